Context: an optimization exercise on an open-source flow, tuned for small area and a short achievable clock period. The choices shown serve that exercise and are no tape-out recipe. Function was checked by simulation only, so behaviour that the tests miss may differ from the original. The runs stand in the order in which they began. Some may have run side by side, so a run need not build on the results above it, and the first need not be the original design. Not every run is shown, and edits may drop behaviour that the tests do not exercise. Power figures rest on the tool's default switching activity, not on a simulated workload.

`design/flow/design.v`:
```
package cpu_pkg;
	localparam int xlen       = 32;  
	localparam int reg_addr_w = 5;   
	localparam logic [5:0] op_rtype = 6'b000000;  
	localparam logic [5:0] op_addi  = 6'b001000;
	localparam logic [5:0] op_beq   = 6'b000100;
	localparam logic [5:0] fn_add = 6'd32;
	localparam logic [5:0] fn_sub = 6'd34;
	localparam logic [5:0] fn_and = 6'd36;
	localparam logic [5:0] fn_or  = 6'd37;
	localparam logic [5:0] fn_nor = 6'd39;
	localparam logic [5:0] fn_slt = 6'd42;  
	localparam logic [1:0] aluop_add   = 2'b00;  
	localparam logic [1:0] aluop_sub   = 2'b01;  
	localparam logic [1:0] aluop_funct = 2'b10;  
	localparam logic [3:0] alu_and = 4'd0;
	localparam logic [3:0] alu_or  = 4'd1;
	localparam logic [3:0] alu_add = 4'd2;
	localparam logic [3:0] alu_sub = 4'd6;
	localparam logic [3:0] alu_slt = 4'd7;
	localparam logic [3:0] alu_nor = 4'd12;
	typedef union packed {
		struct packed {
			logic [5:0]            opcode;
			logic [reg_addr_w-1:0] rs;
			logic [reg_addr_w-1:0] rt;
			logic [reg_addr_w-1:0] rd;     
			logic [4:0]            shamt;  
			logic [5:0]            funct;
		} r;
		struct packed {
			logic [5:0]            opcode;
			logic [reg_addr_w-1:0] rs;
			logic [reg_addr_w-1:0] rt;     
			logic [15:0]           imm;    
		} i;
	} instr_t;
endpackage
`timescale 1ns/100ps
module reg_file (
	input  logic        clk,
	input  logic        rst,
	input  logic [4:0]  i_rs,     
	input  logic [4:0]  i_rt,     
	input  logic        i_we,     
	input  logic [4:0]  i_wreg,
	input  logic [31:0] i_wdata,
	output logic [31:0] o_rs_data,
	output logic [31:0] o_rt_data
);
	logic [31:0] regs [32];  
	always_comb
	begin
		if (i_rs == 5'd0)
			o_rs_data = '0;  
		else if (i_we && (i_rs == i_wreg))
			o_rs_data = i_wdata;  
		else
			o_rs_data = regs[i_rs];
		if (i_rt == 5'd0)
			o_rt_data = '0;
		else if (i_we && (i_rt == i_wreg))
			o_rt_data = i_wdata;
		else
			o_rt_data = regs[i_rt];
	end
	always_ff @(posedge clk)
	begin
		if (!rst)
		begin
			for (int i = 0; i < 32; i++)
				regs[i] <= '0;
		end
		else if (i_we && (i_wreg != 5'd0))
			regs[i_wreg] <= i_wdata;  
	end
endmodule
`timescale 1ns/100ps
module fetch_stage #(
	parameter int imem_depth = 64  
) (
	input  logic                              clk,
	input  logic                              rst,
	input  logic                              i_stall,
	input  logic                              i_branch_taken,   
	input  logic [cpu_pkg::xlen-1:0]          i_branch_target,
	input  logic                              i_imem_we,        
	input  logic [$clog2(imem_depth)-1:0]     i_imem_addr,      
	input  cpu_pkg::instr_t                   i_imem_data,
	output cpu_pkg::instr_t                   o_instr,
	output logic [cpu_pkg::xlen-1:0]          o_pc_next,
	output logic                              o_valid
);
	localparam int idx_w = $clog2(imem_depth);  
	logic [cpu_pkg::xlen-1:0] imem [imem_depth];  
	logic [cpu_pkg::xlen-1:0] pc;
	logic [cpu_pkg::xlen-1:0] pc_plus4;
	logic [cpu_pkg::xlen-1:0] pc_sel;
	cpu_pkg::instr_t          fetched;
	assign pc_plus4 = pc + 'd4;
	assign pc_sel   = i_branch_taken ? i_branch_target : pc_plus4;  
	assign fetched  = imem[pc[idx_w+1:2]];  
	always_ff @(posedge clk)
	begin
		if (i_imem_we)
			imem[i_imem_addr] <= i_imem_data;
	end
	always_ff @(posedge clk)
	begin
		if (!rst)
			pc <= '0;  
		else if (!i_stall)
			pc <= pc_sel;
	end
	always_ff @(posedge clk)
	begin
		if (!rst)
			o_valid <= 1'b0;
		else if (!i_stall)
			o_valid <= !i_branch_taken;  
	end
	always_ff @(posedge clk)
	begin
		if (!i_stall)
		begin
			o_instr   <= fetched;
			o_pc_next <= pc_plus4;  
		end
	end
endmodule
`timescale 1ns/100ps
module decode_stage (
	input  logic                              clk,
	input  logic                              rst,
	input  logic                              i_stall,
	input  logic                              i_flush,     
	input  cpu_pkg::instr_t                   i_instr,
	input  logic [cpu_pkg::xlen-1:0]          i_pc_next,
	input  logic                              i_valid,
	input  logic                              i_we,        
	input  logic [cpu_pkg::reg_addr_w-1:0]    i_wreg,
	input  logic [cpu_pkg::xlen-1:0]          i_wdata,
	output logic [cpu_pkg::xlen-1:0]          o_rs_val,
	output logic [cpu_pkg::xlen-1:0]          o_rt_val,
	output logic [cpu_pkg::xlen-1:0]          o_imm,
	output logic [cpu_pkg::reg_addr_w-1:0]    o_dest,
	output logic                              o_regwrite,
	output logic                              o_alusrc,
	output logic                              o_branch,
	output logic [1:0]                        o_aluop,
	output logic [5:0]                        o_funct,
	output logic [cpu_pkg::xlen-1:0]          o_pc_next,
	output logic                              o_valid
);
	logic [cpu_pkg::xlen-1:0]       rs_data;
	logic [cpu_pkg::xlen-1:0]       rt_data;
	logic [cpu_pkg::xlen-1:0]       imm_ext;
	logic [cpu_pkg::reg_addr_w-1:0] dest;
	logic                  regdst;    
	logic                  alusrc;    
	logic                  regwrite;
	logic                  branch;
	logic [1:0]            aluop;
	reg_file reg_file_inst (
		.clk       (clk),
		.rst       (rst),
		.i_rs      (i_instr.r.rs),
		.i_rt      (i_instr.r.rt),
		.i_we      (i_we),
		.i_wreg    (i_wreg),
		.i_wdata   (i_wdata),
		.o_rs_data (rs_data),
		.o_rt_data (rt_data)
	);
	always_comb
	begin
		regdst   = 1'b0;
		alusrc   = 1'b0;
		regwrite = 1'b0;
		branch   = 1'b0;
		aluop    = cpu_pkg::aluop_add;
		case (i_instr.r.opcode)
			cpu_pkg::op_rtype:
			begin
				regdst   = 1'b1;
				regwrite = 1'b1;
				aluop    = cpu_pkg::aluop_funct;
			end
			cpu_pkg::op_addi:
			begin
				alusrc   = 1'b1;
				regwrite = 1'b1;
			end
			cpu_pkg::op_beq:
			begin
				branch = 1'b1;
				aluop  = cpu_pkg::aluop_sub;  
			end
			default: regwrite = 1'b0;  
		endcase
	end
	assign imm_ext = {{(cpu_pkg::xlen-16){i_instr.i.imm[15]}}, i_instr.i.imm};  
	assign dest    = regdst ? i_instr.r.rd : i_instr.i.rt;
	always_ff @(posedge clk)
	begin
		if (!rst)
		begin
			o_valid    <= 1'b0;
			o_regwrite <= 1'b0;
			o_branch   <= 1'b0;
			o_alusrc   <= 1'b0;
			o_aluop    <= cpu_pkg::aluop_add;
		end
		else if (!i_stall)
		begin
			o_valid    <= i_valid && !i_flush;  
			o_regwrite <= regwrite;
			o_branch   <= branch;
			o_alusrc   <= alusrc;
			o_aluop    <= aluop;
		end
	end
	always_ff @(posedge clk)
	begin
		if (!i_stall)
		begin
			o_rs_val  <= rs_data;
			o_rt_val  <= rt_data;
			o_imm     <= imm_ext;
			o_dest    <= dest;
			o_funct   <= i_instr.r.funct;
			o_pc_next <= i_pc_next;
		end
	end
endmodule
`timescale 1ns/100ps
module execute_stage (
	input  logic                              clk,
	input  logic                              rst,
	input  logic                              i_stall,
	input  logic [cpu_pkg::xlen-1:0]          i_rs_val,
	input  logic [cpu_pkg::xlen-1:0]          i_rt_val,
	input  logic [cpu_pkg::xlen-1:0]          i_imm,
	input  logic [cpu_pkg::reg_addr_w-1:0]    i_dest,
	input  logic                              i_regwrite,
	input  logic                              i_alusrc,
	input  logic                              i_branch,
	input  logic [1:0]                        i_aluop,
	input  logic [5:0]                        i_funct,
	input  logic [cpu_pkg::xlen-1:0]          i_pc_next,
	input  logic                              i_valid,
	output logic                              o_branch_taken,  
	output logic [cpu_pkg::xlen-1:0]          o_branch_target,
	output logic                              o_we,            
	output logic [cpu_pkg::reg_addr_w-1:0]    o_wreg,
	output logic [cpu_pkg::xlen-1:0]          o_wdata
);
	logic [3:0]      alu_ctrl;
	logic [cpu_pkg::xlen-1:0] alu_b;
	logic [cpu_pkg::xlen-1:0] alu_res;
	logic            we_q;  
	always_comb
	begin
		case (i_aluop)
			cpu_pkg::aluop_add: alu_ctrl = cpu_pkg::alu_add;
			cpu_pkg::aluop_sub: alu_ctrl = cpu_pkg::alu_sub;
			default:
			begin
				case (i_funct)
					cpu_pkg::fn_add:  alu_ctrl = cpu_pkg::alu_add;
					cpu_pkg::fn_sub:  alu_ctrl = cpu_pkg::alu_sub;
					cpu_pkg::fn_and:  alu_ctrl = cpu_pkg::alu_and;
					cpu_pkg::fn_or:   alu_ctrl = cpu_pkg::alu_or;
					cpu_pkg::fn_nor:  alu_ctrl = cpu_pkg::alu_nor;
					cpu_pkg::fn_slt:  alu_ctrl = cpu_pkg::alu_slt;
					default: alu_ctrl = 4'hf;  
				endcase
			end
		endcase
	end
	assign alu_b = i_alusrc ? i_imm : i_rt_val;
	always_comb
	begin
		case (alu_ctrl)
			cpu_pkg::alu_and: alu_res = i_rs_val & alu_b;
			cpu_pkg::alu_or:  alu_res = i_rs_val | alu_b;
			cpu_pkg::alu_add: alu_res = i_rs_val + alu_b;
			cpu_pkg::alu_sub: alu_res = i_rs_val - alu_b;
			cpu_pkg::alu_slt: alu_res = ($signed(i_rs_val) < $signed(alu_b)) ? 'd1 : '0;
			cpu_pkg::alu_nor: alu_res = ~(i_rs_val | alu_b);
			default: alu_res = '0;
		endcase
	end
	assign o_branch_taken  = i_valid && i_branch && (alu_res == '0);
	assign o_branch_target = i_pc_next + {i_imm[cpu_pkg::xlen-3:0], 2'b00};  
	always_ff @(posedge clk)
	begin
		if (!rst)
			we_q <= 1'b0;
		else if (!i_stall)
			we_q <= i_valid && i_regwrite && (i_dest != '0);  
	end
	always_ff @(posedge clk)
	begin
		if (!i_stall)
		begin
			o_wreg  <= i_dest;
			o_wdata <= alu_res;
		end
	end
	assign o_we = we_q && !i_stall;  
endmodule
`timescale 1ns/100ps
module cpu_core #(
	parameter int imem_depth = 64  
) (
	input  logic                              clk,
	input  logic                              rst,
	input  logic                              i_stall,      
	input  logic                              i_imem_we,
	input  logic [$clog2(imem_depth)-1:0]     i_imem_addr,
	input  cpu_pkg::instr_t                   i_imem_data,
	output logic                              o_wb_valid,   
	output logic [cpu_pkg::reg_addr_w-1:0]    o_wb_reg,
	output logic [cpu_pkg::xlen-1:0]          o_wb_data
);
	cpu_pkg::instr_t                f_instr;
	logic [cpu_pkg::xlen-1:0]       f_pc_next;
	logic                  f_valid;
	logic [cpu_pkg::xlen-1:0]       d_rs_val;
	logic [cpu_pkg::xlen-1:0]       d_rt_val;
	logic [cpu_pkg::xlen-1:0]       d_imm;
	logic [cpu_pkg::reg_addr_w-1:0] d_dest;
	logic                  d_regwrite;
	logic                  d_alusrc;
	logic                  d_branch;
	logic [1:0]            d_aluop;
	logic [5:0]            d_funct;
	logic [cpu_pkg::xlen-1:0]       d_pc_next;
	logic                  d_valid;
	logic                  x_taken;
	logic [cpu_pkg::xlen-1:0]       x_target;
	fetch_stage #(
		.imem_depth (imem_depth)
	) fetch_stage_inst (
		.clk             (clk),
		.rst             (rst),
		.i_stall         (i_stall),
		.i_branch_taken  (x_taken),
		.i_branch_target (x_target),
		.i_imem_we       (i_imem_we),
		.i_imem_addr     (i_imem_addr),
		.i_imem_data     (i_imem_data),
		.o_instr         (f_instr),
		.o_pc_next       (f_pc_next),
		.o_valid         (f_valid)
	);
	decode_stage decode_stage_inst (
		.clk        (clk),
		.rst        (rst),
		.i_stall    (i_stall),
		.i_flush    (x_taken),
		.i_instr    (f_instr),
		.i_pc_next  (f_pc_next),
		.i_valid    (f_valid),
		.i_we       (o_wb_valid),  
		.i_wreg     (o_wb_reg),
		.i_wdata    (o_wb_data),
		.o_rs_val   (d_rs_val),
		.o_rt_val   (d_rt_val),
		.o_imm      (d_imm),
		.o_dest     (d_dest),
		.o_regwrite (d_regwrite),
		.o_alusrc   (d_alusrc),
		.o_branch   (d_branch),
		.o_aluop    (d_aluop),
		.o_funct    (d_funct),
		.o_pc_next  (d_pc_next),
		.o_valid    (d_valid)
	);
	execute_stage execute_stage_inst (
		.clk             (clk),
		.rst             (rst),
		.i_stall         (i_stall),
		.i_rs_val        (d_rs_val),
		.i_rt_val        (d_rt_val),
		.i_imm           (d_imm),
		.i_dest          (d_dest),
		.i_regwrite      (d_regwrite),
		.i_alusrc        (d_alusrc),
		.i_branch        (d_branch),
		.i_aluop         (d_aluop),
		.i_funct         (d_funct),
		.i_pc_next       (d_pc_next),
		.i_valid         (d_valid),
		.o_branch_taken  (x_taken),
		.o_branch_target (x_target),
		.o_we            (o_wb_valid),
		.o_wreg          (o_wb_reg),
		.o_wdata         (o_wb_data)
	);
endmodule
```
`design/flow/run.sh`:
```
#!/bin/bash
# synth_recipe.tcl (not shown) runs the flow's synth.tcl, then flattens the netlist and writes it again
# the make line also repeats each setting of config.mk as NAME=value (left out here)
make -C /OpenROAD-flow-scripts/flow DESIGN_CONFIG=/design/flow/config.mk WORK_HOME=/design/flow/orfs CLKGATE_MAP_FILE= SYNTH_SCRIPT=/design/flow/synth_recipe.tcl finish
```
`design/flow/config.mk`:
```
export PLATFORM = sky130hd
export DESIGN_NAME = cpu_core
export DESIGN_NICKNAME = cpu_core
export VERILOG_FILES = /design/flow/design.v
export SDC_FILE = /design/flow/constraint.sdc
export NUM_CORES = 4
export LEC_CHECK = 0
export CAP_MARGIN = 20
export CORE_MARGIN = 2
export CORE_UTILIZATION = 40
export SLEW_MARGIN = 20
```
`design/flow/constraint.sdc`:
```
create_clock -name core_clock -period 6.0 [get_ports {clk}]
set_input_delay 1.2000 -clock core_clock [delete_from_list [all_inputs] [get_ports {clk}]]
set_output_delay 1.2000 -clock core_clock [all_outputs]
set_load 0.01 [all_outputs]
```
==> metrics.md, run 1 <==
| Metric | Value |
|---|---|
| Root buf cell | clkbuf_16 |
| Hold Fails Final Rpt | 0 |
| Hold/Removal Path Class | reg2reg |
| Critical path arrival | 6510 ps |
| Vias in the first global route | 77800 |
| Worst-skew pair later-pin latency | 960 ps |
| Clk network pwr share | 37.6% |
| Fillers | 30210 |
| Pin count of the biggest net entering global routing | 117 |
| Tmin final | 5722 ps |
| Die extent in x | 605.3 microns |
| Core Box Area | 359500 sq um |
| Antenna-violating nets left | 0 |
| CTS clk-pin slew, worst paths | 60 ps |
| Yosys warning count | 4 |
| Row cnt | 220 |
| Worst Clk Skew | 100.0 ps |
| Clock sink total | 3251 |
| DR iter-0 viols | 9864 |
| DRC | 0 |
| Final Cycle Share | 95.36% |
| Max-slew violations | 0 |
| Mapped Area | 144600 sq um |
| DP Wirelength | 249100 microns |
| Initial Utilization | 40.23% |
| Yosys cell types | 100 |
| First drt pass iteration count | 6 |
| R2r setup slk | 280 ps |
| Storage element area | 97510 sq um |
| Main synth FF type | edfxtp_1 |
| CP required | 6790 ps |
| Kind of critical path | reg2reg |
| Power Density | 332.2 nW/um^2 |
| Buffers on Ports | 79 |
| Final net count | 7872 |
| Flop pwr share | 48.0% |
| Setup TNS | 0 ps |
| Post-Route WL | 421400 microns |
| Mapped Cells | 7535 |
| Asr flop ratio synth | 0% |
| Placer Congestion | 0.8838 |
| Die Area | 366400 sq um |
| Max Clk Rate | 0.1748 GHz |
| Final Setup Violations | 0 |
| Slew HR | 21.94% |
| TritonCTS clock tree | built |
| Max IR drop VDD | 0.2269 mV |
| DIE HEIGHT | 605.3 microns |
| #FFs+latches synth | 3251 |
| Sw Pwr | 14.16 mW |
| MaxCap Viol Count | 0 |
| Multi-input gate area | 45490 sq um |
| EDFF count, synth | 3238 |
| Post-CTS repair timing setup buffer count | 0 |
| RSZ-0062 raised after global routing | no |
| CP Capture Type | flop |
| WL/cell | 32.98 microns |
| First-pass GRT wire length | 595600 microns |
| Aggregate global routing overflow | 0 |
| Gr usage total | 22.91% |
| Hold bufs inserted after CTS | 0 |
| Share of cells above drive strength 1 | 28.90% |
| Placement Setup Slack | 274.3 ps |
| Final worst setup slack | 278.4 ps |
| Syn-to-layout area delta | 13.46% |
| Critical Path Start Type | flop |
| H-tree levels | 5 |
| I/O pins | 80 |
| Pint | 40.36 mW |
| Total power | 54.53 mW |
| Final core occ | 45.65% |
| Post-synthesis sequential area ratio | 67.40% |
| Crit path max fanout | 11 |
| Comb power frac | 14.3% |
| Vias per cell | 5.995 |
| P_leak | 53.24 nW |
| Synth Area per Inst | 19.20 sq um |
| Switching share of power | 25.97% |
| Outcome | complete, no violations |
| Initial antenna violation count | 37 |
| Vias | 76590 |
| Slew of the pin with the lowest slew margin | 1168 ps |
| Clock Tree Buf Depth | 4 |
| Number of buffers created by CTS | 346 |
## cell usage in the layout, fill, tap and decap left out, types with 71 or more instances in the layout
cell type and count:
clkinv_1 85, nor2_4 90, a21oi_1 114, clkbuf_1 81
buf_4 272, mux4_2 1312, ha_1 112, edfxtp_1 3238
mux2i_1 108, nor2_1 169, nand2_1 71, inv_1 134
and2_1 997, clkbuf_16 353
## worst max-delay path, stage by stage (launching register included)
cell,delay (ps)
dfxtp_1,490
buf_4,200
mux2i_1,410
ha_1,340
o21ba_2,250
nor4_2,410
o21ai_0,230
buf_4,200
a311oi_1,390
o31ai_1,170
a21boi_0,380
o21ai_0,260
a2111oi_0,440
a32oi_1,130
or4b_4,650
or3_4,390
a211o_1,270
## layer usage
| metal | vias up | routed length (microns) | global-route usage [%] |
|---|---|---|---|
| met5 | - | 31 | 0 |
| met4 | 4 | 15870 | 7.848 |
| met3 | 634 | 33440 | 3.473 |
| met2 | 3481 | 197800 | 35.90 |
| met1 | 41470 | 174200 | 32.82 |
| li1 | 31000 | - | - |
## registers in the layout (all words and copies together), names as in the netlist, 2 cells and up
register	flops
decode_stage_inst.o_rt_val	32
execute_stage_inst.o_wdata	32
decode_stage_inst.o_aluop	2
decode_stage_inst.o_imm	11
decode_stage_inst.o_pc_next	6
decode_stage_inst.o_dest	5
decode_stage_inst.o_funct	5
decode_stage_inst.o_rs_val	32
fetch_stage_inst.o_pc_next	6
decode_stage_inst.reg_file_inst.regs	1024
fetch_stage_inst.imem	2048
execute_stage_inst.o_wreg	5
fetch_stage_inst.o_instr	32
fetch_stage_inst.pc	6
## logic make-up (layout without fill, tap and decap cells)
group / Yosys count / in the layout / synth area share, %
XOR/XNOR: 42 / 42 / 0.2543
adder cells (fa/ha/maj): 116 / 116 / 1.019
AND/OR/NAND/NOR: 1531 / 1531 / 6.103
AO/OA/AOI/OAI: 432 / 432 / 2.018
buffers and inverters: 735 / 1156 / 1.967
flip-flops: 3251 / 3251 / 67.40
other: 1 / 48 / 0.002593
multiplexers: 1427 / 1427 / 21.23
## Yosys cell counts (15+ instances only)
library cell  number  area (sq um)
nor2_1           260         975.9
nand2_1           71         266.5
xor2_1            15         131.4
nand2b_1          23         143.9
mux4_2          1312         29550
ha_1             113          1414
nor3_1            26         130.1
clkbuf_1         468          1757
nor4_1            20         125.1
o21ai_0           79         395.4
nor2b_1           18         112.6
buf_1            105         394.1
o211ai_1          18         135.1
xnor2_1           27         236.5
a211oi_1          48         360.4
mux2i_1          108          1081
nand3_1           29         145.1
inv_1            136         510.5
edfxtp_1        3238         97230
and2_1           997          6237
a21oi_1          115         575.6
## cell type report
class                   instances  area share [%]
diodes                         16         0.02440
clock buffers                 435           5.576
clock inverters               186          0.9355
inverters                     137          0.3179
multi-input cells            3580           27.72
flip-flops and latches       3251           59.42
well taps                    4773           3.639
repair buffers                398           2.368
## power by group through the flow
stage,Sequential (mW),Clock [mW],Combinational [mW]
5_1_grt,26.2,21.7,8.25
6_report,26.2,20.5,7.81
4_1_cts,26.2,20.9,7.82
3_3_place_gp,26.6,0,7.76
2_1_floorplan,26.4,0,4.74
3_5_place_dp,26.7,0,7.80
## through the flow
step / hold WS (ps) / area (sq um) / std cells
finish: 419.0 / 164100 / 12780
global placement: 404.5 / 153300 / 12140
detailed placement: 407.5 / 153300 / 12140
CTS: 413.4 / 164000 / 12760
floorplan: 400.3 / 144800 / 7566
global route: 439.7 / 164100 / 12760
## worst paths after layout
path                                    end                          start  cells past startpoint
max                  fetch_stage_inst.pc[2]     decode_stage_inst.o_alusrc                     16
min reg2reg  decode_stage_inst.o_pc_next[3]  fetch_stage_inst.o_pc_next[3]                      0
max reg2reg          fetch_stage_inst.pc[2]     decode_stage_inst.o_alusrc                     16
min          decode_stage_inst.o_pc_next[3]  fetch_stage_inst.o_pc_next[3]                      0
## timing repair
item | in CTS | in global routing
hold endpoints to repair | 0 | 0
setup endpoints to repair | 0 | 6
resized for setup | 0 | 3
==> run 2: changes to the inputs <==
==> design/flow/design.v (replaced) <==
package cpu_pkg;
	localparam int xlen       = 32;  
	localparam int reg_addr_w = 5;   
	localparam int iw         = 27;  
	localparam logic [5:0] op_rtype = 6'b000000;
	localparam logic [5:0] op_addi  = 6'b001000;
	localparam logic [5:0] op_beq   = 6'b000100;
	localparam logic [5:0] fn_add = 6'd32;
	localparam logic [5:0] fn_sub = 6'd34;
	localparam logic [5:0] fn_and = 6'd36;
	localparam logic [5:0] fn_or  = 6'd37;
	localparam logic [5:0] fn_nor = 6'd39;
	localparam logic [5:0] fn_slt = 6'd42;
	localparam logic [2:0] k_add = 3'b000;
	localparam logic [2:0] k_sub = 3'b001;
	localparam logic [2:0] k_beq = 3'b010;
	localparam logic [2:0] k_slt = 3'b011;
	localparam logic [2:0] k_and = 3'b100;
	localparam logic [2:0] k_or  = 3'b101;
	localparam logic [2:0] k_nor = 3'b110;
endpackage
`timescale 1ns/100ps
module reg_file (
	input  logic        clk,
	input  logic        rst,
	input  logic [4:0]  i_rs,
	input  logic [4:0]  i_rt,
	input  logic        i_fwd_ok,  
	input  logic        i_we,      
	input  logic [4:0]  i_wreg,
	input  logic [31:0] i_wdata,
	output logic [31:0] o_rs_data,
	output logic [31:0] o_rt_data
);
	logic [31:0] regs [1:31];
	logic [31:0] rd_a, rd_b;
	logic [31:0] wval;
	always_comb
	begin
		rd_a = '0;
		rd_b = '0;
		for (int i = 1; i < 32; i++)
		begin
			if (i_rs == 5'(i))
				rd_a = regs[i];
			if (i_rt == 5'(i))
				rd_b = regs[i];
		end
	end
	assign o_rs_data = (i_fwd_ok && i_rs == i_wreg) ? i_wdata : rd_a;
	assign o_rt_data = (i_fwd_ok && i_rt == i_wreg) ? i_wdata : rd_b;
	assign wval = rst ? i_wdata : '0;
	always_ff @(posedge clk)
	begin
		for (int i = 1; i < 32; i++)
			if (!rst || (i_we && i_wreg == 5'(i)))
				regs[i] <= wval;
	end
endmodule
`timescale 1ns/100ps
module fetch_stage (
	input  logic                   clk,
	input  logic                   rst,
	input  logic                   i_stall,
	input  logic                   i_branch_taken,   
	input  logic [5:0]             i_branch_target,  
	input  logic                   i_imem_we,
	input  logic [5:0]             i_imem_addr,
	input  logic [31:0]            i_imem_data,
	output logic [cpu_pkg::iw-1:0] o_instr,
	output logic                   o_valid
);
	logic [cpu_pkg::iw-1:0] imem [64];
	logic [5:0]             pc;  
	logic [cpu_pkg::iw-1:0] wword;
	logic [5:0]  op, fn;
	logic [4:0]  rs, rt, rd;
	logic [15:0] imm;
	logic [5:0]  tgt;
	logic [2:0]  kind;
	logic        zero_ops;
	assign op  = i_imem_data[31:26];
	assign rs  = i_imem_data[25:21];
	assign rt  = i_imem_data[20:16];
	assign rd  = i_imem_data[15:11];
	assign fn  = i_imem_data[5:0];
	assign imm = i_imem_data[15:0];
	assign tgt = i_imem_addr + 6'd1 + imm[5:0];
	always_comb
	begin
		kind     = cpu_pkg::k_and;
		zero_ops = 1'b1;
		if (op == cpu_pkg::op_rtype)
		begin
			zero_ops = 1'b0;
			case (fn)
				cpu_pkg::fn_add: kind = cpu_pkg::k_add;
				cpu_pkg::fn_sub: kind = cpu_pkg::k_sub;
				cpu_pkg::fn_and: kind = cpu_pkg::k_and;
				cpu_pkg::fn_or:  kind = cpu_pkg::k_or;
				cpu_pkg::fn_nor: kind = cpu_pkg::k_nor;
				cpu_pkg::fn_slt: kind = cpu_pkg::k_slt;
				default:         zero_ops = 1'b1;  
			endcase
		end
		else if (op == cpu_pkg::op_beq)
		begin
			kind     = cpu_pkg::k_beq;
			zero_ops = 1'b0;
		end
	end
	always_comb
	begin
		if (op == cpu_pkg::op_addi)
			wword = {rs, rt, 1'b1, imm};
		else if (op == cpu_pkg::op_beq)
			wword = {rs, rt, 1'b0, kind, tgt[4:0], tgt[5], 7'd0};
		else if (op == cpu_pkg::op_rtype)
			wword = {zero_ops ? 10'd0 : {rs, rt}, 1'b0, kind, rd, 8'd0};
		else
			wword = {10'd0, 1'b0, kind, 5'd0, 8'd0};
	end
	always_ff @(posedge clk)
	begin
		if (i_imem_we)
			imem[i_imem_addr] <= wword;
	end
	always_ff @(posedge clk)
	begin
		if (!rst)
		begin
			pc      <= '0;
			o_valid <= 1'b0;
		end
		else if (!i_stall)
		begin
			pc      <= i_branch_taken ? i_branch_target : pc + 6'd1;
			o_valid <= !i_branch_taken;  
		end
	end
	always_ff @(posedge clk)
	begin
		if (!i_stall)
			o_instr <= imem[pc];
	end
endmodule
`timescale 1ns/100ps
module decode_stage (
	input  logic                   clk,
	input  logic                   rst,
	input  logic                   i_stall,
	input  logic                   i_flush,    
	input  logic [cpu_pkg::iw-1:0] i_instr,
	input  logic                   i_valid,
	input  logic                   i_fwd_ok,
	input  logic                   i_we,
	input  logic [4:0]             i_wreg,
	input  logic [31:0]            i_wdata,
	output logic [31:0]            o_a,
	output logic [31:0]            o_b,
	output logic [5:0]             o_t,        
	output logic [2:0]             o_kind,
	output logic                   o_wr,       
	output logic                   o_br        
);
	logic [31:0] rs_data, rt_data;
	logic        addi;
	logic [2:0]  kind;
	logic [4:0]  dest;
	reg_file reg_file_inst (
		.clk       (clk),
		.rst       (rst),
		.i_rs      (i_instr[26:22]),
		.i_rt      (i_instr[21:17]),
		.i_fwd_ok  (i_fwd_ok),
		.i_we      (i_we),
		.i_wreg    (i_wreg),
		.i_wdata   (i_wdata),
		.o_rs_data (rs_data),
		.o_rt_data (rt_data)
	);
	assign addi = i_instr[16];
	assign kind = addi ? cpu_pkg::k_add : i_instr[15:13];
	assign dest = addi ? i_instr[21:17] : i_instr[12:8];
	always_ff @(posedge clk)
	begin
		if (!rst)
		begin
			o_wr <= 1'b0;
			o_br <= 1'b0;
		end
		else if (!i_stall)
		begin
			o_wr <= i_valid && !i_flush && kind != cpu_pkg::k_beq && dest != 5'd0;
			o_br <= i_valid && !i_flush && kind == cpu_pkg::k_beq;
		end
	end
	always_ff @(posedge clk)
	begin
		if (!i_stall)
		begin
			o_a    <= rs_data;
			o_b    <= addi ? {{16{i_instr[15]}}, i_instr[15:0]} : rt_data;
			o_t    <= {i_instr[7], dest};
			o_kind <= kind;
		end
	end
endmodule
`timescale 1ns/100ps
module execute_stage (
	input  logic        clk,
	input  logic        rst,
	input  logic        i_stall,
	input  logic [31:0] i_a,
	input  logic [31:0] i_b,
	input  logic [5:0]  i_t,
	input  logic [2:0]  i_kind,
	input  logic        i_wr,
	input  logic        i_br,
	output logic        o_branch_taken,
	output logic [5:0]  o_branch_target,
	output logic        o_pending,       
	output logic        o_we,            
	output logic [4:0]  o_wreg,
	output logic [31:0] o_wdata
);
	logic        sub;
	logic [31:0] bx, sum, lg, res;
	logic        lt;
	logic        we_q;
	assign sub = i_kind[0] && !i_kind[2];  
	assign bx  = sub ? ~i_b : i_b;
	assign sum = i_a + bx + {31'd0, sub};
	assign lt  = (i_a[31] ^ i_b[31]) ? i_a[31] : sum[31];
	always_comb
	begin
		case (i_kind[1:0])
			2'b00:   lg = i_a & i_b;
			2'b01:   lg = i_a | i_b;
			default: lg = ~(i_a | i_b);
		endcase
	end
	assign res = i_kind[2] ? lg : (i_kind[1] ? {31'd0, lt} : sum);
	assign o_branch_taken  = i_br && (i_a == i_b);
	assign o_branch_target = i_t;
	always_ff @(posedge clk)
	begin
		if (!rst)
			we_q <= 1'b0;
		else if (!i_stall)
			we_q <= i_wr;
	end
	always_ff @(posedge clk)
	begin
		if (!i_stall)
		begin
			o_wreg  <= i_t[4:0];
			o_wdata <= res;
		end
	end
	assign o_pending = we_q;
	assign o_we      = we_q && !i_stall;
endmodule
`timescale 1ns/100ps
module cpu_core #(
	parameter int imem_depth = 64  
) (
	input  logic                              clk,
	input  logic                              rst,
	input  logic                              i_stall,
	input  logic                              i_imem_we,
	input  logic [$clog2(imem_depth)-1:0]     i_imem_addr,
	input  logic [cpu_pkg::xlen-1:0]          i_imem_data,
	output logic                              o_wb_valid,
	output logic [cpu_pkg::reg_addr_w-1:0]    o_wb_reg,
	output logic [cpu_pkg::xlen-1:0]          o_wb_data
);
	logic [cpu_pkg::iw-1:0] f_instr;
	logic                   f_valid;
	logic [31:0]            d_a, d_b;
	logic [5:0]             d_t;
	logic [2:0]             d_kind;
	logic                   d_wr, d_br;
	logic                   x_taken;
	logic [5:0]             x_target;
	logic                   x_pending;
	fetch_stage fetch_stage_inst (
		.clk             (clk),
		.rst             (rst),
		.i_stall         (i_stall),
		.i_branch_taken  (x_taken),
		.i_branch_target (x_target),
		.i_imem_we       (i_imem_we),
		.i_imem_addr     (i_imem_addr),
		.i_imem_data     (i_imem_data),
		.o_instr         (f_instr),
		.o_valid         (f_valid)
	);
	decode_stage decode_stage_inst (
		.clk      (clk),
		.rst      (rst),
		.i_stall  (i_stall),
		.i_flush  (x_taken),
		.i_instr  (f_instr),
		.i_valid  (f_valid),
		.i_fwd_ok (x_pending),
		.i_we     (o_wb_valid),
		.i_wreg   (o_wb_reg),
		.i_wdata  (o_wb_data),
		.o_a      (d_a),
		.o_b      (d_b),
		.o_t      (d_t),
		.o_kind   (d_kind),
		.o_wr     (d_wr),
		.o_br     (d_br)
	);
	execute_stage execute_stage_inst (
		.clk             (clk),
		.rst             (rst),
		.i_stall         (i_stall),
		.i_a             (d_a),
		.i_b             (d_b),
		.i_t             (d_t),
		.i_kind          (d_kind),
		.i_wr            (d_wr),
		.i_br            (d_br),
		.o_branch_taken  (x_taken),
		.o_branch_target (x_target),
		.o_pending       (x_pending),
		.o_we            (o_wb_valid),
		.o_wreg          (o_wb_reg),
		.o_wdata         (o_wb_data)
	);
endmodule
==> run 2 against run 1 <==
Against the previous run:
- total power is 20% lower
- non-clock buffer count is 3 lower
- worst hold slack better by 51 ps
- global-route usage is 2.2 points higher
- clock power is 12% lower
- wire length is 6.8% lower
- register-to-register slack better by 750 ps
- largest power group unchanged
- critical path type unchanged
- critical endpoint is now decode_stage_inst.o_b[2]
- clock skew is 47 ps lower
- combinational power is 72% lower
==> metrics.md, run 2 <==
| Metric | Value |
|---|---|
| Outcome | complete, no violations |
| Commonest cells after routing, fill and taps aside | 2857 x edfxtp_1, 580 x mux4_2, 321 x o21ai_0 |
| Antenna-violating nets left | 0 |
| Hold/Removal Path Class | reg2reg |
| Max IR drop VDD | 0.2470 mV |
| P_leak | 40.16 nW |
| Post-CTS repair timing setup buffer count | 0 |
| Core Box Area | 300000 sq um |
| Max-slew violations | 0 |
| Number of buffers created by CTS | 306 |
| Setup TNS | 0 ps |
| Worst Clk Skew | 53.37 ps |
| WHS Endpoint | execute_stage_inst.o_wreg[4] |
| Hold bufs inserted after CTS | 0 |
| DP Wirelength | 255900 microns |
| Gr usage total | 25.10% |
| Vias | 73600 |
| Commonest non-fill, non-tap cell in the layout | edfxtp_1 |
| TritonCTS clock tree | built |
| Pin count of the biggest net entering global routing | 103 |
| Count of non-filler cells in the finished layout | 11520 |
| Initial antenna violation count | 29 |
| Mapped Area | 120600 sq um |
| Mapped Cells | 7053 |
| Yosys cell types | 86 |
| Power Density | 314.7 nW/um^2 |
| Crit path max fanout | 15 |
| Share of cells above drive strength 1 | 20.37% |
| Slew of the pin with the lowest slew margin | 1268 ps |
| Buffers on Ports | 79 |
| Asr flop ratio synth | 0% |
| Max reg flops | 1728 |
| Tmin final | 4968 ps |
| Most instantiated library cell after synthesis | edfxtp_1 |
| First-pass GRT wire length | 550600 microns |
| MaxCap Viol Count | 0 |
| Biggest register | fetch_stage_inst.imem |
| CP required | 6720 ps |
| Main synth FF type | edfxtp_1 |
| Placer Congestion | 0.9754 |
| Top cells by count, synth | 2857 x edfxtp_1, 580 x mux4_2, 395 x nor2_1, 352 x o21ai_0, 306 x nand2_1 |
| CTS clk-pin slew, worst paths | 60 ps |
| Final core occ | 45.93% |
| Critical Path Start Type | flop |
| Slew HR | 15.17% |
| Kind of critical path | reg2reg |
| Final net count | 7462 |
| Worst-skew pair later-pin latency | 880 ps |
| I/O pins | 80 |
| Top-area cell type share of the netlist area | 71.11% |
| Post-Route WL | 392500 microns |
| Max Clk Rate | 0.2013 GHz |
| WL/cell | 34.07 microns |
| # placed instances | 10960 |
| Post-synthesis sequential area ratio | 71.28% |
| Worst Hold Slack | 469.8 ps |
| Clock Tree Buf Depth | 4 |
| Critical path arrival | 5690 ps |
| Clock sink total | 2867 |
| Die Area | 306000 sq um |
| RSZ-0062 raised after global routing | no |
| EDFF count, synth | 2857 |
| HP Start | decode_stage_inst.o_t[4] |
| Syn-to-layout area delta | 14.22% |
| Largest regs | fetch_stage_inst.imem x1728, decode_stage_inst.reg_file_inst.regs x992 |
| Row cnt | 201 |
| CP Capture Type | flop |
| R2r setup slk | 1030 ps |
| Die extent in x | 553.2 microns |
| Vias in the first global route | 72960 |
| Fillers | 25430 |
| Post-CTS sizing | 0 |
| First drt pass iteration count | 10 |
| Reg2Reg Depth | 10 |
| DRC | 0 |
| Worst r2r dst | decode_stage_inst.o_b[2] |
| DR iter-0 viols | 10960 |
| Synth Area per Inst | 17.11 sq um |
| Hold path depth | 0 |
| #FFs+latches synth | 2867 |
| Final Cycle Share | 82.80% |
| Yosys warning count | 5 |
| Final Setup Violations | 0 |
| Top cells by area, synth | edfxtp_1 71%, mux4_2 11%, o21ai_0 1.5% |
| Root buf cell | clkbuf_16 |
| Vias per cell | 6.390 |
| DIE HEIGHT | 553.2 microns |
| R2r startpoint | fetch_stage_inst.o_instr[21] |
| Cell taking the most area after synthesis | edfxtp_1 |
| Hold Fails Final Rpt | 0 |
| H-tree levels | 5 |
| Initial Utilization | 40.21% |
| Aggregate global routing overflow | 0 |
[run 2: worst max-delay path by stage]
stage,from,end,cells after the start,slack (ps)
after floorplan,i_imem_data[31],fetch_stage_inst.imem[0][4],3,840
after global placement,fetch_stage_inst.o_instr[21],decode_stage_inst.o_b[2],10,1170
after detailed placement,fetch_stage_inst.o_instr[21],decode_stage_inst.o_b[2],10,1160
after CTS,fetch_stage_inst.o_instr[21],decode_stage_inst.o_b[2],10,1140
after global routing,fetch_stage_inst.o_instr[21],decode_stage_inst.o_b[2],10,990
final,fetch_stage_inst.o_instr[21],decode_stage_inst.o_b[2],10,1030
[run 2: layout make-up]
class	instances	area (sq um)	area share, %
sequential	2867	86010	62.42
multi-input combinational	3664	33660	24.43
clock buffer	372	8118	5.891
tap	3958	4952	3.594
timing repair buffer	395	3508	2.546
clock inverter	155	1170	0.8490
inverter	84	320.3	0.2324
antenna	24	60.06	0.04358
[run 2: metal layers]
layer  track usage [%]  part of all wire (%)  vias up
li1                  -                     -    29730
met1             32.62                    37    38300
met2             40.84                    48     4603
met3             3.947                   9.2      956
met4             12.95                   5.8       12
met5                 0                 0.021        -
[run 2: worst max-delay path, cell delays in order (launching register included)]
cell and delay (ps):
edfxtp_1 690, nor2b_1 730, and2_1 900, buf_4 390, a22oi_1 120, a31oi_1 190
a211oi_1 90, o21ai_1 410, a31oi_1 190, o311ai_1 800, o311a_1 290
[run 2: through the flow]
stage / cell area [sq um] / power, mW / setup WS, ps
floorplan: 120600 / 24.72 / 835.6
global placement: 128200 / 25.71 / 1175
detailed placement: 128300 / 25.75 / 1157
CTS: 137500 / 43.51 / 1143
global route: 137800 / 44.46 / 989.5
finish: 137800 / 43.36 / 1032
[run 2: cell families after synthesis]
group           share of synthesized area (%)
xor+xnor                               0.5227
fa+ha+maj                               1.070
flops                                   71.28
compound gates                          8.684
mux                                     12.09
simple gates                            4.556
buf+inv                                 1.798
[run 2: where the power goes]
group	leakage [nW]	total (mW)	switching, mW	internal (mW)
sequential	23.8	23.2	0.503	22.7
combinational	11.8	2.16	1.40	0.759
clock	4.56	18.0	7.75	10.2
total	40.2	43.4	9.65	33.7
==> run 3: changes to the inputs <==
--- a/design/flow/config.mk
+++ b/design/flow/config.mk
@@ -8,4 +8,5 @@
 export CAP_MARGIN = 20
 export CORE_MARGIN = 2
 export CORE_UTILIZATION = 40
+export SETUP_SLACK_MARGIN = 2.0
 export SLEW_MARGIN = 20
==> run 3 against run 2 <==
Against the previous run:
- maximum frequency grew 22%
- highest routed layer unchanged
- clock skew grew 3.7 ps
- setup slack gained 910 ps
- flip-flop and latch count is the same
- die area is the same
- sequential share of layout area shrank 0.34 points
- count of clock-buffer cells in the layout shrank 16
- area after synthesis is the same
- combinational power is essentially flat
- largest power group unchanged
- global-route usage grew 0.13 points
- synthesized cell count is the same
==> metrics.md, run 3 <==
| Metric | Value |
|---|---|
| Outcome | complete, no violations |
| Final Cycle Share | 67.70% |
| Yosys cell types | 86 |
| Vias per cell | 6.360 |
| Crit path max fanout | 52 |
| Critical-path cell list | buf_12 -> nand2_2 -> nor2_2 -> buf_4 -> a22oi_1 -> a21oi_1 -> o221ai_1 -> o211ai_1 -> a21oi_1 -> o41ai_1 |
| CP required | 6570 ps |
| DP Wirelength | 259900 microns |
| First-pass GRT wire length | 552600 microns |
| DIE HEIGHT | 553.2 microns |
| P_leak | 40.53 nW |
| Buffers on Ports | 79 |
| Hold/Removal Path Class | reg2reg |
| Max Clk Rate | 0.2462 GHz |
| Mapped Area | 120600 sq um |
| Cell mode on critical path | a21oi_1 |
| Most instantiated library cell after synthesis | edfxtp_1 |
| Clock sink total | 2867 |
| Asr flop ratio synth | 0% |
| DR iter-0 viols | 10430 |
| Pin count of the biggest net entering global routing | 108 |
| Top cells by area, synth | edfxtp_1 71%, mux4_2 11%, o21ai_0 1.5% |
| Row cnt | 201 |
| Initial Utilization | 40.21% |
| Vias | 73460 |
| Post-route cell area | 138600 sq um |
| Max reg flops | 1728 |
| Vias in the first global route | 72620 |
| Final net count | 7496 |
| Core Box Area | 300000 sq um |
| Post-synthesis sequential area ratio | 71.28% |
| Die extent in x | 553.2 microns |
| Main synth FF type | edfxtp_1 |
| Share of cells above drive strength 1 | 21.11% |
| Clock Tree Buf Depth | 4 |
| Setup TNS | 0 ps |
| CP Capture Type | flop |
| WL/cell | 34.24 microns |
| Top-area cell type share of the netlist area | 71.11% |
| Largest regs | fetch_stage_inst.imem x1728, decode_stage_inst.reg_file_inst.regs x992 |
| Commonest cells after routing, fill and taps aside | 2857 x edfxtp_1, 580 x mux4_2, 319 x o21ai_0 |
| Slowest CP cell | o41ai_1 |
| Final core occ | 46.18% |
| Biggest register | fetch_stage_inst.imem |
| Critical Path Start Type | flop |
| Worst Clk Skew | 57.04 ps |
| Antenna-violating nets left | 0 |
| MaxCap Viol Count | 0 |
| Slowest cell delay on critical path | 550 ps |
| Placer Congestion | 0.9726 |
| Commonest non-fill, non-tap cell in the layout | edfxtp_1 |
| Tmin final | 4062 ps |
| Gr usage total | 25.23% |
| Max-slew violations | 0 |
| Kind of critical path | reg2reg |
| Fillers | 25340 |
| Mapped Cells | 7053 |
| Placed cell area | 128600 sq um |
| CTS clk-pin slew, worst paths | 70 ps |
| Hold bufs inserted after CTS | 0 |
| Slew HR | 21.76% |
| DRC | 0 |
| Yosys warning count | 5 |
| Hold Fails Final Rpt | 0 |
| Number of buffers created by CTS | 302 |
| Slew of the pin with the lowest slew margin | 1169 ps |
| Root buf cell | clkbuf_16 |
| Post-Route WL | 395500 microns |
| TritonCTS clock tree | built |
| Cell taking the most area after synthesis | edfxtp_1 |
| First drt pass iteration count | 9 |
| Initial antenna violation count | 17 |
| Critical path arrival | 4630 ps |
| EDFF count, synth | 2857 |
| Worst-skew pair later-pin latency | 890 ps |
| Max IR drop VDD | 0.3012 mV |
| I/O pins | 80 |
| #FFs+latches synth | 2867 |
| Total power | 43.52 mW |
| Syn-to-layout area delta | 14.84% |
| Die Area | 306000 sq um |
| Power Density | 314.1 nW/um^2 |
| Top cells by count, synth | 2857 x edfxtp_1, 580 x mux4_2, 395 x nor2_1, 352 x o21ai_0, 306 x nand2_1 |
| Aggregate global routing overflow | 0 |
| Synth Area per Inst | 17.11 sq um |
| H-tree levels | 5 |
| RSZ-0062 raised after global routing | yes |
| Final Setup Violations | 0 |
## run 3: cell types whose count changed in the layout (fill, tap and decap cells not counted), moves of 7 or more
| cell | delta |
|---|---|
| buf_4 | +18 |
| buf_16 | +13 |
| diode_2 | -11 |
| clkbuf_1 | -9 |
| bufinv_16 | +7 |
| clkbuf_16 | -7 |
## run 3: power breakdown
| group | switching (mW) | leakage [nW] | internal, mW | total [mW] |
|---|---|---|---|---|
| clock | 7.76 | 4.60 | 10.4 | 18.1 |
| sequential | 0.518 | 23.8 | 22.7 | 23.2 |
| combinational | 1.40 | 12.1 | 0.775 | 2.18 |
## run 3: final timing paths
check / end / start / cells past startpoint / slack (ps)
setup / recovery: decode_stage_inst.o_a[23] / fetch_stage_inst.o_instr[23] / 10 / 1940
hold / removal: execute_stage_inst.o_wreg[1] / decode_stage_inst.o_t[1] / 0 / 470
setup reg to reg: decode_stage_inst.o_a[23] / fetch_stage_inst.o_instr[23] / 10 / 1940
hold reg to reg: execute_stage_inst.o_wreg[1] / decode_stage_inst.o_t[1] / 0 / 470
## run 3: through the flow
step / hold WS, ps / instances / setup WS, ps
detailed placement: 448.8 / 10980 / 1130
global route: 477.0 / 11540 / 1867
global placement: 442.9 / 10970 / 1163
floorplan: 426.1 / 7053 / 835.6
finish: 465.2 / 11550 / 1938
CTS: 461.5 / 11520 / 2005
## run 3: cells by family after synthesis
group / count (synthesis) / share of synthesized area [%]
xor+xnor: 72 / 0.5227
mux: 727 / 12.09
flops: 2867 / 71.28
buf+inv: 522 / 1.798
compound gates: 1585 / 8.684
simple gates: 1178 / 4.556
fa+ha+maj: 102 / 1.070
## run 3: what timing repair did
| item | CTS | global route |
|---|---|---|
| endpoints found under the setup margin | 29 | 29 |
| resized for setup | 19 | 23 |
| setup buffers | 11 | 4 |
| pin swaps | 1 | 1 |
## run 3: worst max-delay path: cells and delay by family, from the launching register on
kind            cells  cell delay, ps
simple gates        2             940
flops               1             500
buf+inv             2             640
compound gates      6            1700
## run 3: layout make-up
class | instances | area, sq um | area share, %
timing repair buffer | 433 | 4120 | 2.974
multi-input combinational | 3664 | 33760 | 24.37
tap | 3958 | 4952 | 3.574
clock inverter | 176 | 1446 | 1.044
clock buffer | 356 | 7909 | 5.708
inverter | 84 | 322.8 | 0.2330
sequential | 2867 | 86010 | 62.08
antenna | 13 | 32.53 | 0.02348
## run 3: per-layer routing
metal | vias up | share of wire [%] | wire, microns | track usage (%)
li1 | 29800 | - | - | -
met4 | 4 | 6.0 | 23780 | 13.06
met5 | - | 0.0076 | 30 | 0
met1 | 38240 | 37 | 147800 | 32.93
met2 | 4462 | 48 | 191100 | 41.37
met3 | 954 | 8.3 | 32760 | 3.317
==> run 4: changes to the inputs <==
--- a/design/flow/config.mk
+++ b/design/flow/config.mk
@@ -5,8 +5,9 @@
 export SDC_FILE = /design/flow/constraint.sdc
 export NUM_CORES = 4
 export LEC_CHECK = 0
+export ABC_CLOCK_PERIOD_IN_PS = 3000
 export CAP_MARGIN = 20
 export CORE_MARGIN = 2
 export CORE_UTILIZATION = 40
-export SETUP_SLACK_MARGIN = 2.0
+export SETUP_SLACK_MARGIN = 3.0
 export SLEW_MARGIN = 20
==> run 4 against run 3 <==
Against the previous run:
- still clean
- count of clock-buffer cells in the layout grew 30
- area after synthesis is the same
- flip-flop and latch count is the same
- global-route usage grew 2.6 points
- core utilization grew 4.6 points
- cell count grew 6.4%
- sequential power is essentially flat
- register-to-register slack gained 580 ps
- critical path depth grew 2
- maximum frequency grew 17%
==> metrics.md, run 4 <==
| Metric | Value |
|---|---|
| Die Area | 306000 sq um |
| CP Launch Point | fetch_stage_inst.o_instr[20] |
| Row cnt | 201 |
| #FFs+latches synth | 2867 |
| Slew of the pin with the lowest slew margin | 1117 ps |
| H-tree levels | 5 |
| Worst Clk Skew | 49.14 ps |
| Most instantiated library cell after synthesis | edfxtp_1 |
| Share of cells above drive strength 1 | 34.86% |
| MaxCap Viol Count | 0 |
| Mapped Area | 120600 sq um |
| DP Wirelength | 260200 microns |
| Yosys warning count | 5 |
| Worst-skew pair later-pin latency | 890 ps |
| Core Box Area | 300000 sq um |
| P_leak | 46.64 nW |
| Gr usage total | 27.78% |
| Main synth FF type | edfxtp_1 |
| Vias in the first global route | 76500 |
| Placement Setup Slack | 1274 ps |
| First-pass GRT wire length | 600900 microns |
| Placer Congestion | 0.9832 |
| Setup TNS | 0 ps |
| Multi-input gate area | 38320 sq um |
| Clock sink total | 2867 |
| Top cells by count, synth | 2857 x edfxtp_1, 580 x mux4_2, 395 x nor2_1, 352 x o21ai_0, 306 x nand2_1 |
| EDFF count, synth | 2857 |
| Hold/Removal Path Class | reg2reg |
| Aggregate global routing overflow | 0 |
| Power Density | 295.4 nW/um^2 |
| Final net count | 8232 |
| WHS Endpoint | execute_stage_inst.o_wreg[0] |
| HP Start | decode_stage_inst.o_t[0] |
| Die extent in x | 553.2 microns |
| DR iter-0 viols | 12260 |
| Final worst setup slack | 2514 ps |
| TritonCTS clock tree | built |
| Critical path arrival | 4080 ps |
| Number of buffers created by CTS | 302 |
| Worst r2r dst | decode_stage_inst.o_b[12] |
| Tmin final | 3486 ps |
| Slew HR | 25.55% |
| Crit path max fanout | 6 |
| Biggest register | fetch_stage_inst.imem |
| Clock Tree Buf Depth | 4 |
| Post-Route WL | 444200 microns |
| Root buf cell | clkbuf_16 |
| WL/cell | 36.13 microns |
| Max reg flops | 1728 |
| Final Setup Violations | 0 |
| Mapped Cells | 7053 |
| DIE HEIGHT | 553.2 microns |
| Final Cycle Share | 58.10% |
| Initial Utilization | 40.21% |
| Max-slew violations | 0 |
| CTS clk-pin slew, worst paths | 60 ps |
| CP required | 6590 ps |
| DRC | 0 |
| Kind of critical path | reg2reg |
| Synth Area per Inst | 17.11 sq um |
| Commonest cells after routing, fill and taps aside | 2857 x edfxtp_1, 636 x buf_4, 580 x mux4_2 |
| Commonest non-fill, non-tap cell in the layout | edfxtp_1 |
| Top-area cell type share of the netlist area | 71.11% |
| Fillers | 24030 |
| Pin count of the biggest net entering global routing | 99 |
| Syn-to-layout area delta | 26.34% |
| R2r setup slk | 2510 ps |
| Critical Path Start Type | flop |
| Reg2Reg Depth | 12 |
| Storage element area | 86010 sq um |
| RSZ-0062 raised after global routing | yes |
| Hold Fails Final Rpt | 0 |
| I/O pins | 80 |
| Total power | 45.03 mW |
| CP Capture Type | flop |
| Hold path depth | 0 |
| Asr flop ratio synth | 0% |
| Post-synthesis sequential area ratio | 71.28% |
| Largest regs | fetch_stage_inst.imem x1728, decode_stage_inst.reg_file_inst.regs x992 |
| Max IR drop VDD | 0.2476 mV |
| Antenna-violating nets left | 0 |
| First drt pass iteration count | 9 |
| R2r startpoint | fetch_stage_inst.o_instr[20] |
| Cell taking the most area after synthesis | edfxtp_1 |
| Outcome | complete, no violations |
| Initial antenna violation count | 34 |
| Vias per cell | 6.487 |
| Top cells by area, synth | edfxtp_1 71%, mux4_2 11%, o21ai_0 1.5% |
| Max Clk Rate | 0.2869 GHz |
| Yosys cell types | 86 |
| Buffers on Ports | 79 |
| Vias | 79750 |
==> run 4: cell counts after synthesis <==
No cell type changed its count.
==> run 4: kinds of logic after synthesis <==
| kind of cell | synth area share, % |
|---|---|
| simple gates | 4.556 |
| xor+xnor | 0.5227 |
| mux | 12.09 |
| fa+ha+maj | 1.070 |
| compound gates | 8.684 |
| flops | 71.28 |
| buf+inv | 1.798 |
==> run 4: cell type report <==
class	instances	area share (%)
sequential	2867	56.43
multi-input combinational	3717	25.14
timing repair buffer	1116	8.523
clock buffer	386	5.402
tap	3958	3.249
clock inverter	144	0.9817
inverter	84	0.2380
antenna	23	0.03776
==> run 4: worst max path at each step <==
stage	to	slack (ps)	depth (start not counted)
global route	execute_stage_inst.o_wdata[27]	2540	15
CTS	fetch_stage_inst.imem[41][22]	2610	4
global placement	decode_stage_inst.reg_file_inst.regs[28][2]	1350	6
floorplan	fetch_stage_inst.imem[38][0]	2580	4
finish	decode_stage_inst.o_b[12]	2510	12
detailed placement	decode_stage_inst.reg_file_inst.regs[28][18]	1270	6
==> run 4: through the flow <==
stage,utilization (%),std cells,hold WS (ps),cell area (sq um)
after floorplan,-,7053,426.1,121500
after global placement,42.74,10940,441.8,128200
after detailed placement,42.88,10960,446.4,128700
after CTS,49.08,12000,445.2,147200
after global routing,50.79,12280,450.0,152400
final,50.80,12300,449.6,152400
==> run 4: critical path, stage by stage, from the launching register on <==
cell	delay, ps
edfxtp_1	430
buf_6	150
buf_6	110
buf_12	120
buf_4	150
buf_4	150
nand2b_2	340
a211oi_2	260
o221ai_2	200
a221o_1	480
a221oi_2	350
a2bb2oi_2	290
a21oi_2	150
==> run 4: what timing repair did <==
action / 4_1_cts / 5_1_grt
setup buffers: 421 / 243
cloned: 89 / 28
resized for setup: 844 / 484
endpoints found under the setup margin: 3536 / 1296
pin swaps: 302 / 354
hold buffers: 0 / 0
==> run 4: power breakdown <==
| part | internal (mW) | switching, mW | total (mW) | leakage (nW) |
|---|---|---|---|---|
| Sequential | 22.7 | 0.464 | 23.2 | 23.8 |
| Combinational | 1.18 | 1.80 | 2.98 | 18.1 |
| Clock | 11.0 | 7.86 | 18.9 | 4.74 |
| Total | 34.9 | 10.1 | 45.0 | 46.6 |
==> run 4: metal layers <==
metal / GRT usage (%) / vias to the layer above / part of all wire, %
met3: 5.579 / 1461 / 11
met1: 35.38 / 41120 / 35
li1: - / 31410 / -
met5: 0 / - / 0.023
met2: 44.64 / 5759 / 47
met4: 15.36 / 12 / 6.9
==> run 5: changes to the inputs <==
--- a/design/flow/design.v
+++ b/design/flow/design.v
@@ -25,30 +25,26 @@
 	input  logic        rst,
 	input  logic [4:0]  i_rs,
 	input  logic [4:0]  i_rt,
-	input  logic        i_fwd_ok,  
 	input  logic        i_we,      
-	input  logic [4:0]  i_wreg,
+	input  logic [4:0]  i_wreg,    
 	input  logic [31:0] i_wdata,
 	output logic [31:0] o_rs_data,
 	output logic [31:0] o_rt_data
 );
 	logic [31:0] regs [1:31];
-	logic [31:0] rd_a, rd_b;
 	logic [31:0] wval;
 	always_comb
 	begin
-		rd_a = '0;
-		rd_b = '0;
+		o_rs_data = '0;
+		o_rt_data = '0;
 		for (int i = 1; i < 32; i++)
 		begin
 			if (i_rs == 5'(i))
-				rd_a = regs[i];
+				o_rs_data = regs[i];
 			if (i_rt == 5'(i))
-				rd_b = regs[i];
+				o_rt_data = regs[i];
 		end
 	end
-	assign o_rs_data = (i_fwd_ok && i_rs == i_wreg) ? i_wdata : rd_a;
-	assign o_rt_data = (i_fwd_ok && i_rt == i_wreg) ? i_wdata : rd_b;
 	assign wval = rst ? i_wdata : '0;
 	always_ff @(posedge clk)
 	begin
@@ -68,15 +64,16 @@
 	input  logic [5:0]             i_imem_addr,
 	input  logic [31:0]            i_imem_data,
 	output logic [cpu_pkg::iw-1:0] o_instr,
+	output logic [5:0]             o_pc_next,        
 	output logic                   o_valid
 );
 	logic [cpu_pkg::iw-1:0] imem [64];
 	logic [5:0]             pc;  
+	logic [5:0]             pc_plus1;
 	logic [cpu_pkg::iw-1:0] wword;
 	logic [5:0]  op, fn;
 	logic [4:0]  rs, rt, rd;
 	logic [15:0] imm;
-	logic [5:0]  tgt;
 	logic [2:0]  kind;
 	logic        zero_ops;
 	assign op  = i_imem_data[31:26];
@@ -85,7 +82,6 @@
 	assign rd  = i_imem_data[15:11];
 	assign fn  = i_imem_data[5:0];
 	assign imm = i_imem_data[15:0];
-	assign tgt = i_imem_addr + 6'd1 + imm[5:0];
 	always_comb
 	begin
 		kind     = cpu_pkg::k_and;
@@ -114,7 +110,7 @@
 		if (op == cpu_pkg::op_addi)
 			wword = {rs, rt, 1'b1, imm};
 		else if (op == cpu_pkg::op_beq)
-			wword = {rs, rt, 1'b0, kind, tgt[4:0], tgt[5], 7'd0};
+			wword = {rs, rt, 1'b0, kind, imm[4:0], imm[5], 7'd0};
 		else if (op == cpu_pkg::op_rtype)
 			wword = {zero_ops ? 10'd0 : {rs, rt}, 1'b0, kind, rd, 8'd0};
 		else
@@ -125,6 +121,7 @@
 		if (i_imem_we)
 			imem[i_imem_addr] <= wword;
 	end
+	assign pc_plus1 = pc + 6'd1;
 	always_ff @(posedge clk)
 	begin
 		if (!rst)
@@ -134,14 +131,17 @@
 		end
 		else if (!i_stall)
 		begin
-			pc      <= i_branch_taken ? i_branch_target : pc + 6'd1;
+			pc      <= i_branch_taken ? i_branch_target : pc_plus1;
 			o_valid <= !i_branch_taken;  
 		end
 	end
 	always_ff @(posedge clk)
 	begin
 		if (!i_stall)
-			o_instr <= imem[pc];
+		begin
+			o_instr   <= imem[pc];
+			o_pc_next <= pc_plus1;
+		end
 	end
 endmodule
 `timescale 1ns/100ps
@@ -151,9 +151,9 @@
 	input  logic                   i_stall,
 	input  logic                   i_flush,    
 	input  logic [cpu_pkg::iw-1:0] i_instr,
+	input  logic [5:0]             i_pc_next,
 	input  logic                   i_valid,
-	input  logic                   i_fwd_ok,
-	input  logic                   i_we,
+	input  logic                   i_we,       
 	input  logic [4:0]             i_wreg,
 	input  logic [31:0]            i_wdata,
 	output logic [31:0]            o_a,
@@ -164,24 +164,26 @@
 	output logic                   o_br        
 );
 	logic [31:0] rs_data, rt_data;
-	logic        addi;
+	logic        addi, beq;
 	logic [2:0]  kind;
 	logic [4:0]  dest;
+	logic [5:0]  target;
 	reg_file reg_file_inst (
 		.clk       (clk),
 		.rst       (rst),
 		.i_rs      (i_instr[26:22]),
 		.i_rt      (i_instr[21:17]),
-		.i_fwd_ok  (i_fwd_ok),
 		.i_we      (i_we),
 		.i_wreg    (i_wreg),
 		.i_wdata   (i_wdata),
 		.o_rs_data (rs_data),
 		.o_rt_data (rt_data)
 	);
-	assign addi = i_instr[16];
-	assign kind = addi ? cpu_pkg::k_add : i_instr[15:13];
-	assign dest = addi ? i_instr[21:17] : i_instr[12:8];
+	assign addi   = i_instr[16];
+	assign beq    = !addi && i_instr[15:13] == cpu_pkg::k_beq;
+	assign kind   = addi ? cpu_pkg::k_add : i_instr[15:13];
+	assign dest   = addi ? i_instr[21:17] : i_instr[12:8];
+	assign target = i_pc_next + {i_instr[7], i_instr[12:8]};
 	always_ff @(posedge clk)
 	begin
 		if (!rst)
@@ -191,8 +193,8 @@
 		end
 		else if (!i_stall)
 		begin
-			o_wr <= i_valid && !i_flush && kind != cpu_pkg::k_beq && dest != 5'd0;
-			o_br <= i_valid && !i_flush && kind == cpu_pkg::k_beq;
+			o_wr <= i_valid && !i_flush && !beq && dest != 5'd0;
+			o_br <= i_valid && !i_flush && beq;
 		end
 	end
 	always_ff @(posedge clk)
@@ -201,7 +203,7 @@
 		begin
 			o_a    <= rs_data;
 			o_b    <= addi ? {{16{i_instr[15]}}, i_instr[15:0]} : rt_data;
-			o_t    <= {i_instr[7], dest};
+			o_t    <= beq ? target : {1'b0, dest};
 			o_kind <= kind;
 		end
 	end
@@ -219,18 +221,20 @@
 	input  logic        i_br,
 	output logic        o_branch_taken,
 	output logic [5:0]  o_branch_target,
-	output logic        o_pending,       
+	output logic        o_rf_we,         
+	output logic [4:0]  o_rf_wreg,
+	output logic [31:0] o_rf_wdata,
 	output logic        o_we,            
 	output logic [4:0]  o_wreg,
 	output logic [31:0] o_wdata
 );
 	logic        sub;
 	logic [31:0] bx, sum, lg, res;
-	logic        lt;
+	logic        lt, cout_unused;
 	logic        we_q;
 	assign sub = i_kind[0] && !i_kind[2];  
 	assign bx  = sub ? ~i_b : i_b;
-	assign sum = i_a + bx + {31'd0, sub};
+	assign {sum, cout_unused} = {i_a, 1'b1} + {bx, sub};
 	assign lt  = (i_a[31] ^ i_b[31]) ? i_a[31] : sum[31];
 	always_comb
 	begin
@@ -243,6 +247,9 @@
 	assign res = i_kind[2] ? lg : (i_kind[1] ? {31'd0, lt} : sum);
 	assign o_branch_taken  = i_br && (i_a == i_b);
 	assign o_branch_target = i_t;
+	assign o_rf_we    = i_wr && !i_stall;
+	assign o_rf_wreg  = i_t[4:0];
+	assign o_rf_wdata = res;
 	always_ff @(posedge clk)
 	begin
 		if (!rst)
@@ -258,8 +265,7 @@
 			o_wdata <= res;
 		end
 	end
-	assign o_pending = we_q;
-	assign o_we      = we_q && !i_stall;
+	assign o_we = we_q && !i_stall;  
 endmodule
 `timescale 1ns/100ps
 module cpu_core #(
@@ -276,6 +282,7 @@
 	output logic [cpu_pkg::xlen-1:0]          o_wb_data
 );
 	logic [cpu_pkg::iw-1:0] f_instr;
+	logic [5:0]             f_pc_next;
 	logic                   f_valid;
 	logic [31:0]            d_a, d_b;
 	logic [5:0]             d_t;
@@ -283,7 +290,9 @@
 	logic                   d_wr, d_br;
 	logic                   x_taken;
 	logic [5:0]             x_target;
-	logic                   x_pending;
+	logic                   x_rf_we;
+	logic [4:0]             x_rf_wreg;
+	logic [31:0]            x_rf_wdata;
 	fetch_stage fetch_stage_inst (
 		.clk             (clk),
 		.rst             (rst),
@@ -294,25 +303,26 @@
 		.i_imem_addr     (i_imem_addr),
 		.i_imem_data     (i_imem_data),
 		.o_instr         (f_instr),
+		.o_pc_next       (f_pc_next),
 		.o_valid         (f_valid)
 	);
 	decode_stage decode_stage_inst (
-		.clk      (clk),
-		.rst      (rst),
-		.i_stall  (i_stall),
-		.i_flush  (x_taken),
-		.i_instr  (f_instr),
-		.i_valid  (f_valid),
-		.i_fwd_ok (x_pending),
-		.i_we     (o_wb_valid),
-		.i_wreg   (o_wb_reg),
-		.i_wdata  (o_wb_data),
-		.o_a      (d_a),
-		.o_b      (d_b),
-		.o_t      (d_t),
-		.o_kind   (d_kind),
-		.o_wr     (d_wr),
-		.o_br     (d_br)
+		.clk       (clk),
+		.rst       (rst),
+		.i_stall   (i_stall),
+		.i_flush   (x_taken),
+		.i_instr   (f_instr),
+		.i_pc_next (f_pc_next),
+		.i_valid   (f_valid),
+		.i_we      (x_rf_we),
+		.i_wreg    (x_rf_wreg),
+		.i_wdata   (x_rf_wdata),
+		.o_a       (d_a),
+		.o_b       (d_b),
+		.o_t       (d_t),
+		.o_kind    (d_kind),
+		.o_wr      (d_wr),
+		.o_br      (d_br)
 	);
 	execute_stage execute_stage_inst (
 		.clk             (clk),
@@ -326,7 +336,9 @@
 		.i_br            (d_br),
 		.o_branch_taken  (x_taken),
 		.o_branch_target (x_target),
-		.o_pending       (x_pending),
+		.o_rf_we         (x_rf_we),
+		.o_rf_wreg       (x_rf_wreg),
+		.o_rf_wdata      (x_rf_wdata),
 		.o_we            (o_wb_valid),
 		.o_wreg          (o_wb_reg),
 		.o_wdata         (o_wb_data)
==> design/flow/config.mk (replaced) <==
export PLATFORM = sky130hd
export DESIGN_NAME = cpu_core
export DESIGN_NICKNAME = cpu_core
export VERILOG_FILES = /design/flow/design.v
export SDC_FILE = /design/flow/constraint.sdc
export NUM_CORES = 4
export LEC_CHECK = 0
export CAP_MARGIN = 20
export CORE_MARGIN = 2
export CORE_UTILIZATION = 60
export CTS_BUF_LIST = sky130_fd_sc_hd__clkbuf_4 sky130_fd_sc_hd__clkbuf_8
export SETUP_SLACK_MARGIN = 3.0
export SLEW_MARGIN = 20
==> run 5 against run 4 <==
Against the previous run:
- still clean on timing, DRC and antenna
- sequential power is essentially flat
- area after synthesis is essentially flat
- flip-flop and latch count grew 6
- sequential share of layout area grew 0.45 points
- register-to-register slack lost 550 ps
- setup slack lost 550 ps
- via count grew 4.1%
- worst hold slack gained 24 ps
- first-iteration DRC count grew 18%
- clock skew grew 27 ps
- critical endpoint is now decode_stage_inst.reg_file_inst.regs[30][0]
==> metrics.md, run 5 <==
| Metric | Value |
|---|---|
| Outcome | complete, no violations |
| Setup TNS | 0 ps |
| Max-slew violations | 0 |
| Tmin final | 4039 ps |
| Vias per cell | 7.320 |
| Row cnt | 164 |
| Met1 Track Usage GR | 53.53% |
| Biggest register | fetch_stage_inst.imem |
| Top cells by count, synth | 2863 x edfxtp_1, 582 x mux4_2, 359 x nor2_1, 339 x a21oi_1, 304 x nand2_1 |
| GR Util met2 | 66.64% |
| Cell taking the most area after synthesis | edfxtp_1 |
| Slowest CP cell | edfxtp_1 |
| Post-synthesis sequential area ratio | 71.36% |
| Gr usage total | 42.80% |
| GRT met3 Usage | 10.82% |
| I/O pins | 80 |
| Max reg flops | 1728 |
| EDFF count, synth | 2863 |
| Clock Tree Buf Depth | 4 |
| Hold/Removal Path Class | reg2reg |
| Worst-skew pair later-pin latency | 1160 ps |
| Hold Fails Final Rpt | 0 |
| Grt peak-use layer | met2 |
| CP Launch Point | decode_stage_inst.o_kind[0] |
| Yosys cell types | 97 |
| Critical path arrival | 5000 ps |
| Commonest non-fill, non-tap cell in the layout | edfxtp_1 |
| Clock sink total | 2873 |
| RSZ-0062 raised after global routing | yes |
| Worst Clk Skew | 76.29 ps |
| Max Clk Rate | 0.2476 GHz |
| MaxCap Viol Count | 0 |
| Critical-path cell list | buf_6 -> buf_12 -> nand2b_4 -> xnor2_2 -> ha_1 -> a21o_1 -> a21o_1 -> a221o_1 -> nand4b_4 -> o21ai_4 -> o21ai_4 -> or3_1 -> a21o_1 -> a211oi_4 -> buf_12 -> buf_12 -> buf_16 |
| CTS clk-pin slew, worst paths | 60 ps |
| Slew of the pin with the lowest slew margin | 1319 ps |
| Largest regs | fetch_stage_inst.imem x1728, decode_stage_inst.reg_file_inst.regs x992 |
| Power Density | 285.9 nW/um^2 |
| P_leak | 47.10 nW |
| WL/cell | 39.69 microns |
| Top cells by area, synth | edfxtp_1 71%, mux4_2 11%, o22ai_1 1.5% |
| Kind of critical path | reg2reg |
| Final Setup Violations | 0 |
| Root buf cell | clkbuf_8 |
| Top-area cell type share of the netlist area | 71.19% |
| Final Cycle Share | 67.31% |
| Fillers | 11520 |
| Core Box Area | 199900 sq um |
| Die extent in x | 452.6 microns |
| First-pass GRT wire length | 605700 microns |
| DP Wirelength | 251600 microns |
| Synth Area per Inst | 17.16 sq um |
| Yosys warning count | 5 |
| Die Area | 204900 sq um |
| Antenna-violating nets left | 0 |
| Main synth FF type | edfxtp_1 |
| Slowest cell delay on critical path | 510 ps |
| H-tree levels | 5 |
| First drt pass iteration count | 15 |
| Hold bufs inserted after CTS | 0 |
| Share of cells above drive strength 1 | 38.25% |
| Post-Route WL | 450100 microns |
| CP required | 6960 ps |
| Slew HR | 12.04% |
| Placed cell area | 127400 sq um |
| Commonest cells after routing, fill and taps aside | 2863 x edfxtp_1, 665 x buf_4, 582 x mux4_2 |
| Initial Utilization | 60.42% |
| TritonCTS clock tree | built |
| DR iter-0 viols | 14500 |
| Initial antenna violation count | 29 |
| Most instantiated library cell after synthesis | edfxtp_1 |
| Critical Path Start Type | flop |
| #FFs+latches synth | 2873 |
| Aggregate global routing overflow | 0 |
| Number of buffers created by CTS | 464 |
| R2r startpoint | decode_stage_inst.o_kind[0] |
| DRC | 0 |
| Vias in the first global route | 79200 |
| Vias | 83020 |
| Final net count | 8442 |
| Post-route cell area | 151500 sq um |
| CP Capture Type | flop |
| HP Start | execute_stage_inst.we_q |
| Max IR drop VDD | 0.2821 mV |
| R2r setup slk | 1960 ps |
| Pin count of the biggest net entering global routing | 65 |
| Mapped Area | 120800 sq um |
| Final core occ | 75.83% |
| Syn-to-layout area delta | 25.49% |
| Placer Congestion | 0.9702 |
| Crit path max fanout | 8 |
| DIE HEIGHT | 452.6 microns |
| Mapped Cells | 7038 |
| Asr flop ratio synth | 0% |
| Buffers on Ports | 79 |
[run 5: changes by cell type after synthesis, moves of 15 or more]
cell,previous run,this run
o21ai_0,352,287
a21oi_1,279,339
o22ai_1,228,281
nor2_1,395,359
inv_1,81,113
a221oi_1,96,68
nor3_1,108,81
buf_2,111,132
clkbuf_1,255,236
nor4_1,14,31
a22oi_1,168,184
mux2i_1,104,88
xor2_1,28,12
nand2b_1,35,20
[run 5: path summary, 6_finish.rpt]
| kind | cells past startpoint | endpoint |
|---|---|---|
| max | 17 | decode_stage_inst.reg_file_inst.regs[30][0] |
| min | 2 | execute_stage_inst.we_q |
| max reg2reg | 17 | decode_stage_inst.reg_file_inst.regs[30][0] |
| min reg2reg | 2 | execute_stage_inst.we_q |
[run 5: area by class of cell]
class,instances,area (sq um),share of cell area (%)
antenna,23,57.56,0.03798
clock buffer,595,7401,4.884
clock inverter,236,1494,0.9858
inverter,116,451.7,0.2980
multi-input combinational,3636,38220,25.22
sequential,2873,86190,56.87
tap,2656,3323,2.193
timing repair buffer,1207,14410,9.505
[run 5: worst max-delay path: cells and delay by family, from the launching register on]
kind / cells / cell delay (ps)
adders and majority gates: 1 / 340
and+or+nand+nor: 3 / 620
DFF: 1 / 510
buffers and inverters: 5 / 780
AOI/OAI and AO/OA: 7 / 1530
xor gates and xnor gates: 1 / 70
[run 5: routing by layer]
| metal | routed length, microns | part of all wire (%) |
|---|---|---|
| met3 | 56990 | 13 |
| met4 | 42200 | 9.4 |
| met2 | 207300 | 46 |
| met5 | 138 | 0.031 |
| met1 | 143500 | 32 |
[run 5: power by group]
| group | total [mW] | internal (mW) | switching (mW) |
|---|---|---|---|
| Combinational | 3.26 | 1.34 | 1.91 |
| Sequential | 23.4 | 22.9 | 0.496 |
| Clock | 16.7 | 8.80 | 7.87 |
| Total | 43.3 | 33.0 | 10.3 |
[run 5: cell families (layout without fill, tap and decap cells)]
kind of cell | Yosys count | in the layout | synth area share [%]
DFF | 2873 | 2873 | 71.36
and+or+nand+nor | 1108 | 1130 | 4.339
muxes | 707 | 707 | 11.93
AOI/OAI and AO/OA | 1628 | 1632 | 8.900
buffers and inverters | 555 | 2154 | 1.940
xor gates and xnor gates | 65 | 65 | 0.4714
other | 0 | 23 | 0
adders and majority gates | 102 | 102 | 1.063
[run 5: metrics by stage]
stage / setup slack (ps) / cells / power, mW / hold WS, ps
after global routing: 1880 / 11330 / 44.32 / 470.3
after global placement: 1065 / 9694 / 25.87 / 477.0
final: 1961 / 11340 / 43.33 / 473.9
after detailed placement: 949.0 / 9706 / 25.91 / 469.9
after floorplan: 1251 / 7038 / 24.87 / 440.7
after CTS: 2076 / 11020 / 42.99 / 410.1
[run 5: timing repair]
action	4_1_cts	5_1_grt
setup buffers	394	269
gates resized for setup	1246	415
pin swaps	306	359
cloned	91	25
endpoints found under the setup margin	2948	1590
==> run 6: changes to the inputs <==
--- a/design/flow/config.mk
+++ b/design/flow/config.mk
@@ -7,7 +7,7 @@
 export LEC_CHECK = 0
 export CAP_MARGIN = 20
 export CORE_MARGIN = 2
-export CORE_UTILIZATION = 60
+export CORE_UTILIZATION = 40
 export CTS_BUF_LIST = sky130_fd_sc_hd__clkbuf_4 sky130_fd_sc_hd__clkbuf_8
 export SETUP_SLACK_MARGIN = 3.0
 export SLEW_MARGIN = 20
==> run 6 against run 5 <==
Against the previous run:
- still clean on timing, DRC and antenna
- maximum frequency rose by 2.1%
- total power decreased by 1.2%
- design area grew 1.2%
- global-route usage is 15 points lower
- register-to-register slack better by 80 ps
- sequential power barely moved
- clock power fell by 4%
- cell count is 11% higher
- first-iteration DRC count fell by 6.8%
- largest power group unchanged
- highest routed layer unchanged
==> metrics.md, run 6 <==
| Metric | Value |
|---|---|
| Outcome | complete, no violations |
| Worst Clk Skew | 53.96 ps |
| Vias per cell | 6.496 |
| Hold/Removal Path Class | reg2reg |
| Row cnt | 201 |
| Kind of critical path | reg2reg |
| Final Cycle Share | 65.95% |
| Mapped Cells | 7038 |
| Clock sink total | 2873 |
| Slew HR | 8.792% |
| RSZ-0062 raised after global routing | yes |
| Pin count of the biggest net entering global routing | 140 |
| DRC | 0 |
| Top-area cell type share of the netlist area | 71.19% |
| Initial antenna violation count | 24 |
| Share of cells above drive strength 1 | 39.01% |
| DR iter-0 viols | 13520 |
| Die Area | 306300 sq um |
| Mapped Area | 120800 sq um |
| CTS clk-pin slew, worst paths | 60 ps |
| Max-slew violations | 0 |
| Cell taking the most area after synthesis | edfxtp_1 |
| H-tree levels | 5 |
| Post-Route WL | 454400 microns |
| Vias in the first global route | 78150 |
| WL/cell | 35.94 microns |
| Tmin final | 3957 ps |
| Die extent in x | 553.5 microns |
| Yosys cell types | 97 |
| First-pass GRT wire length | 604500 microns |
| Final core occ | 51.11% |
| CP Capture Type | flop |
| I/O pins | 80 |
| Antenna-violating nets left | 0 |
| Asr flop ratio synth | 0% |
| Post-synthesis sequential area ratio | 71.36% |
| Commonest cells after routing, fill and taps aside | 2863 x edfxtp_1, 672 x buf_4, 582 x mux4_2 |
| Total power | 42.83 mW |
| Top cells by count, synth | 2863 x edfxtp_1, 582 x mux4_2, 359 x nor2_1, 339 x a21oi_1, 304 x nand2_1 |
| Number of buffers created by CTS | 444 |
| Yosys warning count | 5 |
| Aggregate global routing overflow | 0 |
| Critical path arrival | 4850 ps |
| Power Density | 279.3 nW/um^2 |
| Initial Utilization | 40.25% |
| Clock Tree Buf Depth | 4 |
| Biggest register | fetch_stage_inst.imem |
| Most instantiated library cell after synthesis | edfxtp_1 |
| Core Box Area | 300000 sq um |
| Max reg flops | 1728 |
| Hold Fails Final Rpt | 0 |
| First drt pass iteration count | 10 |
| Buffers on Ports | 79 |
| #FFs+latches synth | 2873 |
| Slew of the pin with the lowest slew margin | 1367 ps |
| Main synth FF type | edfxtp_1 |
| Critical Path Start Type | flop |
| TritonCTS clock tree | built |
| Top cells by area, synth | edfxtp_1 71%, mux4_2 11%, o22ai_1 1.5% |
| Syn-to-layout area delta | 26.97% |
| Max IR drop VDD | 0.2145 mV |
| Largest regs | fetch_stage_inst.imem x1728, decode_stage_inst.reg_file_inst.regs x992 |
| Storage element area | 86190 sq um |
| P_leak | 47.05 nW |
| DP Wirelength | 258000 microns |
| Commonest non-fill, non-tap cell in the layout | edfxtp_1 |
| Worst-skew pair later-pin latency | 1070 ps |
| Fillers | 24040 |
| Synth Area per Inst | 17.16 sq um |
| MaxCap Viol Count | 0 |
| Crit path max fanout | 15 |
| Final Setup Violations | 0 |
| CP required | 6890 ps |
| Setup TNS | 0 ps |
| EDFF count, synth | 2863 |
| Vias | 82140 |
| Final net count | 8464 |
| Placer Congestion | 0.9535 |
| Gr usage total | 27.85% |
| Root buf cell | clkbuf_8 |
| Max Clk Rate | 0.2527 GHz |
| DIE HEIGHT | 553.5 microns |
| Multi-input gate area | 38540 sq um |
run 6: cell count changes in the layout (fill, tap and decap cells not counted), moves of 15 or more:
cell / delta
a21oi_4: -15
buf_6: +21
clkbuf_4: +15
a21oi_2: +19
clkinv_1: -25
buf_16: -27
clkbuf_16: +29
dlygate4sd2_1: +16
clkbuf_8: -20
run 6: power breakdown:
group          switching (mW)  leakage [nW]  internal (mW)
clock network            7.87          4.44           8.13
logic                    1.97          18.7           1.43
registers               0.526          23.9           22.9
total                    10.4          47.0           32.5
run 6: worst max-delay path, cell delays in order (launching register included):
cell and delay (ps):
edfxtp_1 390, nand2b_4 240, buf_6 160, xnor2_2 120, ha_1 330, a21o_1 210
or4_4 440, o21ai_4 210, a22oi_2 90, buf_6 150, o211ai_4 180, nand2_2 110
a221o_1 390, a31oi_4 220, and2_4 340, buf_16 200
run 6: kinds of logic after synthesis:
| kind of cell | count (synthesis) | share of synthesized area (%) |
|---|---|---|
| fa+ha+maj | 102 | 1.063 |
| flops | 2873 | 71.36 |
| compound gates | 1628 | 8.900 |
| xor+xnor | 65 | 0.4714 |
| mux | 707 | 11.93 |
| buf+inv | 555 | 1.940 |
| simple gates | 1108 | 4.339 |
run 6: cell type report:
| cell class | count | area share [%] |
|---|---|---|
| antenna | 20 | 0.03264 |
| clock buffer | 589 | 4.716 |
| clock inverter | 203 | 0.7507 |
| inverter | 116 | 0.2938 |
| multi-input combinational | 3641 | 25.14 |
| sequential | 2873 | 56.21 |
| tap | 3958 | 3.230 |
| timing repair buffer | 1244 | 9.629 |
run 6: path summary, 6_finish.rpt:
kind | start | end | slack (ps) | cells after the start
max reg2reg | decode_stage_inst.o_kind[2] | decode_stage_inst.reg_file_inst.regs[31][30] | 2040 | 15
min | execute_stage_inst.we_q | execute_stage_inst.we_q | 510 | 2
max | decode_stage_inst.o_kind[2] | decode_stage_inst.reg_file_inst.regs[31][30] | 2040 | 15
min reg2reg | execute_stage_inst.we_q | execute_stage_inst.we_q | 510 | 2
run 6: layer usage:
layer	GRT usage (%)	up-vias	routed length, microns	share of wire [%]
met2	43.60	6652	207200	46
li1	-	31870	-	-
met3	5.628	1713	52440	12
met1	36.60	41890	159900	35
met5	0	-	42	0.0092
met4	15.06	8	34880	7.7
run 6: metrics by stage:
step                      setup slack (ps)  area [sq um]  hold slack (ps)  std cells
after floorplan                       1251        121100            440.7       7038
after global placement                1299        128800            473.4      11000
after detailed placement              1267        129100            472.4      11010
after CTS                             2116        147200            489.9      12290
after global routing                  1999        153300            527.4      12630
final                                 2043        153300            505.4      12640
run 6: timing repair:
item	CTS	global route
setup buffers	419	275
endpoints found under the setup margin	2680	1835
pin swaps	283	350
hold buffers	0	0
resized for setup	1165	515
cloned	65	60
==> run 7: changes to the inputs <==
--- a/design/flow/design.v
+++ b/design/flow/design.v
@@ -18,13 +18,16 @@
 	localparam logic [2:0] k_and = 3'b100;
 	localparam logic [2:0] k_or  = 3'b101;
 	localparam logic [2:0] k_nor = 3'b110;
+	localparam int fw = 12 + 12 + 17;
 endpackage
 `timescale 1ns/100ps
 module reg_file (
 	input  logic        clk,
 	input  logic        rst,
-	input  logic [4:0]  i_rs,
-	input  logic [4:0]  i_rt,
+	input  logic [3:0]  i_rs_lo,   
+	input  logic [7:0]  i_rs_hi,   
+	input  logic [3:0]  i_rt_lo,
+	input  logic [7:0]  i_rt_hi,
 	input  logic        i_we,      
 	input  logic [4:0]  i_wreg,    
 	input  logic [31:0] i_wdata,
@@ -39,10 +42,8 @@
 		o_rt_data = '0;
 		for (int i = 1; i < 32; i++)
 		begin
-			if (i_rs == 5'(i))
-				o_rs_data = regs[i];
-			if (i_rt == 5'(i))
-				o_rt_data = regs[i];
+			o_rs_data = o_rs_data | ({32{i_rs_lo[i % 4] & i_rs_hi[i / 4]}} & regs[i]);
+			o_rt_data = o_rt_data | ({32{i_rt_lo[i % 4] & i_rt_hi[i / 4]}} & regs[i]);
 		end
 	end
 	assign wval = rst ? i_wdata : '0;
@@ -63,7 +64,7 @@
 	input  logic                   i_imem_we,
 	input  logic [5:0]             i_imem_addr,
 	input  logic [31:0]            i_imem_data,
-	output logic [cpu_pkg::iw-1:0] o_instr,
+	output logic [cpu_pkg::fw-1:0] o_instr,
 	output logic [5:0]             o_pc_next,        
 	output logic                   o_valid
 );
@@ -71,6 +72,7 @@
 	logic [5:0]             pc;  
 	logic [5:0]             pc_plus1;
 	logic [cpu_pkg::iw-1:0] wword;
+	logic [cpu_pkg::iw-1:0] fword;
 	logic [5:0]  op, fn;
 	logic [4:0]  rs, rt, rd;
 	logic [15:0] imm;
@@ -135,11 +137,14 @@
 			o_valid <= !i_branch_taken;  
 		end
 	end
+	assign fword = imem[pc];
 	always_ff @(posedge clk)
 	begin
 		if (!i_stall)
 		begin
-			o_instr   <= imem[pc];
+			o_instr   <= {4'b0001 << fword[23:22], 8'b00000001 << fword[26:24],
+			              4'b0001 << fword[18:17], 8'b00000001 << fword[21:19],
+			              fword[16:0]};
 			o_pc_next <= pc_plus1;
 		end
 	end
@@ -150,40 +155,55 @@
 	input  logic                   rst,
 	input  logic                   i_stall,
 	input  logic                   i_flush,    
-	input  logic [cpu_pkg::iw-1:0] i_instr,
+	input  logic [cpu_pkg::fw-1:0] i_instr,
 	input  logic [5:0]             i_pc_next,
 	input  logic                   i_valid,
 	input  logic                   i_we,       
 	input  logic [4:0]             i_wreg,
 	input  logic [31:0]            i_wdata,
-	output logic [31:0]            o_a,
-	output logic [31:0]            o_b,
+	output logic [31:0]            o_p,        
+	output logic [31:0]            o_g,        
+	output logic                   o_cin,      
+	output logic [4:0]             o_sel,      
 	output logic [5:0]             o_t,        
-	output logic [2:0]             o_kind,
 	output logic                   o_wr,       
 	output logic                   o_br        
 );
-	logic [31:0] rs_data, rt_data;
-	logic        addi, beq;
+	logic [3:0]  rs_lo, rt_lo;
+	logic [7:0]  rs_hi, rt_hi;
+	logic [16:0] w;
+	logic [31:0] rs_data, rt_data, b, bx;
+	logic        addi, beq, sub;
 	logic [2:0]  kind;
-	logic [4:0]  dest;
+	logic [4:0]  rt, dest;
 	logic [5:0]  target;
+	assign {rs_lo, rs_hi, rt_lo, rt_hi, w} = i_instr;
 	reg_file reg_file_inst (
 		.clk       (clk),
 		.rst       (rst),
-		.i_rs      (i_instr[26:22]),
-		.i_rt      (i_instr[21:17]),
+		.i_rs_lo   (rs_lo),
+		.i_rs_hi   (rs_hi),
+		.i_rt_lo   (rt_lo),
+		.i_rt_hi   (rt_hi),
 		.i_we      (i_we),
 		.i_wreg    (i_wreg),
 		.i_wdata   (i_wdata),
 		.o_rs_data (rs_data),
 		.o_rt_data (rt_data)
 	);
-	assign addi   = i_instr[16];
-	assign beq    = !addi && i_instr[15:13] == cpu_pkg::k_beq;
-	assign kind   = addi ? cpu_pkg::k_add : i_instr[15:13];
-	assign dest   = addi ? i_instr[21:17] : i_instr[12:8];
-	assign target = i_pc_next + {i_instr[7], i_instr[12:8]};
+	assign rt[0]  = rt_lo[1] | rt_lo[3];
+	assign rt[1]  = rt_lo[2] | rt_lo[3];
+	assign rt[2]  = rt_hi[1] | rt_hi[3] | rt_hi[5] | rt_hi[7];
+	assign rt[3]  = rt_hi[2] | rt_hi[3] | rt_hi[6] | rt_hi[7];
+	assign rt[4]  = rt_hi[4] | rt_hi[5] | rt_hi[6] | rt_hi[7];
+	assign addi   = w[16];
+	assign kind   = addi ? cpu_pkg::k_add : w[15:13];
+	assign beq    = kind == cpu_pkg::k_beq;
+	assign sub    = kind == cpu_pkg::k_sub || kind == cpu_pkg::k_slt;
+	assign dest   = addi ? rt : w[12:8];
+	assign target = i_pc_next + {w[7], w[12:8]};
+	assign b  = addi ? {{16{w[15]}}, w[15:0]} : rt_data;
+	assign bx = b ^ {32{sub}};
 	always_ff @(posedge clk)
 	begin
 		if (!rst)
@@ -201,10 +221,12 @@
 	begin
 		if (!i_stall)
 		begin
-			o_a    <= rs_data;
-			o_b    <= addi ? {{16{i_instr[15]}}, i_instr[15:0]} : rt_data;
-			o_t    <= beq ? target : {1'b0, dest};
-			o_kind <= kind;
+			o_p   <= rs_data ^ bx;
+			o_g   <= rs_data & bx;
+			o_cin <= sub;
+			o_sel <= {kind == cpu_pkg::k_nor, kind == cpu_pkg::k_or, kind == cpu_pkg::k_and,
+			          kind == cpu_pkg::k_slt, kind == cpu_pkg::k_add || kind == cpu_pkg::k_sub};
+			o_t   <= beq ? target : {1'b0, dest};
 		end
 	end
 endmodule
@@ -213,10 +235,11 @@
 	input  logic        clk,
 	input  logic        rst,
 	input  logic        i_stall,
-	input  logic [31:0] i_a,
-	input  logic [31:0] i_b,
+	input  logic [31:0] i_p,
+	input  logic [31:0] i_g,
+	input  logic        i_cin,
+	input  logic [4:0]  i_sel,
 	input  logic [5:0]  i_t,
-	input  logic [2:0]  i_kind,
 	input  logic        i_wr,
 	input  logic        i_br,
 	output logic        o_branch_taken,
@@ -228,24 +251,40 @@
 	output logic [4:0]  o_wreg,
 	output logic [31:0] o_wdata
 );
-	logic        sub;
-	logic [31:0] bx, sum, lg, res;
-	logic        lt, cout_unused;
+	logic [31:0] gk [6];  
+	logic [31:0] pk [6];
+	logic [32:0] c;       
+	logic [31:0] sum, lor, res;
+	logic        lt;
 	logic        we_q;
-	assign sub = i_kind[0] && !i_kind[2];  
-	assign bx  = sub ? ~i_b : i_b;
-	assign {sum, cout_unused} = {i_a, 1'b1} + {bx, sub};
-	assign lt  = (i_a[31] ^ i_b[31]) ? i_a[31] : sum[31];
 	always_comb
 	begin
-		case (i_kind[1:0])
-			2'b00:   lg = i_a & i_b;
-			2'b01:   lg = i_a | i_b;
-			default: lg = ~(i_a | i_b);
-		endcase
-	end
-	assign res = i_kind[2] ? lg : (i_kind[1] ? {31'd0, lt} : sum);
-	assign o_branch_taken  = i_br && (i_a == i_b);
+		gk[0] = i_g;
+		pk[0] = i_p;
+		gk[0][0] = i_g[0] | (i_p[0] & i_cin);
+		for (int k = 0; k < 5; k++)
+			for (int i = 0; i < 32; i++)
+				if (i >= (1 << k))
+				begin
+					gk[k+1][i] = gk[k][i] | (pk[k][i] & gk[k][i - (1 << k)]);
+					pk[k+1][i] = pk[k][i] & pk[k][i - (1 << k)];
+				end
+				else
+				begin
+					gk[k+1][i] = gk[k][i];
+					pk[k+1][i] = pk[k][i];
+				end
+		c = {gk[5], i_cin};
+	end
+	assign sum = i_p ^ c[31:0];
+	assign lor = i_p | i_g;                        
+	assign lt  = i_p[31] ? !c[31] : i_g[31];       
+	assign res = ({32{i_sel[0]}} & sum)
+	           | {31'd0, i_sel[1] & lt}
+	           | ({32{i_sel[2]}} & i_g)
+	           | ({32{i_sel[3]}} & lor)
+	           | ({32{i_sel[4]}} & ~lor);
+	assign o_branch_taken  = i_br && i_p == '0;
 	assign o_branch_target = i_t;
 	assign o_rf_we    = i_wr && !i_stall;
 	assign o_rf_wreg  = i_t[4:0];
@@ -281,12 +320,13 @@
 	output logic [cpu_pkg::reg_addr_w-1:0]    o_wb_reg,
 	output logic [cpu_pkg::xlen-1:0]          o_wb_data
 );
-	logic [cpu_pkg::iw-1:0] f_instr;
+	logic [cpu_pkg::fw-1:0] f_instr;
 	logic [5:0]             f_pc_next;
 	logic                   f_valid;
-	logic [31:0]            d_a, d_b;
+	logic [31:0]            d_p, d_g;
+	logic                   d_cin;
+	logic [4:0]             d_sel;
 	logic [5:0]             d_t;
-	logic [2:0]             d_kind;
 	logic                   d_wr, d_br;
 	logic                   x_taken;
 	logic [5:0]             x_target;
@@ -317,10 +357,11 @@
 		.i_we      (x_rf_we),
 		.i_wreg    (x_rf_wreg),
 		.i_wdata   (x_rf_wdata),
-		.o_a       (d_a),
-		.o_b       (d_b),
+		.o_p       (d_p),
+		.o_g       (d_g),
+		.o_cin     (d_cin),
+		.o_sel     (d_sel),
 		.o_t       (d_t),
-		.o_kind    (d_kind),
 		.o_wr      (d_wr),
 		.o_br      (d_br)
 	);
@@ -328,10 +369,11 @@
 		.clk             (clk),
 		.rst             (rst),
 		.i_stall         (i_stall),
-		.i_a             (d_a),
-		.i_b             (d_b),
+		.i_p             (d_p),
+		.i_g             (d_g),
+		.i_cin           (d_cin),
+		.i_sel           (d_sel),
 		.i_t             (d_t),
-		.i_kind          (d_kind),
 		.i_wr            (d_wr),
 		.i_br            (d_br),
 		.o_branch_taken  (x_taken),
--- a/design/flow/config.mk
+++ b/design/flow/config.mk
@@ -8,6 +8,5 @@
 export CAP_MARGIN = 20
 export CORE_MARGIN = 2
 export CORE_UTILIZATION = 40
-export CTS_BUF_LIST = sky130_fd_sc_hd__clkbuf_4 sky130_fd_sc_hd__clkbuf_8
 export SETUP_SLACK_MARGIN = 3.0
 export SLEW_MARGIN = 20
==> run 7 against run 6 <==
Against the previous run:
- wire length rose by 12%
- clock skew rose by 38 ps
- global-route usage up 5.5 points
- sequential power about the same
- non-clock buffer count fell by 178
- combinational power is 25% higher
- register-to-register slack better by 310 ps
- maximum frequency is 8.5% higher
- design area is 3.6% lower
==> metrics.md, run 7 <==
| Metric | Value |
|---|---|
| Outcome | complete, no violations |
| R2r startpoint | fetch_stage_inst.o_instr[24] |
| Comb power frac | 9.1% |
| Max IR drop VDD | 0.2520 mV |
| Sw Pwr | 11.37 mW |
| Critical path arrival | 4290 ps |
| Flop pwr share | 50.4% |
| CTS clk-pin slew, worst paths | 60 ps |
| H-tree levels | 5 |
| Setup TNS | 0 ps |
| Placer Congestion | 1.033 |
| Buffers on Ports | 79 |
| Syn-to-layout area delta | 26.53% |
| WP buf/inv | 3 |
| Vias | 80070 |
| Slew HR | 9.782% |
| Number of buffers created by CTS | 304 |
| Slowest CP cell | nor4_4 |
| DRC | 0 |
| WL/cell | 45.00 microns |
| Switching share of power | 24.29% |
| Kind of critical path | reg2reg |
| Top-area cell type share of the netlist area | 74.03% |
| #FFs+latches synth | 2896 |
| Slowest cell delay on critical path | 910 ps |
| Asr flop ratio synth | 0% |
| CP Capture Type | flop |
| Commonest cells after routing, fill and taps aside | 2880 x edfxtp_1, 567 x mux4_2, 523 x buf_4 |
| Main synth FF type | edfxtp_1 |
| Most instantiated library cell after synthesis | edfxtp_1 |
| Power Density | 316.7 nW/um^2 |
| Max-slew violations | 0 |
| Worst-skew pair later-pin latency | 950 ps |
| Worst r2r dst | decode_stage_inst.o_p[11] |
| Placement Setup Slack | 1456 ps |
| Row cnt | 198 |
| Final worst setup slack | 2354 ps |
| Die Area | 296400 sq um |
| Critical-path cell list | buf_6 -> clkinvlp_4 -> nor2_4 -> buf_12 -> a22o_1 -> a221oi_2 -> nand4_1 -> nor4_4 -> xnor2_1 -> o21a_1 -> ha_1 |
| Post-Route WL | 508600 microns |
| Antenna-violating nets left | 0 |
| Aggregate global routing overflow | 0 |
| P_leak | 43.65 nW |
| DIE HEIGHT | 544.4 microns |
| Max reg flops | 1728 |
| Top cells by count, synth | 2880 x edfxtp_1, 567 x mux4_2, 385 x a22oi_1, 341 x clkbuf_1, 238 x a22o_1 |
| CP required | 6650 ps |
| I/O pins | 80 |
| Initial Utilization | 40.17% |
| CP Launch Point | fetch_stage_inst.o_instr[24] |
| Post-route cell area | 147800 sq um |
| First drt pass iteration count | 15 |
| Placed cell area | 125200 sq um |
| Hold bufs inserted after CTS | 0 |
| Vias per cell | 7.085 |
| Gr usage total | 33.39% |
| Worst Clk Skew | 91.59 ps |
| Clock sink total | 2896 |
| Largest regs | fetch_stage_inst.imem x1728, decode_stage_inst.reg_file_inst.regs x992, fetch_stage_inst.o_instr x41 |
| Worst setup path end | decode_stage_inst.o_p[11] |
| Clock Tree Buf Depth | 4 |
| Delay-heaviest family, CP | simple AND/OR/NAND/NOR gates |
| Synth Area per Inst | 19.23 sq um |
| Critical Path Start Type | flop |
| Reg2Reg Depth | 11 |
| Top cells by area, synth | edfxtp_1 74%, mux4_2 11%, a22oi_1 2.5% |
| RSZ-0062 raised after global routing | yes |
| Yosys cell types | 70 |
| Critical path depth | 11 |
| EDFF count, synth | 2880 |
| Cell taking the most area after synthesis | edfxtp_1 |
| Core Box Area | 290800 sq um |
| DP Wirelength | 275600 microns |
| Crit path max fanout | 15 |
| Commonest non-fill, non-tap cell in the layout | edfxtp_1 |
| TritonCTS clock tree | built |
| DR iter-0 viols | 16840 |
| First-pass GRT wire length | 663100 microns |
| Yosys warning count | 7 |
| Max Clk Rate | 0.2743 GHz |
| Post-synthesis sequential area ratio | 74.31% |
| R2r setup slk | 2350 ps |
| Hold/Removal Path Class | reg2reg |
| Tmin final | 3646 ps |
| Root buf cell | clkbuf_16 |
| Biggest register | fetch_stage_inst.imem |
| Mapped Area | 116800 sq um |
| Final net count | 7195 |
| MaxCap Viol Count | 0 |
| Share of cells above drive strength 1 | 35.85% |
| Initial antenna violation count | 72 |
| Pint | 35.44 mW |
| Hold Fails Final Rpt | 0 |
| Clk network pwr share | 40.5% |
| Final Setup Violations | 0 |
| Die extent in x | 544.4 microns |
| Mapped Cells | 6074 |
| Slew of the pin with the lowest slew margin | 1353 ps |
| Final Cycle Share | 60.76% |
| Pin count of the biggest net entering global routing | 166 |
| Vias in the first global route | 74020 |
[run 7: per-layer routing]
metal	global-route usage, %	vias to the layer above	wire length [microns]
li1	-	28580	-
met1	40.09	40690	167400
met2	47.90	8052	214100
met3	13.61	2710	74420
met4	25.29	50	52170
met5	1.201	-	490
[run 7: repair_timing]
action                                  4_1_cts  5_1_grt
resized for setup                           859      255
gates cloned                                126       26
endpoints found under the setup margin     3983     2202
pin swaps                                   241      215
setup buffers                               445      168
[run 7: how the worst min path moves through the flow]
stage                                     to  slack [ps]                     start  cells past startpoint
6_report       fetch_stage_inst.o_pc_next[0]         520    fetch_stage_inst.pc[0]                      1
5_1_grt        fetch_stage_inst.o_pc_next[0]         540    fetch_stage_inst.pc[0]                      1
4_1_cts        fetch_stage_inst.o_pc_next[0]         520    fetch_stage_inst.pc[0]                      1
3_5_place_dp         execute_stage_inst.we_q         500   execute_stage_inst.we_q                      2
3_3_place_gp        fetch_stage_inst.o_valid         480  fetch_stage_inst.o_valid                      2
2_1_floorplan   execute_stage_inst.o_wreg[0]         420  decode_stage_inst.o_t[0]                      0
[run 7: cell type report]
| cell class | instances | area, sq um |
|---|---|---|
| clock buffer | 363 | 7978 |
| timing repair inverter | 1 | 7.507 |
| antenna | 57 | 142.6 |
| timing repair buffer | 1066 | 13280 |
| inverter | 39 | 198.9 |
| multi-input combinational | 2804 | 32690 |
| fill | 23170 | 143000 |
| tap | 3900 | 4880 |
| sequential | 2896 | 86820 |
| clock inverter | 175 | 1812 |
[run 7: through the flow]
| step | utilization (%) | hold WS, ps | power [mW] | instances |
|---|---|---|---|---|
| after floorplan | - | 424.4 | 25.27 | 6074 |
| after global placement | 42.82 | 477.8 | 26.82 | 9907 |
| after detailed placement | 43.05 | 497.5 | 26.82 | 9934 |
| after CTS | 49.70 | 516.7 | 46.29 | 11040 |
| after global routing | 50.78 | 541.0 | 47.60 | 11260 |
| final | 50.82 | 520.9 | 46.81 | 11300 |
[run 7: kinds of logic after synthesis]
logic type | count (synthesis) | synth area share (%)
simple gates | 699 | 3.121
buf+inv | 473 | 1.629
xor+xnor | 42 | 0.3149
flops | 2896 | 74.31
fa+ha+maj | 41 | 0.4456
compound gates | 1297 | 8.746
mux | 626 | 11.44
[run 7: power groups by stage]
| stage | registers (mW) | clock network (mW) | logic [mW] |
|---|---|---|---|
| after global routing | 23.6 | 19.8 | 4.22 |
| after detailed placement | 24.0 | 0 | 2.84 |
| after floorplan | 23.7 | 0 | 1.59 |
| after CTS | 23.5 | 19.0 | 3.77 |
| after global placement | 24.0 | 0 | 2.83 |
| final | 23.6 | 19.0 | 4.26 |
==> run 8: changes to the inputs <==
--- a/design/flow/design.v
+++ b/design/flow/design.v
@@ -124,20 +124,33 @@
 			imem[i_imem_addr] <= wword;
 	end
 	assign pc_plus1 = pc + 6'd1;
+	logic [7:0] pc_lo, pc_hi;
+	logic [7:0] tgt_lo, tgt_hi;
+	assign tgt_lo = 8'b00000001 << i_branch_target[2:0];
+	assign tgt_hi = 8'b00000001 << i_branch_target[5:3];
 	always_ff @(posedge clk)
 	begin
 		if (!rst)
 		begin
 			pc      <= '0;
+			pc_lo   <= 8'b00000001;
+			pc_hi   <= 8'b00000001;
 			o_valid <= 1'b0;
 		end
 		else if (!i_stall)
 		begin
 			pc      <= i_branch_taken ? i_branch_target : pc_plus1;
+			pc_lo   <= i_branch_taken ? tgt_lo : {pc_lo[6:0], pc_lo[7]};
+			pc_hi   <= i_branch_taken ? tgt_hi : (pc_lo[7] ? {pc_hi[6:0], pc_hi[7]} : pc_hi);
 			o_valid <= !i_branch_taken;  
 		end
 	end
-	assign fword = imem[pc];
+	always_comb
+	begin
+		fword = '0;
+		for (int w = 0; w < 64; w++)
+			fword = fword | ({cpu_pkg::iw{pc_lo[w % 8] & pc_hi[w / 8]}} & imem[w]);
+	end
 	always_ff @(posedge clk)
 	begin
 		if (!i_stall)
--- a/design/flow/config.mk
+++ b/design/flow/config.mk
@@ -8,5 +8,6 @@
 export CAP_MARGIN = 20
 export CORE_MARGIN = 2
 export CORE_UTILIZATION = 40
-export SETUP_SLACK_MARGIN = 3.0
+export SETUP_SLACK_MARGIN = 2.5
 export SLEW_MARGIN = 20
+export TNS_END_PERCENT = 5
==> run 8 against run 7 <==
Against the previous run:
- highest routed layer unchanged
- still clean on timing, DRC and antenna
- synthesized cell count is 11% higher
- sequential power is 2% higher
- design area is 11% lower
- flip-flop and latch count is 10 higher
==> metrics.md, run 8 <==
| Metric | Value |
|---|---|
| Flop pwr share | 51.1% |
| Slowest CP cell | or4_1 |
| Final Setup Violations | 0 |
| Largest regs | fetch_stage_inst.imem x1728, decode_stage_inst.reg_file_inst.regs x992, fetch_stage_inst.o_instr x41 |
| First drt pass iteration count | 14 |
| Clk network pwr share | 40.5% |
| Clock Tree Buf Depth | 4 |
| Commonest non-fill, non-tap cell in the layout | edfxtp_1 |
| H-tree levels | 5 |
| Top cells by count, synth | 2880 x edfxtp_1, 610 x a22o_1, 583 x a221oi_1, 561 x a22oi_1, 472 x clkbuf_1 |
| Final net count | 7025 |
| Critical-path cell list | and2_2 -> buf_4 -> a22o_1 -> a221oi_1 -> nand4_1 -> or4_1 |
| Vias per cell | 7.523 |
| Max-slew violations | 0 |
| Top cells by area, synth | edfxtp_1 76%, a22o_1 4.7%, a221oi_1 4.5% |
| Initial Utilization | 40.24% |
| Synth Area per Inst | 16.82 sq um |
| DRC | 0 |
| First-pass GRT wire length | 685200 microns |
| EDFF count, synth | 2880 |
| Mapped Area | 113700 sq um |
| Critical path arrival | 4630 ps |
| Outcome | complete, no violations |
| CP Capture Type | flop |
| Hold bufs inserted after CTS | 0 |
| Pin count of the biggest net entering global routing | 89 |
| Yosys cell types | 81 |
| Hold Fails Final Rpt | 0 |
| I/O pins | 80 |
| Hold/Removal Path Class | reg2reg |
| DIE HEIGHT | 537.2 microns |
| Power Density | 358.1 nW/um^2 |
| Setup TNS | 0 ps |
| Slew HR | 15.41% |
| Top-area cell type share of the netlist area | 76.06% |
| Crit path max fanout | 14 |
| Post-synthesis sequential area ratio | 76.52% |
| Buffers on Ports | 79 |
| Comb power frac | 8.3% |
| Antenna-violating nets left | 0 |
| TritonCTS clock tree | built |
| Die extent in x | 537.2 microns |
| Switching share of power | 24.80% |
| Post-Route WL | 521900 microns |
| Worst-skew pair later-pin latency | 910 ps |
| Biggest register | fetch_stage_inst.imem |
| Syn-to-layout area delta | 15.56% |
| Yosys warning count | 7 |
| Initial antenna violation count | 35 |
| # placed instances | 10370 |
| Root buf cell | clkbuf_16 |
| Max Clk Rate | 0.2480 GHz |
| Fillers | 23810 |
| Kind of critical path | reg2reg |
| Final core occ | 46.51% |
| Gr usage total | 35.26% |
| Commonest cells after routing, fill and taps aside | 2880 x edfxtp_1, 610 x a22o_1, 580 x a221oi_1 |
| Cell taking the most area after synthesis | edfxtp_1 |
| Vias in the first global route | 76320 |
| Share of cells above drive strength 1 | 15.43% |
| Max reg flops | 1728 |
| Placer Congestion | 0.9796 |
| Slowest cell delay on critical path | 720 ps |
| Asr flop ratio synth | 0% |
| Critical Path Start Type | flop |
| Sw Pwr | 11.67 mW |
| Aggregate global routing overflow | 0 |
| Max IR drop VDD | 0.2491 mV |
| Row cnt | 195 |
| Most instantiated library cell after synthesis | edfxtp_1 |
| Vias | 82280 |
| Mapped Cells | 6759 |
| Number of buffers created by CTS | 303 |
| #FFs+latches synth | 2906 |
| Final Cycle Share | 67.20% |
| Clock sink total | 2906 |
| CTS clk-pin slew, worst paths | 60 ps |
| Core Box Area | 282500 sq um |
| DP Wirelength | 292800 microns |
| Pint | 35.38 mW |
| Count of non-filler cells in the finished layout | 10940 |
| Storage element area | 87000 sq um |
| MaxCap Viol Count | 0 |
| Slew of the pin with the lowest slew margin | 1264 ps |
| Multi-input gate area | 25910 sq um |
| P_leak | 38.84 nW |
| Die Area | 288500 sq um |
| DR iter-0 viols | 19590 |
| RSZ-0062 raised after global routing | yes |
| Main synth FF type | edfxtp_1 |
| CP required | 6590 ps |
| Worst Clk Skew | 71.62 ps |
| WL/cell | 47.72 microns |
| Tmin final | 4032 ps |
[run 8: changes by cell type after synthesis, sizes merged, moves of 128 or more]
cell    delta
mux4     -567
a221oi   +407
a22o     +372
a22oi    +176
clkbuf   +133
nand4    +128
[run 8: area by class of cell]
class,count,share of cell area [%]
Timing Repair Buffer,424,2.875
Clock inverter,177,1.393
Multi-Input combinational cell,3268,19.72
Sequential cell,2906,66.22
Inverter,39,0.1143
Antenna cell,19,0.03619
Clock buffer,361,6.082
Tap cell,3743,3.564
[run 8: worst max-delay path, delay by kind of cell (launching register included)]
family	cells	cell delay, ps
AOI/OAI and AO/OA	2	960
buffers and inverters	1	360
DFF	1	550
and+or+nand+nor	3	1800
[run 8: worst paths after layout]
kind	endpoint	startpoint	cells after the start	slack, ps
worst max-delay path	fetch_stage_inst.o_instr[11]	fetch_stage_inst.pc_lo[0]	6	1970
worst min-delay path	fetch_stage_inst.o_pc_next[0]	fetch_stage_inst.pc[0]	1	490
worst max register to register	fetch_stage_inst.o_instr[11]	fetch_stage_inst.pc_lo[0]	6	1970
worst min register to register	fetch_stage_inst.o_pc_next[0]	fetch_stage_inst.pc[0]	1	490
[run 8: power groups by stage]
stage | Sequential (mW) | Combinational, mW | Clock [mW]
global placement | 24.4 | 3.54 | 0
floorplan | 24.1 | 1.85 | 0
global route | 24.1 | 3.88 | 19.7
CTS | 24.0 | 3.59 | 19.0
finish | 24.1 | 3.92 | 19.1
detailed placement | 24.4 | 3.56 | 0
[run 8: per-layer routing]
metal	up-vias	global-route usage, %	share of wire (%)	routed length, microns
li1	29150	-	-	-
met1	40590	44.18	32	168600
met2	9843	50.43	41	213800
met3	2656	14.47	18	93210
met4	38	22.49	8.8	45870
met5	-	0.1974	0.085	445
[run 8: cells by family (layout without fill, tap and decap cells)]
group	count (synthesis)	in the layout	share of synthesized area (%)
other	0	19	0
AO/OA/AOI/OAI	2127	2129	15.29
XOR/XNOR	27	27	0.2080
flip-flops	2906	2906	76.52
buffers and inverters	587	1001	1.975
multiplexers	88	88	0.7780
AND/OR/NAND/NOR	983	983	4.776
adder cells (fa/ha/maj)	41	41	0.4578
[run 8: per-stage QoR]
stage,cell area [sq um],worst slack [ps],hold slack [ps],total power [mW]
after floorplan,113700,1973,424.4,25.96
after global placement,120900,1436,491.9,27.97
after detailed placement,121100,1474,480.8,27.99
after CTS,131100,2071,493.0,46.57
after global routing,131400,2165,516.5,47.69
final,131400,1968,491.2,47.05
[run 8: repair_timing]
item | CTS | global route
setup buffers | 4 | 2
gates resized for setup | 18 | 31
setup endpoints to repair | 1158 | 1608
pin swaps | 5 | 2
cloned | 2 | 0
==> run 9: changes to the inputs <==
--- a/design/flow/config.mk
+++ b/design/flow/config.mk
@@ -8,6 +8,6 @@
 export CAP_MARGIN = 20
 export CORE_MARGIN = 2
 export CORE_UTILIZATION = 40
-export SETUP_SLACK_MARGIN = 2.5
+export SETUP_SLACK_MARGIN = 3.0
 export SLEW_MARGIN = 20
 export TNS_END_PERCENT = 5
==> run 9 against run 8 <==
Against the previous run:
- global-route usage grew 0.68 points
- non-clock buffer count increased by 119
- register-to-register slack gained 370 ps
- clock skew fell by 5.9 ps
- flip-flop and latch count stayed put
- sequential share of layout area is 1.3 points lower
- synthesized cell count did not move
- core utilization up 0.98 points
- cell count up 1.4%
- worst hold slack better by 4.2 ps
- design area grew 2.1%
- still clean
- critical endpoint is now decode_stage_inst.reg_file_inst.regs[12][19]
==> metrics.md, run 9 <==
| Metric | Value |
|---|---|
| Max IR drop VDD | 0.2597 mV |
| Max Clk Rate | 0.2703 GHz |
| CP required | 6490 ps |
| #FFs+latches synth | 2906 |
| Tmin final | 3700 ps |
| Gr usage total | 35.93% |
| Fillers | 23620 |
| TritonCTS clock tree | built |
| CTS clk-pin slew, worst paths | 60 ps |
| RSZ-0062 raised after global routing | yes |
| Die extent in x | 537.2 microns |
| H-tree levels | 5 |
| Simple-gate area share of the yosys netlist | 4.776% |
| Syn-to-layout area delta | 17.99% |
| Initial Utilization | 40.24% |
| MaxCap Viol Count | 0 |
| I/O pins | 80 |
| Hold/Removal Path Class | reg2reg |
| Met1 wire length | 169000 microns |
| Top cells by area, synth | edfxtp_1 76%, a22o_1 4.7%, a221oi_1 4.5% |
| Main combinational cell family by area after synthesis | compound AO/OA/AOI/OAI gates |
| Post-synthesis sequential area ratio | 76.52% |
| WP buf/inv | 2 |
| Placement Setup Slack | 1311 ps |
| EDFF count, synth | 2880 |
| P_leak | 39.92 nW |
| Routed met2 length | 220600 microns |
| Slew HR | 7.512% |
| Delay-heaviest family, CP | simple AND/OR/NAND/NOR gates |
| Mapped Cells | 6759 |
| Max reg flops | 1728 |
| Clock Tree Buf Depth | 4 |
| Main synth FF type | edfxtp_1 |
| Vias in the first global route | 77100 |
| Crit path max fanout | 20 |
| CP Capture Type | flop |
| Max-slew violations | 0 |
| Asr flop ratio synth | 0% |
| First-pass GRT wire length | 697100 microns |
| Power Density | 352.1 nW/um^2 |
| DIE HEIGHT | 537.2 microns |
| Outcome | complete, no violations |
| Xor and xnor fraction of the mapped netlist area | 0.2080% |
| Largest regs | fetch_stage_inst.imem x1728, decode_stage_inst.reg_file_inst.regs x992, fetch_stage_inst.o_instr x41 |
| Aggregate global routing overflow | 0 |
| Hold Fails Final Rpt | 0 |
| DR iter-0 viols | 18530 |
| Placer Congestion | 0.9585 |
| Mux share of post-synthesis cell area | 0.7780% |
| Initial antenna violation count | 39 |
| Final Setup Violations | 0 |
| Buffers on Ports | 79 |
| DP Wirelength | 289500 microns |
| Final core occ | 47.48% |
| Met3 wire length | 98470 microns |
| Final worst setup slack | 2300 ps |
| Cell taking the most area after synthesis | edfxtp_1 |
| Worst-skew pair later-pin latency | 910 ps |
| Root buf cell | clkbuf_16 |
| Slowest cell delay on critical path | 820 ps |
| Critical-path cell list | buf_2 -> nor2b_1 -> nand3_1 -> o21ai_4 -> buf_4 |
| Kind of critical path | in2reg |
| Post-Route WL | 539300 microns |
| Vias | 84270 |
| Pin count of the biggest net entering global routing | 140 |
| Commonest cells after routing, fill and taps aside | 2880 x edfxtp_1, 607 x a22o_1, 557 x a22oi_1 |
| Share of cells above drive strength 1 | 18.31% |
| DRC | 0 |
| Synth Area per Inst | 16.82 sq um |
| Top cells by count, synth | 2880 x edfxtp_1, 610 x a22o_1, 583 x a221oi_1, 561 x a22oi_1, 472 x clkbuf_1 |
| Clock sink total | 2906 |
| Core Box Area | 282500 sq um |
| Mapped Area | 113700 sq um |
| Number of buffers created by CTS | 305 |
| Commonest non-fill, non-tap cell in the layout | edfxtp_1 |
| Area share of fa/ha/maj cells after synthesis | 0.4578% |
| First drt pass iteration count | 21 |
| Top Layer Used | met5 |
| Critical path arrival | 4190 ps |
| Post-synthesis compound-gate area fraction | 15.29% |
| Worst Clk Skew | 65.70 ps |
| Slowest CP cell | nor2b_1 |
| Final Cycle Share | 61.67% |
| Slew of the pin with the lowest slew margin | 1387 ps |
| Yosys cell types | 81 |
| Row cnt | 195 |
| WL/cell | 48.61 microns |
| Hold bufs inserted after CTS | 0 |
| Placed cell area | 121000 sq um |
| Die Area | 288500 sq um |
| Post-route cell area | 134200 sq um |
| Setup TNS | 0 ps |
| Antenna-violating nets left | 0 |
| Critical Path Start Type | input pin |
| Most instantiated library cell after synthesis | edfxtp_1 |
| Vias per cell | 7.596 |
| Biggest register | fetch_stage_inst.imem |
| Top-area cell type share of the netlist area | 76.06% |
| Final net count | 7177 |
| Yosys warning count | 7 |
## run 9: what timing repair did
| item | CTS | global route |
|---|---|---|
| setup endpoints to repair | 4167 | 4560 |
| gates cloned | 22 | 18 |
| setup buffers | 23 | 129 |
| pin swaps | 22 | 73 |
| resized for setup | 111 | 303 |
## run 9: area by class of cell
type	count	area [sq um]	share of cell area, %
Sequential cell	2906	87030	64.88
Multi-Input combinational cell	3299	27180	20.26
Clock buffer	376	8069	6.015
Timing Repair Buffer	543	5389	4.017
Tap cell	3743	4683	3.491
Clock inverter	162	1574	1.173
Inverter	39	153.9	0.1147
Antenna cell	26	65.06	0.04850
## run 9: per-layer routing
layer,track usage [%],vias up
met2,51.37,10390
met3,16.11,3020
met5,0.04934,-
met1,43.86,41280
met4,23.64,52
li1,-,29540
## run 9: where the power goes
part | switching [mW] | leakage [nW] | total (mW) | internal (mW)
clock network | 8.18 | 4.67 | 18.8 | 10.7
registers | 0.697 | 24.0 | 24.1 | 23.4
logic | 3.06 | 11.2 | 4.34 | 1.28
## run 9: worst min-delay path, cell delays in order (launching register included)
cell and delay, ps:
dfxtp_1 320, a21oi_1 60, nor2_1 80
## run 9: path summary, 6_finish.rpt
kind	startpoint	end	slack, ps	cells after the start
worst max-delay path	i_stall	decode_stage_inst.reg_file_inst.regs[12][19]	2300	5
worst min-delay path	execute_stage_inst.we_q	execute_stage_inst.we_q	500	2
worst max register to register	decode_stage_inst.o_p[0]	decode_stage_inst.reg_file_inst.regs[4][0]	2340	10
worst min register to register	execute_stage_inst.we_q	execute_stage_inst.we_q	500	2
## run 9: cells by family after synthesis
group / Yosys count
AO/OA/AOI/OAI: 2127
XOR/XNOR: 27
adder cells (fa/ha/maj): 41
buffers and inverters: 587
flip-flops: 2906
multiplexers: 88
AND/OR/NAND/NOR: 983
## run 9: per-stage QoR
stage / total power, mW / hold WS, ps / cells
2_1_floorplan: 25.96 / 424.4 / 6759
3_3_place_gp: 28.01 / 481.7 / 10330
3_5_place_dp: 28.02 / 481.1 / 10330
4_1_cts: 46.47 / 494.3 / 10920
5_1_grt: 47.86 / 545.8 / 11070
6_report: 47.24 / 495.4 / 11090
==> run 10: changes to the inputs <==
--- a/design/flow/design.v
+++ b/design/flow/design.v
@@ -18,6 +18,7 @@
 	localparam logic [2:0] k_and = 3'b100;
 	localparam logic [2:0] k_or  = 3'b101;
 	localparam logic [2:0] k_nor = 3'b110;
+	localparam logic [2:0] k_zero = 3'b111;  
 	localparam int fw = 12 + 12 + 17;
 endpackage
 `timescale 1ns/100ps
@@ -29,7 +30,7 @@
 	input  logic [3:0]  i_rt_lo,
 	input  logic [7:0]  i_rt_hi,
 	input  logic        i_we,      
-	input  logic [4:0]  i_wreg,    
+	input  logic [31:1] i_wsel,    
 	input  logic [31:0] i_wdata,
 	output logic [31:0] o_rs_data,
 	output logic [31:0] o_rt_data
@@ -50,7 +51,7 @@
 	always_ff @(posedge clk)
 	begin
 		for (int i = 1; i < 32; i++)
-			if (!rst || (i_we && i_wreg == 5'(i)))
+			if (!rst || (i_we && i_wsel[i]))
 				regs[i] <= wval;
 	end
 endmodule
@@ -73,24 +74,17 @@
 	logic [5:0]             pc_plus1;
 	logic [cpu_pkg::iw-1:0] wword;
 	logic [cpu_pkg::iw-1:0] fword;
-	logic [5:0]  op, fn;
-	logic [4:0]  rs, rt, rd;
-	logic [15:0] imm;
-	logic [2:0]  kind;
-	logic        zero_ops;
-	assign op  = i_imem_data[31:26];
-	assign rs  = i_imem_data[25:21];
-	assign rt  = i_imem_data[20:16];
-	assign rd  = i_imem_data[15:11];
-	assign fn  = i_imem_data[5:0];
-	assign imm = i_imem_data[15:0];
+	logic [5:0] op, fn;
+	logic [2:0] kind;
+	logic       known;
+	assign op = i_imem_data[31:26];
+	assign fn = i_imem_data[5:0];
 	always_comb
 	begin
-		kind     = cpu_pkg::k_and;
-		zero_ops = 1'b1;
+		known = 1'b1;
+		kind  = cpu_pkg::k_zero;
 		if (op == cpu_pkg::op_rtype)
 		begin
-			zero_ops = 1'b0;
 			case (fn)
 				cpu_pkg::fn_add: kind = cpu_pkg::k_add;
 				cpu_pkg::fn_sub: kind = cpu_pkg::k_sub;
@@ -98,26 +92,18 @@
 				cpu_pkg::fn_or:  kind = cpu_pkg::k_or;
 				cpu_pkg::fn_nor: kind = cpu_pkg::k_nor;
 				cpu_pkg::fn_slt: kind = cpu_pkg::k_slt;
-				default:         zero_ops = 1'b1;  
+				default:         kind = cpu_pkg::k_zero;  
 			endcase
 		end
 		else if (op == cpu_pkg::op_beq)
-		begin
-			kind     = cpu_pkg::k_beq;
-			zero_ops = 1'b0;
-		end
-	end
-	always_comb
-	begin
-		if (op == cpu_pkg::op_addi)
-			wword = {rs, rt, 1'b1, imm};
-		else if (op == cpu_pkg::op_beq)
-			wword = {rs, rt, 1'b0, kind, imm[4:0], imm[5], 7'd0};
-		else if (op == cpu_pkg::op_rtype)
-			wword = {zero_ops ? 10'd0 : {rs, rt}, 1'b0, kind, rd, 8'd0};
-		else
-			wword = {10'd0, 1'b0, kind, 5'd0, 8'd0};
-	end
+			kind = cpu_pkg::k_beq;
+		else if (op != cpu_pkg::op_addi)
+			known = 1'b0;  
+	end
+	assign wword = {i_imem_data[25:16], op == cpu_pkg::op_addi,
+	                i_imem_data[15:11] & {5{known}},
+	                (op == cpu_pkg::op_addi) ? i_imem_data[10:8] : kind,
+	                i_imem_data[7:0]};
 	always_ff @(posedge clk)
 	begin
 		if (i_imem_we)
@@ -172,13 +158,14 @@
 	input  logic [5:0]             i_pc_next,
 	input  logic                   i_valid,
 	input  logic                   i_we,       
-	input  logic [4:0]             i_wreg,
+	input  logic [31:1]            i_wsel,
 	input  logic [31:0]            i_wdata,
 	output logic [31:0]            o_p,        
 	output logic [31:0]            o_g,        
 	output logic                   o_cin,      
 	output logic [4:0]             o_sel,      
 	output logic [5:0]             o_t,        
+	output logic [31:1]            o_wsel,     
 	output logic                   o_wr,       
 	output logic                   o_br        
 );
@@ -199,7 +186,7 @@
 		.i_rt_lo   (rt_lo),
 		.i_rt_hi   (rt_hi),
 		.i_we      (i_we),
-		.i_wreg    (i_wreg),
+		.i_wsel    (i_wsel),
 		.i_wdata   (i_wdata),
 		.o_rs_data (rs_data),
 		.o_rt_data (rt_data)
@@ -210,11 +197,11 @@
 	assign rt[3]  = rt_hi[2] | rt_hi[3] | rt_hi[6] | rt_hi[7];
 	assign rt[4]  = rt_hi[4] | rt_hi[5] | rt_hi[6] | rt_hi[7];
 	assign addi   = w[16];
-	assign kind   = addi ? cpu_pkg::k_add : w[15:13];
+	assign kind   = addi ? cpu_pkg::k_add : w[10:8];
 	assign beq    = kind == cpu_pkg::k_beq;
 	assign sub    = kind == cpu_pkg::k_sub || kind == cpu_pkg::k_slt;
-	assign dest   = addi ? rt : w[12:8];
-	assign target = i_pc_next + {w[7], w[12:8]};
+	assign dest   = addi ? rt : w[15:11];
+	assign target = i_pc_next + w[5:0];
 	assign b  = addi ? {{16{w[15]}}, w[15:0]} : rt_data;
 	assign bx = b ^ {32{sub}};
 	always_ff @(posedge clk)
@@ -240,6 +227,8 @@
 			o_sel <= {kind == cpu_pkg::k_nor, kind == cpu_pkg::k_or, kind == cpu_pkg::k_and,
 			          kind == cpu_pkg::k_slt, kind == cpu_pkg::k_add || kind == cpu_pkg::k_sub};
 			o_t   <= beq ? target : {1'b0, dest};
+			for (int i = 1; i < 32; i++)
+				o_wsel[i] <= dest == 5'(i);
 		end
 	end
 endmodule
@@ -258,7 +247,6 @@
 	output logic        o_branch_taken,
 	output logic [5:0]  o_branch_target,
 	output logic        o_rf_we,         
-	output logic [4:0]  o_rf_wreg,
 	output logic [31:0] o_rf_wdata,
 	output logic        o_we,            
 	output logic [4:0]  o_wreg,
@@ -300,7 +288,6 @@
 	assign o_branch_taken  = i_br && i_p == '0;
 	assign o_branch_target = i_t;
 	assign o_rf_we    = i_wr && !i_stall;
-	assign o_rf_wreg  = i_t[4:0];
 	assign o_rf_wdata = res;
 	always_ff @(posedge clk)
 	begin
@@ -344,7 +331,7 @@
 	logic                   x_taken;
 	logic [5:0]             x_target;
 	logic                   x_rf_we;
-	logic [4:0]             x_rf_wreg;
+	logic [31:1]            d_wsel;
 	logic [31:0]            x_rf_wdata;
 	fetch_stage fetch_stage_inst (
 		.clk             (clk),
@@ -368,13 +355,14 @@
 		.i_pc_next (f_pc_next),
 		.i_valid   (f_valid),
 		.i_we      (x_rf_we),
-		.i_wreg    (x_rf_wreg),
+		.i_wsel    (d_wsel),
 		.i_wdata   (x_rf_wdata),
 		.o_p       (d_p),
 		.o_g       (d_g),
 		.o_cin     (d_cin),
 		.o_sel     (d_sel),
 		.o_t       (d_t),
+		.o_wsel    (d_wsel),
 		.o_wr      (d_wr),
 		.o_br      (d_br)
 	);
@@ -392,7 +380,6 @@
 		.o_branch_taken  (x_taken),
 		.o_branch_target (x_target),
 		.o_rf_we         (x_rf_we),
-		.o_rf_wreg       (x_rf_wreg),
 		.o_rf_wdata      (x_rf_wdata),
 		.o_we            (o_wb_valid),
 		.o_wreg          (o_wb_reg),
==> run 10 against run 9 <==
Against the previous run:
- still clean
- area after synthesis rose by 0.83%
- worst hold slack lost 11 ps
- flip-flop and latch count grew 31
- cell count grew 2.2%
- register-to-register slack lost 50 ps
- wire length up 2.8%
- non-clock buffer count up 140
- clock skew rose by 6.1 ps
- combinational power about the same
- maximum frequency decreased by 1.5%
- total power rose by 3.6%
- sequential share of layout area down 0.77 points
- critical path type unchanged
- largest cell class unchanged
- largest power group unchanged
- highest routed layer unchanged
==> metrics.md, run 10 <==
| Metric | Value |
|---|---|
| Top-area cell type share of the netlist area | 76.25% |
| Outcome | complete, no violations |
| Worst Hold Slack | 484.3 ps |
| Max IR drop VDD | 0.2596 mV |
| First drt pass iteration count | 13 |
| Top cells by count, synth | 2911 x edfxtp_1, 633 x a22o_1, 598 x a221oi_1, 529 x a22oi_1, 494 x clkbuf_1 |
| CP required | 6520 ps |
| Die Area | 290900 sq um |
| Initial antenna violation count | 63 |
| Fillers | 23610 |
| MaxCap Viol Count | 0 |
| Worst Clk Skew | 71.78 ps |
| Hold/Removal Path Class | reg2reg |
| Asr flop ratio synth | 0% |
| Hold bufs inserted after CTS | 0 |
| CP Capture Type | flop |
| Commonest cells after routing, fill and taps aside | 2911 x edfxtp_1, 628 x a22o_1, 529 x a221oi_1 |
| Final Setup Violations | 0 |
| I/O pins | 80 |
| HP Start | decode_stage_inst.o_wr |
| Clock sink total | 2937 |
| Vias | 85070 |
| R2r startpoint | fetch_stage_inst.o_instr[38] |
| Final net count | 7385 |
| Post-Route WL | 554500 microns |
| Total power | 48.94 mW |
| RSZ-0062 raised after global routing | yes |
| TritonCTS clock tree | built |
| Mapped Area | 114600 sq um |
| Most instantiated library cell after synthesis | edfxtp_1 |
| First-pass GRT wire length | 701000 microns |
| Max-slew violations | 0 |
| DR iter-0 viols | 19460 |
| DP Wirelength | 310600 microns |
| Number of buffers created by CTS | 308 |
| Pin count of the biggest net entering global routing | 112 |
| Vias in the first global route | 76440 |
| Routed met2 length | 223000 microns |
| Worst-skew pair later-pin latency | 920 ps |
| Initial Utilization | 40.20% |
| Slew HR | 9.529% |
| Cell taking the most area after synthesis | edfxtp_1 |
| Met3 wire length | 102900 microns |
| Root buf cell | clkbuf_16 |
| Buffers on Ports | 79 |
| CP Launch Point | i_imem_addr[2] |
| Gr usage total | 35.63% |
| #FFs+latches synth | 2937 |
| Largest regs | fetch_stage_inst.imem x1728, decode_stage_inst.reg_file_inst.regs x992, fetch_stage_inst.o_instr x41 |
| Post-synthesis sequential area ratio | 76.70% |
| Setup TNS | 0 ps |
| Tmin final | 3757 ps |
| Final core occ | 48.11% |
| Die extent in x | 539.4 microns |
| Placer Congestion | 0.9944 |
| Row cnt | 196 |
| Biggest register | fetch_stage_inst.imem |
| WL/cell | 48.89 microns |
| Max Clk Rate | 0.2661 GHz |
| Placement Setup Slack | 1350 ps |
| Final Cycle Share | 62.62% |
| P_leak | 44.55 nW |
| Kind of critical path | in2reg |
| Final worst setup slack | 2243 ps |
| Commonest non-fill, non-tap cell in the layout | edfxtp_1 |
| Antenna-violating nets left | 0 |
| Power Density | 356.6 nW/um^2 |
| Hold Fails Final Rpt | 0 |
| EDFF count, synth | 2911 |
| Top cells by area, synth | edfxtp_1 76%, a22o_1 4.8%, a221oi_1 4.6% |
| Aggregate global routing overflow | 0 |
| H-tree levels | 5 |
| DRC | 0 |
| Critical Path Start Type | input pin |
| Max reg flops | 1728 |
| Vias per cell | 7.500 |
| Main synth FF type | edfxtp_1 |
| Share of cells above drive strength 1 | 20.50% |
| Clock Tree Buf Depth | 4 |
| Syn-to-layout area delta | 19.70% |
| DIE HEIGHT | 539.4 microns |
| Core Box Area | 285200 sq um |
| Yosys warning count | 7 |
| Slew of the pin with the lowest slew margin | 1357 ps |
| Met1 wire length | 172000 microns |
| Critical path arrival | 4280 ps |
| CTS clk-pin slew, worst paths | 60 ps |
| Yosys cell types | 80 |
| Synth Area per Inst | 16.74 sq um |
| Top Layer Used | met5 |
| Crit path max fanout | 18 |
| Mapped Cells | 6849 |
[run 10: cell count changes after synthesis, sizes merged, moves of 23 or more]
cell    change
nand2      +72
a22oi      -32
edfxtp     +31
a21oi      +23
a22o       +23
[run 10: worst max-delay path, cell delays in order]
cell,delay [ps]
clkdlybuf4s50_1,870
nor2b_1,320
nand3_1,590
nor2_4,750
buf_4,490
[run 10: final cells by class]
class	instances	area (sq um)	area share (%)
flip-flops and latches	2937	87970	64.11
multi-input cells	3335	26880	19.59
clock buffers	359	8079	5.887
repair buffers	683	7249	5.283
well taps	3762	4707	3.430
clock inverters	191	2105	1.534
inverters	37	146.4	0.1067
diodes	38	95.09	0.06930
[run 10: report_power, final]
group | leakage, nW | total, mW | internal [mW] | switching [mW]
Clock | 4.96 | 19.8 | 11.4 | 8.33
Combinational | 12.2 | 4.33 | 1.23 | 3.11
Sequential | 27.4 | 24.8 | 24.0 | 0.832
[run 10: cell families (layout without fill, tap and decap cells)]
group	after synthesis	after routing	share of synthesized area [%]
fa+ha+maj	41	41	0.4540
other cells	0	38	0
buf+inv	596	1270	1.991
xor+xnor	29	29	0.2215
simple gates	1062	1080	4.946
mux	78	78	0.6843
compound gates	2106	2107	15.00
flops	2937	2937	76.70
[run 10: metrics by stage]
| step | std cells | instance area (sq um) |
|---|---|---|
| after floorplan | 6849 | 114800 |
| after global placement | 10450 | 121300 |
| after detailed placement | 10460 | 121700 |
| after CTS | 11050 | 132700 |
| after global routing | 11310 | 137100 |
| final | 11340 | 137200 |
[run 10: path summary, 6_finish.rpt]
kind	endpoint	slack [ps]	depth (start not counted)
worst max-delay path	fetch_stage_inst.imem[53][3]	2240	5
worst min-delay path	decode_stage_inst.o_wr	480	2
worst max register to register	decode_stage_inst.o_p[28]	2290	7
worst min register to register	decode_stage_inst.o_wr	480	2
[run 10: timing repair]
action	in CTS	in global routing
pin swaps	28	88
resized for setup	143	414
endpoints found under the setup margin	2765	3142
gates cloned	12	35
setup buffers	20	215
[run 10: per-layer routing]
metal	vias up	track usage (%)
met5	-	0.4274
met2	10240	50.22
met3	2903	16.17
li1	30030	-
met1	41840	42.93
met4	55	25.82
==> run 11: changes to the inputs <==
--- a/design/flow/config.mk
+++ b/design/flow/config.mk
@@ -8,6 +8,6 @@
 export CAP_MARGIN = 20
 export CORE_MARGIN = 2
 export CORE_UTILIZATION = 40
-export SETUP_SLACK_MARGIN = 3.0
+export SETUP_SLACK_MARGIN = 3.5
 export SLEW_MARGIN = 20
 export TNS_END_PERCENT = 5
==> run 11 against run 10 <==
Against the previous run:
- via count grew 1.4%
- setup slack gained 390 ps
- die area is the same
- sequential share of layout area shrank 0.46 points
==> metrics.md, run 11 <==
| Metric | Value |
|---|---|
| Gr usage total | 36.86% |
| Post-Route WL | 556500 microns |
| P_leak | 45.04 nW |
| H-tree levels | 5 |
| CP required | 6480 ps |
| Post-synthesis sequential area ratio | 76.70% |
| Worst Clk Skew | 69.99 ps |
| Cell taking the most area after synthesis | edfxtp_1 |
| Multi-input gate area | 27200 sq um |
| Setup TNS | 0 ps |
| Aggregate global routing overflow | 0 |
| Synth Area per Inst | 16.74 sq um |
| Worst-skew pair later-pin latency | 900 ps |
| Root buf cell | clkbuf_16 |
| RSZ-0062 raised after global routing | yes |
| Max-slew violations | 0 |
| Storage element area | 87980 sq um |
| DR iter-0 viols | 20000 |
| Placed cell area | 121500 sq um |
| Power Density | 347.2 nW/um^2 |
| Slew of the pin with the lowest slew margin | 1290 ps |
| Critical Path Start Type | input pin |
| R2r startpoint | fetch_stage_inst.o_instr[19] |
| Worst r2r dst | decode_stage_inst.o_p[15] |
| Top cells by count, synth | 2911 x edfxtp_1, 633 x a22o_1, 598 x a221oi_1, 529 x a22oi_1, 494 x clkbuf_1 |
| Sw Pwr | 12.17 mW |
| Crit path max fanout | 46 |
| Final Cycle Share | 56.19% |
| Die Area | 290900 sq um |
| HP Start | fetch_stage_inst.o_valid |
| Switching share of power | 25.36% |
| Mapped Cells | 6849 |
| EDFF count, synth | 2911 |
| Clock sink total | 2937 |
| Yosys cell types | 80 |
| Clock Tree Buf Depth | 4 |
| Commonest cells after routing, fill and taps aside | 2911 x edfxtp_1, 629 x a22o_1, 540 x a221oi_1 |
| Main synth FF type | edfxtp_1 |
| Outcome | complete, no violations |
| Vias per cell | 7.547 |
| Critical path arrival | 3850 ps |
| Antenna-violating nets left | 0 |
| Placer Congestion | 0.9652 |
| First-pass GRT wire length | 721900 microns |
| Comb power frac | 9.2% |
| TritonCTS clock tree | built |
| Mapped Area | 114600 sq um |
| Number of buffers created by CTS | 309 |
| DIE HEIGHT | 539.4 microns |
| DRC | 0 |
| Total power | 47.99 mW |
| Kind of critical path | in2reg |
| Top cells by area, synth | edfxtp_1 76%, a22o_1 4.8%, a221oi_1 4.6% |
| Most instantiated library cell after synthesis | edfxtp_1 |
| Yosys warning count | 7 |
| Row cnt | 196 |
| Worst setup path end | decode_stage_inst.reg_file_inst.regs[16][30] |
| Share of cells above drive strength 1 | 21.96% |
| Die extent in x | 539.4 microns |
| Slew HR | 13.67% |
| DP Wirelength | 293900 microns |
| Syn-to-layout area delta | 20.57% |
| Flop pwr share | 51.7% |
| R2r setup slk | 2730 ps |
| Hold Fails Final Rpt | 0 |
| CP Launch Point | rst |
| Tmin final | 3371 ps |
| #FFs+latches synth | 2937 |
| Initial Utilization | 40.20% |
| CP Capture Type | flop |
| Vias in the first global route | 78940 |
| # placed instances | 10450 |
| Post-route cell area | 138200 sq um |
| Final Setup Violations | 0 |
| Pint | 35.82 mW |
| Biggest register | fetch_stage_inst.imem |
| Fillers | 23350 |
| Initial antenna violation count | 46 |
| Max reg flops | 1728 |
| First drt pass iteration count | 22 |
| I/O pins | 80 |
| MaxCap Viol Count | 0 |
| Final net count | 7476 |
| Vias | 86260 |
| Commonest non-fill, non-tap cell in the layout | edfxtp_1 |
| Reg2Reg Depth | 9 |
| WL/cell | 48.69 microns |
| CTS clk-pin slew, worst paths | 60 ps |
| Hold/Removal Path Class | reg2reg |
| Top-area cell type share of the netlist area | 76.25% |
| Clk network pwr share | 39.1% |
| Count of non-filler cells in the finished layout | 11430 |
| Buffers on Ports | 79 |
| Core Box Area | 285200 sq um |
| Max Clk Rate | 0.2966 GHz |
| Max IR drop VDD | 0.2680 mV |
| Asr flop ratio synth | 0% |
| Largest regs | fetch_stage_inst.imem x1728, decode_stage_inst.reg_file_inst.regs x992, fetch_stage_inst.o_instr x41 |
| Pin count of the biggest net entering global routing | 103 |
==> run 11: worst min-delay path by stage <==
stage,endpoint,slack [ps],cells after the start
after global routing,fetch_stage_inst.o_valid,530,2
after floorplan,execute_stage_inst.o_wreg[4],420,0
after CTS,fetch_stage_inst.o_valid,490,2
final,fetch_stage_inst.o_valid,490,2
after detailed placement,fetch_stage_inst.o_valid,480,2
after global placement,fetch_stage_inst.o_valid,480,2
==> run 11: worst max-delay path: stages <==
cell and delay [ps]:
buf_4 480, buf_4 880, nand2_2 610, buf_4 580
==> run 11: layout make-up <==
cell class | count | area share (%)
inverters | 37 | 0.1159
clock buffers | 376 | 5.951
diodes | 44 | 0.07965
flip-flops and latches | 2937 | 63.65
clock inverters | 165 | 0.9749
multi-input cells | 3341 | 19.68
well taps | 3762 | 3.405
repair buffers | 767 | 6.146
==> run 11: power by group through the flow <==
stage	combinational (mW)	clock (mW)	sequential (mW)
floorplan	1.77	0	24.8
global placement	3.44	0	25.2
detailed placement	3.48	0	25.2
CTS	3.97	18.6	24.7
global route	4.38	19.4	24.9
finish	4.43	18.8	24.8
==> run 11: timing repair <==
action                                  4_1_cts  5_1_grt
hold buffers                                  0        0
endpoints found under the setup margin     3936     4034
setup buffers                               297       42
cloned                                       43        8
gates resized for setup                     595      110
pin swaps                                   157       47
==> run 11: logic make-up (layout without fill, tap and decap cells) <==
kind of cell	Yosys count	count (layout)	synth area share [%]
DFF	2937	2937	76.70
AOI/OAI and AO/OA	2106	2111	15.00
and+or+nand+nor	1062	1082	4.946
buffers and inverters	596	1345	1.991
muxes	78	78	0.6843
adders and majority gates	41	41	0.4540
xor gates and xnor gates	29	29	0.2215
other	0	44	0
==> run 11: stage by stage <==
step           hold slack, ps  setup slack [ps]  utilization [%]
2_1_floorplan           420.6              3038                -
3_3_place_gp            478.3              1460            42.51
3_5_place_dp            480.3              1386            42.59
4_1_cts                 487.9              2859            48.08
5_1_grt                 529.3              2759            48.44
6_report                488.3              2629            48.47
==> run 11: metal layers <==
metal / track usage (%) / wire length [microns]
met1: 44.19 / 173000
met2: 51.04 / 223500
met3: 16.30 / 99860
met4: 30.11 / 59790
met5: 0.06576 / 362
==> run 12: changes to the inputs <==
--- a/design/flow/config.mk
+++ b/design/flow/config.mk
@@ -8,6 +8,6 @@
 export CAP_MARGIN = 20
 export CORE_MARGIN = 2
 export CORE_UTILIZATION = 40
-export SETUP_SLACK_MARGIN = 3.5
+export SETUP_SLACK_MARGIN = 4.0
 export SLEW_MARGIN = 20
 export TNS_END_PERCENT = 5
==> run 12 against run 11 <==
Against the previous run:
- still clean
- global-route usage up 0.32 points
- clock skew up 34 ps
- maximum frequency is 1.2% higher
- non-clock buffer count up 84
- critical path depth rose by 4
- setup slack better by 41 ps
- sequential power barely moved
- design area increased by 1.8%
- total power grew 2.5%
- cell count grew 1.0%
- count of clock-buffer cells in the layout shrank 19
- clock power up 6%
- highest routed layer unchanged
==> metrics.md, run 12 <==
| Metric | Value |
|---|---|
| Main synth FF type | edfxtp_1 |
| Post-synthesis sequential area ratio | 76.70% |
| Slowest cell delay on critical path | 500 ps |
| Max Clk Rate | 0.3003 GHz |
| Biggest register | fetch_stage_inst.imem |
| Delay-heaviest family, CP | simple AND/OR/NAND/NOR gates |
| WL/cell | 48.73 microns |
| Commonest non-fill, non-tap cell in the layout | edfxtp_1 |
| Core Box Area | 285200 sq um |
| DP Wirelength | 292600 microns |
| Multi-input gate area | 27950 sq um |
| Final Setup Violations | 0 |
| Initial antenna violation count | 47 |
| Clock Tree Buf Depth | 4 |
| First-pass GRT wire length | 728700 microns |
| Slew of the pin with the lowest slew margin | 1285 ps |
| Number of buffers created by CTS | 309 |
| Asr flop ratio synth | 0% |
| Mapped Cells | 6849 |
| Vias | 87660 |
| Synth Area per Inst | 16.74 sq um |
| Placer Congestion | 0.9690 |
| WP buf/inv | 1 |
| Power Density | 349.5 nW/um^2 |
| Setup TNS | 0 ps |
| Hold/Removal Path Class | reg2reg |
| I/O pins | 80 |
| Outcome | complete, no violations |
| Top-area cell type share of the netlist area | 76.25% |
| First drt pass iteration count | 14 |
| MaxCap Viol Count | 0 |
| Max-slew violations | 0 |
| P_leak | 46.16 nW |
| Hold bufs inserted after CTS | 0 |
| Final net count | 7582 |
| Largest regs | fetch_stage_inst.imem x1728, decode_stage_inst.reg_file_inst.regs x992, fetch_stage_inst.o_instr x41 |
| Share of cells above drive strength 1 | 24.46% |
| Yosys cell types | 80 |
| Hold Fails Final Rpt | 0 |
| RSZ-0062 raised after global routing | yes |
| Reg2Reg Depth | 8 |
| Commonest cells after routing, fill and taps aside | 2911 x edfxtp_1, 624 x a22o_1, 510 x a22oi_1 |
| Critical-path cell list | buf_6 -> and2_4 -> a22o_1 -> a221oi_1 -> nand3_1 -> nor4_2 -> mux2i_1 -> ha_1 |
| Hold path depth | 2 |
| DRC | 0 |
| EDFF count, synth | 2911 |
| Slowest CP cell | nor4_2 |
| Antenna-violating nets left | 0 |
| Die extent in x | 539.4 microns |
| Crit path max fanout | 17 |
| Row cnt | 196 |
| Most instantiated library cell after synthesis | edfxtp_1 |
| Critical path depth | 8 |
| Fillers | 23060 |
| DIE HEIGHT | 539.4 microns |
| CP Capture Type | flop |
| Initial Utilization | 40.20% |
| Yosys warning count | 7 |
| Slew HR | 14.30% |
| Top cells by count, synth | 2911 x edfxtp_1, 633 x a22o_1, 598 x a221oi_1, 529 x a22oi_1, 494 x clkbuf_1 |
| Cell taking the most area after synthesis | edfxtp_1 |
| Placed cell area | 121400 sq um |
| #FFs+latches synth | 2937 |
| Mapped Area | 114600 sq um |
| TritonCTS clock tree | built |
| Worst Clk Skew | 104.1 ps |
| Storage element area | 87990 sq um |
| CTS clk-pin slew, worst paths | 60 ps |
| Aggregate global routing overflow | 0 |
| Die Area | 290900 sq um |
| H-tree levels | 5 |
| Vias in the first global route | 80100 |
| Max IR drop VDD | 0.2303 mV |
| Critical path arrival | 3910 ps |
| Post-route cell area | 140800 sq um |
| Top cells by area, synth | edfxtp_1 76%, a22o_1 4.8%, a221oi_1 4.6% |
| Tmin final | 3330 ps |
| Pin count of the biggest net entering global routing | 153 |
| Worst-skew pair later-pin latency | 940 ps |
| Root buf cell | clkbuf_16 |
| Vias per cell | 7.591 |
| Buffers on Ports | 79 |
| Clock sink total | 2937 |
| Syn-to-layout area delta | 22.80% |
| Post-Route WL | 562700 microns |
| Gr usage total | 37.19% |
| Kind of critical path | reg2reg |
| Final Cycle Share | 55.51% |
| DR iter-0 viols | 21130 |
| CP required | 6580 ps |
| Max reg flops | 1728 |
| Critical Path Start Type | flop |
## run 12: cell counts after synthesis
Identical to the previous run, type by type.
## run 12: area by class of cell
class,count,share of cell area (%)
clock buffer,357,5.702
antenna,47,0.08354
timing repair buffer,851,6.825
timing repair inverter,2,0.007110
inverter,37,0.1244
multi-input combinational,3361,19.86
clock inverter,193,1.561
tap,3762,3.343
sequential,2937,62.50
## run 12: worst min-delay path, stage by stage, from the launching register on
cell and delay [ps]:
dfxtp_1 340, a21oi_1 70, nor2_1 70
## run 12: timing repair
action                     in CTS  in global routing
cloned                         62                 21
resized for setup             789                106
setup buffers                 379                 62
setup endpoints to repair    4556               4478
pin swaps                     201                 44
## run 12: final timing paths
kind,from,endpoint,slack [ps]
worst max register to register,fetch_stage_inst.o_instr[26],decode_stage_inst.o_g[0],2670
worst min-delay path,fetch_stage_inst.pc[5],fetch_stage_inst.pc[5],510
worst min register to register,fetch_stage_inst.pc[5],fetch_stage_inst.pc[5],510
worst max-delay path,fetch_stage_inst.o_instr[26],decode_stage_inst.o_g[0],2670
## run 12: power by group
| part | total (mW) | switching [mW] | internal (mW) |
|---|---|---|---|
| logic | 4.53 | 3.17 | 1.36 |
| registers | 24.8 | 0.831 | 24.0 |
| clock network | 19.9 | 8.43 | 11.4 |
| total | 49.2 | 12.4 | 36.8 |
## run 12: logic make-up (layout without fill, tap and decap cells)
kind of cell	after synthesis	after routing	share of synthesized area, %
flip-flops	2937	2937	76.70
AO/OA/AOI/OAI	2106	2112	15.00
AND/OR/NAND/NOR	1062	1101	4.946
buffers and inverters	596	1440	1.991
multiplexers	78	78	0.6843
adder cells (fa/ha/maj)	41	41	0.4540
XOR/XNOR	29	29	0.2215
other	0	47	0
## run 12: metrics by stage
step	instances	hold WS, ps	utilization, %	power (mW)	worst slack, ps
after floorplan	6849	420.6	-	26.58	3039
after global placement	10420	478.2	42.46	28.62	1231
after detailed placement	10430	485.4	42.55	28.64	1263
after CTS	11420	509.7	48.90	48.39	2867
after global routing	11500	527.9	49.32	49.78	2707
final	11550	505.6	49.36	49.20	2670
## run 12: routing by layer
| metal | vias to the layer above | track usage, % | part of all wire, % |
|---|---|---|---|
| li1 | 30490 | - | - |
| met4 | 30 | 30.64 | 11 |
| met2 | 11190 | 51.04 | 40 |
| met1 | 42740 | 44.04 | 31 |
| met3 | 3209 | 17.66 | 19 |
| met5 | - | 0.2959 | 0.048 |
==> run 13: changes to the inputs <==
--- a/design/flow/design.v
+++ b/design/flow/design.v
@@ -36,23 +36,32 @@
 	output logic [31:0] o_rt_data
 );
 	logic [31:0] regs [1:31];
-	logic [31:0] wval;
+	logic [31:1] valid;
 	always_comb
 	begin
 		o_rs_data = '0;
 		o_rt_data = '0;
 		for (int i = 1; i < 32; i++)
 		begin
-			o_rs_data = o_rs_data | ({32{i_rs_lo[i % 4] & i_rs_hi[i / 4]}} & regs[i]);
-			o_rt_data = o_rt_data | ({32{i_rt_lo[i % 4] & i_rt_hi[i / 4]}} & regs[i]);
+			o_rs_data = o_rs_data | ({32{i_rs_lo[i % 4] & i_rs_hi[i / 4] & valid[i]}} & regs[i]);
+			o_rt_data = o_rt_data | ({32{i_rt_lo[i % 4] & i_rt_hi[i / 4] & valid[i]}} & regs[i]);
 		end
 	end
-	assign wval = rst ? i_wdata : '0;
 	always_ff @(posedge clk)
 	begin
 		for (int i = 1; i < 32; i++)
-			if (!rst || (i_we && i_wsel[i]))
-				regs[i] <= wval;
+		begin
+			if (!rst)
+				valid[i] <= 1'b0;
+			else if (i_we && i_wsel[i])
+				valid[i] <= 1'b1;
+		end
+	end
+	always_ff @(posedge clk)
+	begin
+		for (int i = 1; i < 32; i++)
+			if (i_we && i_wsel[i])
+				regs[i] <= i_wdata;
 	end
 endmodule
 `timescale 1ns/100ps
--- a/design/flow/config.mk
+++ b/design/flow/config.mk
@@ -8,6 +8,6 @@
 export CAP_MARGIN = 20
 export CORE_MARGIN = 2
 export CORE_UTILIZATION = 40
-export SETUP_SLACK_MARGIN = 4.0
+export SETUP_SLACK_MARGIN = 3.5
 export SLEW_MARGIN = 20
 export TNS_END_PERCENT = 5
==> run 13 against run 12 <==
Against the previous run:
- critical path depth fell by 3
- non-clock buffer count is 92 higher
- area after synthesis rose by 0.56%
==> metrics.md, run 13 <==
| Metric | Value |
|---|---|
| Outcome | complete, no violations |
| CP Capture Type | flop |
| Critical Path Start Type | flop |
| Gr usage total | 37.48% |
| Max-slew violations | 0 |
| Slowest CP cell | a221oi_1 |
| Hold/Removal Path Class | reg2reg |
| First-pass GRT wire length | 737300 microns |
| I/O pins | 80 |
| DP Wirelength | 278800 microns |
| Antenna-violating nets left | 0 |
| Max Clk Rate | 0.3139 GHz |
| Biggest register | fetch_stage_inst.imem |
| Critical-path cell list | and2_4 -> buf_4 -> a221oi_1 -> nand4_1 -> or4_1 |
| Top cells by count, synth | 2911 x edfxtp_1, 671 x a22oi_1, 557 x a22o_1, 517 x a221oi_1, 469 x clkbuf_1 |
| Die Area | 292500 sq um |
| Slew HR | 10.20% |
| Pin count of the biggest net entering global routing | 148 |
| EDFF count, synth | 2911 |
| DIE HEIGHT | 540.8 microns |
| Post-Route WL | 570300 microns |
| CP Launch Point | fetch_stage_inst.pc_hi[1] |
| Power Density | 326.2 nW/um^2 |
| Top cells by area, synth | edfxtp_1 76%, a22oi_1 4.4%, a22o_1 4.2% |
| Placer Congestion | 0.9528 |
| Asr flop ratio synth | 0% |
| Row cnt | 197 |
| Worst-skew pair later-pin latency | 970 ps |
| Setup TNS | 0 ps |
| Core Box Area | 287400 sq um |
| Initial Utilization | 40.11% |
| Commonest non-fill, non-tap cell in the layout | edfxtp_1 |
| Commonest cells after routing, fill and taps aside | 2911 x edfxtp_1, 641 x a22oi_1, 552 x a22o_1 |
| Cell taking the most area after synthesis | edfxtp_1 |
| Post-synthesis sequential area ratio | 76.82% |
| DRC | 0 |
| Die extent in x | 540.8 microns |
| HP Start | decode_stage_inst.reg_file_inst.valid[11] |
| Crit path max fanout | 13 |
| Syn-to-layout area delta | 24.02% |
| WL/cell | 48.88 microns |
| Number of buffers created by CTS | 308 |
| Synth Area per Inst | 16.85 sq um |
| Kind of critical path | reg2reg |
| H-tree levels | 5 |
| Yosys cell types | 76 |
| R2r startpoint | fetch_stage_inst.pc_hi[1] |
| Buffers on Ports | 79 |
| Slowest cell delay on critical path | 880 ps |
| DR iter-0 viols | 21320 |
| CP required | 6630 ps |
| CTS clk-pin slew, worst paths | 60 ps |
| Hold Fails Final Rpt | 0 |
| Max reg flops | 1728 |
| Vias | 89700 |
| Initial antenna violation count | 53 |
| Top-area cell type share of the netlist area | 75.83% |
| Vias in the first global route | 81090 |
| P_leak | 46.02 nW |
| Critical path arrival | 3810 ps |
| WP buf/inv | 1 |
| Post-route cell area | 143000 sq um |
| Final Setup Violations | 0 |
| Delay-heaviest family, CP | simple AND/OR/NAND/NOR gates |
| First drt pass iteration count | 15 |
| Final Cycle Share | 53.10% |
| Main synth FF type | edfxtp_1 |
| Aggregate global routing overflow | 0 |
| RSZ-0062 raised after global routing | yes |
| #FFs+latches synth | 2968 |
| Clock Tree Buf Depth | 4 |
| Tmin final | 3186 ps |
| TritonCTS clock tree | built |
| Largest regs | fetch_stage_inst.imem x1728, decode_stage_inst.reg_file_inst.regs x992, fetch_stage_inst.o_instr x41 |
| Mapped Area | 115300 sq um |
| Final net count | 7660 |
| Clock sink total | 2968 |
| Root buf cell | clkbuf_16 |
| MaxCap Viol Count | 0 |
| Mapped Cells | 6843 |
| Slew of the pin with the lowest slew margin | 1347 ps |
| Vias per cell | 7.688 |
| Worst Hold Slack | 502.1 ps |
| Share of cells above drive strength 1 | 24.48% |
| Most instantiated library cell after synthesis | edfxtp_1 |
| Yosys warning count | 7 |
| Worst Clk Skew | 77.47 ps |
| Max IR drop VDD | 0.2986 mV |
| Placed cell area | 122400 sq um |
==> run 13: cell count changes after synthesis, sizes merged, moves of 21 or more <==
cell	change
or3	-21
nand3	+33
a22oi	+142
and3	+69
nor2	-50
a221oi	-75
o21a	+34
or4	+33
a21oi	-22
and2	-49
clkbuf	-26
nand2	-52
dfxtp	+31
a22o	-76
==> run 13: kinds of logic (layout without fill, tap and decap cells) <==
family	Yosys count	after routing	synth area share, %
other cells	0	59	0
mux	67	67	0.5817
flops	2968	2968	76.82
xor+xnor	24	24	0.1823
compound gates	2139	2149	15.06
simple gates	1018	1036	4.910
fa+ha+maj	41	41	0.4515
buf+inv	586	1542	1.995
==> run 13: cell type report <==
cell class,instances,area (sq um)
Inverter,39,161.4
Clock buffer,370,8054
Sequential cell,2968,88610
Antenna cell,59,147.6
Multi-Input combinational cell,3317,27790
Clock inverter,190,2340
Tap cell,3781,4731
Timing Repair Buffer,943,11140
Fill cell,23030,144400
==> run 13: final timing paths <==
| check | to | depth (start not counted) | slack, ps |
|---|---|---|---|
| worst max-delay path | fetch_stage_inst.o_instr[3] | 5 | 2810 |
| worst min-delay path | decode_stage_inst.reg_file_inst.valid[11] | 1 | 500 |
| worst max register to register | fetch_stage_inst.o_instr[3] | 5 | 2810 |
| worst min register to register | decode_stage_inst.reg_file_inst.valid[11] | 1 | 500 |
==> run 13: repair_timing <==
| action | CTS | global route |
|---|---|---|
| hold buffers | 0 | 0 |
| setup endpoints to repair | 3874 | 3392 |
| cloned | 65 | 10 |
| pin swaps | 190 | 56 |
| setup buffers | 390 | 103 |
| gates resized for setup | 756 | 119 |
==> run 13: metrics by stage <==
stage               worst slack, ps  std cells  utilization (%)  power [mW]
finish                         2814      11670            49.75       46.64
global route                   2842      11610            49.70       47.27
CTS                            2818      11500            49.13       46.14
detailed placement             1545      10480            42.60       26.07
global placement               1441      10470            42.50       26.03
floorplan                      3016       6843                -       24.89
==> run 13: routing by layer <==
layer / global-route usage [%] / vias to the layer above / wire [microns]
li1: - / 30820 / -
met1: 43.88 / 43530 / 174200
met2: 51.79 / 11720 / 226100
met3: 18.43 / 3574 / 106200
met4: 29.93 / 61 / 62530
met5: 1.726 / - / 1258
==> run 13: power by group <==
group	internal, mW	leakage, nW	switching (mW)
Clock	11.5	5.04	8.59
Sequential	23.3	26.4	0.279
Combinational	0.947	14.5	1.96
==> run 14: changes to the inputs <==
--- a/design/flow/config.mk
+++ b/design/flow/config.mk
@@ -8,6 +8,7 @@
 export CAP_MARGIN = 20
 export CORE_MARGIN = 2
 export CORE_UTILIZATION = 40
+export CTS_CLUSTER_SIZE = 20
 export SETUP_SLACK_MARGIN = 3.5
 export SLEW_MARGIN = 20
 export TNS_END_PERCENT = 5
==> run 14 against run 13 <==
Against the previous run:
- design area hardly changed
- maximum frequency is 0.96% lower
- sequential share of layout area hardly changed
- via count is 0.43% lower
- register-to-register slack worse by 30 ps
- count of clock-buffer cells in the layout stayed put
- wire length hardly changed
- flip-flop and latch count stayed put
- clock skew is 0.66 ps lower
- global-route usage hardly changed
==> metrics.md, run 14 <==
| Metric | Value |
|---|---|
| DIE HEIGHT | 540.8 microns |
| CP Capture Type | flop |
| Pin count of the biggest net entering global routing | 148 |
| Critical Path Start Type | flop |
| Syn-to-layout area delta | 24.05% |
| Kind of critical path | reg2reg |
| Slew of the pin with the lowest slew margin | 1340 ps |
| Buffers on Ports | 79 |
| Sw Pwr | 10.83 mW |
| WL/cell | 48.82 microns |
| Number of buffers created by CTS | 308 |
| Hold Fails Final Rpt | 0 |
| Flop pwr share | 50.6% |
| Biggest register | fetch_stage_inst.imem |
| I/O pins | 80 |
| Synth Area per Inst | 16.85 sq um |
| Worst-skew pair later-pin latency | 970 ps |
| Core Box Area | 287400 sq um |
| Clock Tree Buf Depth | 4 |
| Top cells by count, synth | 2911 x edfxtp_1, 671 x a22oi_1, 557 x a22o_1, 517 x a221oi_1, 469 x clkbuf_1 |
| Final core occ | 49.76% |
| Setup TNS | 0 ps |
| Multi-input gate area | 27790 sq um |
| Storage element area | 88610 sq um |
| Cell taking the most area after synthesis | edfxtp_1 |
| Yosys warning count | 7 |
| Mapped Cells | 6843 |
| CP required | 6670 ps |
| Post-Route WL | 570000 microns |
| Vias | 89320 |
| Root buf cell | clkbuf_16 |
| Outcome | complete, no violations |
| Fillers | 23020 |
| Switching share of power | 23.22% |
| Die extent in x | 540.8 microns |
| Antenna-violating nets left | 0 |
| Top-area cell type share of the netlist area | 75.83% |
| Worst Clk Skew | 76.80 ps |
| Yosys cell types | 76 |
| Final Cycle Share | 53.61% |
| Final net count | 7661 |
| EDFF count, synth | 2911 |
| Gr usage total | 37.48% |
| Placer Congestion | 0.9528 |
| Aggregate global routing overflow | 0 |
| Largest regs | fetch_stage_inst.imem x1728, decode_stage_inst.reg_file_inst.regs x992, fetch_stage_inst.o_instr x41 |
| Power Density | 326.1 nW/um^2 |
| Initial antenna violation count | 53 |
| RSZ-0062 raised after global routing | yes |
| Die Area | 292500 sq um |
| Commonest cells after routing, fill and taps aside | 2911 x edfxtp_1, 641 x a22oi_1, 552 x a22o_1 |
| Max Clk Rate | 0.3109 GHz |
| Mapped Area | 115300 sq um |
| Final Setup Violations | 0 |
| Commonest non-fill, non-tap cell in the layout | edfxtp_1 |
| DR iter-0 viols | 21750 |
| Max IR drop VDD | 0.2987 mV |
| Comb power frac | 6.2% |
| CTS clk-pin slew, worst paths | 60 ps |
| Vias per cell | 7.649 |
| Clk network pwr share | 43.1% |
| Most instantiated library cell after synthesis | edfxtp_1 |
| Clock sink total | 2968 |
| Worst Hold Slack | 500.9 ps |
| Post-synthesis sequential area ratio | 76.82% |
| Max-slew violations | 0 |
| P_leak | 46.03 nW |
| Row cnt | 197 |
| Share of cells above drive strength 1 | 24.49% |
| DP Wirelength | 278800 microns |
| #FFs+latches synth | 2968 |
| Initial Utilization | 40.11% |
| Top cells by area, synth | edfxtp_1 76%, a22oi_1 4.4%, a22o_1 4.2% |
| Max reg flops | 1728 |
| MaxCap Viol Count | 0 |
| Hold/Removal Path Class | reg2reg |
| Total power | 46.64 mW |
| DRC | 0 |
| Asr flop ratio synth | 0% |
| Pint | 35.81 mW |
| Critical path arrival | 3890 ps |
| Slew HR | 10.69% |
| TritonCTS clock tree | built |
| Main synth FF type | edfxtp_1 |
| First-pass GRT wire length | 737400 microns |
| Tmin final | 3217 ps |
| First drt pass iteration count | 14 |
| H-tree levels | 5 |
| Crit path max fanout | 16 |
| Vias in the first global route | 81090 |
-- run 14: changes by cell type in the layout (fill, tap and decap cells not counted), sizes merged --
cell and change:
buf +1, diode +8
-- run 14: stage by stage --
stage	area [sq um]	std cells	worst slack (ps)
after floorplan	116000	6843	3016
after global placement	122200	10470	1441
after detailed placement	122400	10480	1545
after CTS	141200	11500	2818
after global routing	142800	11610	2842
final	143000	11680	2784
-- run 14: worst paths after layout --
check / start / endpoint / slack, ps / cells past startpoint
max: fetch_stage_inst.pc_hi[2] / fetch_stage_inst.o_instr[1] / 2780 / 6
min: decode_stage_inst.reg_file_inst.valid[11] / decode_stage_inst.reg_file_inst.valid[11] / 500 / 1
max reg2reg: fetch_stage_inst.pc_hi[2] / fetch_stage_inst.o_instr[1] / 2780 / 6
min reg2reg: decode_stage_inst.reg_file_inst.valid[11] / decode_stage_inst.reg_file_inst.valid[11] / 500 / 1
-- run 14: power groups by stage --
stage	clock [mW]	sequential, mW	combinational [mW]
global placement	0	24.1	1.97
CTS	19.9	23.6	2.61
global route	20.7	23.6	2.91
detailed placement	0	24.1	2.01
finish	20.1	23.6	2.91
floorplan	0	23.9	1.00
-- run 14: final cells by class --
cell class,count,area share (%)
clock buffers,370,5.632
well taps,3781,3.308
diodes,67,0.1172
inverters,39,0.1129
multi-input cells,3317,19.43
flip-flops and latches,2968,61.96
clock inverters,190,1.636
repair buffers,944,7.798
-- run 14: cell families after synthesis --
group / share of synthesized area, %
and+or+nand+nor: 4.910
buffers and inverters: 1.995
adders and majority gates: 0.4515
xor gates and xnor gates: 0.1823
muxes: 0.5817
DFF: 76.82
AOI/OAI and AO/OA: 15.06
-- run 14: critical path, cell delays in order, from the launching register on --
cell and delay [ps]:
dfxtp_2 470, and2_4 330, buf_4 280, a22o_1 290
a221oi_1 420, nand4_1 420, or4_1 700
-- run 14: repair_timing --
action,4_1_cts,5_1_grt
setup endpoints to repair,3874,3392
pin swaps,190,56
setup buffers,390,104
cloned,65,10
resized for setup,756,119
endpoints found under the hold margin,0,0
hold buffers,0,0
-- run 14: metal layers --
layer | up-vias | global-route usage [%] | share of wire [%] | wire length (microns)
met5 | - | 1.726 | 0.17 | 963
li1 | 30820 | - | - | -
met2 | 11510 | 51.79 | 40 | 225500
met4 | 48 | 29.93 | 11 | 63190
met3 | 3588 | 18.43 | 19 | 107200
met1 | 43360 | 43.88 | 30 | 173200

-- static timing again, ports no longer ideal --
No port has a modelled driver above. Below, the same layouts with a new extraction and two added sets of constraints. Step 1, drivers: a clkbuf_16 drives clk and a buf_2 each remaining input, both assumed. Step 2 adds t to the input delays and takes it off the output delays; t is the mean of the earliest and latest rising clock arrival at the registers after step 1. Input paths then give back, and output paths get back, about the clock's delay inside the block. a / b / c = ideal ports / drivers / drivers and shift; a / b = the first two.
run	t, ns	setup WS [ns]	worst hold slack (ns)	worst setup path after step 2
run 1	1.012	0.278 / 0.278 / 0.278	0.419 / 0.419 / 0.419	register to register
run 2	0.965	1.032 / 1.032 / 1.032	0.470 / 0.470 / 0.470	register to register
run 3	0.955	1.938 / 1.938 / 1.287	0.465 / 0.465 / 0.465	input to register
run 4	0.980	2.514 / 2.514 / 1.877	0.450 / 0.450 / 0.450	input to register
run 5	1.214	1.961 / 1.961 / 1.614	0.474 / 0.412 / 0.474	input to register
run 6	1.144	2.043 / 2.043 / 1.668	0.505 / 0.505 / 0.505	input to register
run 7	1.001	2.354 / 2.354 / 1.815	0.521 / 0.521 / 0.521	input to register
run 8	0.972	1.968 / 1.968 / 1.414	0.491 / 0.491 / 0.491	input to register
run 9	0.972	2.300 / 2.337 / 1.365	0.495 / 0.495 / 0.495	input to register
run 10	0.970	2.243 / 2.287 / 1.326	0.484 / 0.470 / 0.484	input to register
run 11	0.981	2.629 / 2.666 / 1.686	0.488 / 0.488 / 0.488	input to register
run 12	0.989	2.670 / 2.670 / 1.975	0.506 / 0.506 / 0.506	input to register
run 13	1.037	2.814 / 2.743 / 1.837	0.502 / 0.502 / 0.502	input to register
run 14	1.038	2.783 / 2.742 / 1.860	0.501 / 0.501 / 0.501	input to register
After both steps every run listed still meets setup and hold. For run 13, which loses most, drivers alone change the setup slack by -0.071 ns; drivers and shift together by -0.977 ns.
